Source: an optimization exercise on an open RTL-to-GDS flow (aim: small area, a short achievable clock period and few clock cycles). Production flows keep margins and buffers that such runs may drop. At most, simulation tests tie the RTL to the original design; equivalence was not proved. The runs stand in the order in which they began. Some may have run side by side, so a run need not build on the results above it, and the first need not be the original design. Some runs may be left out. An edit can pass the tests and still lose a function that they never use. No functional check of the RTL was part of runs 3 to 5. No activity file was given, so power comes from the tool's default toggle rates.

--- flow/design.v ---
`timescale 1ns / 1ps
`default_nettype none
package lcrv_pkg;
    localparam int ROW_W     = 6;
    localparam int GAP_W     = 20;
    localparam int ID_W      = 18;
    localparam int COORD_W   = 19;
    localparam int THR_W     = 16;
    localparam int RUN_DEPTH = 64;
    localparam int RUN_AW    = 6;
    localparam int LEN_W     = 7;
    localparam int GK_W      = ROW_W + 1;
    localparam int SQ_W      = 2 * COORD_W;
    localparam int ROOT_W    = 19;
    localparam logic [GAP_W-1:0] GAP_SAT    = {GAP_W{1'b1}};
    localparam logic [THR_W-1:0] THR_RESET  = 16'd80;
    localparam logic             FUNC_LOAD  = 1'b0;
    localparam logic             FUNC_POINT = 1'b1;
    typedef enum logic [2:0] {
        S_IDLE,
        S_SQ_ADD,
        S_ITER,
        S_DECIDE,
        S_START,
        S_EMIT_RD,
        S_EMIT_LD
    } t_state;
endpackage
`default_nettype wire
`timescale 1ns / 1ps
`default_nettype none
import lcrv_pkg::*;
module lcrv_isqrt (
    input  wire logic                        i_clk,
    input  wire logic                        i_rst_n,
    input  wire logic                        i_start,
    input  wire logic [lcrv_pkg::SQ_W-1:0]   i_radicand,
    output logic                             o_busy,
    output logic      [lcrv_pkg::ROOT_W-1:0] o_root
);
    localparam int REM_W = ROOT_W + 2;
    localparam int CNT_W = $clog2(ROOT_W);
    logic [SQ_W-1:0]   r_v;
    logic [REM_W-1:0]  r_rem;
    logic [ROOT_W-1:0] r_root;
    logic [CNT_W-1:0]  r_cnt;
    logic              r_busy;
    logic [REM_W+1:0]  w_rem2;
    logic [REM_W+1:0]  w_trial;
    logic              w_take;
    assign w_rem2  = {r_rem, r_v[SQ_W-1 -: 2]};
    assign w_trial = (REM_W+2)'({r_root, 2'b01});
    assign w_take  = (w_rem2 >= w_trial);
    always_ff @(posedge i_clk) begin
        if (!i_rst_n) begin
            r_busy <= 1'b0;
        end else if (i_start) begin
            r_busy <= 1'b1;
        end else if (r_busy && (r_cnt == CNT_W'(ROOT_W - 1))) begin
            r_busy <= 1'b0;
        end
    end
    always_ff @(posedge i_clk) begin
        if (i_start) begin
            r_v    <= i_radicand;
            r_rem  <= '0;
            r_root <= '0;
            r_cnt  <= '0;
        end else if (r_busy) begin
            r_v   <= {r_v[SQ_W-3:0], 2'b00};
            r_cnt <= r_cnt + 1'b1;
            if (w_take) begin
                r_rem  <= REM_W'(w_rem2 - w_trial);
                r_root <= {r_root[ROOT_W-2:0], 1'b1};
            end else begin
                r_rem  <= REM_W'(w_rem2);
                r_root <= {r_root[ROOT_W-2:0], 1'b0};
            end
        end
    end
    assign o_busy = r_busy;
    assign o_root = r_root;
endmodule
`default_nettype wire
`timescale 1ns / 1ps
`default_nettype none
module lcrv_ram #(
    parameter int WIDTH = 8,
    parameter int DEPTH = 64
) (
    input  wire logic                     i_clk,
    input  wire logic                     i_we,
    input  wire logic [$clog2(DEPTH)-1:0] i_waddr,
    input  wire logic [WIDTH-1:0]         i_wdata,
    input  wire logic [$clog2(DEPTH)-1:0] i_raddr,
    output logic      [WIDTH-1:0]         o_rdata
);
    logic [WIDTH-1:0] r_mem [DEPTH];
    logic [WIDTH-1:0] r_rdata;
    always_ff @(posedge i_clk) begin
        if (i_we) begin
            r_mem[i_waddr] <= i_wdata;
        end
        r_rdata <= r_mem[i_raddr];
    end
    assign o_rdata = r_rdata;
endmodule
`default_nettype wire
`timescale 1ns / 1ps
`default_nettype none
import lcrv_pkg::*;
module lidar_column_ring_vertical_filter #(
    parameter int ROWS = 64
) (
    input  wire logic                         i_clk,
    input  wire logic                         i_rst_n,
    input  wire logic                         i_in_valid,
    output logic                              o_in_stall,
    input  wire logic                         i_func,
    input  wire logic [lcrv_pkg::ROW_W-1:0]   i_row,
    input  wire logic [lcrv_pkg::GAP_W-1:0]   i_gap_mm,
    input  wire logic [lcrv_pkg::ID_W-1:0]    i_point_id,
    input  wire logic signed [lcrv_pkg::COORD_W-1:0] i_x_mm,
    input  wire logic signed [lcrv_pkg::COORD_W-1:0] i_y_mm,
    input  wire logic signed [lcrv_pkg::COORD_W-1:0] i_z_mm,
    input  wire logic                         i_last_in_column,
    input  wire logic                         i_cfg_we,
    input  wire logic [lcrv_pkg::THR_W-1:0]   i_cfg_wdata,
    output logic                              o_out_valid,
    input  wire logic                         i_out_stall,
    output logic      [lcrv_pkg::ID_W-1:0]    o_point_id_res,
    output logic                              o_is_vertical,
    output logic                              o_last_of_run
);
    localparam int AW = $clog2(ROWS);
    lcrv_pkg::t_state r_state, n_state;
    logic [THR_W-1:0] r_thr;
    logic [ROW_W-1:0]          r_row;
    logic [ID_W-1:0]           r_id;
    logic signed [COORD_W-1:0] r_z;
    logic                      r_last;
    logic [SQ_W-1:0]           r_sqx, r_sqy;
    logic [GK_W-1:0]  r_gk;
    logic             r_gpend;
    logic             r_gzero;
    logic [GAP_W-1:0] r_gsum;
    logic [LEN_W-1:0]          r_len;
    logic [ROW_W-1:0]          r_ref_row;
    logic [ROOT_W-1:0]         r_ref_range;
    logic signed [COORD_W-1:0] r_hmax, r_hmin;
    logic                      r_have;
    logic [LEN_W-1:0] r_ek;
    logic             r_emit2;
    logic             r_after;
    logic             r_out_valid;
    logic [ID_W-1:0]  r_out_id;
    logic             r_out_vert;
    logic             r_out_last;
    logic                      w_in_acc;
    logic                      w_out_take;
    logic                      w_out_free;
    logic signed [SQ_W-1:0]    w_x2, w_y2;
    logic                      w_sq_start;
    logic                      w_sq_busy;
    logic [ROOT_W-1:0]         w_root;
    logic                      w_g_issue;
    logic                      w_g_done;
    logic [GAP_W:0]            w_gadd;
    logic [GAP_W-1:0]          w_grd;
    logic                      w_gap_we;
    logic [ROOT_W-1:0]         w_diff;
    logic                      w_join;
    logic [COORD_W:0]          w_spread;
    logic                      w_vert;
    logic                      w_ek_end;
    logic                      w_final;
    logic                      w_run_we;
    logic [RUN_AW-1:0]         w_run_waddr;
    logic [ID_W-1:0]           w_run_rdata;
    assign w_in_acc   = i_in_valid && !o_in_stall;
    assign w_out_take = r_out_valid && !i_out_stall;
    assign w_out_free = !r_out_valid || !i_out_stall;
    assign w_x2 = SQ_W'(i_x_mm) * SQ_W'(i_x_mm);
    assign w_y2 = SQ_W'(i_y_mm) * SQ_W'(i_y_mm);
    assign w_g_issue = ((r_state == S_SQ_ADD) || (r_state == S_ITER)) &&
                       (r_gk < {1'b0, r_row});
    assign w_g_done  = !(r_gk < {1'b0, r_row}) && !r_gpend;
    assign w_gadd    = {1'b0, r_gsum} + {1'b0, (r_gzero ? '0 : w_grd)};
    assign w_gap_we = w_in_acc && (i_func == FUNC_LOAD) && (32'(i_row) < ROWS);
    assign w_diff = (r_ref_range > w_root) ? (r_ref_range - w_root) : (w_root - r_ref_range);
    assign w_join = r_have && ({1'b0, w_diff} < r_gsum) && (r_len < LEN_W'(RUN_DEPTH));
    assign w_spread = {r_hmax[COORD_W-1], r_hmax} - {r_hmin[COORD_W-1], r_hmin};
    assign w_vert   = (r_len > LEN_W'(1)) && (w_spread > (COORD_W+1)'(r_thr));
    assign w_ek_end = (r_ek == (r_len - 1'b1));
    assign w_final  = w_ek_end && !r_emit2;
    lcrv_ram #(
        .WIDTH (GAP_W),
        .DEPTH (ROWS)
    ) u_gap_ram (
        .i_clk   (i_clk),
        .i_we    (w_gap_we),
        .i_waddr (AW'(i_row)),
        .i_wdata (i_gap_mm),
        .i_raddr (AW'(r_gk)),
        .o_rdata (w_grd)
    );
    lcrv_ram #(
        .WIDTH (ID_W),
        .DEPTH (RUN_DEPTH)
    ) u_run_ram (
        .i_clk   (i_clk),
        .i_we    (w_run_we),
        .i_waddr (w_run_waddr),
        .i_wdata (r_id),
        .i_raddr (r_ek[RUN_AW-1:0]),
        .o_rdata (w_run_rdata)
    );
    lcrv_isqrt u_isqrt (
        .i_clk      (i_clk),
        .i_rst_n    (i_rst_n),
        .i_start    (w_sq_start),
        .i_radicand (r_sqx + r_sqy),
        .o_busy     (w_sq_busy),
        .o_root     (w_root)
    );
    always_comb begin
        n_state = r_state;
        case (r_state)
            S_IDLE: begin
                if (w_in_acc && (i_func == FUNC_POINT)) begin
                    n_state = S_SQ_ADD;
                end
            end
            S_SQ_ADD: begin
                n_state = S_ITER;
            end
            S_ITER: begin
                if (!w_sq_busy && w_g_done) begin
                    n_state = S_DECIDE;
                end
            end
            S_DECIDE: begin
                if (w_join) begin
                    n_state = r_last ? S_EMIT_RD : S_IDLE;
                end else if (r_have) begin
                    n_state = S_EMIT_RD;
                end else begin
                    n_state = S_START;
                end
            end
            S_START: begin
                n_state = (r_last && r_emit2) ? S_EMIT_RD : S_IDLE;
            end
            S_EMIT_RD: begin
                if (w_out_free) begin
                    n_state = S_EMIT_LD;
                end
            end
            S_EMIT_LD: begin
                if (w_ek_end) begin
                    n_state = r_after ? S_START : S_IDLE;
                end else begin
                    n_state = S_EMIT_RD;
                end
            end
            default: begin
                n_state = S_IDLE;
            end
        endcase
    end
    always_comb begin
        o_in_stall  = 1'b1;
        w_sq_start  = 1'b0;
        w_run_we    = 1'b0;
        w_run_waddr = '0;
        case (r_state)
            S_IDLE: begin
                o_in_stall = 1'b0;
            end
            S_SQ_ADD: begin
                w_sq_start = 1'b1;
            end
            S_DECIDE: begin
                w_run_we    = w_join;
                w_run_waddr = r_len[RUN_AW-1:0];
            end
            S_START: begin
                w_run_we = 1'b1;
            end
            default: begin
                o_in_stall = 1'b1;
            end
        endcase
    end
    always_ff @(posedge i_clk) begin
        if (!i_rst_n) begin
            r_state <= S_IDLE;
            r_thr   <= THR_RESET;
        end else begin
            r_state <= n_state;
            if (i_cfg_we) begin
                r_thr <= i_cfg_wdata;
            end
        end
    end
    always_ff @(posedge i_clk) begin
        if (!i_rst_n) begin
            r_gpend <= 1'b0;
        end else begin
            r_gpend <= w_g_issue;
        end
        if (w_in_acc) begin
            r_row  <= i_row;
            r_id   <= i_point_id;
            r_z    <= i_z_mm;
            r_last <= i_last_in_column;
            r_sqx  <= unsigned'(w_x2);
            r_sqy  <= unsigned'(w_y2);
            r_gk   <= {1'b0, r_ref_row};
            r_gsum <= '0;
        end else begin
            if (w_g_issue) begin
                r_gk    <= r_gk + 1'b1;
                r_gzero <= (32'(r_gk) >= ROWS);
            end
            if (r_gpend) begin
                r_gsum <= w_gadd[GAP_W] ? GAP_SAT : w_gadd[GAP_W-1:0];
            end
        end
    end
    always_ff @(posedge i_clk) begin
        if (!i_rst_n) begin
            r_len       <= '0;
            r_ref_row   <= '0;
            r_ref_range <= '0;
            r_hmax      <= '0;
            r_hmin      <= '0;
            r_have      <= 1'b0;
            r_ek        <= '0;
            r_emit2     <= 1'b0;
            r_after     <= 1'b0;
            r_out_valid <= 1'b0;
        end else begin
            if (w_out_take) begin
                r_out_valid <= 1'b0;
            end
            case (r_state)
                S_DECIDE: begin
                    r_ek <= '0;
                    if (w_join) begin
                        r_len       <= r_len + 1'b1;
                        r_ref_row   <= r_row;
                        r_ref_range <= w_root;
                        if (r_z > r_hmax) begin
                            r_hmax <= r_z;
                        end
                        if (r_z < r_hmin) begin
                            r_hmin <= r_z;
                        end
                        r_emit2 <= 1'b0;
                        r_after <= 1'b0;
                    end else begin
                        r_emit2 <= r_last && (r_len < LEN_W'(RUN_DEPTH));
                        r_after <= 1'b1;
                    end
                end
                S_START: begin
                    r_ek    <= '0;
                    r_emit2 <= 1'b0;
                    r_after <= 1'b0;
                    if (r_last && !r_emit2) begin
                        r_len       <= '0;
                        r_ref_row   <= '0;
                        r_ref_range <= '0;
                        r_hmax      <= '0;
                        r_hmin      <= '0;
                        r_have      <= 1'b0;
                    end else begin
                        r_len       <= LEN_W'(1);
                        r_ref_row   <= r_row;
                        r_ref_range <= w_root;
                        r_hmax      <= r_z;
                        r_hmin      <= r_z;
                        r_have      <= 1'b1;
                    end
                end
                S_EMIT_LD: begin
                    r_out_valid <= 1'b1;
                    r_out_id    <= w_run_rdata;
                    r_out_vert  <= w_vert;
                    r_out_last  <= w_final;
                    r_ek        <= r_ek + 1'b1;
                    if (w_ek_end && !r_after) begin
                        r_len       <= '0;
                        r_ref_row   <= '0;
                        r_ref_range <= '0;
                        r_hmax      <= '0;
                        r_hmin      <= '0;
                        r_have      <= 1'b0;
                    end
                end
                default: begin
                    r_ek <= r_ek;
                end
            endcase
        end
    end
    assign o_out_valid    = r_out_valid;
    assign o_point_id_res = r_out_id;
    assign o_is_vertical  = r_out_vert;
    assign o_last_of_run  = r_out_last;
endmodule
`default_nettype wire
--- flow/run.sh ---
#!/bin/bash
# synth_recipe.tcl (not shown) runs the flow's synth.tcl, then flattens the netlist and writes it again
# the make line also repeats each setting of config.mk as NAME=value (left out here)
make -C /OpenROAD-flow-scripts/flow DESIGN_CONFIG=/design/flow/config.mk WORK_HOME=/design/flow/orfs CLKGATE_MAP_FILE= SYNTH_SCRIPT=/design/flow/synth_recipe.tcl finish
--- flow/config.mk ---
export PLATFORM = sky130hd
export DESIGN_NAME = lidar_column_ring_vertical_filter
export DESIGN_NICKNAME = lidar_column_ring_vertical_filter
export VERILOG_FILES = /design/flow/design.v
export SDC_FILE = /design/flow/constraint.sdc
export NUM_CORES = 4
export LEC_CHECK = 0
export CAP_MARGIN = 20
export CORE_MARGIN = 2
export CORE_UTILIZATION = 40
export SLEW_MARGIN = 20
--- flow/constraint.sdc ---
create_clock -name core_clock -period 10.0 [get_ports {i_clk}]
set_input_delay 2.0000 -clock core_clock [delete_from_list [all_inputs] [get_ports {i_clk}]]
set_output_delay 2.0000 -clock core_clock [all_outputs]
set_load 0.01 [all_outputs]
==> flow_summary.json, run 1 <==
{
  "hp-class": "flop to flop",
  "yosysTopAreaCell": "edfxtp_1",
  "cp_cell_sequence": "clkdlybuf4s50_1 > buf_4 > nand2_1 > fa_1 > inv_1 > fa_1 > inv_1 > fa_1 > inv_1 > fa_1 > fa_1 > fa_1 > fa_1 > ha_1 > a211o_1 > a21oi_1 > nand2_1 > o21ai_1 > o221ai_1 > a21o_1 > a21o_1 > a21o_1 > or4b_1 > nand3_1",
  "cts_buffers": 299,
  "fin_crit_sh": 0.8635,
  "dieHeight_um": 591.1,
  "cts_tree": "done",
  "r2r_slack_ns": 2.36,
  "top_layer_used": "met5",
  "worstMarginPinSlew_ns": 1.166,
  "hpwl_um": 198900,
  "fmax_mhz": 115.8,
  "cts.sinks": 2821,
  "synth_area_um2": 137900,
  "ys_warn_count": 4,
  "grt_max_degree": 145,
  "routed_wl_um": 327600,
  "cts_setup_buffers": 0,
  "slowest_stage": "clkdlybuf4s50_1",
  "via_per_inst": 5.400,
  "portBuffers": 145,
  "cp.required_ns": 10.72,
  "core_um2": 343000,
  "synthTopCellsByCount": "edfxtp_1, inv_1, mux4_2",
  "wl_met2_um": 159000,
  "synth_most_common_cell": "edfxtp_1",
  "die_area_um2": 349400,
  "synthCells": 8323,
  "postRouteAntennaNets": 0,
  "grt_util_all_layers": 0.1875,
  "drv_cap": 0,
  "cp_max_fo": 12,
  "synthArstFlopShare": 0,
  "wl_per_cell_um": 24.46,
  "r2r_end": "u_run_ram.r_mem[27][13]$_DFFE_PP_",
  "fin_skew_ns": 0.06189,
  "yosysTopAreaCellShare": 0.5696,
  "cpPeakStageDelay_ns": 0.71,
  "ys_ff_latch": 2821,
  "critPathMostFrequentCell": "fa_1",
  "outcome": "finished clean",
  "synth_edf_count": 2615,
  "whs_ns": 0.3834,
  "fp-row-count": 215,
  "fillers": 29400,
  "drive_above_1_share": 0.1808,
  "r2r-start": "r_ref_range[1]$_SDFFE_PN0P_",
  "drc": 0,
  "firstDrtPassIters": 6,
  "h-tree-depth": 5,
  "synth_ff_type": "edfxtp_1",
  "worst-path-stages": 24,
  "postCtsHoldBufs": 0,
  "grt_pass1_wl_um": 490500,
  "crit_type": "input pin to flop",
  "layout_min_cycle_time_ns": 8.635,
  "ys_types": 79,
  "drt_iter0_markers": 6571,
  "fin_area_um2": 155300,
  "crit_end": "r_sqx[29]$_DFFE_PP_",
  "max_slew_margin": 0.2230,
  "gp_congestion": 0.8507,
  "synthesis.nets": 9580,
  "hold_violations": 0,
  "wl_met3_um": 20630,
  "grt_overflow": 0,
  "wl_met1_um": 141600,
  "nets": 9844,
  "fin_util": 0.4528,
  "rsz0062_at_grt": "false",
  "critPathTopFamily": "adder cells",
  "setup-violations-final": 0,
  "clk_path_buf_depth": 4,
  "cp-startpoint": "i_x_mm[2]",
  "ios": 146,
  "reg2regPathDepth": 24,
  "area_delta_synth_final_pct": 12.64,
  "placedInstanceArea_um2": 145600,
  "cts_resized": 0,
  "cts_root_buf": "clkbuf_16",
  "slew_violations": 0,
  "critPathBufInv": 5,
  "initial_core_util": 0.4019,
  "insertion_delay_ns": 0.90,
  "vias": 72310,
  "syn_avg_cell_area_um2": 16.56,
  "fin_tns_setup_ns": 0,
  "end_kind": "flop",
  "clk_pin_slew_ns": 0.06,
  "first_global_vias": 76300,
  "die_x_um": 591.1,
  "ys_seq_area_frac": 0.5995,
  "crit_arrival_ns": 9.35,
  "grt_antenna_before_repair": 27,
  "synth.area.top_cells": "edfxtp_1, mux4_2, fa_1",
  "setup.worst_path.start_class": "input pin"
}
worst min path at each step:
| stage | startpoint | end | slack (ns) | cells past startpoint |
|---|---|---|---|---|
| after floorplan | u_run_ram.r_rdata[0]$_DFF_P_ | r_out_id[0]$_DFFE_PP_ | 0.39 | 0 |
| after global placement | u_run_ram.r_rdata[17]$_DFF_P_ | r_out_id[17]$_DFFE_PP_ | 0.39 | 0 |
| after detailed placement | u_run_ram.r_rdata[10]$_DFF_P_ | r_out_id[10]$_DFFE_PP_ | 0.39 | 0 |
| after CTS | u_run_ram.r_rdata[13]$_DFF_P_ | r_out_id[13]$_DFFE_PP_ | 0.39 | 0 |
| after global routing | u_run_ram.r_rdata[13]$_DFF_P_ | r_out_id[13]$_DFFE_PP_ | 0.40 | 0 |
| final | u_run_ram.r_rdata[13]$_DFF_P_ | r_out_id[13]$_DFFE_PP_ | 0.38 | 0 |
routing by layer:
layer / global-route usage / vias to the layer above
met5: 0 / -
met1: 0.2615 / 38170
met3: 0.03016 / 432
met2: 0.3121 / 2193
li1: - / 31500
met4: 0.03803 / 16
flip-flops by register name, summed over array words and instances, names as in the netlist, 20 cells and up:
| name | cells |
|---|---|
| r_sqx | 37 |
| r_sqy | 37 |
| u_isqrt.r_v | 38 |
| u_gap_ram.r_rdata | 20 |
| u_isqrt.r_rem | 21 |
| r_gsum | 20 |
| u_gap_ram.r_mem | 1280 |
| u_run_ram.r_mem | 1152 |
final cells by class:
type | count | area [um^2] | share of cell area
clock inverters | 170 | 1543 | 0.009934
multi-input cells | 4237 | 51130 | 0.3293
well taps | 4557 | 5702 | 0.03672
inverters | 914 | 3436 | 0.02212
flip-flops and latches | 2821 | 82670 | 0.5323
repair buffers | 314 | 2770 | 0.01784
clock buffers | 369 | 8018 | 0.05163
diodes | 9 | 22.52 | 0.0001450
placed cells by master (no fill, tap or decap), types with 92 or more instances in the layout:
cell type / synthesis / final
mux4_2: 798 / 798
buf_4: 2 / 178
nand3_1: 92 / 92
nand2_1: 469 / 468
mux2i_1: 93 / 93
clkdlybuf4s50_1: 0 / 124
edfxtp_1: 2615 / 2615
o21ai_0: 149 / 149
and2_1: 99 / 99
fa_1: 665 / 665
ha_1: 468 / 468
inv_1: 913 / 911
a21oi_1: 240 / 240
clkbuf_16: 0 / 309
nor2_1: 340 / 220
dfxtp_1: 206 / 199
xnor2_1: 150 / 150
through the flow:
stage | setup WS (ns) | std cells
CTS | 1.412 | 13380
finish | 1.365 | 13390
global route | 0.9485 | 13380
global placement | 0.5226 | 12840
floorplan | 1.526 | 8323
detailed placement | 0.5156 | 12840
cell families after synthesis:
group,after synthesis,synth area share
AOI/OAI and AO/OA,719,0.03296
xor gates and xnor gates,225,0.01429
adders and majority gates,1135,0.1392
buffers and inverters,1265,0.03472
DFF,2821,0.5995
muxes,896,0.1375
and+or+nand+nor,1262,0.04179
Testbench counts, summed over its fixed seeds: cycles 124,140.
Power of run 1 is not shown: the default activity estimate is doubtful for this run.
==> run 2, diff against run 1 <==
==> flow/design.v (replaced) <==
`timescale 1ns / 1ps
`default_nettype none
package lcrv_pkg;
    localparam int ROW_W     = 6;
    localparam int GAP_W     = 20;
    localparam int ID_W      = 18;
    localparam int COORD_W   = 19;
    localparam int THR_W     = 16;
    localparam int RUN_DEPTH = 64;
    localparam int RUN_AW    = 6;
    localparam int LEN_W     = 7;
    localparam int GK_W      = ROW_W + 1;
    localparam int SQ_W      = 2 * COORD_W;
    localparam int ROOT_W    = 19;
    localparam logic [GAP_W-1:0] GAP_SAT    = {GAP_W{1'b1}};
    localparam logic [THR_W-1:0] THR_RESET  = 16'd80;
    localparam logic             FUNC_LOAD  = 1'b0;
    localparam logic             FUNC_POINT = 1'b1;
    typedef enum logic [2:0] {
        S_IDLE,
        S_SQ_ADD,
        S_ITER,
        S_DECIDE,
        S_START,
        S_EMIT_RD,
        S_EMIT_LD
    } t_state;
endpackage
`default_nettype wire
`timescale 1ns / 1ps
`default_nettype none
import lcrv_pkg::*;
module lcrv_isqrt (
    input  wire logic                        i_clk,
    input  wire logic                        i_rst_n,
    input  wire logic                        i_start,
    input  wire logic [lcrv_pkg::SQ_W-1:0]   i_radicand,
    output logic                             o_busy,
    output logic      [lcrv_pkg::ROOT_W-1:0] o_root
);
    localparam int REM_W = ROOT_W + 2;
    localparam int CNT_W = $clog2(ROOT_W);
    logic [SQ_W-1:0]   r_v;
    logic [REM_W-1:0]  r_rem;
    logic [ROOT_W-1:0] r_root;
    logic [CNT_W-1:0]  r_cnt;
    logic              r_busy;
    logic [REM_W+1:0]  w_rem2;
    logic [REM_W+1:0]  w_trial;
    logic              w_take;
    assign w_rem2  = {r_rem, r_v[SQ_W-1 -: 2]};
    assign w_trial = (REM_W+2)'({r_root, 2'b01});
    assign w_take  = (w_rem2 >= w_trial);
    always_ff @(posedge i_clk) begin
        if (!i_rst_n) begin
            r_busy <= 1'b0;
        end else if (i_start) begin
            r_busy <= 1'b1;
        end else if (r_busy && (r_cnt == CNT_W'(ROOT_W - 1))) begin
            r_busy <= 1'b0;
        end
    end
    always_ff @(posedge i_clk) begin
        if (i_start) begin
            r_v    <= i_radicand;
            r_rem  <= '0;
            r_root <= '0;
            r_cnt  <= '0;
        end else if (r_busy) begin
            r_v   <= {r_v[SQ_W-3:0], 2'b00};
            r_cnt <= r_cnt + 1'b1;
            if (w_take) begin
                r_rem  <= REM_W'(w_rem2 - w_trial);
                r_root <= {r_root[ROOT_W-2:0], 1'b1};
            end else begin
                r_rem  <= REM_W'(w_rem2);
                r_root <= {r_root[ROOT_W-2:0], 1'b0};
            end
        end
    end
    assign o_busy = r_busy;
    assign o_root = r_root;
endmodule
`default_nettype wire
`timescale 1ns / 1ps
`default_nettype none
module lcrv_ram #(
    parameter int WIDTH = 8,
    parameter int DEPTH = 64
) (
    input  wire logic                     i_clk,
    input  wire logic                     i_we,
    input  wire logic [$clog2(DEPTH)-1:0] i_waddr,
    input  wire logic [WIDTH-1:0]         i_wdata,
    input  wire logic [$clog2(DEPTH)-1:0] i_raddr,
    output logic      [WIDTH-1:0]         o_rdata
);
    logic [WIDTH-1:0] r_mem [DEPTH];
    logic [WIDTH-1:0] r_rdata;
    always_ff @(posedge i_clk) begin
        if (i_we) begin
            r_mem[i_waddr] <= i_wdata;
        end
        r_rdata <= r_mem[i_raddr];
    end
    assign o_rdata = r_rdata;
endmodule
`default_nettype wire
`timescale 1ns / 1ps
`default_nettype none
module lidar_column_ring_vertical_filter #(
    parameter int ROWS = 64
) (
    input  wire logic                i_clk,
    input  wire logic                i_rst_n,
    input  wire logic                i_in_valid,
    output logic                     o_in_stall,
    input  wire logic                i_func,
    input  wire logic [5:0]          i_row,
    input  wire logic [19:0]         i_gap_mm,
    input  wire logic [17:0]         i_point_id,
    input  wire logic signed [18:0]  i_x_mm,
    input  wire logic signed [18:0]  i_y_mm,
    input  wire logic signed [18:0]  i_z_mm,
    input  wire logic                i_last_in_column,
    input  wire logic                i_cfg_we,
    input  wire logic [15:0]         i_cfg_wdata,
    output logic                     o_out_valid,
    input  wire logic                i_out_stall,
    output logic [17:0]              o_point_id_res,
    output logic                     o_is_vertical,
    output logic                     o_last_of_run
);
    localparam logic [6:0] RES_CAP = 7'd65;
    logic              r_stall;
    logic [3:0]        r_xcnt;       
    logic [5:0]        r_in_prow;    
    logic              r_in_have;    
    logic [6:0]        r_res;        
    logic              s0_v, s0_func, s0_last, s0_have, s0_first;
    logic [5:0]        s0_row, s0_k;
    logic [17:0]       s0_id;
    logic signed [18:0] s0_x, s0_y, s0_z;
    logic [18:0]       s0_gap;
    logic              w_acc, w_acc_pt;
    logic [6:0]        w_drow;
    logic [3:0]        w_extra;
    logic [3:0]        w_xcnt_n;
    logic [6:0]        w_res_n;
    logic              w_out_take;
    logic              w_discard;
    assign w_acc    = i_in_valid && !r_stall;
    assign w_acc_pt = w_acc && i_func;
    assign w_drow   = {1'b0, i_row} - {1'b0, r_in_prow};
    assign w_extra  = (i_func && r_in_have && !w_drow[6] && (w_drow[5:0] > 6'd4)) ?
                      4'((w_drow[5:0] - 6'd1) >> 2) : 4'd0;
    assign w_xcnt_n = w_acc ? w_extra : ((r_xcnt != 4'd0) ? r_xcnt - 4'd1 : 4'd0);
    assign w_res_n  = r_res + {6'd0, w_acc_pt} - {6'd0, w_out_take} - {6'd0, w_discard};
    always_ff @(posedge i_clk) begin
        if (!i_rst_n) begin
            r_stall   <= 1'b0;
            r_xcnt    <= '0;
            r_in_have <= 1'b0;
            r_res     <= '0;
            s0_v      <= 1'b0;
        end else begin
            r_stall <= (w_xcnt_n != 4'd0) || (w_res_n >= RES_CAP);
            r_xcnt  <= w_xcnt_n;
            r_res   <= w_res_n;
            s0_v    <= w_acc || (s0_v && (r_xcnt != 4'd0));
            if (w_acc_pt) begin
                r_in_have <= !i_last_in_column;
            end
        end
    end
    always_ff @(posedge i_clk) begin
        if (w_acc_pt) begin
            r_in_prow <= i_row;
        end
        if (w_acc) begin
            s0_func  <= i_func;
            s0_row   <= i_row;
            s0_last  <= i_last_in_column;
            s0_have  <= r_in_have;
            s0_id    <= i_point_id;
            s0_x     <= i_x_mm;
            s0_y     <= i_y_mm;
            s0_z     <= i_z_mm;
            s0_gap   <= i_gap_mm[19] ? 19'h7FFFF : i_gap_mm[18:0];
            s0_k     <= r_in_prow;
            s0_first <= 1'b1;
        end else begin
            s0_k     <= s0_k + 6'd4;
            s0_first <= 1'b0;
        end
    end
    logic [18:0] r_gap [64];
    logic [18:0] w_cv [4];
    logic [20:0] w_chunk;
    always_ff @(posedge i_clk) begin
        if (s0_v && !s0_func) begin
            r_gap[s0_row] <= s0_gap;
        end
    end
    for (genvar j = 0; j < 4; j++) begin : g_bank
        logic [6:0] m;
        assign m = {1'b0, s0_k[5:2], 2'(j)} + ((2'(j) < s0_k[1:0]) ? 7'd4 : 7'd0);
        assign w_cv[j] = (m < {1'b0, s0_row}) ? r_gap[m[5:0]] : 19'd0;
    end
    assign w_chunk = 21'(w_cv[0]) + 21'(w_cv[1]) + 21'(w_cv[2]) + 21'(w_cv[3]);
    logic              s1_v, s1_cv, s1_first, s1_last, s1_have;
    logic [17:0]       s1_id;
    logic signed [18:0] s1_z;
    logic [36:0]       s1_xx, s1_yy;
    logic [20:0]       s1_chunk;
    logic [19:0]       r_acc;        
    logic [19:0]       w_acc_in;
    logic [21:0]       w_tot;
    logic [19:0]       w_span;
    logic signed [37:0] w_xx, w_yy;
    assign w_xx = s0_x * s0_x;
    assign w_yy = s0_y * s0_y;
    always_ff @(posedge i_clk) begin
        if (!i_rst_n) begin
            s1_v  <= 1'b0;
            s1_cv <= 1'b0;
        end else begin
            s1_v  <= s0_v && s0_func && (r_xcnt == 4'd0);
            s1_cv <= s0_v && s0_func;
        end
        s1_first <= s0_first;
        s1_last  <= s0_last;
        s1_have  <= s0_have;
        s1_id    <= s0_id;
        s1_z     <= s0_z;
        s1_xx    <= w_xx[36:0];
        s1_yy    <= w_yy[36:0];
        s1_chunk <= w_chunk;
    end
    assign w_acc_in = s1_first ? 20'd0 : r_acc;
    assign w_tot    = 22'(w_acc_in[18:0]) + 22'(s1_chunk);
    assign w_span   = {w_acc_in[19] || (w_tot[21:19] != 3'd0), w_tot[18:0]};
    always_ff @(posedge i_clk) begin
        if (s1_cv) begin
            r_acc <= w_span;
        end
    end
    logic              q0_v, q0_last, q0_have;
    logic [17:0]       q0_id;
    logic signed [18:0] q0_z;
    logic [19:0]       q0_span;
    logic [37:0]       q0_rad;
    assign q0_v    = s1_v;
    assign q0_last = s1_last;
    assign q0_have = s1_have;
    assign q0_id   = s1_id;
    assign q0_z    = s1_z;
    assign q0_span = w_span;
    assign q0_rad  = 38'(s1_xx) + 38'(s1_yy);
    logic [2:0] t0;
    logic [1:0] tr0;
    logic          ge0;
    assign t0  = {1'b0, q0_rad[37:36]};
    assign tr0 = 2'b01;
    assign ge0 = (t0 >= 3'(tr0));
    logic              q1_v, q1_last, q1_have;
    logic [17:0]       q1_id;
    logic signed [18:0] q1_z;
    logic [19:0]       q1_span;
    logic [1:0]      q1_rem;
    logic [0:0]    q1_root;
    logic [35:0] q1_rad;
    assign q1_v = q0_v;
    assign q1_last = q0_last;
    assign q1_have = q0_have;
    assign q1_id = q0_id;
    assign q1_z = q0_z;
    assign q1_span = q0_span;
    assign q1_rem  = (ge0 ? 2'(t0 - 3'(tr0)) : 2'(t0));
    assign q1_root = ge0;
    assign q1_rad  = q0_rad[35:0];
    logic [3:0] t1;
    logic [2:0] tr1;
    logic          ge1;
    assign t1  = {q1_rem, q1_rad[35:34]};
    assign tr1 = {q1_root, 2'b01};
    assign ge1 = (t1 >= 4'(tr1));
    logic              q2_v, q2_last, q2_have;
    logic [17:0]       q2_id;
    logic signed [18:0] q2_z;
    logic [19:0]       q2_span;
    logic [2:0]      q2_rem;
    logic [1:0]    q2_root;
    logic [33:0] q2_rad;
    assign q2_v = q1_v;
    assign q2_last = q1_last;
    assign q2_have = q1_have;
    assign q2_id = q1_id;
    assign q2_z = q1_z;
    assign q2_span = q1_span;
    assign q2_rem  = (ge1 ? 3'(t1 - 4'(tr1)) : 3'(t1));
    assign q2_root = {q1_root, ge1};
    assign q2_rad  = q1_rad[33:0];
    logic [4:0] t2;
    logic [3:0] tr2;
    logic          ge2;
    assign t2  = {q2_rem, q2_rad[33:32]};
    assign tr2 = {q2_root, 2'b01};
    assign ge2 = (t2 >= 5'(tr2));
    logic              q3_v, q3_last, q3_have;
    logic [17:0]       q3_id;
    logic signed [18:0] q3_z;
    logic [19:0]       q3_span;
    logic [3:0]      q3_rem;
    logic [2:0]    q3_root;
    logic [31:0] q3_rad;
    always_ff @(posedge i_clk) begin
        if (!i_rst_n) q3_v <= 1'b0;
        else          q3_v <= q2_v;
        q3_last <= q2_last;
        q3_have <= q2_have;
        q3_id   <= q2_id;
        q3_z    <= q2_z;
        q3_span <= q2_span;
        q3_rem  <= (ge2 ? 4'(t2 - 5'(tr2)) : 4'(t2));
        q3_root <= {q2_root, ge2};
        q3_rad  <= q2_rad[31:0];
    end
    logic [5:0] t3;
    logic [4:0] tr3;
    logic          ge3;
    assign t3  = {q3_rem, q3_rad[31:30]};
    assign tr3 = {q3_root, 2'b01};
    assign ge3 = (t3 >= 6'(tr3));
    logic              q4_v, q4_last, q4_have;
    logic [17:0]       q4_id;
    logic signed [18:0] q4_z;
    logic [19:0]       q4_span;
    logic [4:0]      q4_rem;
    logic [3:0]    q4_root;
    logic [29:0] q4_rad;
    assign q4_v = q3_v;
    assign q4_last = q3_last;
    assign q4_have = q3_have;
    assign q4_id = q3_id;
    assign q4_z = q3_z;
    assign q4_span = q3_span;
    assign q4_rem  = (ge3 ? 5'(t3 - 6'(tr3)) : 5'(t3));
    assign q4_root = {q3_root, ge3};
    assign q4_rad  = q3_rad[29:0];
    logic [6:0] t4;
    logic [5:0] tr4;
    logic          ge4;
    assign t4  = {q4_rem, q4_rad[29:28]};
    assign tr4 = {q4_root, 2'b01};
    assign ge4 = (t4 >= 7'(tr4));
    logic              q5_v, q5_last, q5_have;
    logic [17:0]       q5_id;
    logic signed [18:0] q5_z;
    logic [19:0]       q5_span;
    logic [5:0]      q5_rem;
    logic [4:0]    q5_root;
    logic [27:0] q5_rad;
    assign q5_v = q4_v;
    assign q5_last = q4_last;
    assign q5_have = q4_have;
    assign q5_id = q4_id;
    assign q5_z = q4_z;
    assign q5_span = q4_span;
    assign q5_rem  = (ge4 ? 6'(t4 - 7'(tr4)) : 6'(t4));
    assign q5_root = {q4_root, ge4};
    assign q5_rad  = q4_rad[27:0];
    logic [7:0] t5;
    logic [6:0] tr5;
    logic          ge5;
    assign t5  = {q5_rem, q5_rad[27:26]};
    assign tr5 = {q5_root, 2'b01};
    assign ge5 = (t5 >= 8'(tr5));
    logic              q6_v, q6_last, q6_have;
    logic [17:0]       q6_id;
    logic signed [18:0] q6_z;
    logic [19:0]       q6_span;
    logic [6:0]      q6_rem;
    logic [5:0]    q6_root;
    logic [25:0] q6_rad;
    always_ff @(posedge i_clk) begin
        if (!i_rst_n) q6_v <= 1'b0;
        else          q6_v <= q5_v;
        q6_last <= q5_last;
        q6_have <= q5_have;
        q6_id   <= q5_id;
        q6_z    <= q5_z;
        q6_span <= q5_span;
        q6_rem  <= (ge5 ? 7'(t5 - 8'(tr5)) : 7'(t5));
        q6_root <= {q5_root, ge5};
        q6_rad  <= q5_rad[25:0];
    end
    logic [8:0] t6;
    logic [7:0] tr6;
    logic          ge6;
    assign t6  = {q6_rem, q6_rad[25:24]};
    assign tr6 = {q6_root, 2'b01};
    assign ge6 = (t6 >= 9'(tr6));
    logic              q7_v, q7_last, q7_have;
    logic [17:0]       q7_id;
    logic signed [18:0] q7_z;
    logic [19:0]       q7_span;
    logic [7:0]      q7_rem;
    logic [6:0]    q7_root;
    logic [23:0] q7_rad;
    assign q7_v = q6_v;
    assign q7_last = q6_last;
    assign q7_have = q6_have;
    assign q7_id = q6_id;
    assign q7_z = q6_z;
    assign q7_span = q6_span;
    assign q7_rem  = (ge6 ? 8'(t6 - 9'(tr6)) : 8'(t6));
    assign q7_root = {q6_root, ge6};
    assign q7_rad  = q6_rad[23:0];
    logic [9:0] t7;
    logic [8:0] tr7;
    logic          ge7;
    assign t7  = {q7_rem, q7_rad[23:22]};
    assign tr7 = {q7_root, 2'b01};
    assign ge7 = (t7 >= 10'(tr7));
    logic              q8_v, q8_last, q8_have;
    logic [17:0]       q8_id;
    logic signed [18:0] q8_z;
    logic [19:0]       q8_span;
    logic [8:0]      q8_rem;
    logic [7:0]    q8_root;
    logic [21:0] q8_rad;
    assign q8_v = q7_v;
    assign q8_last = q7_last;
    assign q8_have = q7_have;
    assign q8_id = q7_id;
    assign q8_z = q7_z;
    assign q8_span = q7_span;
    assign q8_rem  = (ge7 ? 9'(t7 - 10'(tr7)) : 9'(t7));
    assign q8_root = {q7_root, ge7};
    assign q8_rad  = q7_rad[21:0];
    logic [10:0] t8;
    logic [9:0] tr8;
    logic          ge8;
    assign t8  = {q8_rem, q8_rad[21:20]};
    assign tr8 = {q8_root, 2'b01};
    assign ge8 = (t8 >= 11'(tr8));
    logic              q9_v, q9_last, q9_have;
    logic [17:0]       q9_id;
    logic signed [18:0] q9_z;
    logic [19:0]       q9_span;
    logic [9:0]      q9_rem;
    logic [8:0]    q9_root;
    logic [19:0] q9_rad;
    always_ff @(posedge i_clk) begin
        if (!i_rst_n) q9_v <= 1'b0;
        else          q9_v <= q8_v;
        q9_last <= q8_last;
        q9_have <= q8_have;
        q9_id   <= q8_id;
        q9_z    <= q8_z;
        q9_span <= q8_span;
        q9_rem  <= (ge8 ? 10'(t8 - 11'(tr8)) : 10'(t8));
        q9_root <= {q8_root, ge8};
        q9_rad  <= q8_rad[19:0];
    end
    logic [11:0] t9;
    logic [10:0] tr9;
    logic          ge9;
    assign t9  = {q9_rem, q9_rad[19:18]};
    assign tr9 = {q9_root, 2'b01};
    assign ge9 = (t9 >= 12'(tr9));
    logic              q10_v, q10_last, q10_have;
    logic [17:0]       q10_id;
    logic signed [18:0] q10_z;
    logic [19:0]       q10_span;
    logic [10:0]      q10_rem;
    logic [9:0]    q10_root;
    logic [17:0] q10_rad;
    assign q10_v = q9_v;
    assign q10_last = q9_last;
    assign q10_have = q9_have;
    assign q10_id = q9_id;
    assign q10_z = q9_z;
    assign q10_span = q9_span;
    assign q10_rem  = (ge9 ? 11'(t9 - 12'(tr9)) : 11'(t9));
    assign q10_root = {q9_root, ge9};
    assign q10_rad  = q9_rad[17:0];
    logic [12:0] t10;
    logic [11:0] tr10;
    logic          ge10;
    assign t10  = {q10_rem, q10_rad[17:16]};
    assign tr10 = {q10_root, 2'b01};
    assign ge10 = (t10 >= 13'(tr10));
    logic              q11_v, q11_last, q11_have;
    logic [17:0]       q11_id;
    logic signed [18:0] q11_z;
    logic [19:0]       q11_span;
    logic [11:0]      q11_rem;
    logic [10:0]    q11_root;
    logic [15:0] q11_rad;
    assign q11_v = q10_v;
    assign q11_last = q10_last;
    assign q11_have = q10_have;
    assign q11_id = q10_id;
    assign q11_z = q10_z;
    assign q11_span = q10_span;
    assign q11_rem  = (ge10 ? 12'(t10 - 13'(tr10)) : 12'(t10));
    assign q11_root = {q10_root, ge10};
    assign q11_rad  = q10_rad[15:0];
    logic [13:0] t11;
    logic [12:0] tr11;
    logic          ge11;
    assign t11  = {q11_rem, q11_rad[15:14]};
    assign tr11 = {q11_root, 2'b01};
    assign ge11 = (t11 >= 14'(tr11));
    logic              q12_v, q12_last, q12_have;
    logic [17:0]       q12_id;
    logic signed [18:0] q12_z;
    logic [19:0]       q12_span;
    logic [12:0]      q12_rem;
    logic [11:0]    q12_root;
    logic [13:0] q12_rad;
    always_ff @(posedge i_clk) begin
        if (!i_rst_n) q12_v <= 1'b0;
        else          q12_v <= q11_v;
        q12_last <= q11_last;
        q12_have <= q11_have;
        q12_id   <= q11_id;
        q12_z    <= q11_z;
        q12_span <= q11_span;
        q12_rem  <= (ge11 ? 13'(t11 - 14'(tr11)) : 13'(t11));
        q12_root <= {q11_root, ge11};
        q12_rad  <= q11_rad[13:0];
    end
    logic [14:0] t12;
    logic [13:0] tr12;
    logic          ge12;
    assign t12  = {q12_rem, q12_rad[13:12]};
    assign tr12 = {q12_root, 2'b01};
    assign ge12 = (t12 >= 15'(tr12));
    logic              q13_v, q13_last, q13_have;
    logic [17:0]       q13_id;
    logic signed [18:0] q13_z;
    logic [19:0]       q13_span;
    logic [13:0]      q13_rem;
    logic [12:0]    q13_root;
    logic [11:0] q13_rad;
    assign q13_v = q12_v;
    assign q13_last = q12_last;
    assign q13_have = q12_have;
    assign q13_id = q12_id;
    assign q13_z = q12_z;
    assign q13_span = q12_span;
    assign q13_rem  = (ge12 ? 14'(t12 - 15'(tr12)) : 14'(t12));
    assign q13_root = {q12_root, ge12};
    assign q13_rad  = q12_rad[11:0];
    logic [15:0] t13;
    logic [14:0] tr13;
    logic          ge13;
    assign t13  = {q13_rem, q13_rad[11:10]};
    assign tr13 = {q13_root, 2'b01};
    assign ge13 = (t13 >= 16'(tr13));
    logic              q14_v, q14_last, q14_have;
    logic [17:0]       q14_id;
    logic signed [18:0] q14_z;
    logic [19:0]       q14_span;
    logic [14:0]      q14_rem;
    logic [13:0]    q14_root;
    logic [9:0] q14_rad;
    assign q14_v = q13_v;
    assign q14_last = q13_last;
    assign q14_have = q13_have;
    assign q14_id = q13_id;
    assign q14_z = q13_z;
    assign q14_span = q13_span;
    assign q14_rem  = (ge13 ? 15'(t13 - 16'(tr13)) : 15'(t13));
    assign q14_root = {q13_root, ge13};
    assign q14_rad  = q13_rad[9:0];
    logic [16:0] t14;
    logic [15:0] tr14;
    logic          ge14;
    assign t14  = {q14_rem, q14_rad[9:8]};
    assign tr14 = {q14_root, 2'b01};
    assign ge14 = (t14 >= 17'(tr14));
    logic              q15_v, q15_last, q15_have;
    logic [17:0]       q15_id;
    logic signed [18:0] q15_z;
    logic [19:0]       q15_span;
    logic [15:0]      q15_rem;
    logic [14:0]    q15_root;
    logic [7:0] q15_rad;
    always_ff @(posedge i_clk) begin
        if (!i_rst_n) q15_v <= 1'b0;
        else          q15_v <= q14_v;
        q15_last <= q14_last;
        q15_have <= q14_have;
        q15_id   <= q14_id;
        q15_z    <= q14_z;
        q15_span <= q14_span;
        q15_rem  <= (ge14 ? 16'(t14 - 17'(tr14)) : 16'(t14));
        q15_root <= {q14_root, ge14};
        q15_rad  <= q14_rad[7:0];
    end
    logic [17:0] t15;
    logic [16:0] tr15;
    logic          ge15;
    assign t15  = {q15_rem, q15_rad[7:6]};
    assign tr15 = {q15_root, 2'b01};
    assign ge15 = (t15 >= 18'(tr15));
    logic              q16_v, q16_last, q16_have;
    logic [17:0]       q16_id;
    logic signed [18:0] q16_z;
    logic [19:0]       q16_span;
    logic [16:0]      q16_rem;
    logic [15:0]    q16_root;
    logic [5:0] q16_rad;
    assign q16_v = q15_v;
    assign q16_last = q15_last;
    assign q16_have = q15_have;
    assign q16_id = q15_id;
    assign q16_z = q15_z;
    assign q16_span = q15_span;
    assign q16_rem  = (ge15 ? 17'(t15 - 18'(tr15)) : 17'(t15));
    assign q16_root = {q15_root, ge15};
    assign q16_rad  = q15_rad[5:0];
    logic [18:0] t16;
    logic [17:0] tr16;
    logic          ge16;
    assign t16  = {q16_rem, q16_rad[5:4]};
    assign tr16 = {q16_root, 2'b01};
    assign ge16 = (t16 >= 19'(tr16));
    logic              q17_v, q17_last, q17_have;
    logic [17:0]       q17_id;
    logic signed [18:0] q17_z;
    logic [19:0]       q17_span;
    logic [17:0]      q17_rem;
    logic [16:0]    q17_root;
    logic [3:0] q17_rad;
    assign q17_v = q16_v;
    assign q17_last = q16_last;
    assign q17_have = q16_have;
    assign q17_id = q16_id;
    assign q17_z = q16_z;
    assign q17_span = q16_span;
    assign q17_rem  = (ge16 ? 18'(t16 - 19'(tr16)) : 18'(t16));
    assign q17_root = {q16_root, ge16};
    assign q17_rad  = q16_rad[3:0];
    logic [19:0] t17;
    logic [18:0] tr17;
    logic          ge17;
    assign t17  = {q17_rem, q17_rad[3:2]};
    assign tr17 = {q17_root, 2'b01};
    assign ge17 = (t17 >= 20'(tr17));
    logic              q18_v, q18_last, q18_have;
    logic [17:0]       q18_id;
    logic signed [18:0] q18_z;
    logic [19:0]       q18_span;
    logic [18:0]      q18_rem;
    logic [17:0]    q18_root;
    logic [1:0] q18_rad;
    always_ff @(posedge i_clk) begin
        if (!i_rst_n) q18_v <= 1'b0;
        else          q18_v <= q17_v;
        q18_last <= q17_last;
        q18_have <= q17_have;
        q18_id   <= q17_id;
        q18_z    <= q17_z;
        q18_span <= q17_span;
        q18_rem  <= (ge17 ? 19'(t17 - 20'(tr17)) : 19'(t17));
        q18_root <= {q17_root, ge17};
        q18_rad  <= q17_rad[1:0];
    end
    logic [20:0] t18;
    logic [19:0] tr18;
    logic          ge18;
    assign t18  = {q18_rem, q18_rad[1:0]};
    assign tr18 = {q18_root, 2'b01};
    assign ge18 = (t18 >= 21'(tr18));
    logic              q19_v, q19_last, q19_have;
    logic [17:0]       q19_id;
    logic signed [18:0] q19_z;
    logic [19:0]       q19_span;
    logic [19:0]      q19_rem;
    logic [18:0]    q19_root;
    assign q19_v = q18_v;
    assign q19_last = q18_last;
    assign q19_have = q18_have;
    assign q19_id = q18_id;
    assign q19_z = q18_z;
    assign q19_span = q18_span;
    assign q19_rem  = '0;
    assign q19_root = {q18_root, ge18};
    logic [18:0] r_prev_rng;
    logic [18:0] w_dpos, w_dneg, w_diff;
    logic        d_v, d_near, d_have, d_last;
    logic [17:0] d_id;
    logic signed [18:0] d_z;
    assign w_dpos = q19_root - r_prev_rng;
    assign w_dneg = r_prev_rng - q19_root;
    assign w_diff = (q19_root >= r_prev_rng) ? w_dpos : w_dneg;
    always_ff @(posedge i_clk) begin
        if (!i_rst_n) begin
            d_v <= 1'b0;
        end else begin
            d_v <= q19_v;
        end
        if (q19_v) begin
            r_prev_rng <= q19_root;
        end
        d_near <= q19_span[19] || ({1'b0, w_diff} < q19_span);
        d_have <= q19_have;
        d_last <= q19_last;
        d_id   <= q19_id;
        d_z    <= q19_z;
    end
    logic [15:0]        r_thr;
    logic [6:0]         r_len;
    logic signed [18:0] r_zmax, r_zmin;
    logic [5:0]         r_start;
    logic               h_v, h_c;       
    logic [17:0]        h_id;
    logic [6:0]         r_wr, r_rd, r_cp, r_cpq;
    logic               r_cpq_v;
    logic               vw_v, vw_val;
    logic [5:0]         vw_idx;
    logic [19:0]        r_q [64];       
    logic               r_vb [64];      
    logic               w_join, w_close_old, w_hw, w_full, w_eor, w_lot;
    logic [6:0]         w_idx_p;
    logic signed [19:0] w_s_old, w_s_hi, w_s_lo, w_thr;
    logic               w_vert_old, w_vert_join;
    assign w_full      = ((r_wr - r_rd) == 7'd64);
    assign w_join      = d_have && d_near && (r_len != 7'd64);
    assign w_close_old = d_have && !w_join;
    assign w_discard   = d_v && d_last && w_close_old && (r_len == 7'd64);
    assign w_hw        = h_v && (d_v || (h_c && !w_full));
    assign w_eor       = h_c || !d_v || !w_join;
    assign w_lot       = h_c || !d_v || (!w_join && (!d_last || w_discard));
    assign w_idx_p     = r_wr + {6'd0, h_v};
    assign w_thr       = {4'd0, r_thr};
    assign w_s_old     = {r_zmax[18], r_zmax} - {r_zmin[18], r_zmin};
    assign w_s_hi      = {d_z[18], d_z} - {r_zmin[18], r_zmin};
    assign w_s_lo      = {r_zmax[18], r_zmax} - {d_z[18], d_z};
    assign w_vert_old  = (w_s_old > w_thr);
    assign w_vert_join = w_vert_old || (w_s_hi > w_thr) || (w_s_lo > w_thr);
    always_ff @(posedge i_clk) begin
        if (!i_rst_n) begin
            r_thr   <= 16'd80;
            h_v     <= 1'b0;
            r_wr    <= '0;
            r_cpq_v <= 1'b0;
            r_cp    <= '0;
            vw_v    <= 1'b0;
        end else begin
            if (i_cfg_we) begin
                r_thr <= i_cfg_wdata;
            end
            if (d_v && !w_discard) begin
                h_v <= 1'b1;
            end else if (w_hw) begin
                h_v <= 1'b0;
            end
            if (w_hw) begin
                r_wr <= r_wr + 7'd1;
            end
            r_cpq_v <= w_hw && w_eor;
            if (r_cpq_v) begin
                r_cp <= r_cpq;
            end
            vw_v <= d_v && ((w_close_old && (r_len > 7'd1)) || (w_join && d_last));
        end
        r_cpq <= r_wr + 7'd1;
        if (d_v) begin
            h_id <= d_id;
            h_c  <= d_last;
            if (w_join) begin
                r_len <= r_len + 7'd1;
                if (d_z > r_zmax) r_zmax <= d_z;
                if (d_z < r_zmin) r_zmin <= d_z;
            end else begin
                r_len   <= 7'd1;
                r_zmax  <= d_z;
                r_zmin  <= d_z;
                r_start <= w_idx_p[5:0];
            end
        end
        vw_idx <= r_start;
        vw_val <= w_join ? w_vert_join : w_vert_old;
        if (w_hw) begin
            r_q[r_wr[5:0]] <= {h_id, w_eor, w_lot};
        end
        if (vw_v) begin
            r_vb[vw_idx] <= vw_val;
        end
    end
    logic        st_v, st_vert, st_lot;
    logic [17:0] st_id;
    logic        out_v, out_vert, out_last;
    logic [17:0] out_id;
    logic        r_at_start, r_cur_vert;
    logic        w_avail, w_out_free, w_st_load;
    logic [19:0] w_qe;
    logic        w_evert;
    assign w_out_take = out_v && !i_out_stall;
    assign w_out_free = !out_v || !i_out_stall;
    assign w_avail    = (r_rd != r_cp);
    assign w_st_load  = w_avail && (!st_v || w_out_free);
    assign w_qe       = r_q[r_rd[5:0]];
    assign w_evert    = r_at_start ? (!w_qe[1] && r_vb[r_rd[5:0]]) : r_cur_vert;
    always_ff @(posedge i_clk) begin
        if (!i_rst_n) begin
            r_rd       <= '0;
            st_v       <= 1'b0;
            out_v      <= 1'b0;
            r_at_start <= 1'b1;
        end else begin
            if (w_st_load) begin
                r_rd       <= r_rd + 7'd1;
                r_at_start <= w_qe[1];
            end
            if (w_st_load) begin
                st_v <= 1'b1;
            end else if (w_out_free) begin
                st_v <= 1'b0;
            end
            if (w_out_free) begin
                out_v <= st_v;
            end
        end
        if (w_st_load) begin
            st_id      <= w_qe[19:2];
            st_lot     <= w_qe[0];
            st_vert    <= w_evert;
            r_cur_vert <= w_evert;
        end
        if (w_out_free) begin
            out_id   <= st_id;
            out_vert <= st_vert;
            out_last <= st_lot;
        end
    end
    assign o_in_stall     = r_stall;
    assign o_out_valid    = out_v;
    assign o_point_id_res = out_id;
    assign o_is_vertical  = out_vert;
    assign o_last_of_run  = out_last;
endmodule
`default_nettype wire
==> run 2 against run 1 <==
  * Still clean
  * Register-to-register slack got worse by 1.2 ns
  * Wire length rose by 21%
  * Critical path depth rose by 6
  * Die area rose by 23%
  * Final cell count rose by 30%
  * Fmax fell by 2.5%
  * Global-route usage fell by 0.51 points
  * Area after synthesis rose by 23%
  * Sequential cell count rose by 851
  * Worst hold slack got worse by 0.13 ns
  * Design area rose by 24%
==> flow_summary.json, run 2 <==
{
  "hpwl_um": 260000,
  "mostFrequentLayoutCells": "edfxtp_1, inv_1, dfxtp_1",
  "nets": 12900,
  "wl_per_cell_um": 22.80,
  "multiInputGateArea_um2": 63530,
  "syn_avg_cell_area_um2": 15.42,
  "hold_violations": 0,
  "drt_iter0_markers": 7428,
  "grt_overflow": 0,
  "dieHeight_um": 656.0,
  "cp.required_ns": 10.81,
  "setup-violations-final": 0,
  "register_area_um2": 101800,
  "slew_violations": 0,
  "slowest_stage": "a31o_1",
  "yosysTopAreaCell": "edfxtp_1",
  "rsz0062_at_grt": "false",
  "firstDrtPassIters": 19,
  "fin_crit_sh": 0.8860,
  "crit_arrival_ns": 9.67,
  "gp_congestion": 0.8753,
  "setup.worst_path.start_class": "flop",
  "ys_seq_area_frac": 0.5983,
  "largest_reg_flops": 1280,
  "core_um2": 423400,
  "r2r-start": "q12_root[0]$_DFF_P_",
  "use_met3": 0.02512,
  "drv_cap": 0,
  "first_global_vias": 96630,
  "busiest_layer": "met2",
  "postCtsHoldBufs": 0,
  "max_slew_margin": 0.2562,
  "cts_buffers": 379,
  "synth_most_common_cell": "edfxtp_1",
  "routed_wl_um": 395600,
  "cts_resized": 0,
  "synth_ff_type": "edfxtp_1",
  "hp-start": "q18_last$_DFF_P_",
  "fin_tns_setup_ns": 0,
  "synthCells": 11030,
  "vias": 91210,
  "synth_edf_count": 2820,
  "critPathTopFamily": "compound AO/OA/AOI/OAI gates",
  "clk_path_buf_depth": 4,
  "grt_util_all_layers": 0.1824,
  "end_kind": "flop",
  "synthArstFlopShare": 0,
  "synth_area_um2": 170100,
  "drive_above_1_share": 0.1490,
  "ys_types": 110,
  "postRouteAntennaNets": 0,
  "clk_pin_slew_ns": 0.06,
  "use_met2": 0.3181,
  "initial_core_util": 0.4016,
  "cts.sinks": 3672,
  "ys_ff_latch": 3672,
  "area_delta_synth_final_pct": 12.84,
  "layout_min_cycle_time_ns": 8.860,
  "fmax_mhz": 112.9,
  "cts_root_buf": "clkbuf_16",
  "critPathBufInv": 4,
  "fp-row-count": 239,
  "grt_pass1_wl_um": 601500,
  "grt_util_met1": 0.2428,
  "via_per_inst": 5.257,
  "grt_max_degree": 136,
  "grt_antenna_before_repair": 12,
  "ys_warn_count": 2,
  "pre_cts_ws_ns": 1.277,
  "die_area_um2": 430400,
  "insertion_delay_ns": 0.96,
  "cts_tree": "done",
  "synth.area.top_cells": "edfxtp_1, mux4_2, dfxtp_1",
  "outcome": "finished clean",
  "worstMarginPinSlew_ns": 1.113,
  "cts_setup_buffers": 0,
  "fillers": 36850,
  "drc": 0,
  "hp-class": "flop to flop",
  "fin_ws_ns": 1.140,
  "synthTopCellsByCount": "edfxtp_1, inv_1, dfxtp_1",
  "fin_skew_ns": 0.09997,
  "whs_ns": 0.2553,
  "synthesis.nets": 12570,
  "crit_type": "flop to flop",
  "cp-startpoint": "q12_root[0]$_DFF_P_",
  "h-tree-depth": 5,
  "die_x_um": 656.0,
  "final_common_cell": "edfxtp_1",
  "portBuffers": 145,
  "cp_max_fo": 24,
  "cpPeakStageDelay_ns": 0.84,
  "yosysTopAreaCellShare": 0.4980,
  "ios": 146
}
run 2: cell types whose count changed in the layout (fill, tap and decap cells not counted), sizes merged, moves of 68 or more:
cell,previous run,this run
dfxtp,206,852
ha,468,713
inv,924,1152
edfxtp,2615,2820
nor2,340,545
clkbuf,369,518
a21oi,240,385
xnor2,150,268
nor2b,73,167
and2,99,188
nand2,470,539
o21ai,153,221
run 2: logic make-up after synthesis:
logic type	share of synthesized area
xor+xnor	0.02034
buf+inv	0.03276
simple gates	0.05494
fa+ha+maj	0.1359
flops	0.5983
compound gates	0.04725
mux	0.1105
run 2: cell type report:
cell class,count,share of cell area
inverter,1121,0.02195
timing repair buffer,299,0.01414
tap,5663,0.03693
clock buffer,518,0.05446
clock inverter,187,0.01101
multi-input combinational,5884,0.3311
antenna,6,0.00007825
sequential,3672,0.5303
run 2: final timing paths:
check | endpoint | slack, ns | cells after the start
setup reg to reg | q15_rem[15]$_DFF_P_ | 1.14 | 30
hold reg to reg | d_last$_DFF_P_ | 0.26 | 0
setup / recovery | q15_rem[15]$_DFF_P_ | 1.14 | 30
hold / removal | d_last$_DFF_P_ | 0.26 | 0
run 2: per-stage QoR:
stage / cell area [um^2] / cells / util
2_1_floorplan: 170100 / 11030 / -
3_3_place_gp: 179300 / 16640 / 0.4234
3_5_place_dp: 179300 / 16640 / 0.4234
4_1_cts: 191800 / 17340 / 0.4531
5_1_grt: 191900 / 17350 / 0.4531
6_report: 191900 / 17350 / 0.4532
run 2: per-layer routing:
| metal | wire length, um | up-vias |
|---|---|---|
| met5 | 0 | - |
| met4 | 8018 | 0 |
| met3 | 21040 | 496 |
| met2 | 200200 | 2345 |
| met1 | 166400 | 47330 |
| li1 | - | 41040 |
Testbench counts for the RTL of run 2, summed over its fixed seeds: cycles 5,089.
Power of run 2 is left out: the tool's default activity adds up to more than one toggle a clock period on the data nets, which glitch-free logic cannot reach.
--- run 3: outline of the changes from run 2 ---
flow/design.v: 849 -> 2312 lines; modules unchanged: 2
  lidar_column_ring_vertical_filter: edited, 738 -> 2201 lines, shown in part
==> module lidar_column_ring_vertical_filter, changes in run 3, first 56 of 2295 lines <==
@@ -29,7 +29,2 @@
     logic [6:0]        r_res;        
-    logic              s0_v, s0_func, s0_last, s0_have, s0_first;
-    logic [5:0]        s0_row, s0_k;
-    logic [17:0]       s0_id;
-    logic signed [18:0] s0_x, s0_y, s0_z;
-    logic [18:0]       s0_gap;
     logic              w_acc, w_acc_pt;
@@ -54,3 +49,2 @@
             r_res     <= '0;
-            s0_v      <= 1'b0;
         end else begin
@@ -59,3 +53,2 @@
             r_res   <= w_res_n;
-            s0_v    <= w_acc || (s0_v && (r_xcnt != 4'd0));
             if (w_acc_pt) begin
@@ -64,4 +57,2 @@
         end
-    end
-    always_ff @(posedge i_clk) begin
         if (w_acc_pt) begin
@@ -69,84 +60,1426 @@
         end
-        if (w_acc) begin
-            s0_func  <= i_func;
-            s0_row   <= i_row;
-            s0_last  <= i_last_in_column;
-            s0_have  <= r_in_have;
-            s0_id    <= i_point_id;
-            s0_x     <= i_x_mm;
-            s0_y     <= i_y_mm;
-            s0_z     <= i_z_mm;
-            s0_gap   <= i_gap_mm[19] ? 19'h7FFFF : i_gap_mm[18:0];
-            s0_k     <= r_in_prow;
-            s0_first <= 1'b1;
-        end else begin
-            s0_k     <= s0_k + 6'd4;
-            s0_first <= 1'b0;
-        end
     end
-    logic [18:0] r_gap [64];
-    logic [18:0] w_cv [4];
-    logic [20:0] w_chunk;
+    logic              s0_v, s0_func, s0_last, s0_have;
+    logic [5:0]        s0_row;
+    logic [17:0]       s0_id;
+    logic [18:0]       s0_zg;        
+    logic [17:0]       s0_vx, s0_vy;
+    logic              s0_sx, s0_sy;
     always_ff @(posedge i_clk) begin
-        if (s0_v && !s0_func) begin
-            r_gap[s0_row] <= s0_gap;
+        if (!i_rst_n) begin
+            s0_v <= 1'b0;
+        end else begin
+            s0_v <= w_acc;
==> run 3 against run 2 <==
  * Highest routed layer is now met5
  * Fmax grew 46%
  * Wire length shrank 3.9%
  * Sequential cell count grew 378
  * Critical path type unchanged
  * Critical path depth shrank 11
  * Synthesized cell count shrank 10%
  * Non-clock buffer count shrank 5
  * Critical endpoint is now q14_rem[14]$_DFF_P_
  * Still clean on timing, DRC and antenna
  * Die area shrank 3.7%
==> flow_summary.json, run 3 <==
{
  "fp-row-count": 234,
  "drt_iter0_markers": 7923,
  "hp-class": "flop to flop",
  "drive_above_1_share": 0.1678,
  "postCtsHoldBufs": 0,
  "cts_resized": 0,
  "drv_cap": 0,
  "synth_area_um2": 163800,
  "clk_pin_slew_ns": 0.06,
  "grt_antenna_before_repair": 41,
  "end_kind": "flop",
  "largest_reg_flops": 1280,
  "leakage_nw": 66.44,
  "cp_max_fo": 18,
  "cts_root_buf": "clkbuf_16",
  "post-layout-total-power_mw": 50.47,
  "fin_crit_sh": 0.6071,
  "postRouteAntennaNets": 0,
  "grt_overflow": 0,
  "synthTopCellsByCount": "edfxtp_1, dfxtp_1, mux4_2",
  "dieHeight_um": 643.9,
  "wl_per_cell_um": 23.65,
  "ys_types": 90,
  "wl_met3_um": 22220,
  "top_layer_used": "met5",
  "grt_max_degree": 118,
  "synthCells": 9905,
  "power.density_nw_per_um2": 270.4,
  "switching_share": 0.3095,
  "rsz0062_at_grt": "false",
  "grt_pass1_wl_um": 566800,
  "routed_wl_um": 380100,
  "ir_drop_mv": 0.2245,
  "synth_edf_count": 2812,
  "hpwl_um": 235300,
  "yosysTopAreaCell": "edfxtp_1",
  "fin_tns_setup_ns": 0,
  "min_to": "q4_row[2]$_DFF_P_",
  "insertion_delay_ns": 1.02,
  "final_cells": 16080,
  "cts.sinks": 4050,
  "worstMarginPinSlew_ns": 1.130,
  "cts_setup_buffers": 0,
  "multiInputGateArea_um2": 51340,
  "ys_ff_latch": 4050,
  "h-tree-depth": 5,
  "portBuffers": 145,
  "synthArstFlopShare": 0,
  "setup.worst_path.start_class": "flop",
  "firstDrtPassIters": 6,
  "area_delta_synth_final_pct": 13.94,
  "synth_most_common_cell": "edfxtp_1",
  "r2r-start": "q12_root[8]$_DFF_P_",
  "initial_core_util": 0.4024,
  "reg2regPathDepth": 19,
  "hp-start": "q2_row[2]$_DFF_P_",
  "fin_skew_ns": 0.1270,
  "r2r_end": "q14_rem[14]$_DFF_P_",
  "ios": 146,
  "via_per_inst": 5.263,
  "gp_congestion": 0.8599,
  "p_sw_mw": 15.62,
  "cts_buffers": 412,
  "synth.area.top_cells": "edfxtp_1, dfxtp_1, mux4_2",
  "hold_violations": 0,
  "wl_met1_um": 159900,
  "syn_avg_cell_area_um2": 16.54,
  "wl_met2_um": 188400,
  "register_area_um2": 109300,
  "core_um2": 407000,
  "yosysTopAreaCellShare": 0.5156,
  "dp.cells": 15300,
  "final_common_cell": "edfxtp_1",
  "outcome": "finished clean",
  "fillers": 34780,
  "max_slew_margin": 0.2460,
  "layout_min_cycle_time_ns": 6.071,
  "ys_seq_area_frac": 0.6669,
  "synth_ff_type": "edfxtp_1",
  "crit_arrival_ns": 6.90,
  "cp.required_ns": 10.83,
  "clk_path_buf_depth": 4,
  "first_global_vias": 88420,
  "r2r_slack_ns": 3.93,
  "cts_tree": "done",
  "hold_path_depth": 0,
  "grt_util_all_layers": 0.1813,
  "drc": 0,
  "fmax_mhz": 164.7,
  "nets": 11260,
  "crit_type": "flop to flop",
  "p_int_mw": 34.85,
  "synthesis.nets": 10880,
  "vias": 84610,
  "die_x_um": 643.9,
  "ys_warn_count": 3,
  "p_clk_frac": 0.306,
  "mostFrequentLayoutCells": "edfxtp_1, dfxtp_1, mux4_2",
  "setup-violations-final": 0,
  "die_area_um2": 414600,
  "seq_power_share": 0.398,
  "pwr-share-comb": 0.297,
  "slew_violations": 0
}
==> run 3: cell types whose count changed in the layout (fill, tap and decap cells not counted), sizes merged, moves of 55 or more <==
cell    change
a211oi     -55
a21oi      -75
fa        -357
xnor2      -66
inv       -375
nand2     -262
nor2b      -63
dfxtp     +386
ha        -212
mux2i      -61
and2      +149
a21o       -58
mux4       +57
==> run 3: worst max-delay path by stage <==
| stage | startpoint | end | cells after the start |
|---|---|---|---|
| 2_1_floorplan | wk_k[2]$_DFF_P_ | r_wk_prng[0]$_DFFE_PP_ | 12 |
| 3_5_place_dp | q12_root[8]$_DFF_P_ | q14_rem[11]$_DFF_P_ | 19 |
| 5_1_grt | q12_root[8]$_DFF_P_ | q14_rem[11]$_DFF_P_ | 19 |
| 6_report | q12_root[8]$_DFF_P_ | q14_rem[14]$_DFF_P_ | 19 |
| 3_3_place_gp | q12_root[8]$_DFF_P_ | q14_rem[11]$_DFF_P_ | 19 |
| 4_1_cts | q12_root[8]$_DFF_P_ | q14_rem[11]$_DFF_P_ | 19 |
==> run 3: metal layers <==
metal,vias up,global-route usage
li1,37650,-
met1,43820,0.2433
met2,2557,0.3093
met3,580,0.02582
met4,4,0.04790
met5,-,0
==> run 3: final cells by class <==
type,count,area share
Sequential cell,4050,0.5854
Multi-Input combinational cell,4768,0.2751
Clock buffer,542,0.06048
Tap cell,5428,0.03639
Inverter,756,0.01522
Timing Repair Buffer,294,0.01409
Clock inverter,225,0.01307
Antenna cell,13,0.0001743
==> run 3: critical path: stages (launching register included) <==
cell and delay, ns:
dfxtp_1 0.34, inv_1 0.08, ha_1 0.39, nand4_1 0.22, a211oi_1 0.42, o31ai_1 0.21, nand2_1 0.58, inv_1 0.41
nor2_1 0.18, nor2_1 0.07, ha_1 0.37, nand3_1 0.13, or4_1 0.47, mux2i_1 0.24, o2111ai_1 0.19, nand2_1 0.15
nand2b_1 0.07, o21ai_1 0.69, buf_4 0.35, mux2_2 0.35
==> run 3: power groups by stage <==
stage | registers [mW] | clock network, mW | logic (mW)
global placement | 20.5 | 0 | 14.6
finish | 20.1 | 15.4 | 15.0
floorplan | 20.1 | 0 | 11.5
CTS | 20.1 | 15.8 | 15.1
global route | 20.2 | 16.5 | 17.0
detailed placement | 20.5 | 0 | 15.0
==> run 3: cell families (layout without fill, tap and decap cells) <==
family	Yosys count	after routing	synth area share
AND/OR/NAND/NOR	1702	1702	0.05232
buffers and inverters	1087	1817	0.02504
adder cells (fa/ha/maj)	853	853	0.08130
XOR/XNOR	347	347	0.01856
other	0	13	0
flip-flops	4050	4050	0.6669
AO/OA/AOI/OAI	955	955	0.03714
multiplexers	911	911	0.1188
==> run 3: per-stage QoR <==
stage | area [um^2] | utilization | hold WS, ns | setup slack (ns)
finish | 186600 | 0.4586 | 0.2220 | 3.929
global route | 186600 | 0.4585 | 0.2418 | 3.500
CTS | 186600 | 0.4584 | 0.2145 | 3.923
detailed placement | 172800 | 0.4247 | 0.3121 | 3.980
global placement | 172800 | 0.4246 | 0.3099 | 4.045
floorplan | 163800 | - | 0.3096 | 4.323
==> run 4, diff against run 3 <==
--- a/flow/config.mk
+++ b/flow/config.mk
@@ -10,2 +10,3 @@
 export CORE_UTILIZATION = 40
+export SETUP_SLACK_MARGIN = 5
 export SLEW_MARGIN = 20
==> run 4 against run 3 <==
  * Fmax up 9.5%
  * Sequential power about the same
  * Final cell count up 0.32%
  * Clock skew down 0.046 ns
  * Power up 1.8%
  * Wire length down 0.80%
  * Die area unchanged
  * Largest cell class unchanged
==> flow_summary.json, run 4 <==
{
  "grt_util_all_layers": 0.1791,
  "outcome": "finished clean",
  "die_x_um": 643.9,
  "ir_drop_mv": 0.2660,
  "register_area_um2": 109300,
  "pwr-share-comb": 0.303,
  "synthesis.nets": 10880,
  "p_sw_mw": 15.85,
  "synth_edf_count": 2812,
  "fp-row-count": 234,
  "max_slew_margin": 0.1904,
  "synthArstFlopShare": 0,
  "grt_antenna_before_repair": 30,
  "drive_above_1_share": 0.1791,
  "core_um2": 407000,
  "cts_tree": "done",
  "multiInputGateArea_um2": 51630,
  "fin_util": 0.4613,
  "yosysTopAreaCellShare": 0.5156,
  "dieHeight_um": 643.9,
  "vias": 84850,
  "synth_ff_type": "edfxtp_1",
  "syn_avg_cell_area_um2": 16.54,
  "crit_type": "flop to flop",
  "end_kind": "flop",
  "largest_reg_flops": 1280,
  "cpPeakStageDelay_ns": 0.52,
  "leakage_nw": 66.94,
  "p_clk_frac": 0.307,
  "h-tree-depth": 5,
  "synthCells": 9905,
  "cts_root_buf": "clkbuf_16",
  "yosysTopAreaCell": "edfxtp_1",
  "firstDrtPassIters": 5,
  "ios": 146,
  "cp_max_fo": 3,
  "setup-violations-final": 0,
  "cp.required_ns": 10.82,
  "fmax_mhz": 180.4,
  "via_per_inst": 5.261,
  "synth_area_um2": 163800,
  "ys_seq_area_frac": 0.6669,
  "cts_buffers": 417,
  "r2r_slack_ns": 4.46,
  "busiest_layer": "met2",
  "grt_util_met1": 0.2418,
  "worstMarginPinSlew_ns": 1.214,
  "grt_pass1_wl_um": 563000,
  "ys_ff_latch": 4050,
  "synth.area.top_cells": "edfxtp_1, dfxtp_1, mux4_2",
  "ys_types": 90,
  "final_common_cell": "edfxtp_1",
  "use_met2": 0.3026,
  "synth_most_common_cell": "edfxtp_1",
  "hp-class": "flop to flop",
  "hold_violations": 0,
  "fin_tns_setup_ns": 0,
  "clk_path_buf_depth": 4,
  "fin_crit_sh": 0.5544,
  "initial_core_util": 0.4024,
  "wl_per_cell_um": 23.38,
  "drv_cap": 0,
  "layout_min_cycle_time_ns": 5.544,
  "seq_power_share": 0.390,
  "die_area_um2": 414600,
  "synthTopCellsByCount": "edfxtp_1, dfxtp_1, mux4_2",
  "grt_overflow": 0,
  "insertion_delay_ns": 0.98,
  "use_met3": 0.02482,
  "rsz0062_at_grt": "true",
  "crit_arrival_ns": 6.37,
  "setup.worst_path.start_class": "flop",
  "cts.sinks": 4050,
  "routed_wl_um": 377100,
  "mostFrequentLayoutCells": "edfxtp_1, dfxtp_1, mux4_2",
  "post-layout-total-power_mw": 51.37,
  "ys_warn_count": 3,
  "drt_iter0_markers": 7534,
  "gp_congestion": 0.8714,
  "nets": 11300,
  "grt_max_degree": 155,
  "switching_share": 0.3085,
  "fin_skew_ns": 0.08058,
  "p_int_mw": 35.52,
  "hpwl_um": 233400,
  "power.density_nw_per_um2": 273.6,
  "portBuffers": 145,
  "fillers": 34740,
  "first_global_vias": 88560,
  "drc": 0,
  "clk_pin_slew_ns": 0.06,
  "postRouteAntennaNets": 0,
  "postCtsHoldBufs": 0,
  "area_delta_synth_final_pct": 14.63,
  "slowest_stage": "fa_1",
  "slew_violations": 0
}
run 4: cell counts after synthesis:
Identical to the previous run, type by type.
run 4: routing by layer:
metal	share of wire	routed length, um
met5	0.000085	32
met4	0.025	9545
met3	0.055	20900
met2	0.49	186000
met1	0.43	160600
run 4: layout make-up:
type,count,share of cell area
repair inverters,1,0.00003999
clock buffers,538,0.06176
well taps,5428,0.03617
diodes,15,0.0001999
repair buffers,332,0.01617
multi-input cells,4768,0.2750
clock inverters,240,0.01354
flip-flops and latches,4050,0.5819
inverters,756,0.01517
run 4: path summary, 6_finish.rpt:
path	from	endpoint	cells after the start
worst min-delay path	sp_z[10]$_DFF_P_	d_z[10]$_DFF_P_	0
worst max-delay path	sp_c[0][2]$_SDFF_PP0_	d_near$_DFF_P_	25
worst max register to register	sp_c[0][2]$_SDFF_PP0_	d_near$_DFF_P_	25
worst min register to register	sp_z[10]$_DFF_P_	d_z[10]$_DFF_P_	0
run 4: logic make-up (layout without fill, tap and decap cells):
group | Yosys count | after routing | share of synthesized area
other cells | 0 | 15 | 0
fa+ha+maj | 853 | 853 | 0.08130
xor+xnor | 347 | 347 | 0.01856
simple gates | 1702 | 1702 | 0.05232
compound gates | 955 | 955 | 0.03714
mux | 911 | 911 | 0.1188
buf+inv | 1087 | 1867 | 0.02504
flops | 4050 | 4050 | 0.6669
run 4: critical path, delay by kind of cell (launching register included):
family | cells | cell delay, ns
AO/OA/AOI/OAI | 13 | 2.14
XOR/XNOR | 1 | 0.11
adder cells (fa/ha/maj) | 5 | 2.02
buffers and inverters | 4 | 0.20
flip-flops | 1 | 0.32
AND/OR/NAND/NOR | 2 | 0.57
run 4: power by group through the flow:
stage / Sequential (mW) / Clock (mW) / Combinational (mW)
after floorplan: 20.1 / 0 / 11.5
after global routing: 20.1 / 16.8 / 17.6
after detailed placement: 20.4 / 0 / 15.0
final: 20.0 / 15.8 / 15.6
after CTS: 20.1 / 16.2 / 15.2
after global placement: 20.4 / 0 / 14.7
run 4: through the flow:
stage / setup WS (ns) / hold WS [ns] / area, um^2 / cells
after global routing: 4.156 / 0.2934 / 187700 / 16130
after global placement: 3.889 / 0.3098 / 172800 / 15300
after floorplan: 4.913 / 0.3096 / 163800 / 9905
after CTS: 4.440 / 0.2736 / 187200 / 16090
final: 4.456 / 0.2937 / 187700 / 16130
after detailed placement: 4.014 / 0.3121 / 172800 / 15300
run 4: repair_timing:
| item | CTS | global route |
|---|---|---|
| setup buffers | 12 | 17 |
| endpoints found under the hold margin | 0 | 0 |
| setup endpoints to repair | 93 | 86 |
| pin swaps | 18 | 23 |
| gates resized for setup | 26 | 51 |
| gates cloned | 1 | 1 |
==> run 5, diff against run 4 <==
--- a/flow/design.v
+++ b/flow/design.v
@@ -137,9 +137,12 @@
     logic [5:0]        r_in_prow;    
+    logic [6:0]        r_in_prow4;   
     logic              r_in_have;    
-    logic [6:0]        r_res;        
+    logic [6:0]        r_cnt;        
+    logic              r_ev_acc, r_ev_take, r_ev_disc;   
     logic              w_acc, w_acc_pt;
     logic [6:0]        w_drow;
-    logic [3:0]        w_extra;
+    logic              w_long;
     logic [3:0]        w_xcnt_n;
-    logic [6:0]        w_res_n;
+    logic [6:0]        w_base;
+    logic              w_res_full;
     logic              w_out_take;
@@ -149,6 +152,8 @@
     assign w_drow   = {1'b0, i_row} - {1'b0, r_in_prow};
-    assign w_extra  = (i_func && r_in_have && !w_drow[6] && (w_drow[5:0] > 6'd4)) ?
-                      4'((w_drow[5:0] - 6'd1) >> 2) : 4'd0;
-    assign w_xcnt_n = w_acc ? w_extra : ((r_xcnt != 4'd0) ? r_xcnt - 4'd1 : 4'd0);
-    assign w_res_n  = r_res + {6'd0, w_acc_pt} - {6'd0, w_out_take} - {6'd0, w_discard};
+    assign w_long   = i_func && r_in_have && ({1'b0, i_row} > r_in_prow4);
+    assign w_xcnt_n = w_acc ? (w_long ? 4'((w_drow[5:0] - 6'd1) >> 2) : 4'd0) :
+                      ((r_xcnt != 4'd0) ? r_xcnt - 4'd1 : 4'd0);
+    assign w_base     = r_cnt + {6'd0, r_ev_acc} - {6'd0, r_ev_take} - {6'd0, r_ev_disc};
+    assign w_res_full = !w_out_take && !w_discard &&
+                        ((w_base == RES_CAP) || (w_acc_pt && (w_base == RES_CAP - 7'd1)));
     always_ff @(posedge i_clk) begin
@@ -158,7 +163,13 @@
             r_in_have <= 1'b0;
-            r_res     <= '0;
+            r_cnt     <= '0;
+            r_ev_acc  <= 1'b0;
+            r_ev_take <= 1'b0;
+            r_ev_disc <= 1'b0;
         end else begin
-            r_stall <= (w_xcnt_n != 4'd0) || (w_res_n >= RES_CAP);
-            r_xcnt  <= w_xcnt_n;
-            r_res   <= w_res_n;
+            r_stall   <= (w_acc ? w_long : (r_xcnt > 4'd1)) || w_res_full;
+            r_xcnt    <= w_xcnt_n;
+            r_cnt     <= w_base;
+            r_ev_acc  <= w_acc_pt;
+            r_ev_take <= w_out_take;
+            r_ev_disc <= w_discard;
             if (w_acc_pt) begin
@@ -168,3 +179,4 @@
         if (w_acc_pt) begin
-            r_in_prow <= i_row;
+            r_in_prow  <= i_row;
+            r_in_prow4 <= {1'b0, i_row} + 7'd4;
         end
@@ -1494,76 +1506,183 @@
     assign cs_614 = ((s0_vy[16] & s0_vy[17]) & s0_vy[17]) | ((s0_vy[16] & s0_vy[17]) & cs_545) | (s0_vy[17] & cs_545);
-    assign cs_615 = s0_vy[0] ^ s0_sy;
-    assign cs_616 = s0_vy[0] & s0_sy;
-    assign cs_617 = (s0_sx & s0_vx[0]) ^ (s0_sy & s0_vy[0]) ^ cs_548;
-    assign cs_618 = ((s0_sx & s0_vx[0]) & (s0_sy & s0_vy[0])) | ((s0_sx & s0_vx[0]) & cs_548) | ((s0_sy & s0_vy[0]) & cs_548);
-    assign cs_619 = (s0_sy & s0_vy[1]) ^ cs_423 ^ cs_549;
-    assign cs_620 = ((s0_sy & s0_vy[1]) & cs_423) | ((s0_sy & s0_vy[1]) & cs_549) | (cs_423 & cs_549);
-    assign cs_621 = cs_424 ^ cs_551 ^ cs_550;
-    assign cs_622 = (cs_424 & cs_551) | (cs_424 & cs_550) | (cs_551 & cs_550);
-    assign cs_623 = cs_426 ^ cs_553 ^ cs_552;
-    assign cs_624 = (cs_426 & cs_553) | (cs_426 & cs_552) | (cs_553 & cs_552);
-    assign cs_625 = cs_430 ^ cs_555 ^ cs_554;
-    assign cs_626 = (cs_430 & cs_555) | (cs_430 & cs_554) | (cs_555 & cs_554);
-    assign cs_627 = cs_434 ^ cs_557 ^ cs_556;
-    assign cs_628 = (cs_434 & cs_557) | (cs_434 & cs_556) | (cs_557 & cs_556);
-    assign cs_629 = cs_438 ^ cs_559 ^ cs_558;
-    assign cs_630 = (cs_438 & cs_559) | (cs_438 & cs_558) | (cs_559 & cs_558);
-    assign cs_631 = cs_442 ^ cs_561 ^ cs_560;
-    assign cs_632 = (cs_442 & cs_561) | (cs_442 & cs_560) | (cs_561 & cs_560);
-    assign cs_633 = cs_446 ^ cs_563 ^ cs_562;
-    assign cs_634 = (cs_446 & cs_563) | (cs_446 & cs_562) | (cs_563 & cs_562);
-    assign cs_635 = cs_450 ^ cs_565 ^ cs_564;
-    assign cs_636 = (cs_450 & cs_565) | (cs_450 & cs_564) | (cs_565 & cs_564);
-    assign cs_637 = cs_454 ^ cs_567 ^ cs_566;
-    assign cs_638 = (cs_454 & cs_567) | (cs_454 & cs_566) | (cs_567 & cs_566);
-    assign cs_639 = cs_458 ^ cs_569 ^ cs_568;
-    assign cs_640 = (cs_458 & cs_569) | (cs_458 & cs_568) | (cs_569 & cs_568);
-    assign cs_641 = cs_462 ^ cs_571 ^ cs_570;
-    assign cs_642 = (cs_462 & cs_571) | (cs_462 & cs_570) | (cs_571 & cs_570);
-    assign cs_643 = cs_466 ^ cs_573 ^ cs_572;
-    assign cs_644 = (cs_466 & cs_573) | (cs_466 & cs_572) | (cs_573 & cs_572);
-    assign cs_645 = cs_470 ^ cs_575 ^ cs_574;
-    assign cs_646 = (cs_470 & cs_575) | (cs_470 & cs_574) | (cs_575 & cs_574);
-    assign cs_647 = cs_474 ^ cs_577 ^ cs_576;
-    assign cs_648 = (cs_474 & cs_577) | (cs_474 & cs_576) | (cs_577 & cs_576);
-    assign cs_649 = cs_478 ^ cs_579 ^ cs_578;
-    assign cs_650 = (cs_478 & cs_579) | (cs_478 & cs_578) | (cs_579 & cs_578);
-    assign cs_651 = cs_482 ^ cs_581 ^ cs_580;
-    assign cs_652 = (cs_482 & cs_581) | (cs_482 & cs_580) | (cs_581 & cs_580);
-    assign cs_653 = cs_486 ^ cs_583 ^ cs_582;
-    assign cs_654 = (cs_486 & cs_583) | (cs_486 & cs_582) | (cs_583 & cs_582);
-    assign cs_655 = cs_490 ^ cs_585 ^ cs_584;
-    assign cs_656 = (cs_490 & cs_585) | (cs_490 & cs_584) | (cs_585 & cs_584);
-    assign cs_657 = cs_494 ^ cs_587 ^ cs_586;
-    assign cs_658 = (cs_494 & cs_587) | (cs_494 & cs_586) | (cs_587 & cs_586);
-    assign cs_659 = cs_498 ^ cs_589 ^ cs_588;
-    assign cs_660 = (cs_498 & cs_589) | (cs_498 & cs_588) | (cs_589 & cs_588);
-    assign cs_661 = cs_502 ^ cs_591 ^ cs_590;
-    assign cs_662 = (cs_502 & cs_591) | (cs_502 & cs_590) | (cs_591 & cs_590);
-    assign cs_663 = cs_506 ^ cs_593 ^ cs_592;
-    assign cs_664 = (cs_506 & cs_593) | (cs_506 & cs_592) | (cs_593 & cs_592);
-    assign cs_665 = cs_510 ^ cs_595 ^ cs_594;
-    assign cs_666 = (cs_510 & cs_595) | (cs_510 & cs_594) | (cs_595 & cs_594);
-    assign cs_667 = cs_514 ^ cs_597 ^ cs_596;
-    assign cs_668 = (cs_514 & cs_597) | (cs_514 & cs_596) | (cs_597 & cs_596);
-    assign cs_669 = cs_518 ^ cs_599 ^ cs_598;
-    assign cs_670 = (cs_518 & cs_599) | (cs_518 & cs_598) | (cs_599 & cs_598);
-    assign cs_671 = cs_522 ^ cs_601 ^ cs_600;
-    assign cs_672 = (cs_522 & cs_601) | (cs_522 & cs_600) | (cs_601 & cs_600);
-    assign cs_673 = cs_526 ^ cs_603 ^ cs_602;
-    assign cs_674 = (cs_526 & cs_603) | (cs_526 & cs_602) | (cs_603 & cs_602);
-    assign cs_675 = cs_530 ^ cs_605 ^ cs_604;
-    assign cs_676 = (cs_530 & cs_605) | (cs_530 & cs_604) | (cs_605 & cs_604);
-    assign cs_677 = cs_534 ^ cs_607 ^ cs_606;
-    assign cs_678 = (cs_534 & cs_607) | (cs_534 & cs_606) | (cs_607 & cs_606);
-    assign cs_679 = cs_538 ^ cs_609 ^ cs_608;
-    assign cs_680 = (cs_538 & cs_609) | (cs_538 & cs_608) | (cs_609 & cs_608);
-    assign cs_681 = cs_542 ^ cs_611 ^ cs_610;
-    assign cs_682 = (cs_542 & cs_611) | (cs_542 & cs_610) | (cs_611 & cs_610);
-    assign cs_683 = cs_544 ^ cs_613 ^ cs_612;
-    assign cs_684 = (cs_544 & cs_613) | (cs_544 & cs_612) | (cs_613 & cs_612);
-    assign cs_685 = cs_546 ^ cs_614;
-    assign cs_686 = cs_546 & cs_614;
+    assign cs_615 = s1_t0_0 ^ s1_t0_1;
+    assign cs_616 = s1_t0_0 & s1_t0_1;
+    assign cs_617 = s1_t1_0 ^ s1_t1_1 ^ s1_t1_2;
+    assign cs_618 = (s1_t1_0 & s1_t1_1) | (s1_t1_0 & s1_t1_2) | (s1_t1_1 & s1_t1_2);
+    assign cs_619 = s1_t2_0 ^ s1_t2_1 ^ s1_t2_2;
+    assign cs_620 = (s1_t2_0 & s1_t2_1) | (s1_t2_0 & s1_t2_2) | (s1_t2_1 & s1_t2_2);
+    assign cs_621 = s1_t3_0 ^ s1_t3_1 ^ s1_t3_2;
+    assign cs_622 = (s1_t3_0 & s1_t3_1) | (s1_t3_0 & s1_t3_2) | (s1_t3_1 & s1_t3_2);
+    assign cs_623 = s1_t4_0 ^ s1_t4_1 ^ s1_t4_2;
+    assign cs_624 = (s1_t4_0 & s1_t4_1) | (s1_t4_0 & s1_t4_2) | (s1_t4_1 & s1_t4_2);
+    assign cs_625 = s1_t5_0 ^ s1_t5_1 ^ s1_t5_2;
+    assign cs_626 = (s1_t5_0 & s1_t5_1) | (s1_t5_0 & s1_t5_2) | (s1_t5_1 & s1_t5_2);
+    assign cs_627 = s1_t6_0 ^ s1_t6_1 ^ s1_t6_2;
+    assign cs_628 = (s1_t6_0 & s1_t6_1) | (s1_t6_0 & s1_t6_2) | (s1_t6_1 & s1_t6_2);
+    assign cs_629 = s1_t7_0 ^ s1_t7_1 ^ s1_t7_2;
+    assign cs_630 = (s1_t7_0 & s1_t7_1) | (s1_t7_0 & s1_t7_2) | (s1_t7_1 & s1_t7_2);
+    assign cs_631 = s1_t8_0 ^ s1_t8_1 ^ s1_t8_2;
+    assign cs_632 = (s1_t8_0 & s1_t8_1) | (s1_t8_0 & s1_t8_2) | (s1_t8_1 & s1_t8_2);
+    assign cs_633 = s1_t9_0 ^ s1_t9_1 ^ s1_t9_2;
+    assign cs_634 = (s1_t9_0 & s1_t9_1) | (s1_t9_0 & s1_t9_2) | (s1_t9_1 & s1_t9_2);
+    assign cs_635 = s1_t10_0 ^ s1_t10_1 ^ s1_t10_2;
+    assign cs_636 = (s1_t10_0 & s1_t10_1) | (s1_t10_0 & s1_t10_2) | (s1_t10_1 & s1_t10_2);
+    assign cs_637 = s1_t11_0 ^ s1_t11_1 ^ s1_t11_2;
+    assign cs_638 = (s1_t11_0 & s1_t11_1) | (s1_t11_0 & s1_t11_2) | (s1_t11_1 & s1_t11_2);
+    assign cs_639 = s1_t12_0 ^ s1_t12_1 ^ s1_t12_2;
+    assign cs_640 = (s1_t12_0 & s1_t12_1) | (s1_t12_0 & s1_t12_2) | (s1_t12_1 & s1_t12_2);
+    assign cs_641 = s1_t13_0 ^ s1_t13_1 ^ s1_t13_2;
+    assign cs_642 = (s1_t13_0 & s1_t13_1) | (s1_t13_0 & s1_t13_2) | (s1_t13_1 & s1_t13_2);
+    assign cs_643 = s1_t14_0 ^ s1_t14_1 ^ s1_t14_2;
+    assign cs_644 = (s1_t14_0 & s1_t14_1) | (s1_t14_0 & s1_t14_2) | (s1_t14_1 & s1_t14_2);
+    assign cs_645 = s1_t15_0 ^ s1_t15_1 ^ s1_t15_2;
+    assign cs_646 = (s1_t15_0 & s1_t15_1) | (s1_t15_0 & s1_t15_2) | (s1_t15_1 & s1_t15_2);
+    assign cs_647 = s1_t16_0 ^ s1_t16_1 ^ s1_t16_2;
+    assign cs_648 = (s1_t16_0 & s1_t16_1) | (s1_t16_0 & s1_t16_2) | (s1_t16_1 & s1_t16_2);
+    assign cs_649 = s1_t17_0 ^ s1_t17_1 ^ s1_t17_2;
+    assign cs_650 = (s1_t17_0 & s1_t17_1) | (s1_t17_0 & s1_t17_2) | (s1_t17_1 & s1_t17_2);
+    assign cs_651 = s1_t18_0 ^ s1_t18_1 ^ s1_t18_2;
+    assign cs_652 = (s1_t18_0 & s1_t18_1) | (s1_t18_0 & s1_t18_2) | (s1_t18_1 & s1_t18_2);
+    assign cs_653 = s1_t19_0 ^ s1_t19_1 ^ s1_t19_2;
+    assign cs_654 = (s1_t19_0 & s1_t19_1) | (s1_t19_0 & s1_t19_2) | (s1_t19_1 & s1_t19_2);
+    assign cs_655 = s1_t20_0 ^ s1_t20_1 ^ s1_t20_2;
+    assign cs_656 = (s1_t20_0 & s1_t20_1) | (s1_t20_0 & s1_t20_2) | (s1_t20_1 & s1_t20_2);
+    assign cs_657 = s1_t21_0 ^ s1_t21_1 ^ s1_t21_2;
+    assign cs_658 = (s1_t21_0 & s1_t21_1) | (s1_t21_0 & s1_t21_2) | (s1_t21_1 & s1_t21_2);
+    assign cs_659 = s1_t22_0 ^ s1_t22_1 ^ s1_t22_2;
+    assign cs_660 = (s1_t22_0 & s1_t22_1) | (s1_t22_0 & s1_t22_2) | (s1_t22_1 & s1_t22_2);
+    assign cs_661 = s1_t23_0 ^ s1_t23_1 ^ s1_t23_2;
+    assign cs_662 = (s1_t23_0 & s1_t23_1) | (s1_t23_0 & s1_t23_2) | (s1_t23_1 & s1_t23_2);
+    assign cs_663 = s1_t24_0 ^ s1_t24_1 ^ s1_t24_2;
+    assign cs_664 = (s1_t24_0 & s1_t24_1) | (s1_t24_0 & s1_t24_2) | (s1_t24_1 & s1_t24_2);
+    assign cs_665 = s1_t25_0 ^ s1_t25_1 ^ s1_t25_2;
+    assign cs_666 = (s1_t25_0 & s1_t25_1) | (s1_t25_0 & s1_t25_2) | (s1_t25_1 & s1_t25_2);
+    assign cs_667 = s1_t26_0 ^ s1_t26_1 ^ s1_t26_2;
+    assign cs_668 = (s1_t26_0 & s1_t26_1) | (s1_t26_0 & s1_t26_2) | (s1_t26_1 & s1_t26_2);
+    assign cs_669 = s1_t27_0 ^ s1_t27_1 ^ s1_t27_2;
+    assign cs_670 = (s1_t27_0 & s1_t27_1) | (s1_t27_0 & s1_t27_2) | (s1_t27_1 & s1_t27_2);
+    assign cs_671 = s1_t28_0 ^ s1_t28_1 ^ s1_t28_2;
+    assign cs_672 = (s1_t28_0 & s1_t28_1) | (s1_t28_0 & s1_t28_2) | (s1_t28_1 & s1_t28_2);
+    assign cs_673 = s1_t29_0 ^ s1_t29_1 ^ s1_t29_2;
+    assign cs_674 = (s1_t29_0 & s1_t29_1) | (s1_t29_0 & s1_t29_2) | (s1_t29_1 & s1_t29_2);
+    assign cs_675 = s1_t30_0 ^ s1_t30_1 ^ s1_t30_2;
+    assign cs_676 = (s1_t30_0 & s1_t30_1) | (s1_t30_0 & s1_t30_2) | (s1_t30_1 & s1_t30_2);
+    assign cs_677 = s1_t31_0 ^ s1_t31_1 ^ s1_t31_2;
+    assign cs_678 = (s1_t31_0 & s1_t31_1) | (s1_t31_0 & s1_t31_2) | (s1_t31_1 & s1_t31_2);
+    assign cs_679 = s1_t32_0 ^ s1_t32_1 ^ s1_t32_2;
+    assign cs_680 = (s1_t32_0 & s1_t32_1) | (s1_t32_0 & s1_t32_2) | (s1_t32_1 & s1_t32_2);
+    assign cs_681 = s1_t33_0 ^ s1_t33_1 ^ s1_t33_2;
+    assign cs_682 = (s1_t33_0 & s1_t33_1) | (s1_t33_0 & s1_t33_2) | (s1_t33_1 & s1_t33_2);
+    assign cs_683 = s1_t34_0 ^ s1_t34_1 ^ s1_t34_2;
+    assign cs_684 = (s1_t34_0 & s1_t34_1) | (s1_t34_0 & s1_t34_2) | (s1_t34_1 & s1_t34_2);
+    assign cs_685 = s1_t35_0 ^ s1_t35_1;
+    assign cs_686 = s1_t35_0 & s1_t35_1;
     logic [37:0] w_csa, w_csb;
-    assign w_csa = {1'b0, cs_686, cs_685, cs_683, cs_681, cs_679, cs_677, cs_675, cs_673, cs_671, cs_669, cs_667, cs_665, cs_663, cs_661, cs_659, cs_657, cs_655, cs_653, cs_651, cs_649, cs_647, cs_645, cs_643, cs_641, cs_639, cs_637, cs_635, cs_633, cs_631, cs_629, cs_627, cs_625, cs_623, cs_621, cs_619, cs_617, cs_547};
+    logic s1_t0_0;
+    logic s1_t0_1;
+    logic s1_t0_2;
+    logic s1_t1_0;
+    logic s1_t1_1;
+    logic s1_t1_2;
+    logic s1_t2_0;
+    logic s1_t2_1;
+    logic s1_t2_2;
+    logic s1_t3_0;
+    logic s1_t3_1;
+    logic s1_t3_2;
+    logic s1_t4_0;
+    logic s1_t4_1;
+    logic s1_t4_2;
+    logic s1_t5_0;
+    logic s1_t5_1;
+    logic s1_t5_2;
+    logic s1_t6_0;
+    logic s1_t6_1;
+    logic s1_t6_2;
+    logic s1_t7_0;
+    logic s1_t7_1;
+    logic s1_t7_2;
+    logic s1_t8_0;
+    logic s1_t8_1;
+    logic s1_t8_2;
+    logic s1_t9_0;
+    logic s1_t9_1;
+    logic s1_t9_2;
+    logic s1_t10_0;
+    logic s1_t10_1;
+    logic s1_t10_2;
+    logic s1_t11_0;
+    logic s1_t11_1;
+    logic s1_t11_2;
+    logic s1_t12_0;
+    logic s1_t12_1;
+    logic s1_t12_2;
+    logic s1_t13_0;
+    logic s1_t13_1;
+    logic s1_t13_2;
+    logic s1_t14_0;
+    logic s1_t14_1;
+    logic s1_t14_2;
+    logic s1_t15_0;
+    logic s1_t15_1;
+    logic s1_t15_2;
+    logic s1_t16_0;
+    logic s1_t16_1;
+    logic s1_t16_2;
+    logic s1_t17_0;
+    logic s1_t17_1;
+    logic s1_t17_2;
+    logic s1_t18_0;
+    logic s1_t18_1;
+    logic s1_t18_2;
+    logic s1_t19_0;
+    logic s1_t19_1;
+    logic s1_t19_2;
+    logic s1_t20_0;
+    logic s1_t20_1;
+    logic s1_t20_2;
+    logic s1_t21_0;
+    logic s1_t21_1;
+    logic s1_t21_2;
+    logic s1_t22_0;
+    logic s1_t22_1;
+    logic s1_t22_2;
+    logic s1_t23_0;
+    logic s1_t23_1;
+    logic s1_t23_2;
+    logic s1_t24_0;
+    logic s1_t24_1;
+    logic s1_t24_2;
+    logic s1_t25_0;
+    logic s1_t25_1;
+    logic s1_t25_2;
+    logic s1_t26_0;
+    logic s1_t26_1;
+    logic s1_t26_2;
+    logic s1_t27_0;
+    logic s1_t27_1;
+    logic s1_t27_2;
+    logic s1_t28_0;
+    logic s1_t28_1;
+    logic s1_t28_2;
+    logic s1_t29_0;
+    logic s1_t29_1;
+    logic s1_t29_2;
+    logic s1_t30_0;
+    logic s1_t30_1;
+    logic s1_t30_2;
+    logic s1_t31_0;
+    logic s1_t31_1;
+    logic s1_t31_2;
+    logic s1_t32_0;
+    logic s1_t32_1;
+    logic s1_t32_2;
+    logic s1_t33_0;
+    logic s1_t33_1;
+    logic s1_t33_2;
+    logic s1_t34_0;
+    logic s1_t34_1;
+    logic s1_t34_2;
+    logic s1_t35_0;
+    logic s1_t35_1;
+    assign w_csa = {1'b0, cs_686, cs_685, cs_683, cs_681, cs_679, cs_677, cs_675, cs_673, cs_671, cs_669, cs_667, cs_665, cs_663, cs_661, cs_659, cs_657, cs_655, cs_653, cs_651, cs_649, cs_647, cs_645, cs_643, cs_641, cs_639, cs_637, cs_635, cs_633, cs_631, cs_629, cs_627, cs_625, cs_623, cs_621, cs_619, cs_617, s1_t0_2};
     assign w_csb = {1'b0, 1'b0, cs_684, cs_682, cs_680, cs_678, cs_676, cs_674, cs_672, cs_670, cs_668, cs_666, cs_664, cs_662, cs_660, cs_658, cs_656, cs_654, cs_652, cs_650, cs_648, cs_646, cs_644, cs_642, cs_640, cs_638, cs_636, cs_634, cs_632, cs_630, cs_628, cs_626, cs_624, cs_622, cs_620, cs_618, cs_616, cs_615};
@@ -1573,10 +1692,5 @@
     logic [18:0]       q0_zg;
-    logic [37:0]       s1_csa, s1_csb;
     logic [37:0]       q0_rad;
     always_ff @(posedge i_clk) begin
-        if (!i_rst_n) begin
-            q0_v <= 1'b0;
-        end else begin
-            q0_v <= s0_v;
-        end
+        q0_v    <= s0_v && (i_rst_n || !s0_func);
         q0_func <= s0_func;
@@ -1587,6 +1701,111 @@
         q0_zg   <= s0_zg;
-        s1_csa  <= w_csa;
-        s1_csb  <= w_csb;
+        s1_t0_0 <= s0_vy[0];
+        s1_t0_1 <= s0_sy;
+        s1_t0_2 <= cs_547;
+        s1_t1_0 <= (s0_sx & s0_vx[0]);
+        s1_t1_1 <= (s0_sy & s0_vy[0]);
+        s1_t1_2 <= cs_548;
+        s1_t2_0 <= (s0_sy & s0_vy[1]);
+        s1_t2_1 <= cs_423;
+        s1_t2_2 <= cs_549;
+        s1_t3_0 <= cs_424;
+        s1_t3_1 <= cs_551;
+        s1_t3_2 <= cs_550;
+        s1_t4_0 <= cs_426;
+        s1_t4_1 <= cs_553;
+        s1_t4_2 <= cs_552;
+        s1_t5_0 <= cs_430;
+        s1_t5_1 <= cs_555;
+        s1_t5_2 <= cs_554;
+        s1_t6_0 <= cs_434;
+        s1_t6_1 <= cs_557;
+        s1_t6_2 <= cs_556;
+        s1_t7_0 <= cs_438;
+        s1_t7_1 <= cs_559;
+        s1_t7_2 <= cs_558;
+        s1_t8_0 <= cs_442;
+        s1_t8_1 <= cs_561;
+        s1_t8_2 <= cs_560;
+        s1_t9_0 <= cs_446;
+        s1_t9_1 <= cs_563;
+        s1_t9_2 <= cs_562;
+        s1_t10_0 <= cs_450;
+        s1_t10_1 <= cs_565;
+        s1_t10_2 <= cs_564;
+        s1_t11_0 <= cs_454;
+        s1_t11_1 <= cs_567;
+        s1_t11_2 <= cs_566;
+        s1_t12_0 <= cs_458;
+        s1_t12_1 <= cs_569;
+        s1_t12_2 <= cs_568;
+        s1_t13_0 <= cs_462;
+        s1_t13_1 <= cs_571;
+        s1_t13_2 <= cs_570;
+        s1_t14_0 <= cs_466;
+        s1_t14_1 <= cs_573;
+        s1_t14_2 <= cs_572;
+        s1_t15_0 <= cs_470;
+        s1_t15_1 <= cs_575;
+        s1_t15_2 <= cs_574;
+        s1_t16_0 <= cs_474;
+        s1_t16_1 <= cs_577;
+        s1_t16_2 <= cs_576;
+        s1_t17_0 <= cs_478;
+        s1_t17_1 <= cs_579;
+        s1_t17_2 <= cs_578;
+        s1_t18_0 <= cs_482;
+        s1_t18_1 <= cs_581;
+        s1_t18_2 <= cs_580;
+        s1_t19_0 <= cs_486;
+        s1_t19_1 <= cs_583;
+        s1_t19_2 <= cs_582;
+        s1_t20_0 <= cs_490;
+        s1_t20_1 <= cs_585;
+        s1_t20_2 <= cs_584;
+        s1_t21_0 <= cs_494;
+        s1_t21_1 <= cs_587;
+        s1_t21_2 <= cs_586;
+        s1_t22_0 <= cs_498;
+        s1_t22_1 <= cs_589;
+        s1_t22_2 <= cs_588;
+        s1_t23_0 <= cs_502;
+        s1_t23_1 <= cs_591;
+        s1_t23_2 <= cs_590;
+        s1_t24_0 <= cs_506;
+        s1_t24_1 <= cs_593;
+        s1_t24_2 <= cs_592;
+        s1_t25_0 <= cs_510;
+        s1_t25_1 <= cs_595;
+        s1_t25_2 <= cs_594;
+        s1_t26_0 <= cs_514;
+        s1_t26_1 <= cs_597;
+        s1_t26_2 <= cs_596;
+        s1_t27_0 <= cs_518;
+        s1_t27_1 <= cs_599;
+        s1_t27_2 <= cs_598;
+        s1_t28_0 <= cs_522;
+        s1_t28_1 <= cs_601;
+        s1_t28_2 <= cs_600;
+        s1_t29_0 <= cs_526;
+        s1_t29_1 <= cs_603;
+        s1_t29_2 <= cs_602;
+        s1_t30_0 <= cs_530;
+        s1_t30_1 <= cs_605;
+        s1_t30_2 <= cs_604;
+        s1_t31_0 <= cs_534;
+        s1_t31_1 <= cs_607;
+        s1_t31_2 <= cs_606;
+        s1_t32_0 <= cs_538;
+        s1_t32_1 <= cs_609;
+        s1_t32_2 <= cs_608;
+        s1_t33_0 <= cs_542;
+        s1_t33_1 <= cs_611;
+        s1_t33_2 <= cs_610;
+        s1_t34_0 <= cs_544;
+        s1_t34_1 <= cs_613;
+        s1_t34_2 <= cs_612;
+        s1_t35_0 <= cs_546;
+        s1_t35_1 <= cs_614;
     end
-    assign q0_rad = s1_csa + s1_csb;
+    assign q0_rad = w_csa + w_csb;
     logic [2:0] t0;
@@ -1606,12 +1825,14 @@
     logic [35:0] q1_rad;
-    assign q1_v = q0_v;
-    assign q1_func = q0_func;
-    assign q1_last = q0_last;
-    assign q1_have = q0_have;
-    assign q1_row = q0_row;
-    assign q1_id = q0_id;
-    assign q1_zg = q0_zg;
-    assign q1_rem  = (ge0 ? dd0[1:0] : t0[1:0]);
-    assign q1_root = ge0;
-    assign q1_rad  = q0_rad[35:0];
+    always_ff @(posedge i_clk) begin
+        q1_v    <= q0_v && (i_rst_n || !q0_func);
+        q1_func <= q0_func;
+        q1_last <= q0_last;
+        q1_have <= q0_have;
+        q1_row <= q0_row;
+        q1_id <= q0_id;
+        q1_zg <= q0_zg;
+        q1_rem  <= (ge0 ? dd0[1:0] : t0[1:0]);
+        q1_root <= ge0;
+        q1_rad  <= q0_rad[35:0];
+    end
     logic [3:0] t1;
@@ -1631,15 +1852,12 @@
     logic [33:0] q2_rad;
-    always_ff @(posedge i_clk) begin
-        if (!i_rst_n) q2_v <= 1'b0;
-        else          q2_v <= q1_v;
-        q2_func <= q1_func;
-        q2_last <= q1_last;
-        q2_have <= q1_have;
-        q2_row <= q1_row;
-        q2_id <= q1_id;
-        q2_zg <= q1_zg;
-        q2_rem  <= (ge1 ? dd1[2:0] : t1[2:0]);
-        q2_root <= {q1_root, ge1};
-        q2_rad  <= q1_rad[33:0];
-    end
+    assign q2_v = q1_v;
+    assign q2_func = q1_func;
+    assign q2_last = q1_last;
+    assign q2_have = q1_have;
+    assign q2_row = q1_row;
+    assign q2_id = q1_id;
+    assign q2_zg = q1_zg;
+    assign q2_rem  = (ge1 ? dd1[2:0] : t1[2:0]);
+    assign q2_root = {q1_root, ge1};
+    assign q2_rad  = q1_rad[33:0];
     logic [4:0] t2;
@@ -1685,4 +1903,3 @@
     always_ff @(posedge i_clk) begin
-        if (!i_rst_n) q4_v <= 1'b0;
-        else          q4_v <= q3_v;
+        q4_v    <= q3_v && (i_rst_n || !q3_func);
         q4_func <= q3_func;
@@ -1738,4 +1955,3 @@
     always_ff @(posedge i_clk) begin
-        if (!i_rst_n) q6_v <= 1'b0;
-        else          q6_v <= q5_v;
+        q6_v    <= q5_v && (i_rst_n || !q5_func);
         q6_func <= q5_func;
@@ -1791,4 +2007,3 @@
     always_ff @(posedge i_clk) begin
-        if (!i_rst_n) q8_v <= 1'b0;
-        else          q8_v <= q7_v;
+        q8_v    <= q7_v && (i_rst_n || !q7_func);
         q8_func <= q7_func;
@@ -1844,4 +2059,3 @@
     always_ff @(posedge i_clk) begin
-        if (!i_rst_n) q10_v <= 1'b0;
-        else          q10_v <= q9_v;
+        q10_v    <= q9_v && (i_rst_n || !q9_func);
         q10_func <= q9_func;
@@ -1897,4 +2111,3 @@
     always_ff @(posedge i_clk) begin
-        if (!i_rst_n) q12_v <= 1'b0;
-        else          q12_v <= q11_v;
+        q12_v    <= q11_v && (i_rst_n || !q11_func);
         q12_func <= q11_func;
@@ -1950,4 +2163,3 @@
     always_ff @(posedge i_clk) begin
-        if (!i_rst_n) q14_v <= 1'b0;
-        else          q14_v <= q13_v;
+        q14_v    <= q13_v && (i_rst_n || !q13_func);
         q14_func <= q13_func;
@@ -2003,4 +2215,3 @@
     always_ff @(posedge i_clk) begin
-        if (!i_rst_n) q16_v <= 1'b0;
-        else          q16_v <= q15_v;
+        q16_v    <= q15_v && (i_rst_n || !q15_func);
         q16_func <= q15_func;
@@ -2030,12 +2241,14 @@
     logic [3:0] q17_rad;
-    assign q17_v = q16_v;
-    assign q17_func = q16_func;
-    assign q17_last = q16_last;
-    assign q17_have = q16_have;
-    assign q17_row = q16_row;
-    assign q17_id = q16_id;
-    assign q17_zg = q16_zg;
-    assign q17_rem  = (ge16 ? dd16[17:0] : t16[17:0]);
-    assign q17_root = {q16_root, ge16};
-    assign q17_rad  = q16_rad[3:0];
+    always_ff @(posedge i_clk) begin
+        q17_v    <= q16_v && (i_rst_n || !q16_func);
+        q17_func <= q16_func;
+        q17_last <= q16_last;
+        q17_have <= q16_have;
+        q17_row <= q16_row;
+        q17_id <= q16_id;
+        q17_zg <= q16_zg;
+        q17_rem  <= (ge16 ? dd16[17:0] : t16[17:0]);
+        q17_root <= {q16_root, ge16};
+        q17_rad  <= q16_rad[3:0];
+    end
     logic [19:0] t17;
@@ -2056,4 +2269,3 @@
     always_ff @(posedge i_clk) begin
-        if (!i_rst_n) q18_v <= 1'b0;
-        else          q18_v <= q17_v;
+        q18_v    <= q17_v && (i_rst_n || !q17_func);
         q18_func <= q17_func;
@@ -2080,2 +2292,3 @@
     logic [5:0]        wk_row, wk_k;
+    logic [3:0]        wk_cnt;       
     logic [17:0]       wk_id;
@@ -2086,11 +2299,11 @@
     logic              w_wk_more, w_wk_take;
-    logic [6:0]        w_wk_k4;
-    assign w_wk_k4   = {1'b0, wk_k} + 7'd4;
-    assign w_wk_more = wk_v && wk_func && wk_have && (w_wk_k4 < {1'b0, wk_row});
+    logic [6:0]        w_wk_d;
+    assign w_wk_more = wk_v && (wk_cnt != 4'd0);
     assign w_wk_take = !w_wk_more;
+    assign w_wk_d    = {1'b0, q18_row} - {1'b0, r_wk_prow};
     always_ff @(posedge i_clk) begin
-        if (!i_rst_n) begin
+        if (w_wk_take) begin
+            wk_v <= q18_v && (i_rst_n || !q18_func);
+        end else if (!i_rst_n) begin
             wk_v <= 1'b0;
-        end else if (w_wk_take) begin
-            wk_v <= q18_v;
         end
@@ -2107,2 +2320,4 @@
             wk_first <= 1'b1;
+            wk_cnt   <= (q18_func && q18_have && !w_wk_d[6] && (w_wk_d[5:0] > 6'd4)) ?
+                        4'((w_wk_d[5:0] - 6'd1) >> 2) : 4'd0;
             if (q18_v && q18_func) begin
@@ -2112,4 +2327,5 @@
         end else begin
-            wk_k     <= w_wk_k4[5:0];
+            wk_k     <= wk_k + 6'd4;
             wk_first <= 1'b0;
+            wk_cnt   <= wk_cnt - 4'd1;
         end
@@ -2132,2 +2348,7 @@
     assign w_diff = (wk_rng >= wk_prng) ? w_dpos : w_dneg;
+    localparam int SW = 27;
+    logic [SW-1:0]     w_s1, w_k1, w_s2, w_k2;
+    assign w_s1 = 27'(w_cv[0]) ^ 27'(w_cv[1]) ^ 27'(w_cv[2]);
+    assign w_k1 = {(27'(w_cv[0]) & 27'(w_cv[1])) | (27'(w_cv[0]) & 27'(w_cv[2])) |
+                   (27'(w_cv[1]) & 27'(w_cv[2]))} << 1;
     logic              sp_v, sp_cv, sp_first, sp_last, sp_have;
@@ -2136,5 +2357,5 @@
     logic [18:0]       sp_diff;
-    logic [18:0]       sp_c [4];
-    logic [24:0]       r_sp_acc;
-    logic [24:0]       w_sp_sum;
+    logic [20:0]       sp_s1, sp_k1;
+    logic [18:0]       sp_c3;
+    logic [SW-1:0]     r_acc_a, r_acc_b;
     always_ff @(posedge i_clk) begin
@@ -2153,13 +2374,43 @@
         sp_diff  <= w_diff;
-        for (int j = 0; j < 4; j++) begin
-            sp_c[j] <= w_cv[j];
-        end
+        sp_s1    <= w_s1[20:0];
+        sp_k1    <= w_k1[20:0];
+        sp_c3    <= w_cv[3];
     end
-    assign w_sp_sum = (sp_first ? 25'd0 : r_sp_acc) + 25'(sp_c[0]) + 25'(sp_c[1]) +
-                      25'(sp_c[2]) + 25'(sp_c[3]);
+    logic [SW-1:0] w_aa, w_ab, w_s2a, w_k2a, w_s3, w_k3, w_na, w_nb, w_nd, w_pa, w_pb;
+    logic [SW:0]   w_fin;
+    assign w_aa  = sp_first ? '0 : r_acc_a;
+    assign w_ab  = sp_first ? '0 : r_acc_b;
+    assign w_s2a = 27'(sp_c3) ^ w_aa ^ w_ab;
+    assign w_k2a = ((27'(sp_c3) & w_aa) | (27'(sp_c3) & w_ab) | (w_aa & w_ab)) << 1;
+    assign w_s3  = 27'(sp_s1) ^ 27'(sp_k1) ^ w_s2a;
+    assign w_k3  = ((27'(sp_s1) & 27'(sp_k1)) | (27'(sp_s1) & w_s2a) | (27'(sp_k1) & w_s2a)) << 1;
+    assign w_na  = w_s3 ^ w_k3 ^ w_k2a;
+    assign w_nb  = ((w_s3 & w_k3) | (w_s3 & w_k2a) | (w_k3 & w_k2a)) << 1;
+    assign w_nd  = ~(27'({8'd0, sp_diff})) & {1'b0, {26{1'b1}}};
+    assign w_pa  = w_na ^ w_nb ^ w_nd;
+    assign w_pb  = ((w_na & w_nb) | (w_na & w_nd) | (w_nb & w_nd)) << 1;
     always_ff @(posedge i_clk) begin
         if (sp_cv) begin
-            r_sp_acc <= w_sp_sum;
+            r_acc_a <= w_na;
+            r_acc_b <= w_nb;
+        end
+    end
+    logic        s2_v, s2_have, s2_last;
+    logic [17:0] s2_id;
+    logic signed [18:0] s2_z;
+    logic [SW-1:0] s2_pa, s2_pb;
+    always_ff @(posedge i_clk) begin
+        if (!i_rst_n) begin
+            s2_v <= 1'b0;
+        end else begin
+            s2_v <= sp_v;
         end
+        s2_have <= sp_have;
+        s2_last <= sp_last;
+        s2_id   <= sp_id;
+        s2_z    <= sp_z;
+        s2_pa   <= w_pa;
+        s2_pb   <= w_pb;
     end
+    assign w_fin = {1'b0, s2_pa} + {1'b0, s2_pb};
     logic        d_v, d_near, d_have, d_last;
@@ -2171,9 +2422,9 @@
         end else begin
-            d_v <= sp_v;
+            d_v <= s2_v;
         end
-        d_near <= (25'(sp_diff) < w_sp_sum);
-        d_have <= sp_have;
-        d_last <= sp_last;
-        d_id   <= sp_id;
-        d_z    <= sp_z;
+        d_near <= w_fin[SW-1];
+        d_have <= s2_have;
+        d_last <= s2_last;
+        d_id   <= s2_id;
+        d_z    <= s2_z;
     end
@@ -2185,4 +2436,7 @@
     logic [17:0]        h_id;
-    logic [6:0]         r_wr, r_rd, r_cp, r_cpq;
-    logic               r_cpq_v;
+    logic [6:0]         r_wr, r_rd, r_cp, r_cpq, r_cpq2;
+    logic               r_cpq_v, r_cpq2_v;
+    logic               c_v;            
+    logic [5:0]         c_idx;
+    logic signed [18:0] c_hi, c_lo;
     logic               vw_v, vw_val;
@@ -2193,5 +2447,6 @@
     logic [6:0]         w_idx_p;
-    logic signed [19:0] w_s_old, w_s_hi, w_s_lo, w_thr;
-    logic               w_vert_old, w_vert_join;
-    assign w_full      = ((r_wr - r_rd) == 7'd64);
+    logic signed [19:0] w_spread, w_thr;
+    logic signed [18:0] w_zhi, w_zlo;
+    logic               r_qroom;
+    assign w_full      = !r_qroom;
     assign w_join      = d_have && d_near && (r_len != 7'd64);
@@ -2203,8 +2458,6 @@
     assign w_idx_p     = r_wr + {6'd0, h_v};
+    assign w_zhi       = (d_z > r_zmax) ? d_z : r_zmax;
+    assign w_zlo       = (d_z < r_zmin) ? d_z : r_zmin;
     assign w_thr       = {4'd0, r_thr};
-    assign w_s_old     = {r_zmax[18], r_zmax} - {r_zmin[18], r_zmin};
-    assign w_s_hi      = {d_z[18], d_z} - {r_zmin[18], r_zmin};
-    assign w_s_lo      = {r_zmax[18], r_zmax} - {d_z[18], d_z};
-    assign w_vert_old  = (w_s_old > w_thr);
-    assign w_vert_join = w_vert_old || (w_s_hi > w_thr) || (w_s_lo > w_thr);
+    assign w_spread    = {c_hi[18], c_hi} - {c_lo[18], c_lo};
     always_ff @(posedge i_clk) begin
@@ -2215,3 +2468,6 @@
             r_cpq_v <= 1'b0;
+            r_cpq2_v <= 1'b0;
+            c_v     <= 1'b0;
             r_cp    <= '0;
+            r_qroom <= 1'b1;
             vw_v    <= 1'b0;
@@ -2229,9 +2485,13 @@
             end
-            r_cpq_v <= w_hw && w_eor;
-            if (r_cpq_v) begin
-                r_cp <= r_cpq;
+            r_cpq_v  <= w_hw && w_eor;
+            r_cpq2_v <= r_cpq_v;
+            r_qroom  <= ((r_wr - r_rd) < 7'd63);
+            if (r_cpq2_v) begin
+                r_cp <= r_cpq2;
             end
-            vw_v <= d_v && ((w_close_old && (r_len > 7'd1)) || (w_join && d_last));
+            c_v  <= d_v && ((w_close_old && (r_len > 7'd1)) || (w_join && d_last));
+            vw_v <= c_v;
         end
-        r_cpq <= r_wr + 7'd1;
+        r_cpq  <= r_wr + 7'd1;
+        r_cpq2 <= r_cpq;
         if (d_v) begin
@@ -2240,5 +2500,5 @@
             if (w_join) begin
-                r_len <= r_len + 7'd1;
-                if (d_z > r_zmax) r_zmax <= d_z;
-                if (d_z < r_zmin) r_zmin <= d_z;
+                r_len  <= r_len + 7'd1;
+                r_zmax <= w_zhi;
+                r_zmin <= w_zlo;
             end else begin
@@ -2250,4 +2510,7 @@
         end
-        vw_idx <= r_start;
-        vw_val <= w_join ? w_vert_join : w_vert_old;
+        c_idx  <= r_start;
+        c_hi   <= w_join ? w_zhi : r_zmax;
+        c_lo   <= w_join ? w_zlo : r_zmin;
+        vw_idx <= c_idx;
+        vw_val <= (w_spread > w_thr);
         if (w_hw) begin
==> flow/flow/run.sh (new file) <==
#!/bin/bash
set -euo pipefail
bash standard.sh SETUP_SLACK_MARGIN=6.2 finish > orfs_make.log 2>&1
==> flow/standard.sh (new file) <==
#!/bin/bash
# synth_recipe.tcl (not shown) runs the flow's synth.tcl, then flattens the netlist and writes it again
# the make line also repeats each setting of config.mk as NAME=value (left out here)
make -C /OpenROAD-flow-scripts/flow DESIGN_CONFIG=/design/flow/config.mk WORK_HOME=/design/flow/orfs CLKGATE_MAP_FILE= SYNTH_SCRIPT=/design/flow/synth_recipe.tcl "${@:-finish}"
--- a/flow/config.mk
+++ b/flow/config.mk
@@ -9,4 +9,5 @@
 export CORE_MARGIN = 2
-export CORE_UTILIZATION = 40
-export SETUP_SLACK_MARGIN = 5
+export CORE_UTILIZATION = 60
+export CTS_CLUSTER_DIAMETER = 150
+export CTS_CLUSTER_SIZE = 30
 export SLEW_MARGIN = 20
removed: flow/run.sh
==> run 5 against run 4 <==
  * Still clean
  * Synthesized cell count grew 3.3%
  * Die area shrank 31%
  * Final cell count decreased by 10%
  * Design area shrank 0.89%
  * Clock skew fell by 0.044 ns
  * First-iteration DRC count increased by 9.4%
  * Highest routed layer is now met4
==> flow_summary.json, run 5 <==
{
  "outcome": "finished clean",
  "cp.required_ns": 10.80,
  "synth_ff_type": "edfxtp_1",
  "crit_end": "q16_rem[12]$_DFF_P_",
  "die_x_um": 536.6,
  "r2r_slack_ns": 5.70,
  "grt_antenna_before_repair": 15,
  "cp_max_fo": 7,
  "initial_core_util": 0.6029,
  "wl_per_cell_um": 25.70,
  "setup.worst_path.start_class": "flop",
  "postCtsHoldBufs": 0,
  "via_per_inst": 5.949,
  "synthTopCellsByCount": "edfxtp_1, dfxtp_1, mux4_2",
  "slew_violations": 0,
  "cts_buffers": 166,
  "drive_above_1_share": 0.1860,
  "gp_congestion": 0.8458,
  "first_global_vias": 87130,
  "die_area_um2": 287900,
  "post-layout-total-power_mw": 47.97,
  "ios": 146,
  "syn_avg_cell_area_um2": 16.64,
  "leakage_nw": 66.70,
  "vias": 85930,
  "ys_ff_latch": 4336,
  "crit_type": "flop to flop",
  "yosysTopAreaCellShare": 0.5019,
  "synth_compound_area_frac": 0.03641,
  "worstMarginPinSlew_ns": 1.143,
  "synth_edf_count": 2845,
  "cp-startpoint": "q14_root[11]$_DFF_P_",
  "grt_max_degree": 111,
  "synthSimpleGateAreaFrac": 0.04793,
  "portBuffers": 145,
  "reg2regPathDepth": 17,
  "grt_pass1_wl_um": 550700,
  "setup-violations-final": 0,
  "grt_overflow": 0,
  "synth_xor_area_frac": 0.01575,
  "r2r-start": "q14_root[11]$_DFF_P_",
  "drc": 0,
  "fmax_mhz": 232.6,
  "yosysTopAreaCell": "edfxtp_1",
  "whs_ns": 0.3078,
  "clk_path_buf_depth": 4,
  "hold_violations": 0,
  "cts.sinks": 4336,
  "routed_wl_um": 371200,
  "fp-row-count": 195,
  "synth_comb_area_leader": "multiplexers",
  "grt_util_all_layers": 0.2572,
  "postRouteAntennaNets": 0,
  "ir_drop_mv": 0.2615,
  "fin_skew_ns": 0.03651,
  "insertion_delay_ns": 0.91,
  "crit_arrival_ns": 5.10,
  "cts_root_buf": "clkbuf_16",
  "synth_most_common_cell": "edfxtp_1",
  "synth.area.top_cells": "edfxtp_1, dfxtp_1, mux4_2",
  "fin_tns_setup_ns": 0,
  "ys_warn_count": 2,
  "layout_min_cycle_time_ns": 4.299,
  "area_delta_synth_final_pct": 9.323,
  "fin_util": 0.6591,
  "mostFrequentLayoutCells": "edfxtp_1, dfxtp_1, mux4_2",
  "power.density_nw_per_um2": 257.8,
  "drt_iter0_markers": 8243,
  "fin_crit_sh": 0.4299,
  "rsz0062_at_grt": "true",
  "hp-start": "q8_rad[16]$_DFF_P_",
  "drv_cap": 0,
  "cts_tree": "done",
  "h-tree-depth": 4,
  "core_um2": 282300,
  "end_kind": "flop",
  "synthCells": 10230,
  "ys_seq_area_frac": 0.6773,
  "hpwl_um": 225200,
  "nets": 11570,
  "ys_types": 98,
  "max_slew_margin": 0.2356,
  "synth.area.mux_share": 0.1165,
  "synthAdderAreaFrac": 0.08066,
  "largest_reg_flops": 1280,
  "dieHeight_um": 536.6,
  "synth_area_um2": 170200,
  "r2r_end": "q16_rem[12]$_DFF_P_",
  "synthArstFlopShare": 0,
  "hp-class": "flop to flop",
  "synthesis.nets": 11220,
  "clk_pin_slew_ns": 0.12,
  "firstDrtPassIters": 6,
  "final_common_cell": "edfxtp_1"
}
==> run 5: worst min path at each step <==
stage	to	slack (ns)	cells past startpoint
6_report	q10_rad[16]$_DFF_P_	0.31	0
5_1_grt	q10_rad[16]$_DFF_P_	0.31	0
4_1_cts	q10_rad[16]$_DFF_P_	0.31	0
3_5_place_dp	q16_row[4]$_DFF_P_	0.31	0
3_3_place_gp	q4_id[12]$_DFF_P_	0.31	0
2_1_floorplan	d_have$_DFF_P_	0.31	0
==> run 5: layout make-up <==
type | instances | area (um^2)
Fill cell | 19210 | 96220
Inverter | 785 | 2995
Antenna cell | 6 | 15.01
Clock inverter | 10 | 157.7
Timing Repair Buffer | 513 | 4842
Multi-Input combinational cell | 4782 | 53340
Clock buffer | 269 | 4593
Tap cell | 3743 | 4683
Sequential cell | 4336 | 115400
==> run 5: through the flow <==
stage          instances  instance area [um^2]  setup slack, ns
2_1_floorplan      10230                170500            5.726
3_3_place_gp       13930                177200            4.639
3_5_place_dp       13930                177200            4.535
4_1_cts            14350                184400            5.683
5_1_grt            14440                186100            5.583
6_report           14440                186100            5.701
==> run 5: kinds of logic (layout without fill, tap and decap cells) <==
family          count (synthesis)  in the layout
simple gates                 1661           1677
flops                        4336           4336
compound gates                945            948
fa+ha+maj                     865            865
xor+xnor                      306            307
mux                           985            985
buf+inv                      1133           1577
other cells                     0              6
==> run 5: power breakdown <==
| part | internal (mW) | switching, mW | total, mW |
|---|---|---|---|
| Combinational | 8.49 | 9.44 | 17.9 |
| Sequential | 20.7 | 0.923 | 21.6 |
| Clock | 3.24 | 5.19 | 8.43 |
==> run 5: worst max-delay path, stage by stage (launching register included) <==
cell,delay [ns]
dfxtp_2,0.35
inv_2,0.05
ha_4,0.22
o21a_1,0.19
o21a_1,0.21
a211o_1,0.32
or2_4,0.35
a21oi_2,0.23
ha_4,0.24
a21o_1,0.16
a21o_1,0.15
a221o_1,0.35
nor2_4,0.17
o21ai_4,0.09
a211o_4,0.38
a21boi_4,0.30
inv_2,0.11
mux2_4,0.31
==> run 5: what timing repair did <==
action / CTS / global route
setup buffers: 120 / 79
pin swaps: 110 / 95
gates cloned: 21 / 4
setup endpoints to repair: 674 / 196
endpoints found under the hold margin: 0 / 0
resized for setup: 305 / 227
==> run 5: routing by layer <==
metal,global-route usage,share of wire,wire length (um),vias to the layer above
li1,-,-,-,38140
met1,0.3747,0.43,159500,44770
met2,0.4235,0.49,180700,2619
met3,0.03215,0.063,23350,401
met4,0.05207,0.020,7596,0
met5,0,0,0,-
==> run 6, diff against run 5 <==
--- a/flow/design.v
+++ b/flow/design.v
@@ -2137,12 +2137,14 @@
     logic [11:0] q13_rad;
-    assign q13_v = q12_v;
-    assign q13_func = q12_func;
-    assign q13_last = q12_last;
-    assign q13_have = q12_have;
-    assign q13_row = q12_row;
-    assign q13_id = q12_id;
-    assign q13_zg = q12_zg;
-    assign q13_rem  = (ge12 ? dd12[13:0] : t12[13:0]);
-    assign q13_root = {q12_root, ge12};
-    assign q13_rad  = q12_rad[11:0];
+    always_ff @(posedge i_clk) begin
+        q13_v    <= q12_v && (i_rst_n || !q12_func);
+        q13_func <= q12_func;
+        q13_last <= q12_last;
+        q13_have <= q12_have;
+        q13_row <= q12_row;
+        q13_id <= q12_id;
+        q13_zg <= q12_zg;
+        q13_rem  <= (ge12 ? dd12[13:0] : t12[13:0]);
+        q13_root <= {q12_root, ge12};
+        q13_rad  <= q12_rad[11:0];
+    end
     logic [15:0] t13;
@@ -2189,12 +2191,14 @@
     logic [7:0] q15_rad;
-    assign q15_v = q14_v;
-    assign q15_func = q14_func;
-    assign q15_last = q14_last;
-    assign q15_have = q14_have;
-    assign q15_row = q14_row;
-    assign q15_id = q14_id;
-    assign q15_zg = q14_zg;
-    assign q15_rem  = (ge14 ? dd14[15:0] : t14[15:0]);
-    assign q15_root = {q14_root, ge14};
-    assign q15_rad  = q14_rad[7:0];
+    always_ff @(posedge i_clk) begin
+        q15_v    <= q14_v && (i_rst_n || !q14_func);
+        q15_func <= q14_func;
+        q15_last <= q14_last;
+        q15_have <= q14_have;
+        q15_row <= q14_row;
+        q15_id <= q14_id;
+        q15_zg <= q14_zg;
+        q15_rem  <= (ge14 ? dd14[15:0] : t14[15:0]);
+        q15_root <= {q14_root, ge14};
+        q15_rad  <= q14_rad[7:0];
+    end
     logic [17:0] t15;
@@ -2534,4 +2538,13 @@
     assign w_st_load  = w_avail && (!st_v || w_out_free);
-    assign w_qe       = r_q[r_rd[5:0]];
-    assign w_evert    = r_at_start ? (!w_qe[1] && r_vb[r_rd[5:0]]) : r_cur_vert;
+    logic [63:0] r_rdoh;
+    logic        w_qvb;
+    always_comb begin
+        w_qe  = '0;
+        w_qvb = 1'b0;
+        for (int i = 0; i < 64; i++) begin
+            w_qe  = w_qe | (r_q[i] & {20{r_rdoh[i]}});
+            w_qvb = w_qvb | (r_vb[i] & r_rdoh[i]);
+        end
+    end
+    assign w_evert    = r_at_start ? (!w_qe[1] && w_qvb) : r_cur_vert;
     always_ff @(posedge i_clk) begin
@@ -2539,2 +2552,3 @@
             r_rd       <= '0;
+            r_rdoh     <= 64'd1;
             st_v       <= 1'b0;
@@ -2545,2 +2559,3 @@
                 r_rd       <= r_rd + 7'd1;
+                r_rdoh     <= {r_rdoh[62:0], r_rdoh[63]};
                 r_at_start <= w_qe[1];
==> run 6 against run 5 <==
  * Non-clock buffer count up 37
  * Final cell count up 7.1%
  * Design area up 1.0%
  * Highest routed layer is now met5
  * Fmax up 11%
  * Register-to-register slack better by 0.43 ns
  * Critical path depth down 5
  * Clock skew up 0.052 ns
  * Power down 4.5%
==> flow_summary.json, run 6 <==
{
  "cts.sinks": 4566,
  "portBuffers": 145,
  "fin_skew_ns": 0.08889,
  "grt_util_all_layers": 0.3048,
  "reg2regPathDepth": 12,
  "r2r_end": "s1_t18_1$_DFF_P_",
  "nets": 12530,
  "vias": 96950,
  "whs_ns": 0.2562,
  "final_common_cell": "edfxtp_1",
  "worst-path-stages": 12,
  "setup-violations-final": 0,
  "cp.required_ns": 10.77,
  "cp-startpoint": "s0_vx[15]$_DFF_P_",
  "ios": 146,
  "critPathTopFamily": "adder cells",
  "die_area_um2": 292900,
  "worstMarginPinSlew_ns": 1.179,
  "synthTopCellsByCount": "edfxtp_1, dfxtp_1, inv_1",
  "fillers": 20390,
  "wl_per_cell_um": 29.26,
  "grt_antenna_before_repair": 19,
  "outcome": "finished clean",
  "cts_root_buf": "clkbuf_16",
  "synthesis.nets": 12220,
  "rsz0062_at_grt": "true",
  "clk_path_buf_depth": 4,
  "area_delta_synth_final_pct": 8.526,
  "postRouteAntennaNets": 0,
  "gp_congestion": 0.8747,
  "r2r-start": "s0_vx[15]$_DFF_P_",
  "hold_violations": 0,
  "hpwl_um": 267000,
  "synthArstFlopShare": 0,
  "synth_edf_count": 2845,
  "grt_overflow": 0,
  "cts_tree": "done",
  "leakage_nw": 68.91,
  "via_per_inst": 6.268,
  "drv_cap": 0,
  "crit_type": "flop to flop",
  "fin_ws_ns": 6.134,
  "drt_iter0_markers": 12770,
  "synth.area.top_cells": "edfxtp_1, dfxtp_1, fa_1",
  "clk_pin_slew_ns": 0.12,
  "r2r_slack_ns": 6.13,
  "fmax_mhz": 258.6,
  "setup.worst_path.start_class": "flop",
  "dieHeight_um": 541.2,
  "grt_pass1_wl_um": 646400,
  "firstDrtPassIters": 8,
  "synth_most_common_cell": "edfxtp_1",
  "die_x_um": 541.2,
  "ys_warn_count": 2,
  "critPathBufInv": 5,
  "layout_min_cycle_time_ns": 3.866,
  "dp.cells": 15040,
  "yosysTopAreaCellShare": 0.4933,
  "end_kind": "flop",
  "synth_ff_type": "edfxtp_1",
  "fp-row-count": 197,
  "first_global_vias": 95070,
  "routed_wl_um": 452500,
  "ir_drop_mv": 0.2540,
  "slowest_stage": "fa_2",
  "insertion_delay_ns": 0.94,
  "pre_cts_ws_ns": 4.627,
  "cp_max_fo": 2,
  "power.density_nw_per_um2": 243.9,
  "ys_seq_area_frac": 0.6923,
  "cp_cell_sequence": "buf_12 > and2_4 > fa_1 > inv_1 > fa_1 > inv_1 > fa_1 > inv_1 > fa_2 > inv_2 > fa_2 > fa_1",
  "fin_util": 0.6534,
  "ys_types": 93,
  "yosysTopAreaCell": "edfxtp_1",
  "initial_core_util": 0.6020,
  "slew_violations": 0,
  "grt_max_degree": 71,
  "postCtsHoldBufs": 0,
  "crit_arrival_ns": 4.64,
  "fin_crit_sh": 0.3866,
  "syn_avg_cell_area_um2": 15.42,
  "final_cells": 15470,
  "cpPeakStageDelay_ns": 0.56,
  "critPathMostFrequentCell": "fa_1",
  "drive_above_1_share": 0.1233,
  "mostFrequentLayoutCells": "edfxtp_1, dfxtp_1, inv_1",
  "crit_end": "s1_t18_1$_DFF_P_",
  "core_um2": 287700,
  "largest_reg_flops": 1280,
  "drc": 0,
  "hp-class": "flop to flop",
  "synth_area_um2": 173200,
  "synthCells": 11230,
  "cts_buffers": 174,
  "max_slew_margin": 0.2132,
  "ys_ff_latch": 4566,
  "fin_tns_setup_ns": 0,
  "h-tree-depth": 4
}
-- run 6: area by class of cell --
type	count	area (um^2)	share of cell area
flip-flops and latches	4566	120000	0.6384
multi-input cells	5419	50270	0.2675
clock buffers	294	4847	0.02579
repair buffers	550	4790	0.02548
well taps	3781	4731	0.02517
inverters	823	3115	0.01658
clock inverters	10	131.4	0.0006990
diodes	23	57.56	0.0003062
repair inverters	2	15.01	0.00007989
-- run 6: worst min-delay path by stage --
| stage | startpoint | to | slack [ns] | cells after the start |
|---|---|---|---|---|
| after detailed placement | wk_first$_DFF_P_ | sp_first$_DFF_P_ | 0.31 | 0 |
| final | q12_id[16]$_DFF_P_ | q13_id[16]$_DFF_P_ | 0.26 | 0 |
| after floorplan | s2_have$_DFF_P_ | d_have$_DFF_P_ | 0.31 | 0 |
| after CTS | q12_id[16]$_DFF_P_ | q13_id[16]$_DFF_P_ | 0.29 | 0 |
| after global placement | q17_id[13]$_DFF_P_ | q18_id[13]$_DFF_P_ | 0.31 | 0 |
| after global routing | q12_id[16]$_DFF_P_ | q13_id[16]$_DFF_P_ | 0.30 | 0 |
-- run 6: power breakdown --
part / switching, mW / internal, mW / leakage [nW]
clock: 5.48 / 3.39 / 2.37
combinational: 7.64 / 6.69 / 26.0
sequential: 0.850 / 21.8 / 40.5
-- run 6: metrics by stage --
| stage | total power, mW | area [um^2] |
|---|---|---|
| floorplan | 32.61 | 173300 |
| global placement | 35.26 | 180600 |
| detailed placement | 35.64 | 180700 |
| CTS | 44.97 | 186700 |
| global route | 48.42 | 187900 |
| finish | 45.83 | 187900 |
-- run 6: worst reg2reg max path, delay by kind of cell (launching register included) --
family | cells | cell delay (ns)
adder cells (fa/ha/maj) | 6 | 2.93
flip-flops | 1 | 0.35
buffers and inverters | 5 | 0.34
AND/OR/NAND/NOR | 1 | 0.16
-- run 6: timing repair --
action,CTS,global route
hold endpoints to repair,0,0
endpoints found under the setup margin,240,185
setup buffers,59,43
resized for setup,168,195
pin swaps,37,99
gates cloned,3,1
-- run 6: cell families (layout without fill, tap and decap cells) --
family,count (synthesis),count (layout),share of synthesized area
compound gates,1758,1758,0.07448
xor+xnor,316,316,0.01598
fa+ha+maj,865,865,0.07927
buf+inv,1244,1679,0.02723
flops,4566,4566,0.6923
mux,538,538,0.05544
other cells,0,23,0
simple gates,1942,1942,0.05533
-- run 6: routing by layer --
layer / share of wire / up-vias / global-route usage / wire length [um]
met2: 0.46 / 5033 / 0.4884 / 210000
met5: 0.000073 / - / 0 / 33
li1: - / 41730 / - / -
met1: 0.38 / 49030 / 0.4056 / 171700
met4: 0.054 / 6 / 0.1330 / 24240
met3: 0.10 / 1150 / 0.06394 / 46560
Testbench counts for the RTL of run 6, summed over its fixed seeds: cycles 5,169.
==> run 7, diff against run 6 <==
--- a/flow/design.v
+++ b/flow/design.v
@@ -2447,4 +2447,4 @@
     logic [5:0]         vw_idx;
-    logic [19:0]        r_q [64];       
-    logic               r_vb [64];      
+    logic [18:0]        r_q [64];       
+    logic               r_vb [64];
     logic               w_join, w_close_old, w_hw, w_full, w_eor, w_lot;
@@ -2520,3 +2520,6 @@
         if (w_hw) begin
-            r_q[r_wr[5:0]] <= {h_id, w_eor, w_lot};
+            r_q[r_wr[5:0]] <= {h_id, w_eor};
+            if (w_eor) begin
+                r_vb[r_wr[5:0]] <= w_lot;
+            end
         end
@@ -2532,3 +2535,3 @@
     logic        w_avail, w_out_free, w_st_load;
-    logic [19:0] w_qe;
+    logic [18:0] w_qe;
     logic        w_evert;
@@ -2544,3 +2547,3 @@
         for (int i = 0; i < 64; i++) begin
-            w_qe  = w_qe | (r_q[i] & {20{r_rdoh[i]}});
+            w_qe  = w_qe | (r_q[i] & {19{r_rdoh[i]}});
             w_qvb = w_qvb | (r_vb[i] & r_rdoh[i]);
@@ -2548,3 +2551,3 @@
     end
-    assign w_evert    = r_at_start ? (!w_qe[1] && w_qvb) : r_cur_vert;
+    assign w_evert    = r_at_start ? (!w_qe[0] && w_qvb) : r_cur_vert;
     always_ff @(posedge i_clk) begin
@@ -2560,3 +2563,3 @@
                 r_rdoh     <= {r_rdoh[62:0], r_rdoh[63]};
-                r_at_start <= w_qe[1];
+                r_at_start <= w_qe[0];
             end
@@ -2572,4 +2575,4 @@
         if (w_st_load) begin
-            st_id      <= w_qe[19:2];
-            st_lot     <= w_qe[0];
+            st_id      <= w_qe[18:1];
+            st_lot     <= w_qe[0] && w_qvb;
             st_vert    <= w_evert;
--- a/flow/config.mk
+++ b/flow/config.mk
@@ -10,4 +10,4 @@
 export CORE_UTILIZATION = 60
-export CTS_CLUSTER_DIAMETER = 150
-export CTS_CLUSTER_SIZE = 30
+export CTS_CLUSTER_DIAMETER = 130
+export CTS_CLUSTER_SIZE = 26
 export SLEW_MARGIN = 20
==> run 7 against run 6 <==
  * Still clean on timing, DRC and antenna
  * Power is 3.0% lower
  * Fmax is 7.8% lower
  * Final cell count fell by 0.66%
  * Clock skew is 0.0033 ns lower
  * Die area down 1.3%
  * Worst hold slack better by 0.012 ns
  * Count of clock-buffer cells in the layout up 39
  * Non-clock buffer count is 32 lower
  * Design area shrank 1.2%
  * Largest cell class unchanged
==> flow_summary.json, run 7 <==
{
  "r2r_end": "vw_val$_DFF_P_",
  "vias": 96710,
  "cts.sinks": 4502,
  "yosysTopAreaCell": "edfxtp_1",
  "fin_skew_ns": 0.08563,
  "grt_antenna_before_repair": 29,
  "clk_path_buf_depth": 4,
  "post-layout-total-power_mw": 44.44,
  "cts_root_buf": "clkbuf_16",
  "setup-violations-final": 0,
  "end_kind": "flop",
  "layout_min_cycle_time_ns": 4.194,
  "h-tree-depth": 4,
  "synthesis.nets": 12160,
  "die_x_um": 537.8,
  "ys_warn_count": 2,
  "ys_types": 91,
  "routed_wl_um": 458400,
  "max_slew_margin": 0.05885,
  "drv_cap": 0,
  "cp.required_ns": 10.84,
  "final_cells": 15370,
  "drt_iter0_markers": 14030,
  "synthArstFlopShare": 0,
  "firstDrtPassIters": 7,
  "synth_most_common_cell": "edfxtp_1",
  "die_area_um2": 289200,
  "grt_max_degree": 91,
  "drive_above_1_share": 0.1202,
  "p_clk_frac": 0.210,
  "cts_buffers": 195,
  "ir_drop_mv": 0.1961,
  "outcome": "finished clean",
  "synth_area_um2": 171000,
  "ys_ff_latch": 4502,
  "ys_seq_area_frac": 0.6900,
  "portBuffers": 145,
  "p_sw_mw": 13.41,
  "via_per_inst": 6.294,
  "r2r_slack_ns": 5.81,
  "synthTopCellsByCount": "edfxtp_1, dfxtp_1, inv_1",
  "fin_crit_sh": 0.4194,
  "fin_area_um2": 185700,
  "syn_avg_cell_area_um2": 15.31,
  "reg2regPathDepth": 21,
  "ios": 146,
  "insertion_delay_ns": 0.95,
  "yosysTopAreaCellShare": 0.4885,
  "whs_ns": 0.2682,
  "hpwl_um": 266600,
  "worstMarginPinSlew_ns": 1.412,
  "hp-class": "flop to flop",
  "cts_tree": "done",
  "nets": 12440,
  "initial_core_util": 0.6046,
  "leakage_nw": 68.24,
  "hold_violations": 0,
  "setup.worst_path.start_class": "flop",
  "final_common_cell": "edfxtp_1",
  "multiInputGateArea_um2": 49630,
  "grt_util_all_layers": 0.3144,
  "mostFrequentLayoutCells": "edfxtp_1, dfxtp_1, inv_1",
  "p_int_mw": 31.03,
  "postRouteAntennaNets": 0,
  "gp_congestion": 0.8925,
  "wl_per_cell_um": 29.83,
  "synthCells": 11170,
  "clk_pin_slew_ns": 0.11,
  "synth_edf_count": 2781,
  "min_to": "q1_row[1]$_DFF_P_",
  "fin_tns_setup_ns": 0,
  "switching_share": 0.3017,
  "fmax_mhz": 238.4,
  "synth_ff_type": "edfxtp_1",
  "drc": 0,
  "pwr-share-comb": 0.288,
  "slew_violations": 0,
  "core_um2": 282800,
  "first_global_vias": 95190,
  "placedInstanceArea_um2": 178300,
  "hold_path_depth": 0,
  "fp-row-count": 195,
  "register_area_um2": 118100,
  "power.density_nw_per_um2": 239.3,
  "dp.cells": 14910,
  "r2r-start": "c_hi[0]$_DFF_P_",
  "rsz0062_at_grt": "true",
  "cp-startpoint": "c_hi[0]$_DFF_P_",
  "fillers": 20040,
  "grt_overflow": 0,
  "crit_type": "flop to flop",
  "seq_power_share": 0.502,
  "cp_max_fo": 2,
  "grt_pass1_wl_um": 653000,
  "area_delta_synth_final_pct": 8.609,
  "crit_arrival_ns": 5.03,
  "dieHeight_um": 537.8,
  "synth.area.top_cells": "edfxtp_1, dfxtp_1, fa_1",
  "hp-start": "q0_row[1]$_DFF_P_"
}
-- run 7: timing repair --
| action | CTS | global route |
|---|---|---|
| pin swaps | 47 | 35 |
| setup buffers | 63 | 25 |
| setup endpoints to repair | 659 | 175 |
| hold buffers | 0 | 0 |
| resized for setup | 169 | 91 |
| gates cloned | 4 | 1 |
-- run 7: cell type report --
| cell class | count | share of cell area |
|---|---|---|
| diodes | 21 | 0.0002830 |
| clock buffers | 333 | 0.02930 |
| clock inverters | 11 | 0.0008962 |
| inverters | 808 | 0.01646 |
| multi-input cells | 5430 | 0.2673 |
| flip-flops and latches | 4502 | 0.6359 |
| well taps | 3743 | 0.02522 |
| repair buffers | 518 | 0.02466 |
-- run 7: critical path, stage by stage (launching register included) --
cell	delay, ns
dfxtp_1	0.32
inv_1	0.05
ha_2	0.18
inv_2	0.04
fa_2	0.33
a211o_1	0.33
a21boi_2	0.21
o31ai_2	0.10
o41a_1	0.37
a21oi_2	0.18
nor2b_1	0.06
nor3_1	0.13
nor2_1	0.07
ha_1	0.30
nand4_1	0.12
or3_4	0.36
or2_4	0.24
a21oi_2	0.12
o211ai_1	0.13
a211oi_2	0.22
a211o_1	0.16
nand2_1	0.06
-- run 7: worst max-delay path by stage --
stage                   endpoint  slack, ns  depth (start not counted)
6_report          vw_val$_DFF_P_       5.81                         21
5_1_grt           vw_val$_DFF_P_       5.59                         21
4_1_cts           vw_val$_DFF_P_       5.81                         21
3_5_place_dp   sp_s1[18]$_DFF_P_       4.86                         11
3_3_place_gp   sp_s1[18]$_DFF_P_       4.86                         11
2_1_floorplan     vw_val$_DFF_P_       6.10                         21
-- run 7: cell families (layout without fill, tap and decap cells) --
kind of cell               Yosys count  after routing  share of synthesized area
AOI/OAI and AO/OA                 1749           1752                    0.07275
xor gates and xnor gates           326            326                    0.01679
adders and majority gates          865            865                    0.08030
buffers and inverters             1241           1670                    0.02755
DFF                               4502           4502                     0.6900
muxes                              563            563                    0.05771
other                                0             21                          0
and+or+nand+nor                   1924           1924                    0.05489
-- run 7: power groups by stage --
stage,clock network [mW],registers [mW],logic (mW)
2_1_floorplan,0,22.4,9.06
4_1_cts,9.49,22.3,12.3
5_1_grt,10.1,22.5,14.4
3_3_place_gp,0,22.7,11.4
3_5_place_dp,0,22.7,11.7
6_report,9.35,22.3,12.8
-- run 7: per-stage QoR --
stage | utilization | setup slack (ns)
finish | 0.6566 | 5.806
global route | 0.6566 | 5.589
CTS | 0.6543 | 5.809
detailed placement | 0.6304 | 4.861
global placement | 0.6303 | 4.859
floorplan | - | 6.105
-- run 7: layer usage --
layer	wire (um)	global-route usage	vias to the layer above	share of wire
li1	-	-	41290	-
met1	175900	0.4347	48890	0.38
met2	209300	0.4923	5418	0.46
met3	52390	0.06853	1113	0.11
met4	20760	0.1202	4	0.045
met5	23	0	-	0.000050
Testbench counts for the RTL of run 7, summed over its fixed seeds: cycles 5,169.
==> run 8, diff against run 7 <==
--- a/flow/design.v
+++ b/flow/design.v
@@ -2451,3 +2451,2 @@
     logic [6:0]         w_idx_p;
-    logic signed [19:0] w_spread, w_thr;
     logic signed [18:0] w_zhi, w_zlo;
@@ -2464,4 +2463,9 @@
     assign w_zlo       = (d_z < r_zmin) ? d_z : r_zmin;
-    assign w_thr       = {4'd0, r_thr};
-    assign w_spread    = {c_hi[18], c_hi} - {c_lo[18], c_lo};
+    logic [20:0] w_va, w_vb2, w_vc, w_vs, w_vk, w_vx;
+    assign w_va  = {{2{c_hi[18]}}, c_hi};
+    assign w_vb2 = ~{{2{c_lo[18]}}, c_lo};
+    assign w_vc  = ~{5'd0, r_thr};
+    assign w_vs  = w_va ^ w_vb2 ^ w_vc;
+    assign w_vk  = ((w_va & w_vb2) | (w_va & w_vc) | (w_vb2 & w_vc)) << 1;
+    assign w_vx  = w_vs + w_vk + 21'd1;
     always_ff @(posedge i_clk) begin
@@ -2518,3 +2522,3 @@
         vw_idx <= c_idx;
-        vw_val <= (w_spread > w_thr);
+        vw_val <= !w_vx[20];
         if (w_hw) begin
==> run 8 against run 7 <==
  * First-iteration DRC count fell by 9.3%
  * Register-to-register slack improved by 0.43 ns
  * Fmax rose by 11%
  * Worst hold slack better by 0.0073 ns
  * Power grew 2.3%
  * Clock skew fell by 0.018 ns
  * Critical endpoint is now s1_t18_1$_DFF_P_
  * Combinational power increased by 7%
  * Final cell count decreased by 0.23%
  * Sequential power about the same
  * Count of clock-buffer cells in the layout is 11 lower
  * Utilization fell by 0.34 points
  * Synthesized cell count decreased by 0.46%
  * Critical path type unchanged
==> flow_summary.json, run 8 <==
{
  "hp-class": "flop to flop",
  "grt_antenna_before_repair": 11,
  "slowest_stage": "fa_2",
  "p_sw_mw": 13.92,
  "via_per_inst": 6.244,
  "nets": 12410,
  "crit_type": "flop to flop",
  "h-tree-depth": 4,
  "portBuffers": 145,
  "synth_xor_area_frac": 0.01580,
  "yosysTopAreaCellShare": 0.4880,
  "ios": 146,
  "grt_pass1_wl_um": 640300,
  "synth_area_um2": 171100,
  "fin_tns_setup_ns": 0,
  "outcome": "finished clean",
  "r2r-start": "s0_vx[16]$_DFF_P_",
  "worstMarginPinSlew_ns": 1.374,
  "die_area_um2": 289500,
  "post-layout-total-power_mw": 45.44,
  "ys_ff_latch": 4502,
  "max_slew_margin": 0.08407,
  "synth_comb_area_leader": "adder cells",
  "p_clk_frac": 0.205,
  "routed_wl_um": 449300,
  "gp_congestion": 0.8913,
  "fmax_mhz": 265.5,
  "insertion_delay_ns": 0.97,
  "drc": 0,
  "ir_drop_mv": 0.4376,
  "cp_max_fo": 2,
  "switching_share": 0.3064,
  "first_global_vias": 93560,
  "end_kind": "flop",
  "cpPeakStageDelay_ns": 0.52,
  "hold_violations": 0,
  "fp-row-count": 196,
  "vias": 95720,
  "cts.sinks": 4502,
  "wl_per_cell_um": 29.31,
  "setup.worst_path.start_class": "flop",
  "syn_avg_cell_area_um2": 15.39,
  "layout_min_cycle_time_ns": 3.767,
  "cp-startpoint": "s0_vx[16]$_DFF_P_",
  "synthTopCellsByCount": "edfxtp_1, dfxtp_1, inv_1",
  "core_um2": 284500,
  "rsz0062_at_grt": "true",
  "synthesis.nets": 12110,
  "pwr-share-comb": 0.302,
  "grt_overflow": 0,
  "slew_violations": 0,
  "firstDrtPassIters": 6,
  "whs_ns": 0.2754,
  "cts_tree": "done",
  "seq_power_share": 0.493,
  "critPathBufInv": 5,
  "synth_most_common_cell": "edfxtp_1",
  "mostFrequentLayoutCells": "edfxtp_1, dfxtp_1, inv_1",
  "grt_util_all_layers": 0.3072,
  "postRouteAntennaNets": 0,
  "crit_arrival_ns": 4.57,
  "dieHeight_um": 538.1,
  "synth.area.mux_share": 0.05920,
  "p_int_mw": 31.52,
  "synthCells": 11120,
  "initial_core_util": 0.6016,
  "cts_root_buf": "clkbuf_16",
  "die_x_um": 538.1,
  "grt_max_degree": 85,
  "clk_pin_slew_ns": 0.10,
  "final_common_cell": "edfxtp_1",
  "critPathMostFrequentCell": "fa_1",
  "ys_seq_area_frac": 0.6893,
  "yosysTopAreaCell": "edfxtp_1",
  "cp.required_ns": 10.81,
  "synth.area.top_cells": "edfxtp_1, dfxtp_1, fa_1",
  "drv_cap": 0,
  "synth_ff_type": "edfxtp_1",
  "ys_warn_count": 2,
  "cts_buffers": 195,
  "setup-violations-final": 0,
  "synth_compound_area_frac": 0.07144,
  "critPathTopFamily": "adder cells",
  "drt_iter0_markers": 12730,
  "drive_above_1_share": 0.1239,
  "synth_edf_count": 2781,
  "leakage_nw": 68.34,
  "ys_types": 99,
  "area_delta_synth_final_pct": 8.595,
  "synthArstFlopShare": 0,
  "hpwl_um": 269800,
  "pre_cts_ws_ns": 4.653,
  "fin_util": 0.6533,
  "synthSimpleGateAreaFrac": 0.05564,
  "cp_cell_sequence": "buf_12 > and2_4 > fa_1 > inv_1 > fa_1 > inv_1 > fa_1 > inv_1 > fa_2 > inv_1 > fa_1 > fa_1",
  "fin_ws_ns": 6.233,
  "synthAdderAreaFrac": 0.08095,
  "fin_crit_sh": 0.3767,
  "fin_skew_ns": 0.06729,
  "clk_path_buf_depth": 4,
  "hp-start": "q8_last$_DFF_P_",
  "power.density_nw_per_um2": 244.5
}
-- run 8: cell types whose count changed in the layout (fill, tap and decap cells not counted), moves of 13 or more --
cell     previous run  this run
nand2_1           562       509
dfxtp_1          1660      1643
nand3_1            90        73
nor2_1            345       384
fa_1              383       401
mux2_2            143       159
o22ai_1            12        25
xor2_1            154       126
dfxtp_2            47        65
o21ai_0           237       187
-- run 8: final cells by class --
cell class	count	area [um^2]
Sequential cell	4502	118100
Fill cell	20270	98640
Multi-Input combinational cell	5384	49640
Clock buffer	322	5399
Tap cell	3762	4707
Timing Repair Buffer	530	4698
Inverter	804	3032
Clock inverter	12	235.2
Antenna cell	14	35.03
-- run 8: layer usage --
layer / up-vias / part of all wire / GRT usage
li1: 41080 / - / -
met1: 48460 / 0.39 / 0.4277
met2: 5147 / 0.46 / 0.4811
met3: 1024 / 0.12 / 0.07458
met4: 2 / 0.037 / 0.09716
met5: - / 0.00018 / 0
-- run 8: kinds of logic after synthesis --
group                      count (synthesis)
AOI/OAI and AO/OA                       1690
adders and majority gates                866
xor gates and xnor gates                 307
and+or+nand+nor                         1931
muxes                                    586
DFF                                     4502
buffers and inverters                   1237
-- run 8: final timing paths --
check	slack (ns)	endpoint	cells after the start
max reg2reg	6.23	s1_t18_1$_DFF_P_	12
max	6.23	s1_t18_1$_DFF_P_	12
min	0.28	q10_last$_DFF_P_	0
min reg2reg	0.28	q10_last$_DFF_P_	0
-- run 8: worst reg2reg max path, cell delays in order (launching register included) --
cell,delay (ns)
dfxtp_4,0.36
buf_12,0.13
and2_4,0.13
fa_1,0.48
inv_1,0.06
fa_1,0.47
inv_1,0.05
fa_1,0.48
inv_1,0.05
fa_2,0.52
inv_1,0.05
fa_1,0.49
fa_1,0.40
-- run 8: what timing repair did --
item,CTS,global route
setup buffers,51,50
gates resized for setup,151,88
pin swaps,30,45
hold buffers,0,0
cloned,4,4
endpoints found under the setup margin,461,234
-- run 8: power by group through the flow --
| stage | sequential, mW | clock [mW] | combinational (mW) |
|---|---|---|---|
| after floorplan | 22.4 | 0 | 9.81 |
| after global placement | 22.8 | 0 | 12.2 |
| after detailed placement | 22.8 | 0 | 12.6 |
| after CTS | 22.4 | 9.49 | 13.2 |
| after global routing | 22.6 | 10.1 | 15.4 |
| final | 22.4 | 9.32 | 13.7 |
-- run 8: through the flow --
| stage | instance area (um^2) | cells |
|---|---|---|
| finish | 185800 | 15330 |
| global route | 185800 | 15320 |
| floorplan | 171200 | 11120 |
| CTS | 184900 | 15260 |
| global placement | 178200 | 14870 |
| detailed placement | 178300 | 14870 |
Testbench counts for the RTL of run 8, summed over its fixed seeds: cycles 5,169.

what the ideal ports hide:
In the flow no input, the clock included, has a driving cell. The finished layouts below were timed again as built, in two steps.
Step 1 sets driving cells, clkbuf_16 on the clock port and buf_2 on the other inputs (assumed; they add their load-dependent delay and slew).
Step 2 also shifts input and output timing later by t, the mid clock arrival at the registers, as if the neighbouring blocks saw the same clock.
a / b / c = ideal ports / drivers / drivers and shift; a / b = the first two.
run | shift t [ns] | setup slack, ns | worst register clock-pin slew, ns
run 1 | 0.981 | 1.365 / 1.435 / 0.453 | 0.06 / 0.06
run 2 | 1.039 | 1.140 / 1.140 / 1.140 | 0.07 / 0.07
run 3 | 1.061 | 3.929 / 3.929 / 3.929 | 0.07 / 0.07
run 4 | 1.035 | 4.456 / 4.456 / 4.228 | 0.07 / 0.07
run 5 | 0.984 | 5.701 / 5.701 / 5.518 | 0.13 / 0.13
run 6 | 0.997 | 6.134 / 6.134 / 5.430 | 0.12 / 0.12
run 7 | 1.026 | 5.806 / 5.806 / 5.384 | 0.12 / 0.12
run 8 | 1.028 | 6.233 / 6.233 / 5.298 | 0.12 / 0.12
After both steps every run listed still meets setup and hold. The setup slack of run 8, which loses most, moves by 0.000 ns with the drivers and by -0.935 ns with both steps.
